What follows belongs to an exercise in optimizing a design on an open flow for small area, a short achievable clock period and few clock cycles per item; a production flow would make more cautious choices.
Where RTL was checked, it was by simulation tests only, not by an equivalence proof against the original.
The runs stand in the order in which they began. Some may have run side by side, so a run need not build on the results above it, and the first need not be the original design.
Some runs may be left out. An edit can pass the tests and still lose a function that they never use.
Function not checked in runs 3 to 8, 12 and 13: the RTL went through the layout flow alone.
Power and IR drop assume default switching activity.

## config.mk

```make
export PLATFORM = sky130hd
export DESIGN_NAME = archive_block_cipher
export DESIGN_NICKNAME = archive_block_cipher
export VERILOG_FILES = /design/flow/design.v
export SDC_FILE = /design/flow/constraint.sdc
export NUM_CORES = 4
export LEC_CHECK = 0
export CAP_MARGIN = 20
export CORE_MARGIN = 2
export CORE_UTILIZATION = 30
export SLEW_MARGIN = 20
export SYNTH_MEMORY_MAX_BITS = 16384
```

## constraint.sdc

```tcl
create_clock -name core_clock -period 11.0 [get_ports {i_clk}]
set_input_delay 2.2000 -clock core_clock [delete_from_list [all_inputs] [get_ports {i_clk}]]
set_output_delay 2.2000 -clock core_clock [all_outputs]
set_load 0.01 [all_outputs]
```

## design.v

```verilog
`timescale 1ns / 1ps
package abc_pkg;
    typedef logic [31:0]            t_word;
    typedef logic [255:0][31:0]     t_crypt_table;
    localparam logic CFG_KEY  = 1'b0;
    localparam logic CFG_MODE = 1'b1;
    localparam logic MODE_ENCRYPT = 1'b0;
    localparam logic MODE_DECRYPT = 1'b1;
    localparam t_word SEED_TWO_INIT = 32'hEEEE_EEEE;
    localparam t_word SEED_ONE_ADD  = 32'h1111_1111;
    localparam int    SEED_ONE_SHL  = 'h15;
    localparam int    SEED_ONE_SHR  = 'h0B;
    localparam t_word LCG_INC   = 32'd3;
    function automatic t_word crypt_table(input logic [7:0] idx);
        case (idx)
            8'd0: crypt_table = 32'h193AA698;
            8'd1: crypt_table = 32'h5496F7D5;
            8'd2: crypt_table = 32'h4208931B;
            8'd3: crypt_table = 32'h7A4106EC;
            8'd4: crypt_table = 32'h83E86840;
            8'd5: crypt_table = 32'hF49B6F8C;
            8'd6: crypt_table = 32'hBA3D9A51;
            8'd7: crypt_table = 32'h55F54DDD;
            8'd8: crypt_table = 32'h2DE51372;
            8'd9: crypt_table = 32'h9AFB571B;
            8'd10: crypt_table = 32'h3AB35406;
            8'd11: crypt_table = 32'hAD64FF1F;
            8'd12: crypt_table = 32'hC77764FE;
            8'd13: crypt_table = 32'h7F864466;
            8'd14: crypt_table = 32'h416D9CD4;
            8'd15: crypt_table = 32'hA2489278;
            8'd16: crypt_table = 32'hE30B86E4;
            8'd17: crypt_table = 32'h0B5231B6;
            8'd18: crypt_table = 32'hBA67AED6;
            8'd19: crypt_table = 32'hE5AB2467;
            8'd20: crypt_table = 32'h60028B90;
            8'd21: crypt_table = 32'h1D9E20C6;
            8'd22: crypt_table = 32'h2A7C692A;
            8'd23: crypt_table = 32'h6B691CDB;
            8'd24: crypt_table = 32'h9E51F817;
            8'd25: crypt_table = 32'h9B763DEC;
            8'd26: crypt_table = 32'h3D29323F;
            8'd27: crypt_table = 32'hCFE12B68;
            8'd28: crypt_table = 32'h754B459B;
            8'd29: crypt_table = 32'hA2238047;
            8'd30: crypt_table = 32'hD9C55514;
            8'd31: crypt_table = 32'h6BDCFFC1;
            8'd32: crypt_table = 32'h693E6340;
            8'd33: crypt_table = 32'h82383FE7;
            8'd34: crypt_table = 32'h1916EA5F;
            8'd35: crypt_table = 32'hEC7BCD59;
            8'd36: crypt_table = 32'h72DE165A;
            8'd37: crypt_table = 32'hE79A1617;
            8'd38: crypt_table = 32'h8EC86234;
            8'd39: crypt_table = 32'hA8F0D284;
            8'd40: crypt_table = 32'h20C90226;
            8'd41: crypt_table = 32'h7BF98884;
            8'd42: crypt_table = 32'h28A58331;
            8'd43: crypt_table = 32'h3EC3FA6E;
            8'd44: crypt_table = 32'h4CE0895B;
            8'd45: crypt_table = 32'hC353B4D0;
            8'd46: crypt_table = 32'h33EF064F;
            8'd47: crypt_table = 32'h21E5E210;
            8'd48: crypt_table = 32'hC8BB589D;
            8'd49: crypt_table = 32'hE85DCAB2;
            8'd50: crypt_table = 32'hAC65829F;
            8'd51: crypt_table = 32'hA7BF92D0;
            8'd52: crypt_table = 32'h05A6174D;
            8'd53: crypt_table = 32'h25A50C2E;
            8'd54: crypt_table = 32'hE5C78777;
            8'd55: crypt_table = 32'h3D75021F;
            8'd56: crypt_table = 32'h4BAA9C98;
            8'd57: crypt_table = 32'h23BDC884;
            8'd58: crypt_table = 32'h9653BBD7;
            8'd59: crypt_table = 32'hBADCE7F5;
            8'd60: crypt_table = 32'hC283A484;
            8'd61: crypt_table = 32'hC040DF2E;
            8'd62: crypt_table = 32'h9370A841;
            8'd63: crypt_table = 32'h2F316022;
            8'd64: crypt_table = 32'h36EED231;
            8'd65: crypt_table = 32'hAC2CBC0C;
            8'd66: crypt_table = 32'h13C0A49B;
            8'd67: crypt_table = 32'hCDD12997;
            8'd68: crypt_table = 32'h07FE91B2;
            8'd69: crypt_table = 32'hCD7EABCD;
            8'd70: crypt_table = 32'h2C01271D;
            8'd71: crypt_table = 32'h18432DF8;
            8'd72: crypt_table = 32'h599C6BC7;
            8'd73: crypt_table = 32'h75E93D5A;
            8'd74: crypt_table = 32'hB67A6EE2;
            8'd75: crypt_table = 32'h8E738E16;
            8'd76: crypt_table = 32'hFF9073FD;
            8'd77: crypt_table = 32'hAF77026A;
            8'd78: crypt_table = 32'hF86EA2FC;
            8'd79: crypt_table = 32'h91509EA3;
            8'd80: crypt_table = 32'h33A78DC6;
            8'd81: crypt_table = 32'h4F79234A;
            8'd82: crypt_table = 32'h3A7535BC;
            8'd83: crypt_table = 32'h3539FCB1;
            8'd84: crypt_table = 32'h3103EE52;
            8'd85: crypt_table = 32'h4F6F1E69;
            8'd86: crypt_table = 32'h6BB3EBBC;
            8'd87: crypt_table = 32'h4CB77555;
            8'd88: crypt_table = 32'h8DD1E999;
            8'd89: crypt_table = 32'h2ADE439D;
            8'd90: crypt_table = 32'h11521FAE;
            8'd91: crypt_table = 32'hB94D2545;
            8'd92: crypt_table = 32'h8DDE9ABD;
            8'd93: crypt_table = 32'h1909393F;
            8'd94: crypt_table = 32'hB792A23D;
            8'd95: crypt_table = 32'h749C455B;
            8'd96: crypt_table = 32'hB5B60F2C;
            8'd97: crypt_table = 32'h380459CE;
            8'd98: crypt_table = 32'h0DAD5820;
            8'd99: crypt_table = 32'hB130845B;
            8'd100: crypt_table = 32'h291CBD52;
            8'd101: crypt_table = 32'hDE9A5BB7;
            8'd102: crypt_table = 32'h51DEF961;
            8'd103: crypt_table = 32'h515B6408;
            8'd104: crypt_table = 32'hCA6E823E;
            8'd105: crypt_table = 32'h382E6E74;
            8'd106: crypt_table = 32'hEEBE3D71;
            8'd107: crypt_table = 32'h4C8F0C6A;
            8'd108: crypt_table = 32'hE676DCEA;
            8'd109: crypt_table = 32'h14E1DC7C;
            8'd110: crypt_table = 32'h6F7FC634;
            8'd111: crypt_table = 32'hCF85A943;
            8'd112: crypt_table = 32'hD39EA96E;
            8'd113: crypt_table = 32'h136E7C93;
            8'd114: crypt_table = 32'h7164B304;
            8'd115: crypt_table = 32'hF32F1333;
            8'd116: crypt_table = 32'h35C34034;
            8'd117: crypt_table = 32'hDE39D721;
            8'd118: crypt_table = 32'h91A87439;
            8'd119: crypt_table = 32'hC410111F;
            8'd120: crypt_table = 32'h29F17AAC;
            8'd121: crypt_table = 32'h1316A6FF;
            8'd122: crypt_table = 32'h12F194EE;
            8'd123: crypt_table = 32'h420B9499;
            8'd124: crypt_table = 32'hF72DB0DC;
            8'd125: crypt_table = 32'h690B9F93;
            8'd126: crypt_table = 32'h17D14BB2;
            8'd127: crypt_table = 32'h8F931AB8;
            8'd128: crypt_table = 32'h217500BC;
            8'd129: crypt_table = 32'h875413F8;
            8'd130: crypt_table = 32'h98B2E43D;
            8'd131: crypt_table = 32'hC51F9571;
            8'd132: crypt_table = 32'h54CEBDCA;
            8'd133: crypt_table = 32'h0719CC79;
            8'd134: crypt_table = 32'hF3C7080D;
            8'd135: crypt_table = 32'hE4286771;
            8'd136: crypt_table = 32'hA3EAB3CD;
            8'd137: crypt_table = 32'h4A6B00E0;
            8'd138: crypt_table = 32'h11CF0759;
            8'd139: crypt_table = 32'h7E897379;
            8'd140: crypt_table = 32'h5B32876C;
            8'd141: crypt_table = 32'h5E8CD4F6;
            8'd142: crypt_table = 32'h0CEDFA64;
            8'd143: crypt_table = 32'h919AC2C7;
            8'd144: crypt_table = 32'hB214F3B3;
            8'd145: crypt_table = 32'h0E89C38C;
            8'd146: crypt_table = 32'hF0C43A39;
            8'd147: crypt_table = 32'hEAE10522;
            8'd148: crypt_table = 32'h835BCE06;
            8'd149: crypt_table = 32'h9EEC43C2;
            8'd150: crypt_table = 32'hEA26A9D6;
            8'd151: crypt_table = 32'h69531821;
            8'd152: crypt_table = 32'h6725B24A;
            8'd153: crypt_table = 32'hDA81B0E2;
            8'd154: crypt_table = 32'hD5B4AE33;
            8'd155: crypt_table = 32'h080F99FB;
            8'd156: crypt_table = 32'h15A83DAF;
            8'd157: crypt_table = 32'h29DFC720;
            8'd158: crypt_table = 32'h91E1900F;
            8'd159: crypt_table = 32'h28163D58;
            8'd160: crypt_table = 32'h83D107A2;
            8'd161: crypt_table = 32'h4EAC149A;
            8'd162: crypt_table = 32'h9F71DA18;
            8'd163: crypt_table = 32'h61D5C4FA;
            8'd164: crypt_table = 32'hE3AB2A5F;
            8'd165: crypt_table = 32'hC7B0D63F;
            8'd166: crypt_table = 32'hB3CC752A;
            8'd167: crypt_table = 32'h61EBCFB6;
            8'd168: crypt_table = 32'h26FFB52A;
            8'd169: crypt_table = 32'hED789E3F;
            8'd170: crypt_table = 32'hAA3BC958;
            8'd171: crypt_table = 32'h455A8788;
            8'd172: crypt_table = 32'hC9C082A9;
            8'd173: crypt_table = 32'h0A1BEF0E;
            8'd174: crypt_table = 32'hC29A5A7E;
            8'd175: crypt_table = 32'h150D4735;
            8'd176: crypt_table = 32'h943809E0;
            8'd177: crypt_table = 32'h69215510;
            8'd178: crypt_table = 32'hEF0B0DA9;
            8'd179: crypt_table = 32'h3B4E9FB3;
            8'd180: crypt_table = 32'hD8B5D04C;
            8'd181: crypt_table = 32'hC7A023A8;
            8'd182: crypt_table = 32'hB0D50288;
            8'd183: crypt_table = 32'h64821375;
            8'd184: crypt_table = 32'hC260E8CF;
            8'd185: crypt_table = 32'h8496BD2C;
            8'd186: crypt_table = 32'hFF4F5435;
            8'd187: crypt_table = 32'h0FB5560C;
            8'd188: crypt_table = 32'h7CD74A52;
            8'd189: crypt_table = 32'h93589C80;
            8'd190: crypt_table = 32'h88975C47;
            8'd191: crypt_table = 32'h83BDA89D;
            8'd192: crypt_table = 32'h8BCC4296;
            8'd193: crypt_table = 32'h01B82C21;
            8'd194: crypt_table = 32'hFD821DBF;
            8'd195: crypt_table = 32'h26520B47;
            8'd196: crypt_table = 32'h04983E19;
            8'd197: crypt_table = 32'hD3E1CA27;
            8'd198: crypt_table = 32'h782C580F;
            8'd199: crypt_table = 32'h326FF573;
            8'd200: crypt_table = 32'hC157BCC7;
            8'd201: crypt_table = 32'h4F5E6B84;
            8'd202: crypt_table = 32'h44EBFBFB;
            8'd203: crypt_table = 32'hDA26D9D8;
            8'd204: crypt_table = 32'h6CD9D08E;
            8'd205: crypt_table = 32'h1719F1D8;
            8'd206: crypt_table = 32'h715C0487;
            8'd207: crypt_table = 32'h2C2D3C92;
            8'd208: crypt_table = 32'h53FAABA9;
            8'd209: crypt_table = 32'hBC836146;
            8'd210: crypt_table = 32'h510C92D6;
            8'd211: crypt_table = 32'hE089F82A;
            8'd212: crypt_table = 32'h4680171F;
            8'd213: crypt_table = 32'h369F00DE;
            8'd214: crypt_table = 32'h70EC2331;
            8'd215: crypt_table = 32'h0E253D55;
            8'd216: crypt_table = 32'hDAFB9717;
            8'd217: crypt_table = 32'hE5DD922D;
            8'd218: crypt_table = 32'h95915D21;
            8'd219: crypt_table = 32'hA0202F96;
            8'd220: crypt_table = 32'hA161CC47;
            8'd221: crypt_table = 32'hEACFA6F1;
            8'd222: crypt_table = 32'hED5E9189;
            8'd223: crypt_table = 32'hDAB87684;
            8'd224: crypt_table = 32'hA4B76D4A;
            8'd225: crypt_table = 32'hFA704897;
            8'd226: crypt_table = 32'h631F10BA;
            8'd227: crypt_table = 32'hD39DA8F9;
            8'd228: crypt_table = 32'h5DB4C0E4;
            8'd229: crypt_table = 32'h16FDE42A;
            8'd230: crypt_table = 32'h2DFF7580;
            8'd231: crypt_table = 32'hB56FEC7E;
            8'd232: crypt_table = 32'hC3FFB370;
            8'd233: crypt_table = 32'h8E6F36BC;
            8'd234: crypt_table = 32'h6097D459;
            8'd235: crypt_table = 32'h514D5D36;
            8'd236: crypt_table = 32'hA5A737E2;
            8'd237: crypt_table = 32'h3977B9B3;
            8'd238: crypt_table = 32'hFD31A0CA;
            8'd239: crypt_table = 32'h903368DB;
            8'd240: crypt_table = 32'hE8370D61;
            8'd241: crypt_table = 32'h98109520;
            8'd242: crypt_table = 32'hADE23CAC;
            8'd243: crypt_table = 32'h99F82E04;
            8'd244: crypt_table = 32'h41DE7EA3;
            8'd245: crypt_table = 32'h84A1C295;
            8'd246: crypt_table = 32'h09191BE0;
            8'd247: crypt_table = 32'h30930D02;
            8'd248: crypt_table = 32'h1C9FA44A;
            8'd249: crypt_table = 32'hC406B6D7;
            8'd250: crypt_table = 32'hEEDCA152;
            8'd251: crypt_table = 32'h6149809C;
            8'd252: crypt_table = 32'hB0099EF4;
            8'd253: crypt_table = 32'hC5F653A5;
            8'd254: crypt_table = 32'h4C10790D;
            8'd255: crypt_table = 32'h7303286C;
            default: crypt_table = 32'h0;
        endcase
    endfunction
endpackage
`timescale 1ns / 1ps
module archive_block_cipher (
    input  logic        i_clk,
    input  logic        i_rst_n,
    input  logic        i_cfg_wr_en,
    input  logic        i_cfg_index,
    input  logic [31:0] i_cfg_data,
    input  logic        i_in_valid,
    output logic        o_in_stall,
    input  logic [31:0] i_data_word,
    input  logic        i_last,
    output logic        o_out_valid,
    input  logic        i_out_stall,
    output logic [31:0] o_result_word,
    output logic        o_last_out
);
    abc_pkg::t_word r_key;
    logic  r_mode;
    logic  r_in_valid;
    abc_pkg::t_word r_in_data;
    logic  r_in_last;
    logic  r_out_valid;
    abc_pkg::t_word r_out_word;
    logic  r_out_last;
    abc_pkg::t_word r_seed_one;
    abc_pkg::t_word r_seed_two;
    logic  r_block_start;
    logic  out_free;
    logic  move;
    logic  in_free;
    logic  in_xfer;
    abc_pkg::t_word seed_one;
    abc_pkg::t_word seed_two;
    abc_pkg::t_word seed_two_sum;
    abc_pkg::t_word result;
    abc_pkg::t_word plain;
    abc_pkg::t_word n_seed_one;
    abc_pkg::t_word n_seed_two;
    assign out_free   = !r_out_valid || !i_out_stall;
    assign move       = r_in_valid && out_free;
    assign in_free    = !r_in_valid || move;
    assign in_xfer    = i_in_valid && in_free;
    assign o_in_stall = !in_free;
    always_ff @(posedge i_clk) begin
        if (!i_rst_n) begin
            r_key  <= '0;
            r_mode <= abc_pkg::MODE_ENCRYPT;
        end else if (i_cfg_wr_en) begin
            case (i_cfg_index)
                abc_pkg::CFG_KEY:  r_key  <= i_cfg_data;
                abc_pkg::CFG_MODE: r_mode <= i_cfg_data[0];
                default:  r_key  <= r_key;
            endcase
        end
    end
    always_ff @(posedge i_clk) begin
        if (!i_rst_n) begin
            r_in_valid <= 1'b0;
        end else if (in_xfer) begin
            r_in_valid <= 1'b1;
        end else if (move) begin
            r_in_valid <= 1'b0;
        end
    end
    always_ff @(posedge i_clk) begin
        if (in_xfer) begin
            r_in_data <= i_data_word;
            r_in_last <= i_last;
        end
    end
    always_comb begin
        seed_one     = r_block_start ? r_key : r_seed_one;
        seed_two     = r_block_start ? abc_pkg::SEED_TWO_INIT : r_seed_two;
        seed_two_sum = seed_two + abc_pkg::crypt_table(seed_one[7:0]);
        result       = r_in_data ^ (seed_one + seed_two_sum);
        plain        = (r_mode == abc_pkg::MODE_DECRYPT) ? result : r_in_data;
        n_seed_one   = ((~seed_one << abc_pkg::SEED_ONE_SHL) + abc_pkg::SEED_ONE_ADD)
                       | (seed_one >> abc_pkg::SEED_ONE_SHR);
        n_seed_two   = plain + seed_two_sum + (seed_two_sum << 5) + abc_pkg::LCG_INC;
    end
    always_ff @(posedge i_clk) begin
        if (!i_rst_n) begin
            r_block_start <= 1'b1;
        end else if (move) begin
            r_block_start <= r_in_last;
        end
    end
    always_ff @(posedge i_clk) begin
        if (move) begin
            r_seed_one <= n_seed_one;
            r_seed_two <= n_seed_two;
        end
    end
    always_ff @(posedge i_clk) begin
        if (!i_rst_n) begin
            r_out_valid <= 1'b0;
        end else if (out_free) begin
            r_out_valid <= r_in_valid;
        end
    end
    always_ff @(posedge i_clk) begin
        if (move) begin
            r_out_word <= result;
            r_out_last <= r_in_last;
        end
    end
    assign o_out_valid   = r_out_valid;
    assign o_result_word = r_out_word;
    assign o_last_out    = r_out_last;
endmodule
```

## run.sh

```bash
#!/bin/bash
# synth_recipe.tcl (not shown) runs the flow's synth.tcl, then flattens the netlist and writes it again
# the make line also repeats each setting of config.mk as NAME=value (left out here)
make -C /OpenROAD-flow-scripts/flow DESIGN_CONFIG=/design/flow/config.mk WORK_HOME=/design/flow/orfs CLKGATE_MAP_FILE= SYNTH_SCRIPT=/design/flow/synth_recipe.tcl finish
```

==> results of run 1 <==
[final cells by class]
type	instances	area, um2	area share
timing repair buffer	691	5770	0.206
multi-input combinational	2381	15700	0.562
tap	940	1180	0.0421
clock inverter	15	169	0.00604
clock buffer	17	425	0.0152
antenna	6	15.0	0.000537
sequential	160	4450	0.159
inverter	60	235	0.00841
[routing by layer]
layer / track usage / share of wire / vias up
li1: - / - / 11700
met1: 0.479 / 0.36 / 13500
met2: 0.599 / 0.40 / 2236
met3: 0.179 / 0.13 / 841
met4: 0.346 / 0.11 / 28
met5: 0 / 0.0012 / -
[critical path: cells and delay by family, from the launching register on]
kind / cells / cell delay (ns)
adders and majority gates: 5 / 1.68
buffers and inverters: 4 / 1.08
AOI/OAI and AO/OA: 13 / 3.55
xor gates and xnor gates: 4 / 0.72
and+or+nand+nor: 12 / 2.56
DFF: 1 / 0.43
[worst max path at each step]
stage                              from        endpoint  slack [ns]  depth (start not counted)
final                     r_block_start  r_seed_two[31]        0.69                         38
after global routing      r_block_start  r_seed_two[31]        0.25                         38
after CTS                 r_block_start  r_seed_two[31]        0.93                         38
after detailed placement  r_block_start  r_seed_two[31]        0.98                         38
after global placement    r_block_start  r_seed_two[31]        1.06                         38
after floorplan           r_block_start  r_seed_two[31]        0.78                         44
[registers in the layout, summed over array words and instances (netlist names), 26 cells and up]
register    count
r_seed_one     26
r_seed_two     32
r_in_data      32
r_key          32
r_out_word     32
[Yosys cell counts (25+ instances only)]
cell type | n | area share
nor2b_1 | 25 | 0.0073
clkbuf_1 | 132 | 0.023
nand2_1 | 324 | 0.057
nor3_1 | 93 | 0.022
nor2_1 | 242 | 0.042
nand3_1 | 87 | 0.020
a311oi_1 | 58 | 0.024
a31oi_1 | 58 | 0.017
fa_1 | 29 | 0.027
a21oi_1 | 282 | 0.066
dfxtp_1 | 36 | 0.034
a221oi_1 | 30 | 0.012
inv_1 | 55 | 0.0097
buf_2 | 98 | 0.023
o22ai_1 | 28 | 0.0082
a21o_1 | 43 | 0.015
edfxtp_1 | 124 | 0.17
or2_2 | 25 | 0.0073
xnor2_1 | 91 | 0.037
a21boi_0 | 42 | 0.015
ha_1 | 123 | 0.072
o311ai_0 | 55 | 0.023
o21ai_0 | 229 | 0.054
xor2_1 | 39 | 0.016
a211oi_1 | 79 | 0.028
o211ai_1 | 70 | 0.025
mux2_2 | 42 | 0.022
[power groups by stage]
stage,sequential (mW),clock (mW),combinational [mW]
floorplan,1.08,0,3.47
global placement,1.07,0,6.28
global route,1.07,0.630,7.01
detailed placement,1.07,0,6.31
finish,1.06,0.599,6.52
CTS,1.06,0.614,6.36
[logic make-up after synthesis]
kind of cell	after synthesis	share of synthesized area
and+or+nand+nor	894	0.187
adders and majority gates	152	0.0991
DFF	160	0.208
xor gates and xnor gates	132	0.0556
AOI/OAI and AO/OA	1141	0.354
buffers and inverters	322	0.0637
muxes	62	0.0334
==> summary.md, run 1 <==
| Metric | Value |
|---|---|
| Final GP Congestion | `1.15` |
| Required time worst endpoint | `11.20 ns` |
| Critical Path AT | `about 11 ns` |
| Seq/Total Area, Yosys | `0.208` |
| IO Count | `106` |
| TritonCTS clock tree | `done` |
| Reg2Reg Setup Slack | `0.69 ns` |
| H-tree depth | `4` |
| Setup violators final | `0` |
| R2R Path Start | `r_block_start` |
| Std cell rows | `97` |
| Sink Count | `160` |
| EDFF count, synth | `124` |
| Nets | `3534` |
| ANT nets after route | `0` |
| Endpoint, Worst Hold | `r_out_last` |
| Avg WL per Cell | `36.7 um` |
| Detailed Route Iter0 Violations | `4374` |
| Hold_buf cts | `0` |
| Post-Route WL | `157000 um` |
| R2r endpoint | `r_seed_two[31]` |
| Clock skew | `0.0203 ns` |
| Worst Setup Path Type | `reg2reg` |
| Final period utilization | `0.938` |
| Vias in the first global route | `approximately 27000` |
| Finished Layout Cells | `4270` |
| GRT Util Overall | `0.418` |
| Async SR Flop Fraction | `0` |
| Worst slew pin tran | `roughly 1.4 ns` |
| Sw Ratio | `0.457` |
| Mapped Area | `0.0214 mm2` |
| Port Buffer Count | `about 110` |
| Pin count of the biggest net entering global routing | `107` |
| First-pass GRT wire length | `217000 um` |
| Hold_sp | `r_in_last` |
| Reg2Reg Depth | `38` |
| Int Pwr | `4.44 mW` |
| Unrepaired setup endpoints after global routing | `false` |
| Worst vdd ir | `0.000189 V` |
| Clk buf depth | `2` |
| Worst Path Max Fanout | `17` |
| Drt pass-1 iters | `8` |
| DIE HEIGHT | `about 270 um` |
| Die X | `271 um` |
| Placed cells | `about 4200` |
| Pins Over Slew Limit | `0` |
| Post-CTS Repair Setup Buffers | `0` |
| Synth cell types | `90` |
| Clk pin slew, worst setup/hold paths | `0.08 ns` |
| PD cells | `just under 300 mW/mm2` |
| Worst path slowest cell | `o311ai_0` |
| Worst skew pair latency | `0.46 ns` |
| Net Switching | `about 3.7 mW` |
| Final Cell Area | `0.0280 mm2` |
| Commonest non-fill, non-tap cell in the layout | `buf_4` |
| Final worst slack | `0.686 ns` |
| Total number of vias | `approximately 28000` |
| Detailed placer's ending HPWL | `around 120000 um` |
| Synthesis-to-layout area growth | `30.8%` |
| Status | `complete, no violations` |
| Slew HR | `0.0795` |
| Post-CTS Resized | `0` |
| Layout cell share with drive strength beyond 1 | `0.221` |
| Syn nets | `3086` |
| Max Cap Viol | `0` |
| Dominant synthesized flop cell | `edfxtp_1` |
| Total negative slack | `0 ns` |
| Minimum clock period | `about 10 ns` |
| Lkg Pwr | `approximately 11 nW` |
| CTS Buf Count | `17` |
| Syn_area_per_cell | `between 7 and 8 um2` |
| Clock root buffer | `clkbuf_16` |
| Post-synthesis register bit count | `between 150 and 200` |
| Fill count | `between 7000 and 8000` |
| Mapped Cells | `2863` |
| Fmax | `97.0 MHz` |
| Final core utilization | `0.398` |
| Final Hold Vio Count | `0` |
| CP max stage delay | `0.67 ns` |
| CP endpoint kind | `flip-flop` |
| Initial Utilization | `0.304` |
| Hold Crit Depth | `0` |
| Final Hold Slack | `0.455 ns` |
| Pre-CTS setup slack | `0.977 ns` |
| Commonest non-fill, non-tap cells in the layout | `559 x buf_4, 324 x nand2_1, 279 x a21oi_1` |
| Clk pwr share | `0.073` |
| Power, Total | `between 8 and 9 mW` |
| Antenna violations before repair | `25` |
| DRC violations left | `0` |
| Total core area | `between 0.07 and 0.08 mm2` |
| CP startpoint kind | `flip-flop` |
| Worst hold path class | `reg2reg` |
| Ys Warns | `1` |
| Combinational Power Share | `0.797` |
| Grt ovf | `0` |
| Post-DP Area | `0.0273 mm2` |
| Seq pwr share | `0.129` |
| Via density | `6.64` |
| Die area | `0.0734 mm2` |
Testbench counts, summed over its fixed seeds: cycles 8,224, items 8,192.
==> inputs of run 2 (changes only) <==
==> design.v (replaced) <==
`timescale 1ns / 1ps
package abc_pkg;
    typedef logic [31:0] t_word;
    localparam logic CFG_KEY  = 1'b0;
    localparam logic CFG_MODE = 1'b1;
    localparam t_word SEED_TWO_INIT_M3 = 32'hEEEE_EEEB;
    function automatic t_word crypt_table_p3(input logic [7:0] idx);
        case (idx)
            8'd0: crypt_table_p3 = 32'h193AA69B;
            8'd1: crypt_table_p3 = 32'h5496F7D8;
            8'd2: crypt_table_p3 = 32'h4208931E;
            8'd3: crypt_table_p3 = 32'h7A4106EF;
            8'd4: crypt_table_p3 = 32'h83E86843;
            8'd5: crypt_table_p3 = 32'hF49B6F8F;
            8'd6: crypt_table_p3 = 32'hBA3D9A54;
            8'd7: crypt_table_p3 = 32'h55F54DE0;
            8'd8: crypt_table_p3 = 32'h2DE51375;
            8'd9: crypt_table_p3 = 32'h9AFB571E;
            8'd10: crypt_table_p3 = 32'h3AB35409;
            8'd11: crypt_table_p3 = 32'hAD64FF22;
            8'd12: crypt_table_p3 = 32'hC7776501;
            8'd13: crypt_table_p3 = 32'h7F864469;
            8'd14: crypt_table_p3 = 32'h416D9CD7;
            8'd15: crypt_table_p3 = 32'hA248927B;
            8'd16: crypt_table_p3 = 32'hE30B86E7;
            8'd17: crypt_table_p3 = 32'h0B5231B9;
            8'd18: crypt_table_p3 = 32'hBA67AED9;
            8'd19: crypt_table_p3 = 32'hE5AB246A;
            8'd20: crypt_table_p3 = 32'h60028B93;
            8'd21: crypt_table_p3 = 32'h1D9E20C9;
            8'd22: crypt_table_p3 = 32'h2A7C692D;
            8'd23: crypt_table_p3 = 32'h6B691CDE;
            8'd24: crypt_table_p3 = 32'h9E51F81A;
            8'd25: crypt_table_p3 = 32'h9B763DEF;
            8'd26: crypt_table_p3 = 32'h3D293242;
            8'd27: crypt_table_p3 = 32'hCFE12B6B;
            8'd28: crypt_table_p3 = 32'h754B459E;
            8'd29: crypt_table_p3 = 32'hA223804A;
            8'd30: crypt_table_p3 = 32'hD9C55517;
            8'd31: crypt_table_p3 = 32'h6BDCFFC4;
            8'd32: crypt_table_p3 = 32'h693E6343;
            8'd33: crypt_table_p3 = 32'h82383FEA;
            8'd34: crypt_table_p3 = 32'h1916EA62;
            8'd35: crypt_table_p3 = 32'hEC7BCD5C;
            8'd36: crypt_table_p3 = 32'h72DE165D;
            8'd37: crypt_table_p3 = 32'hE79A161A;
            8'd38: crypt_table_p3 = 32'h8EC86237;
            8'd39: crypt_table_p3 = 32'hA8F0D287;
            8'd40: crypt_table_p3 = 32'h20C90229;
            8'd41: crypt_table_p3 = 32'h7BF98887;
            8'd42: crypt_table_p3 = 32'h28A58334;
            8'd43: crypt_table_p3 = 32'h3EC3FA71;
            8'd44: crypt_table_p3 = 32'h4CE0895E;
            8'd45: crypt_table_p3 = 32'hC353B4D3;
            8'd46: crypt_table_p3 = 32'h33EF0652;
            8'd47: crypt_table_p3 = 32'h21E5E213;
            8'd48: crypt_table_p3 = 32'hC8BB58A0;
            8'd49: crypt_table_p3 = 32'hE85DCAB5;
            8'd50: crypt_table_p3 = 32'hAC6582A2;
            8'd51: crypt_table_p3 = 32'hA7BF92D3;
            8'd52: crypt_table_p3 = 32'h05A61750;
            8'd53: crypt_table_p3 = 32'h25A50C31;
            8'd54: crypt_table_p3 = 32'hE5C7877A;
            8'd55: crypt_table_p3 = 32'h3D750222;
            8'd56: crypt_table_p3 = 32'h4BAA9C9B;
            8'd57: crypt_table_p3 = 32'h23BDC887;
            8'd58: crypt_table_p3 = 32'h9653BBDA;
            8'd59: crypt_table_p3 = 32'hBADCE7F8;
            8'd60: crypt_table_p3 = 32'hC283A487;
            8'd61: crypt_table_p3 = 32'hC040DF31;
            8'd62: crypt_table_p3 = 32'h9370A844;
            8'd63: crypt_table_p3 = 32'h2F316025;
            8'd64: crypt_table_p3 = 32'h36EED234;
            8'd65: crypt_table_p3 = 32'hAC2CBC0F;
            8'd66: crypt_table_p3 = 32'h13C0A49E;
            8'd67: crypt_table_p3 = 32'hCDD1299A;
            8'd68: crypt_table_p3 = 32'h07FE91B5;
            8'd69: crypt_table_p3 = 32'hCD7EABD0;
            8'd70: crypt_table_p3 = 32'h2C012720;
            8'd71: crypt_table_p3 = 32'h18432DFB;
            8'd72: crypt_table_p3 = 32'h599C6BCA;
            8'd73: crypt_table_p3 = 32'h75E93D5D;
            8'd74: crypt_table_p3 = 32'hB67A6EE5;
            8'd75: crypt_table_p3 = 32'h8E738E19;
            8'd76: crypt_table_p3 = 32'hFF907400;
            8'd77: crypt_table_p3 = 32'hAF77026D;
            8'd78: crypt_table_p3 = 32'hF86EA2FF;
            8'd79: crypt_table_p3 = 32'h91509EA6;
            8'd80: crypt_table_p3 = 32'h33A78DC9;
            8'd81: crypt_table_p3 = 32'h4F79234D;
            8'd82: crypt_table_p3 = 32'h3A7535BF;
            8'd83: crypt_table_p3 = 32'h3539FCB4;
            8'd84: crypt_table_p3 = 32'h3103EE55;
            8'd85: crypt_table_p3 = 32'h4F6F1E6C;
            8'd86: crypt_table_p3 = 32'h6BB3EBBF;
            8'd87: crypt_table_p3 = 32'h4CB77558;
            8'd88: crypt_table_p3 = 32'h8DD1E99C;
            8'd89: crypt_table_p3 = 32'h2ADE43A0;
            8'd90: crypt_table_p3 = 32'h11521FB1;
            8'd91: crypt_table_p3 = 32'hB94D2548;
            8'd92: crypt_table_p3 = 32'h8DDE9AC0;
            8'd93: crypt_table_p3 = 32'h19093942;
            8'd94: crypt_table_p3 = 32'hB792A240;
            8'd95: crypt_table_p3 = 32'h749C455E;
            8'd96: crypt_table_p3 = 32'hB5B60F2F;
            8'd97: crypt_table_p3 = 32'h380459D1;
            8'd98: crypt_table_p3 = 32'h0DAD5823;
            8'd99: crypt_table_p3 = 32'hB130845E;
            8'd100: crypt_table_p3 = 32'h291CBD55;
            8'd101: crypt_table_p3 = 32'hDE9A5BBA;
            8'd102: crypt_table_p3 = 32'h51DEF964;
            8'd103: crypt_table_p3 = 32'h515B640B;
            8'd104: crypt_table_p3 = 32'hCA6E8241;
            8'd105: crypt_table_p3 = 32'h382E6E77;
            8'd106: crypt_table_p3 = 32'hEEBE3D74;
            8'd107: crypt_table_p3 = 32'h4C8F0C6D;
            8'd108: crypt_table_p3 = 32'hE676DCED;
            8'd109: crypt_table_p3 = 32'h14E1DC7F;
            8'd110: crypt_table_p3 = 32'h6F7FC637;
            8'd111: crypt_table_p3 = 32'hCF85A946;
            8'd112: crypt_table_p3 = 32'hD39EA971;
            8'd113: crypt_table_p3 = 32'h136E7C96;
            8'd114: crypt_table_p3 = 32'h7164B307;
            8'd115: crypt_table_p3 = 32'hF32F1336;
            8'd116: crypt_table_p3 = 32'h35C34037;
            8'd117: crypt_table_p3 = 32'hDE39D724;
            8'd118: crypt_table_p3 = 32'h91A8743C;
            8'd119: crypt_table_p3 = 32'hC4101122;
            8'd120: crypt_table_p3 = 32'h29F17AAF;
            8'd121: crypt_table_p3 = 32'h1316A702;
            8'd122: crypt_table_p3 = 32'h12F194F1;
            8'd123: crypt_table_p3 = 32'h420B949C;
            8'd124: crypt_table_p3 = 32'hF72DB0DF;
            8'd125: crypt_table_p3 = 32'h690B9F96;
            8'd126: crypt_table_p3 = 32'h17D14BB5;
            8'd127: crypt_table_p3 = 32'h8F931ABB;
            8'd128: crypt_table_p3 = 32'h217500BF;
            8'd129: crypt_table_p3 = 32'h875413FB;
            8'd130: crypt_table_p3 = 32'h98B2E440;
            8'd131: crypt_table_p3 = 32'hC51F9574;
            8'd132: crypt_table_p3 = 32'h54CEBDCD;
            8'd133: crypt_table_p3 = 32'h0719CC7C;
            8'd134: crypt_table_p3 = 32'hF3C70810;
            8'd135: crypt_table_p3 = 32'hE4286774;
            8'd136: crypt_table_p3 = 32'hA3EAB3D0;
            8'd137: crypt_table_p3 = 32'h4A6B00E3;
            8'd138: crypt_table_p3 = 32'h11CF075C;
            8'd139: crypt_table_p3 = 32'h7E89737C;
            8'd140: crypt_table_p3 = 32'h5B32876F;
            8'd141: crypt_table_p3 = 32'h5E8CD4F9;
            8'd142: crypt_table_p3 = 32'h0CEDFA67;
            8'd143: crypt_table_p3 = 32'h919AC2CA;
            8'd144: crypt_table_p3 = 32'hB214F3B6;
            8'd145: crypt_table_p3 = 32'h0E89C38F;
            8'd146: crypt_table_p3 = 32'hF0C43A3C;
            8'd147: crypt_table_p3 = 32'hEAE10525;
            8'd148: crypt_table_p3 = 32'h835BCE09;
            8'd149: crypt_table_p3 = 32'h9EEC43C5;
            8'd150: crypt_table_p3 = 32'hEA26A9D9;
            8'd151: crypt_table_p3 = 32'h69531824;
            8'd152: crypt_table_p3 = 32'h6725B24D;
            8'd153: crypt_table_p3 = 32'hDA81B0E5;
            8'd154: crypt_table_p3 = 32'hD5B4AE36;
            8'd155: crypt_table_p3 = 32'h080F99FE;
            8'd156: crypt_table_p3 = 32'h15A83DB2;
            8'd157: crypt_table_p3 = 32'h29DFC723;
            8'd158: crypt_table_p3 = 32'h91E19012;
            8'd159: crypt_table_p3 = 32'h28163D5B;
            8'd160: crypt_table_p3 = 32'h83D107A5;
            8'd161: crypt_table_p3 = 32'h4EAC149D;
            8'd162: crypt_table_p3 = 32'h9F71DA1B;
            8'd163: crypt_table_p3 = 32'h61D5C4FD;
            8'd164: crypt_table_p3 = 32'hE3AB2A62;
            8'd165: crypt_table_p3 = 32'hC7B0D642;
            8'd166: crypt_table_p3 = 32'hB3CC752D;
            8'd167: crypt_table_p3 = 32'h61EBCFB9;
            8'd168: crypt_table_p3 = 32'h26FFB52D;
            8'd169: crypt_table_p3 = 32'hED789E42;
            8'd170: crypt_table_p3 = 32'hAA3BC95B;
            8'd171: crypt_table_p3 = 32'h455A878B;
            8'd172: crypt_table_p3 = 32'hC9C082AC;
            8'd173: crypt_table_p3 = 32'h0A1BEF11;
            8'd174: crypt_table_p3 = 32'hC29A5A81;
            8'd175: crypt_table_p3 = 32'h150D4738;
            8'd176: crypt_table_p3 = 32'h943809E3;
            8'd177: crypt_table_p3 = 32'h69215513;
            8'd178: crypt_table_p3 = 32'hEF0B0DAC;
            8'd179: crypt_table_p3 = 32'h3B4E9FB6;
            8'd180: crypt_table_p3 = 32'hD8B5D04F;
            8'd181: crypt_table_p3 = 32'hC7A023AB;
            8'd182: crypt_table_p3 = 32'hB0D5028B;
            8'd183: crypt_table_p3 = 32'h64821378;
            8'd184: crypt_table_p3 = 32'hC260E8D2;
            8'd185: crypt_table_p3 = 32'h8496BD2F;
            8'd186: crypt_table_p3 = 32'hFF4F5438;
            8'd187: crypt_table_p3 = 32'h0FB5560F;
            8'd188: crypt_table_p3 = 32'h7CD74A55;
            8'd189: crypt_table_p3 = 32'h93589C83;
            8'd190: crypt_table_p3 = 32'h88975C4A;
            8'd191: crypt_table_p3 = 32'h83BDA8A0;
            8'd192: crypt_table_p3 = 32'h8BCC4299;
            8'd193: crypt_table_p3 = 32'h01B82C24;
            8'd194: crypt_table_p3 = 32'hFD821DC2;
            8'd195: crypt_table_p3 = 32'h26520B4A;
            8'd196: crypt_table_p3 = 32'h04983E1C;
            8'd197: crypt_table_p3 = 32'hD3E1CA2A;
            8'd198: crypt_table_p3 = 32'h782C5812;
            8'd199: crypt_table_p3 = 32'h326FF576;
            8'd200: crypt_table_p3 = 32'hC157BCCA;
            8'd201: crypt_table_p3 = 32'h4F5E6B87;
            8'd202: crypt_table_p3 = 32'h44EBFBFE;
            8'd203: crypt_table_p3 = 32'hDA26D9DB;
            8'd204: crypt_table_p3 = 32'h6CD9D091;
            8'd205: crypt_table_p3 = 32'h1719F1DB;
            8'd206: crypt_table_p3 = 32'h715C048A;
            8'd207: crypt_table_p3 = 32'h2C2D3C95;
            8'd208: crypt_table_p3 = 32'h53FAABAC;
            8'd209: crypt_table_p3 = 32'hBC836149;
            8'd210: crypt_table_p3 = 32'h510C92D9;
            8'd211: crypt_table_p3 = 32'hE089F82D;
            8'd212: crypt_table_p3 = 32'h46801722;
            8'd213: crypt_table_p3 = 32'h369F00E1;
            8'd214: crypt_table_p3 = 32'h70EC2334;
            8'd215: crypt_table_p3 = 32'h0E253D58;
            8'd216: crypt_table_p3 = 32'hDAFB971A;
            8'd217: crypt_table_p3 = 32'hE5DD9230;
            8'd218: crypt_table_p3 = 32'h95915D24;
            8'd219: crypt_table_p3 = 32'hA0202F99;
            8'd220: crypt_table_p3 = 32'hA161CC4A;
            8'd221: crypt_table_p3 = 32'hEACFA6F4;
            8'd222: crypt_table_p3 = 32'hED5E918C;
            8'd223: crypt_table_p3 = 32'hDAB87687;
            8'd224: crypt_table_p3 = 32'hA4B76D4D;
            8'd225: crypt_table_p3 = 32'hFA70489A;
            8'd226: crypt_table_p3 = 32'h631F10BD;
            8'd227: crypt_table_p3 = 32'hD39DA8FC;
            8'd228: crypt_table_p3 = 32'h5DB4C0E7;
            8'd229: crypt_table_p3 = 32'h16FDE42D;
            8'd230: crypt_table_p3 = 32'h2DFF7583;
            8'd231: crypt_table_p3 = 32'hB56FEC81;
            8'd232: crypt_table_p3 = 32'hC3FFB373;
            8'd233: crypt_table_p3 = 32'h8E6F36BF;
            8'd234: crypt_table_p3 = 32'h6097D45C;
            8'd235: crypt_table_p3 = 32'h514D5D39;
            8'd236: crypt_table_p3 = 32'hA5A737E5;
            8'd237: crypt_table_p3 = 32'h3977B9B6;
            8'd238: crypt_table_p3 = 32'hFD31A0CD;
            8'd239: crypt_table_p3 = 32'h903368DE;
            8'd240: crypt_table_p3 = 32'hE8370D64;
            8'd241: crypt_table_p3 = 32'h98109523;
            8'd242: crypt_table_p3 = 32'hADE23CAF;
            8'd243: crypt_table_p3 = 32'h99F82E07;
            8'd244: crypt_table_p3 = 32'h41DE7EA6;
            8'd245: crypt_table_p3 = 32'h84A1C298;
            8'd246: crypt_table_p3 = 32'h09191BE3;
            8'd247: crypt_table_p3 = 32'h30930D05;
            8'd248: crypt_table_p3 = 32'h1C9FA44D;
            8'd249: crypt_table_p3 = 32'hC406B6DA;
            8'd250: crypt_table_p3 = 32'hEEDCA155;
            8'd251: crypt_table_p3 = 32'h6149809F;
            8'd252: crypt_table_p3 = 32'hB0099EF7;
            8'd253: crypt_table_p3 = 32'hC5F653A8;
            8'd254: crypt_table_p3 = 32'h4C107910;
            8'd255: crypt_table_p3 = 32'h7303286F;
            default: crypt_table_p3 = 32'h0;
        endcase
    endfunction
endpackage
`timescale 1ns / 1ps
module archive_block_cipher (
    input  logic        i_clk,
    input  logic        i_rst_n,
    input  logic        i_cfg_wr_en,
    input  logic        i_cfg_index,
    input  logic [31:0] i_cfg_data,
    input  logic        i_in_valid,
    output logic        o_in_stall,
    input  logic [31:0] i_data_word,
    input  logic        i_last,
    output logic        o_out_valid,
    input  logic        i_out_stall,
    output logic [31:0] o_result_word,
    output logic        o_last_out
);
    logic [31:0] r_key;
    logic        r_mode;
    logic        r_kseq;
    logic        r_stall;
    logic        r_nstart;
    logic        r_ir_v, r_ir_l;
    logic [31:0] r_ir_d;
    logic        r_sk_v, r_sk_l;
    logic [31:0] r_sk_d;
    logic        r_out_v, r_out_l;
    logic [31:0] r_out_d;
    logic [31:0] r_s1;
    logic [31:0] r_tc;
    logic [31:0] r_tk;
    logic [31:0] r_a;
    logic [31:0] r_b;
    logic        acc, adv, ir_free, out_free, sk_v_n;
    logic [31:0] s1_next, s1_nx;
    logic [7:0]  rom_idx;
    logic [31:0] rom_q;
    assign out_free = !r_out_v || !i_out_stall;
    assign adv      = r_ir_v && out_free;
    assign ir_free  = !r_ir_v || out_free;
    assign acc      = i_in_valid && !r_stall;
    assign sk_v_n   = ir_free ? (r_sk_v && acc) : (r_sk_v || acc);
    always_ff @(posedge i_clk) begin
        if (!i_rst_n) begin
            r_key  <= '0;
            r_mode <= 1'b0;
        end else if (i_cfg_wr_en) begin
            if (i_cfg_index == abc_pkg::CFG_KEY) r_key  <= i_cfg_data;
            else                                 r_mode <= i_cfg_data[0];
        end
    end
    always_ff @(posedge i_clk) begin
        if (!i_rst_n) begin
            r_kseq  <= 1'b1;
            r_stall <= 1'b1;
        end else begin
            r_kseq  <= i_cfg_wr_en && (i_cfg_index == abc_pkg::CFG_KEY);
            r_stall <= sk_v_n || (i_cfg_wr_en && (i_cfg_index == abc_pkg::CFG_KEY));
        end
    end
    assign o_in_stall = r_stall;
    always_ff @(posedge i_clk) begin
        if (!i_rst_n) begin
            r_ir_v <= 1'b0;
            r_sk_v <= 1'b0;
        end else begin
            r_ir_v <= ir_free ? (r_sk_v || acc) : 1'b1;
            r_sk_v <= sk_v_n;
        end
    end
    always_ff @(posedge i_clk) begin
        if (ir_free) begin
            r_ir_d <= r_sk_v ? r_sk_d : i_data_word;
            r_ir_l <= r_sk_v ? r_sk_l : i_last;
        end
        if (acc) begin
            r_sk_d <= i_data_word;
            r_sk_l <= i_last;
        end
    end
    assign s1_next = ((~r_s1 << 21) + 32'h1111_1111) | (r_s1 >> 11);
    always_comb begin
        if (adv)           s1_nx = r_ir_l ? r_key : s1_next;
        else if (r_nstart) s1_nx = r_key;
        else               s1_nx = r_s1;
        rom_idx = r_kseq ? r_key[7:0] : (8'h11 | s1_nx[18:11]);
        rom_q   = abc_pkg::crypt_table_p3(rom_idx);
    end
    always_ff @(posedge i_clk) begin
        if (!i_rst_n) begin
            r_nstart <= 1'b1;
        end else if (adv) begin
            r_nstart <= r_ir_l;
        end
    end
    always_ff @(posedge i_clk) begin
        r_s1 <= s1_nx;
        if (r_kseq) r_tk <= rom_q;
        else        r_tc <= rom_q;
    end
    logic [31:0] v_s, v_c, v;
    logic [31:0] res, p;
    logic [31:0] w1_s, w1_c, w2_s, w2_c, w3_s, w3_c, w;
    logic [31:0] a5, b5;
    always_comb begin
        v_s = r_s1 ^ r_a ^ r_b;
        v_c = ((r_s1 & r_a) | (r_s1 & r_b) | (r_a & r_b)) << 1;
        v   = v_s + v_c;
        res = r_ir_d ^ v;
        p   = r_mode ? res : r_ir_d;
        a5   = r_a << 5;
        b5   = r_b << 5;
        w1_s = r_a ^ r_b ^ r_tc;
        w1_c = ((r_a & r_b) | (r_a & r_tc) | (r_b & r_tc)) << 1;
        w2_s = w1_s ^ w1_c ^ a5;
        w2_c = ((w1_s & w1_c) | (w1_s & a5) | (w1_c & a5)) << 1;
        w3_s = w2_s ^ w2_c ^ b5;
        w3_c = ((w2_s & w2_c) | (w2_s & b5) | (w2_c & b5)) << 1;
        w    = w3_s + w3_c;
    end
    always_ff @(posedge i_clk) begin
        if (adv) begin
            r_a <= r_ir_l ? r_tk : p;
            r_b <= r_ir_l ? abc_pkg::SEED_TWO_INIT_M3 : w;
        end else if (r_nstart) begin
            r_a <= r_tk;
            r_b <= abc_pkg::SEED_TWO_INIT_M3;
        end
    end
    always_ff @(posedge i_clk) begin
        if (!i_rst_n) begin
            r_out_v <= 1'b0;
        end else if (out_free) begin
            r_out_v <= r_ir_v;
        end
    end
    always_ff @(posedge i_clk) begin
        if (adv) begin
            r_out_d <= res;
            r_out_l <= r_ir_l;
        end
    end
    assign o_out_valid   = r_out_v;
    assign o_result_word = r_out_d;
    assign o_last_out    = r_out_l;
endmodule
==> run 2 against run 1 <==
Wire length increased by 30%. Largest power group unchanged. Combinational power fell by 6.1%. Area after synthesis increased by 23%. Still clean on timing, DRC and antenna. Utilization shrank 4.5 points. Register-to-register slack improved by 3.9 ns. Sequential power is 57% higher. Sequential share of layout area increased by 12 points. Critical endpoint is now r_tk[16]. Power increased by 9.4%. First-iteration DRC count shrank 1.1%.
==> summary.md, run 2 <==
| Metric | Value |
|---|---|
| Status | `complete, no violations` |
| Setup violators final | `0 (unchanged)` |
| Worst vdd ir | `0.000395 V (+110%)` |
| CTS Buf Count | `35 (+18)` |
| Worst path slowest cell | `a211oi_1` |
| Worst Path Max Fanout | `41 (+24)` |
| Worst slew pin tran | `1.35 ns (-0.0242 ns)` |
| H-tree depth | `2 (-2)` |
| Port Buffer Count | `105 (unchanged)` |
| Total number of vias | `29500 (+4.2%)` |
| Seq pwr share | `0.185 (+0.056)` |
| Async SR Flop Fraction | `0 (unchanged)` |
| Final core utilization | `0.353 (-0.0451)` |
| Commonest non-fill, non-tap cell in the layout | `nand2_1` |
| Critical Path AT | `8.51 ns (-2.01 ns)` |
| Synthesis-to-layout area growth | `16.5%` |
| Final GP Congestion | `1.12 (-2.4%)` |
| Nets | `3497 (-1.0%)` |
| First-pass GRT wire length | `268000 um (+23%)` |
| Syn_area_per_cell | `8.41 um2 (+13%)` |
| Clock skew | `0.0382 ns (+0.0179 ns)` |
| Int Pwr | `4.46 mW (+0.56%)` |
| Die X | `300 um (+11%)` |
| Final period utilization | `0.739 (-0.199)` |
| Worst Setup Path Type | `in2reg` |
| Net Switching | `4.49 mW (+20%)` |
| PD cells | `292 mW/mm2 (-0.16%)` |
| Share of the synthesized area in the top cell type | `0.289 (+0.114)` |
| CP endpoint kind | `flip-flop` |
| Required time worst endpoint | `11.39 ns (+0.19 ns)` |
| Minimum clock period | `8.13 ns (-2.19 ns)` |
| Dominant synthesized flop cell | `edfxtp_1` |
| Top-count cell post-synth | `nand2_1` |
| Via density | `6.70 (+0.90%)` |
| Avg WL per Cell | `46.1 um (+26%)` |
| Seq/Total Area, Yosys | `0.323 (+0.115)` |
| Layout cell share with drive strength beyond 1 | `0.109 (-0.113)` |
| Clk pwr share | `0.131 (+0.058)` |
| GRT Util Overall | `0.443 (+0.0254)` |
| Post-CTS Resized | `0 (unchanged)` |
| Vias in the first global route | `28600 (+5.1%)` |
| CP max stage delay | `0.91 ns (+0.24 ns)` |
| Pin count of the biggest net entering global routing | `85 (-21%)` |
| Clk pin slew, worst setup/hold paths | `0.06 ns (-0.02 ns)` |
| Final Hold Slack | `0.466 ns (+0.0114 ns)` |
| Sw Ratio | `0.502 (+0.0441)` |
| Post-Route WL | `203000 um (+30%)` |
| EDFF count, synth | `253 (+100%)` |
| Mapped Area | `0.0263 mm2 (+23%)` |
| Drt pass-1 iters | `6 (-2)` |
| Detailed placer's ending HPWL | `151000 um (+31%)` |
| Worst hold path class | `reg2reg` |
| Sink Count | `298 (+86%)` |
| Clk buf depth | `3 (+1)` |
| CP startpoint kind | `input port` |
| Antenna violations before repair | `19 (-24%)` |
| Hold_buf cts | `0 (unchanged)` |
| ANT nets after route | `0 (unchanged)` |
| Top cell type by total area after synthesis | `edfxtp_1` |
| Detailed Route Iter0 Violations | `4325 (-1.1%)` |
| Pins Over Slew Limit | `0 (unchanged)` |
| Post-CTS Repair Setup Buffers | `0 (unchanged)` |
| Synth cell types | `88 (-2.2%)` |
| Mapped Cells | `3131 (+9.4%)` |
| Combinational Power Share | `0.684 (-0.113)` |
| Multi-input logic area | `0.0163 mm2 (+3.7%)` |
| Max Cap Viol | `0 (unchanged)` |
| Slew HR | `0.0904 (+0.0109)` |
| Top Family by Delay on Critical Path | `buffers and inverters` |
| Ranking of synthesized cells by area | `edfxtp_1 29%, fa_1 8.8%, nand2_1 6.0%, a21oi_1 5.9%, o21ai_0 5.2%` |
| DRC violations left | `0 (unchanged)` |
| DIE HEIGHT | `300 um (+11%)` |
| Die area | `0.0901 mm2 (+23%)` |
| Critical path buffer and inverter count | `7 (+3)` |
| Total negative slack | `0 ns (unchanged)` |
| IO Count | `106 (unchanged)` |
| Leading cell types by count after synthesis | `421 x nand2_1, 312 x a21oi_1, 272 x o21ai_0` |
| Syn nets | `3408 (+10%)` |
| Reg area | `0.00850 mm2 (+91%)` |
| Unrepaired setup endpoints after global routing | `false` |
| Commonest non-fill, non-tap cells in the layout | `420 x nand2_1, 311 x a21oi_1, 264 x o21ai_0` |
| TritonCTS clock tree | `done` |
| Power, Total | `8.95 mW (+9.4%)` |
| Std cell rows | `108 (+11%)` |
| Final Hold Vio Count | `0 (unchanged)` |
| Placed cells | `4335 (+2.5%)` |
| Total core area | `0.0869 mm2 (+24%)` |
| Initial Utilization | `0.303 (-0.00133)` |
| Fmax | `123 MHz (+27%)` |
| Post-synthesis register bit count | `298 (+86%)` |
| Worst skew pair latency | `0.57 ns (+0.11 ns)` |
| CP cell instances | `clkdlybuf4s50_1, a21bo_1, inv_4, mux2_4, inv_2, a21boi_4, inv_2, buf_12, ha_1, buf_4, nor2_1, o22ai_1, a311oi_1, a211oi_1, a31oi_1, a211oi_1, buf_4` |
| Fill count | `9121 (+23%)` |
| Lkg Pwr | `11.6 nW (+6.2%)` |
| Grt ovf | `0 (unchanged)` |
| Ys Warns | `1 (unchanged)` |
| Clock root buffer | `clkbuf_16` |
| Finished Layout Cells | `4410 (+3.3%)` |
## run 2: tightest hold or removal path, stage by stage (launching register included)
cell     delay [ns]
dfxtp_2        0.32
nand2_1        0.05
a21oi_1        0.06
## run 2: cell families (layout without fill, tap and decap cells)
kind of cell,Yosys count,count (layout),synth area share
and+or+nand+nor,926,926,0.152
other,0,12,0
xor gates and xnor gates,106,106,0.0353
DFF,298,298,0.323
AOI/OAI and AO/OA,1095,1095,0.266
buffers and inverters,435,547,0.0660
adders and majority gates,206,206,0.131
muxes,65,65,0.0268
## run 2: area by class of cell
type	count	share of cell area
Tap cell	1155	0.0471
Clock inverter	19	0.00710
Antenna cell	12	0.000980
Inverter	197	0.0243
Multi-Input combinational cell	2398	0.532
Timing Repair Buffer	290	0.0819
Sequential cell	298	0.277
Clock buffer	41	0.0293
## run 2: through the flow
stage	area [um2]	setup slack [ns]
final	30700	2.87
after global routing	30600	2.93
after CTS	30600	3.14
after detailed placement	29500	2.60
after global placement	29400	2.49
after floorplan	26300	4.86
## run 2: path summary, 6_finish.rpt
path,startpoint,endpoint,slack (ns),cells past startpoint
min,r_mode,r_mode,0.47,2
max,i_out_stall,r_tk[16],2.87,17
min reg2reg,r_mode,r_mode,0.47,2
max reg2reg,r_ir_v,r_tk[16],4.57,16
## run 2: power by group through the flow
stage / Sequential [mW] / Clock, mW / Combinational (mW)
floorplan: 1.62 / 0 / 4.08
global placement: 1.68 / 0 / 5.90
detailed placement: 1.68 / 0 / 5.90
CTS: 1.66 / 1.18 / 5.95
global route: 1.68 / 1.22 / 6.63
finish: 1.66 / 1.17 / 6.12
## run 2: metal layers
| metal | part of all wire | up-vias | global-route usage | routed length [um] |
|---|---|---|---|---|
| met5 | 0.00030 | - | 0.000529 | 61 |
| met4 | 0.11 | 10 | 0.372 | 21400 |
| met3 | 0.11 | 762 | 0.148 | 22700 |
| met2 | 0.41 | 2291 | 0.647 | 84000 |
| met1 | 0.37 | 14800 | 0.525 | 75100 |
| li1 | - | 11700 | - | - |
Testbench counts for the RTL of run 2, summed over its fixed seeds: cycles 8,224, items 8,192.
==> inputs of run 3 (changes only) <==
--- a/design.v
+++ b/design.v
@@ -285,5 +285,4 @@
     logic [31:0] r_key;
     logic        r_mode;
-    logic        r_kseq;
     logic        r_stall;
     logic        r_nstart;
@@ -295,12 +294,10 @@
     logic [31:0] r_out_d;
     logic [31:0] r_s1;
-    logic [31:0] r_tc;
-    logic [31:0] r_tk;
+        logic [31:0] r_tk;
     logic [31:0] r_a;
     logic [31:0] r_b;
     logic        acc, adv, ir_free, out_free, sk_v_n;
     logic [31:0] s1_next, s1_nx;
-    logic [7:0]  rom_idx;
-    logic [31:0] rom_q;
+    logic [31:0] tc;
     assign out_free = !r_out_v || !i_out_stall;
     assign adv      = r_ir_v && out_free;
@@ -319,8 +316,6 @@
     always_ff @(posedge i_clk) begin
         if (!i_rst_n) begin
-            r_kseq  <= 1'b1;
             r_stall <= 1'b1;
         end else begin
-            r_kseq  <= i_cfg_wr_en && (i_cfg_index == abc_pkg::CFG_KEY);
             r_stall <= sk_v_n || (i_cfg_wr_en && (i_cfg_index == abc_pkg::CFG_KEY));
         end
@@ -351,6 +346,5 @@
         else if (r_nstart) s1_nx = r_key;
         else               s1_nx = r_s1;
-        rom_idx = r_kseq ? r_key[7:0] : (8'h11 | s1_nx[18:11]);
-        rom_q   = abc_pkg::crypt_table_p3(rom_idx);
+        tc = abc_pkg::crypt_table_p3(8'h11 | r_s1[18:11]);
     end
     always_ff @(posedge i_clk) begin
@@ -363,6 +357,5 @@
     always_ff @(posedge i_clk) begin
         r_s1 <= s1_nx;
-        if (r_kseq) r_tk <= rom_q;
-        else        r_tc <= rom_q;
+        r_tk <= abc_pkg::crypt_table_p3(r_key[7:0]);
     end
     logic [31:0] v_s, v_c, v;
@@ -378,10 +371,10 @@
         a5   = r_a << 5;
         b5   = r_b << 5;
-        w1_s = r_a ^ r_b ^ r_tc;
-        w1_c = ((r_a & r_b) | (r_a & r_tc) | (r_b & r_tc)) << 1;
-        w2_s = w1_s ^ w1_c ^ a5;
-        w2_c = ((w1_s & w1_c) | (w1_s & a5) | (w1_c & a5)) << 1;
-        w3_s = w2_s ^ w2_c ^ b5;
-        w3_c = ((w2_s & w2_c) | (w2_s & b5) | (w2_c & b5)) << 1;
+        w1_s = r_a ^ r_b ^ a5;
+        w1_c = ((r_a & r_b) | (r_a & a5) | (r_b & a5)) << 1;
+        w2_s = w1_s ^ w1_c ^ b5;
+        w2_c = ((w1_s & w1_c) | (w1_s & b5) | (w1_c & b5)) << 1;
+        w3_s = w2_s ^ w2_c ^ tc;
+        w3_c = ((w2_s & w2_c) | (w2_s & tc) | (w2_c & tc)) << 1;
         w    = w3_s + w3_c;
     end
==> flow/run.sh (new file) <==
#!/bin/bash
# Standard ORFS layout (standard.sh), with timing repair asked to leave
# more setup slack than the default so that it works on paths under the period.
set -euo pipefail
export SETUP_SLACK_MARGIN=${MARGIN:-7.5}
bash standard.sh > flow_make.log 2>&1
==> standard.sh (new file) <==
#!/bin/bash
# synth_recipe.tcl (not shown) runs the flow's synth.tcl, then flattens the netlist and writes it again
# the make line also repeats each setting of config.mk as NAME=value (left out here)
make -C /OpenROAD-flow-scripts/flow DESIGN_CONFIG=/design/flow/config.mk WORK_HOME=/design/flow/orfs CLKGATE_MAP_FILE= SYNTH_SCRIPT=/design/flow/synth_recipe.tcl "${@:-finish}"
removed: run.sh
==> run 3 against run 2 <==
Global-route usage down 9.0 points. First-iteration DRC count grew 17%. Register-to-register slack better by 2.0 ns. Sequential power about the same. Area after synthesis increased by 7.5%. Via count rose by 11%. Clock skew is 0.0071 ns lower. Setup slack improved by 3.7 ns.
==> summary.md, run 3 <==
| Metric | Value |
|---|---|
| Total number of vias | `32900 (+11%)` |
| Final core utilization | `0.408 (+0.0554)` |
| Synthesis-to-layout area growth | `34.6%` |
| Synth cell types | `94 (+6.8%)` |
| CTS Buf Count | `30 (-14%)` |
| H-tree depth | `1 (-1)` |
| Post-synthesis register bit count | `297 (-0.34%)` |
| Final worst slack | `6.59 ns (+3.71 ns)` |
| Worst Path Max Fanout | `3 (-93%)` |
| Clk pin slew, worst setup/hold paths | `0.07 ns (about the same)` |
| Final GP Congestion | `1.10 (-2.0%)` |
| Final Cell Area | `0.0381 mm2 (+24%)` |
| Placed cells | `4703 (+8.5%)` |
| Total negative slack | `0 ns (unchanged)` |
| Pre-CTS setup slack | `3.94 ns (+1.34 ns)` |
| Sink Count | `297 (-0.34%)` |
| Initial Utilization | `0.303 (about the same)` |
| First-pass GRT wire length | `245000 um (-8.6%)` |
| Post-DP Area | `0.0309 mm2 (+4.9%)` |
| Std cell rows | `112 (+3.7%)` |
| Mapped Area | `0.0283 mm2 (+7.5%)` |
| Layout cell share with drive strength beyond 1 | `0.274 (+0.165)` |
| Mapped Cells | `3532 (+13%)` |
| Finished Layout Cells | `5095 (+16%)` |
| Avg WL per Cell | `35.7 um (-23%)` |
| Dominant synthesized flop cell | `edfxtp_1` |
| Die area | `0.0968 mm2 (+7.4%)` |
| Setup violators final | `0 (unchanged)` |
| Required time worst endpoint | `11.36 ns (-0.03 ns)` |
| Clock root buffer | `clkbuf_16` |
| Share of the synthesized area in the top cell type | `0.207 (-0.0817)` |
| GRT Util Overall | `0.353 (-0.0898)` |
| Final Hold Vio Count | `0 (unchanged)` |
| Unrepaired setup endpoints after global routing | `true` |
| Antenna violations before repair | `20 (+1)` |
| Worst hold path class | `reg2reg` |
| Total core area | `0.0933 mm2 (+7.4%)` |
| Vias in the first global route | `31100 (+8.9%)` |
| Max Cap Viol | `0 (unchanged)` |
| CP endpoint kind | `flip-flop` |
| Hold Crit Depth | `2 (unchanged)` |
| Status | `complete, no violations` |
| Minimum clock period | `4.41 ns (-3.71 ns)` |
| Syn_area_per_cell | `8.01 um2 (-4.7%)` |
| IO Count | `106 (unchanged)` |
| Pins Over Slew Limit | `0 (unchanged)` |
| PD cells | `291 mW/mm2 (-0.46%)` |
| TritonCTS clock tree | `done` |
| Die X | `311 um (+3.6%)` |
| Commonest non-fill, non-tap cell in the layout | `nand2_1` |
| Nets | `4106 (+17%)` |
| Lkg Pwr | `14.5 nW (+25%)` |
| Final Hold Slack | `0.461 ns (-0.00517 ns)` |
| Async SR Flop Fraction | `0 (unchanged)` |
| Port Buffer Count | `105 (unchanged)` |
| Leading cell types by count after synthesis | `490 x nand2_1, 332 x a21oi_1, 325 x o21ai_0` |
| Ranking of synthesized cells by area | `edfxtp_1 21%, fa_1 8.1%, dfxtp_1 7.2%, nand2_1 6.5%, a21oi_1 5.9%` |
| ANT nets after route | `0 (unchanged)` |
| EDFF count, synth | `195 (-23%)` |
| DRC violations left | `0 (unchanged)` |
| Top cell type by total area after synthesis | `edfxtp_1` |
| Top-count cell post-synth | `nand2_1` |
| Detailed placer's ending HPWL | `121000 um (-20%)` |
| Clock skew | `0.0311 ns (-0.00713 ns)` |
| DIE HEIGHT | `311 um (+3.6%)` |
| Final period utilization | `0.401 (-0.338)` |
| Commonest non-fill, non-tap cells in the layout | `431 x nand2_1, 277 x a21oi_1, 275 x buf_4` |
| Power, Total | `11.1 mW (+24%)` |
| Clk buf depth | `3 (unchanged)` |
| Syn nets | `3830 (+12%)` |
| Grt ovf | `0 (unchanged)` |
| Drt pass-1 iters | `8 (+2)` |
| Worst Setup Path Type | `reg2reg` |
| Worst slew pin tran | `1.16 ns (-0.187 ns)` |
| Post-Route WL | `182000 um (-10%)` |
| Reg2Reg Depth | `15 (-1)` |
| Seq/Total Area, Yosys | `0.279 (-0.0437)` |
| Fill count | `9316 (+2.1%)` |
| Worst skew pair latency | `0.63 ns (+0.06 ns)` |
| Reg area | `0.00792 mm2 (-6.8%)` |
| Worst vdd ir | `0.000443 V (+12%)` |
| Slew HR | `0.224 (+0.133)` |
| Multi-input logic area | `0.0214 mm2 (+31%)` |
| Critical Path AT | `4.77 ns (-3.74 ns)` |
| CP startpoint kind | `flip-flop` |
| Fmax | `227 MHz (+84%)` |
| Detailed Route Iter0 Violations | `5040 (+17%)` |
| Ys Warns | `1 (unchanged)` |
| Via density | `6.45 (-3.7%)` |
| Pin count of the biggest net entering global routing | `142 (+67%)` |
run 3: logic make-up (layout without fill, tap and decap cells):
| logic type | count (synthesis) | count (layout) | share of synthesized area |
|---|---|---|---|
| AOI/OAI and AO/OA | 1255 | 1255 | 0.280 |
| other | 0 | 9 | 0 |
| muxes | 96 | 98 | 0.0485 |
| xor gates and xnor gates | 103 | 103 | 0.0324 |
| and+or+nand+nor | 1064 | 1067 | 0.162 |
| DFF | 297 | 297 | 0.279 |
| buffers and inverters | 490 | 785 | 0.0676 |
| adders and majority gates | 227 | 227 | 0.131 |
run 3: worst paths after layout:
path / startpoint / to / slack [ns]
worst min register to register: r_key[18] / r_key[18] / 0.46
worst max-delay path: r_a[6] / r_b[27] / 6.59
worst max register to register: r_a[6] / r_b[27] / 6.59
worst min-delay path: r_key[18] / r_key[18] / 0.46
run 3: cell type report:
class                           instances  area share
Multi-Input combinational cell       2750       0.561
Clock inverter                         24     0.00769
Sequential cell                       297       0.208
Tap cell                             1254      0.0412
Antenna cell                            9    0.000591
Inverter                              195      0.0220
Timing Repair Buffer                  526       0.138
Clock buffer                           32      0.0202
Timing Repair inverter                  8     0.00191
run 3: per-layer routing:
layer  track usage  routed length (um)  share of wire  up-vias
met1         0.408               63200           0.35    15800
met4         0.287               18700           0.10       18
met5             0                 123        0.00068        -
met3         0.102               21000           0.12      906
met2         0.546               78900           0.43     2648
li1              -                   -              -    13500
run 3: repair_timing:
action	CTS	global route
gates cloned	22	5
setup endpoints to repair	295	124
setup buffers	178	122
pin swaps	173	186
hold buffers	0	0
resized for setup	575	305
run 3: report_power, final:
part / leakage, nW / total [mW] / internal [mW] / switching [mW]
clock: 0.495 / 1.13 / 0.614 / 0.513
combinational: 11.2 / 8.31 / 3.87 / 4.44
sequential: 2.82 / 1.63 / 1.43 / 0.202
run 3: critical path, stage by stage (launching register included):
cell	delay, ns
edfxtp_1	0.49
fa_1	0.52
inv_1	0.05
fa_1	0.47
fa_1	0.52
inv_2	0.05
ha_4	0.21
a21o_1	0.19
a31o_1	0.22
a221oi_4	0.36
o211a_4	0.24
o32ai_4	0.11
o41ai_4	0.34
buf_4	0.18
xor2_1	0.14
nand2_1	0.07
==> inputs of run 4 (changes only) <==
--- a/design.v
+++ b/design.v
@@ -289,20 +289,21 @@
     logic        r_ir_v, r_ir_l;
     logic [31:0] r_ir_d;
-    logic        r_sk_v, r_sk_l;
-    logic [31:0] r_sk_d;
     logic        r_out_v, r_out_l;
     logic [31:0] r_out_d;
+    logic        r_os_v, r_os_l;
+    logic [31:0] r_os_d;
     logic [31:0] r_s1;
-        logic [31:0] r_tk;
+    logic [31:0] r_tk;
     logic [31:0] r_a;
     logic [31:0] r_b;
-    logic        acc, adv, ir_free, out_free, sk_v_n;
+    logic        acc, proc, out_free, ir_v_n, os_v_n, key_wr;
     logic [31:0] s1_next, s1_nx;
     logic [31:0] tc;
+    assign proc     = r_ir_v && !r_os_v;
     assign out_free = !r_out_v || !i_out_stall;
-    assign adv      = r_ir_v && out_free;
-    assign ir_free  = !r_ir_v || out_free;
     assign acc      = i_in_valid && !r_stall;
-    assign sk_v_n   = ir_free ? (r_sk_v && acc) : (r_sk_v || acc);
+    assign ir_v_n   = acc || (r_ir_v && !proc);
+    assign os_v_n   = !out_free && (r_os_v || proc);
+    assign key_wr   = i_cfg_wr_en && (i_cfg_index == abc_pkg::CFG_KEY);
     always_ff @(posedge i_clk) begin
         if (!i_rst_n) begin
@@ -318,5 +319,5 @@
             r_stall <= 1'b1;
         end else begin
-            r_stall <= sk_v_n || (i_cfg_wr_en && (i_cfg_index == abc_pkg::CFG_KEY));
+            r_stall <= (ir_v_n && os_v_n) || key_wr;
         end
     end
@@ -325,23 +326,17 @@
         if (!i_rst_n) begin
             r_ir_v <= 1'b0;
-            r_sk_v <= 1'b0;
         end else begin
-            r_ir_v <= ir_free ? (r_sk_v || acc) : 1'b1;
-            r_sk_v <= sk_v_n;
+            r_ir_v <= ir_v_n;
         end
     end
     always_ff @(posedge i_clk) begin
-        if (ir_free) begin
-            r_ir_d <= r_sk_v ? r_sk_d : i_data_word;
-            r_ir_l <= r_sk_v ? r_sk_l : i_last;
-        end
         if (acc) begin
-            r_sk_d <= i_data_word;
-            r_sk_l <= i_last;
+            r_ir_d <= i_data_word;
+            r_ir_l <= i_last;
         end
     end
     assign s1_next = ((~r_s1 << 21) + 32'h1111_1111) | (r_s1 >> 11);
     always_comb begin
-        if (adv)           s1_nx = r_ir_l ? r_key : s1_next;
+        if (proc)          s1_nx = r_ir_l ? r_key : s1_next;
         else if (r_nstart) s1_nx = r_key;
         else               s1_nx = r_s1;
@@ -351,5 +346,5 @@
         if (!i_rst_n) begin
             r_nstart <= 1'b1;
-        end else if (adv) begin
+        end else if (proc) begin
             r_nstart <= r_ir_l;
         end
@@ -380,5 +375,5 @@
     end
     always_ff @(posedge i_clk) begin
-        if (adv) begin
+        if (proc) begin
             r_a <= r_ir_l ? r_tk : p;
             r_b <= r_ir_l ? abc_pkg::SEED_TWO_INIT_M3 : w;
@@ -391,12 +386,18 @@
         if (!i_rst_n) begin
             r_out_v <= 1'b0;
-        end else if (out_free) begin
-            r_out_v <= r_ir_v;
+            r_os_v  <= 1'b0;
+        end else begin
+            if (out_free) r_out_v <= r_os_v || proc;
+            r_os_v <= os_v_n;
         end
     end
     always_ff @(posedge i_clk) begin
-        if (adv) begin
-            r_out_d <= res;
-            r_out_l <= r_ir_l;
+        if (out_free) begin
+            r_out_d <= r_os_v ? r_os_d : res;
+            r_out_l <= r_os_v ? r_os_l : r_ir_l;
+        end
+        if (proc) begin
+            r_os_d <= res;
+            r_os_l <= r_ir_l;
         end
     end
==> run.sh (new file) <==
#!/bin/bash
# synth_recipe.tcl (not shown) runs the flow's synth.tcl, then flattens the netlist and writes it again
# the make line also repeats each setting of config.mk as NAME=value (left out here)
make -C /OpenROAD-flow-scripts/flow DESIGN_CONFIG=/design/flow/config.mk WORK_HOME=/design/flow/orfs CLKGATE_MAP_FILE= SYNTH_SCRIPT=/design/flow/synth_recipe.tcl finish
removed: flow/run.sh
removed: standard.sh
==> run 4 against run 3 <==
Still clean on timing, DRC and antenna. Power down 18%. Global-route usage down 1.8 points. Sequential power up 8%. Cell area down 16%. Setup slack worse by 0.38 ns. Critical path type unchanged. Largest cell class unchanged.
==> summary.md, run 4 <==
| Metric | Value |
|---|---|
| Status | `complete, no violations` |
| Lkg Pwr | `11.9 nW (-18%)` |
| IO Count | `106 (unchanged)` |
| Worst vdd ir | `0.000218 V (-51%)` |
| Final Hold Slack | `0.469 ns (+0.00795 ns)` |
| Post-CTS Repair Setup Buffers | `0 (-100%)` |
| Pins Over Slew Limit | `0 (unchanged)` |
| Final GP Congestion | `1.12 (+1.9%)` |
| Minimum clock period | `4.79 ns (+0.378 ns)` |
| Detailed Route Iter0 Violations | `5773 (+15%)` |
| GRT Util Overall | `0.336 (-0.0178)` |
| CP endpoint kind | `flip-flop` |
| Ranking of synthesized cells by area | `edfxtp_1 21%, fa_1 8.0%, dfxtp_1 7.2%, nand2_1 6.5%, o21ai_0 6.4%` |
| Commonest non-fill, non-tap cells in the layout | `492 x nand2_1, 361 x o21ai_0, 313 x a21oi_1` |
| Drt pass-1 iters | `7 (-1)` |
| Initial Utilization | `0.304 (+0.000563)` |
| Ys Warns | `1 (unchanged)` |
| Synth cell types | `85 (-9.6%)` |
| EDFF count, synth | `195 (unchanged)` |
| Dominant synthesized flop cell | `edfxtp_1` |
| Total negative slack | `0 ns (unchanged)` |
| Via density | `6.44 (-0.20%)` |
| Worst hold path class | `reg2reg` |
| Avg WL per Cell | `35.1 um (-1.7%)` |
| Hold_buf cts | `0 (unchanged)` |
| Final Hold Vio Count | `0 (unchanged)` |
| Mapped Area | `0.0284 mm2 (+0.49%)` |
| GR Util met3 | `0.125 (+0.0228)` |
| Synthesis-to-layout area growth | `13.1%` |
| First-pass GRT wire length | `232000 um (-5.2%)` |
| Syn nets | `3860 (+0.78%)` |
| Hold_sp | `r_key[30]` |
| Post-Route WL | `169000 um (-7.4%)` |
| Clk pin slew, worst setup/hold paths | `0.06 ns (about the same)` |
| DRC violations left | `0 (unchanged)` |
| Nets | `3802 (-7.4%)` |
| Antenna violations before repair | `23 (+15%)` |
| CP startpoint kind | `flip-flop` |
| Slew HR | `0.141 (-0.0825)` |
| Top-count cell post-synth | `nand2_1` |
| Seq/Total Area, Yosys | `0.278 (-0.00135)` |
| DIE HEIGHT | `312 um (+0.24%)` |
| Grt ovf | `0 (unchanged)` |
| Required time worst endpoint | `11.42 ns (+0.06 ns)` |
| Pin count of the biggest net entering global routing | `160 (+13%)` |
| Async SR Flop Fraction | `0 (unchanged)` |
| Fmax | `209 MHz (-7.9%)` |
| Vias in the first global route | `29100 (-6.3%)` |
| Critical path origin | `r_os_v` |
| Detailed placer's ending HPWL | `120000 um (-0.63%)` |
| Worst slew pin tran | `1.29 ns (+0.128 ns)` |
| Total core area | `0.0936 mm2 (+0.30%)` |
| Std cell rows | `112 (unchanged)` |
| Worst Path Max Fanout | `37 (+34)` |
| ANT nets after route | `0 (unchanged)` |
| Met1 GRT Util | `0.392 (-0.0157)` |
| Commonest non-fill, non-tap cell in the layout | `nand2_1` |
| Finished Layout Cells | `4801 (-5.8%)` |
| Port Buffer Count | `105 (unchanged)` |
| PD cells | `281 mW/mm2 (-3.3%)` |
| Die X | `312 um (+0.24%)` |
| Total number of vias | `30900 (-6.0%)` |
| Final period utilization | `0.435 (+0.0344)` |
| GR peak layer | `met2` |
| Clock root buffer | `clkbuf_16` |
| Leading cell types by count after synthesis | `492 x nand2_1, 366 x o21ai_0, 316 x a21oi_1` |
| CTS Buf Count | `39 (+30%)` |
| Post-CTS Resized | `0 (-100%)` |
| TritonCTS clock tree | `done` |
| Top cell type by total area after synthesis | `edfxtp_1` |
| Reg2Reg Depth | `13 (-2)` |
| Clock skew | `0.0463 ns (+0.0152 ns)` |
| Sink Count | `297 (unchanged)` |
| Post-synthesis register bit count | `297 (unchanged)` |
| Power, Total | `9.04 mW (-18%)` |
| H-tree depth | `2 (+1)` |
| R2R Path Start | `r_os_v` |
| Hold Crit Depth | `2 (unchanged)` |
| Worst Setup Path Type | `reg2reg` |
| Mapped Cells | `3562 (+0.85%)` |
| Worst skew pair latency | `0.60 ns (-0.03 ns)` |
| Unrepaired setup endpoints after global routing | `false` |
| Syn_area_per_cell | `7.98 um2 (-0.36%)` |
| Die area | `0.0973 mm2 (+0.48%)` |
| Layout cell share with drive strength beyond 1 | `0.0835 (-0.191)` |
| Clk buf depth | `3 (unchanged)` |
| Critical Path AT | `5.21 ns (+0.44 ns)` |
| Share of the synthesized area in the top cell type | `0.206 (-0.00100)` |
| Met2 Use GR | `0.507 (-0.0392)` |
| Max Cap Viol | `0 (unchanged)` |
| Setup violators final | `0 (unchanged)` |
| Placed cells | `4713 (+0.21%)` |
## run 4: logic make-up after synthesis
group / Yosys count / share of synthesized area
simple gates: 1080 / 0.164
xor+xnor: 111 / 0.0345
mux: 89 / 0.0474
compound gates: 1265 / 0.280
fa+ha+maj: 228 / 0.130
flops: 297 / 0.278
buf+inv: 492 / 0.0665
## run 4: layout make-up
class	count	area (um2)
fill	10100	61400
multi-input combinational	2773	18800
sequential	297	7920
timing repair buffer	203	1850
tap	1254	1570
clock buffer	57	1100
inverter	190	717
clock inverter	15	203
antenna	12	30.0
## run 4: metal layers
metal  wire (um)  share of wire
met1       60100           0.36
met2       72400           0.43
met3       20600           0.12
met4       15200          0.090
met5         184         0.0011
## run 4: path summary, 6_finish.rpt
path	to	slack [ns]
hold reg to reg	r_key[30]	0.47
hold / removal	r_key[30]	0.47
setup reg to reg	tc[24]	6.21
setup / recovery	tc[24]	6.21
## run 4: power by group
group          switching [mW]  internal, mW  total, mW
clock                   0.565         0.776       1.34
sequential              0.202          1.56       1.76
combinational            3.53          2.41       5.94
## run 4: per-stage QoR
stage | instance area (um2) | setup WS (ns) | util
3_3_place_gp | 30700 | 6.33 | 0.328
5_1_grt | 32100 | 5.95 | 0.343
6_report | 32200 | 6.21 | 0.344
3_5_place_dp | 30700 | 6.34 | 0.328
4_1_cts | 32100 | 6.28 | 0.342
2_1_floorplan | 28400 | 6.59 | -
## run 4: worst max-delay path: stages (launching register included)
cell      delay [ns]
dfxtp_1         0.29
buf_4           0.27
nand2b_4        0.23
inv_2           0.60
nor2_4          0.14
inv_4           0.41
o22ai_2         0.12
buf_4           0.24
inv_2           0.40
ha_1            0.77
nand2_1         0.50
a311o_1         0.43
o21ai_0         0.07
o21ai_0         0.10
==> inputs of run 5 (changes only) <==
==> design.v (replaced) <==
`timescale 1ns / 1ps
package abc_pkg;
    typedef logic [31:0] t_word;
    localparam logic CFG_KEY  = 1'b0;
    localparam logic CFG_MODE = 1'b1;
    localparam t_word SEED_TWO_INIT = 32'hEEEE_EEEE;
    localparam logic [21:0] LCG_MOD = 22'h2A_AAAB;
    function automatic t_word tail_table_p3(input logic [3:0] idx);
        case (idx)
            4'd0: tail_table_p3 = 32'hA7BF92D3;  
            4'd1: tail_table_p3 = 32'h3D750222;  
            4'd2: tail_table_p3 = 32'hBADCE7F8;  
            4'd3: tail_table_p3 = 32'h2F316025;  
            4'd4: tail_table_p3 = 32'hF32F1336;  
            4'd5: tail_table_p3 = 32'hC4101122;  
            4'd6: tail_table_p3 = 32'h420B949C;  
            4'd7: tail_table_p3 = 32'h8F931ABB;  
            4'd8: tail_table_p3 = 32'h3B4E9FB6;  
            4'd9: tail_table_p3 = 32'h64821378;  
            4'd10: tail_table_p3 = 32'h0FB5560F;  
            4'd11: tail_table_p3 = 32'h83BDA8A0;  
            4'd12: tail_table_p3 = 32'h99F82E07;  
            4'd13: tail_table_p3 = 32'h30930D05;  
            4'd14: tail_table_p3 = 32'h6149809F;  
            4'd15: tail_table_p3 = 32'h7303286F;  
            default: tail_table_p3 = 32'h0;
        endcase
    endfunction
    function automatic logic [21:0] jump_table(input logic [5:0] j);
        case (j)
            6'd0: jump_table = 22'h13193A;
            6'd1: jump_table = 22'h0B83E8;
            6'd2: jump_table = 22'h0D2DE5;
            6'd3: jump_table = 22'h20C777;
            6'd4: jump_table = 22'h29E30B;
            6'd5: jump_table = 22'h186002;
            6'd6: jump_table = 22'h249E51;
            6'd7: jump_table = 22'h07754B;
            6'd8: jump_table = 22'h09693E;
            6'd9: jump_table = 22'h0F72DE;
            6'd10: jump_table = 22'h0220C9;
            6'd11: jump_table = 22'h084CE0;
            6'd12: jump_table = 22'h0AC8BB;
            6'd13: jump_table = 22'h1A05A6;
            6'd14: jump_table = 22'h184BAA;
            6'd15: jump_table = 22'h21C283;
            6'd16: jump_table = 22'h0836EE;
            6'd17: jump_table = 22'h0207FE;
            6'd18: jump_table = 22'h13599C;
            6'd19: jump_table = 22'h00FF90;
            6'd20: jump_table = 22'h1E33A7;
            6'd21: jump_table = 22'h293103;
            6'd22: jump_table = 22'h228DD1;
            6'd23: jump_table = 22'h018DDE;
            6'd24: jump_table = 22'h0AB5B6;
            6'd25: jump_table = 22'h08291C;
            6'd26: jump_table = 22'h26CA6E;
            6'd27: jump_table = 22'h0CE676;
            6'd28: jump_table = 22'h10D39E;
            6'd29: jump_table = 22'h0635C3;
            6'd30: jump_table = 22'h0429F1;
            6'd31: jump_table = 22'h20F72D;
            6'd32: jump_table = 22'h132175;
            6'd33: jump_table = 22'h2554CE;
            6'd34: jump_table = 22'h23A3EA;
            6'd35: jump_table = 22'h015B32;
            6'd36: jump_table = 22'h14B214;
            6'd37: jump_table = 22'h17835B;
            6'd38: jump_table = 22'h206725;
            6'd39: jump_table = 22'h0715A8;
            6'd40: jump_table = 22'h1983D1;
            6'd41: jump_table = 22'h23E3AB;
            6'd42: jump_table = 22'h0726FF;
            6'd43: jump_table = 22'h1AC9C0;
            6'd44: jump_table = 22'h269438;
            6'd45: jump_table = 22'h18D8B5;
            6'd46: jump_table = 22'h14C260;
            6'd47: jump_table = 22'h017CD7;
            6'd48: jump_table = 22'h098BCC;
            6'd49: jump_table = 22'h230498;
            6'd50: jump_table = 22'h0CC157;
            6'd51: jump_table = 22'h156CD9;
            6'd52: jump_table = 22'h1753FA;
            6'd53: jump_table = 22'h0F4680;
            6'd54: jump_table = 22'h26DAFB;
            6'd55: jump_table = 22'h19A161;
            6'd56: jump_table = 22'h14A4B7;
            6'd57: jump_table = 22'h035DB4;
            6'd58: jump_table = 22'h16C3FF;
            6'd59: jump_table = 22'h01A5A7;
            6'd60: jump_table = 22'h28E837;
            6'd61: jump_table = 22'h1C41DE;
            6'd62: jump_table = 22'h071C9F;
            6'd63: jump_table = 22'h1FB009;
            default: jump_table = 22'h0;
        endcase
    endfunction
endpackage
`timescale 1ns / 1ps
module archive_block_cipher (
    input  logic        i_clk,
    input  logic        i_rst_n,
    input  logic        i_cfg_wr_en,
    input  logic        i_cfg_index,
    input  logic [31:0] i_cfg_data,
    input  logic        i_in_valid,
    output logic        o_in_stall,
    input  logic [31:0] i_data_word,
    input  logic        i_last,
    output logic        o_out_valid,
    input  logic        i_out_stall,
    output logic [31:0] o_result_word,
    output logic        o_last_out
);
    logic [31:0] r_key;
    logic        r_mode;
    logic        r_stall;
    logic        r_nstart;
    logic        r_out_v, r_out_l;
    logic [31:0] r_out_d;
    logic        r_os_v, r_os_l;
    logic [31:0] r_os_d;
    logic [31:0] r_s1;
    logic [31:0] r_tk;
    logic [31:0] r_tk1;
    logic        eng_busy_n;
    logic [31:0] r_a;
    logic [31:0] r_b;
    logic        proc, out_free, os_v_n, key_wr;
    logic [31:0] s1_next, s1_nx;
    logic [31:0] tc;
    assign proc     = i_in_valid && !r_stall;
    assign out_free = !r_out_v || !i_out_stall;
    assign os_v_n   = !out_free && (r_os_v || proc);
    assign key_wr   = i_cfg_wr_en && (i_cfg_index == abc_pkg::CFG_KEY);
    always_ff @(posedge i_clk) begin
        if (!i_rst_n) begin
            r_key  <= '0;
            r_mode <= 1'b0;
        end else if (i_cfg_wr_en) begin
            if (i_cfg_index == abc_pkg::CFG_KEY) r_key  <= i_cfg_data;
            else                                 r_mode <= i_cfg_data[0];
        end
    end
    always_ff @(posedge i_clk) begin
        if (!i_rst_n) begin
            r_stall <= 1'b1;
        end else begin
            r_stall <= os_v_n || key_wr || eng_busy_n;
        end
    end
    assign o_in_stall = r_stall;
    assign s1_next = ((~r_s1 << 21) + 32'h1111_1111) | (r_s1 >> 11);
    always_comb begin
        if (proc)          s1_nx = i_last ? r_key : s1_next;
        else if (r_nstart) s1_nx = r_key;
        else               s1_nx = r_s1;
        tc = r_nstart ? r_tk1
                      : abc_pkg::tail_table_p3({r_s1[18:17], r_s1[14:13]});
    end
    always_ff @(posedge i_clk) begin
        if (!i_rst_n) begin
            r_nstart <= 1'b1;
        end else if (proc) begin
            r_nstart <= i_last;
        end
    end
    always_ff @(posedge i_clk) begin
        r_s1 <= s1_nx;
    end
    localparam logic [2:0] E_IDLE = 3'd0, E_LOAD = 3'd1, E_STEP = 3'd2,
                           E_RHI  = 3'd3, E_SLO  = 3'd4, E_RLO  = 3'd5;
    localparam logic [25:0] E_BIAS = 26'h200_000B;    
    logic [2:0]  r_est;
    logic        r_eph;
    logic [4:0]  r_ecnt;
    logic [25:0] r_es;
    logic [7:0]  e_idx;
    logic [9:0]  e_h125;
    logic [25:0] e_o1, e_o2, e_o3, e_o4, e_o5;
    logic [25:0] e_s1, e_c1, e_s2, e_c2, e_s3, e_c3, e_s4, e_c4, e_step;
    logic [25:0] e_km, e_sub, e_red;
    logic        e_borrow, e_last_red;
    assign e_idx = r_eph ? (8'h11 | r_key[18:11]) : r_key[7:0];
    always_comb begin
        case (r_es[25:23])
            3'd0: e_h125 = 10'd0;
            3'd1: e_h125 = 10'd125;
            3'd2: e_h125 = 10'd250;
            3'd3: e_h125 = 10'd375;
            3'd4: e_h125 = 10'd500;
            3'd5: e_h125 = 10'd625;
            3'd6: e_h125 = 10'd750;
            default: e_h125 = 10'd875;
        endcase
        e_o1 = {3'b0, r_es[15:0], 7'b0};
        e_o2 = ~{19'b0, r_es[22:16]};
        e_o3 = ~{3'b0, r_es[22:0]};
        e_o4 = ~{2'b0, r_es[22:0], 1'b0};
        e_o5 = ~{16'b0, e_h125};
        e_s1 = e_o1 ^ e_o2 ^ e_o3;
        e_c1 = ((e_o1 & e_o2) | (e_o1 & e_o3) | (e_o2 & e_o3)) << 1;
        e_s2 = e_o4 ^ e_o5 ^ E_BIAS;
        e_c2 = ((e_o4 & e_o5) | (e_o4 & E_BIAS) | (e_o5 & E_BIAS)) << 1;
        e_s3 = e_s1 ^ e_c1 ^ e_s2;
        e_c3 = ((e_s1 & e_c1) | (e_s1 & e_s2) | (e_c1 & e_s2)) << 1;
        e_s4 = e_s3 ^ e_c3 ^ e_c2;
        e_c4 = ((e_s3 & e_c3) | (e_s3 & e_c2) | (e_c3 & e_c2)) << 1;
        e_step = e_s4 + e_c4;
        e_km = {4'b0, abc_pkg::LCG_MOD} << (3'd4 - r_ecnt[2:0]);
        {e_borrow, e_sub} = {1'b0, r_es} - {1'b0, e_km};
        e_red = e_borrow ? r_es : e_sub;
        e_last_red = (r_ecnt[2:0] == 3'd4);
    end
    assign eng_busy_n = (r_est != E_IDLE) && !(r_est == E_RLO && e_last_red && r_eph);
    always_ff @(posedge i_clk) begin
        if (!i_rst_n || key_wr) begin
            r_est <= E_LOAD;
            r_eph <= 1'b0;
        end else begin
            case (r_est)
                E_LOAD: begin
                    r_es   <= {4'b0, abc_pkg::jump_table(e_idx[7:2])};
                    r_ecnt <= (e_idx[1:0] == 2'd0) ? 5'd0 : {e_idx[1:0], 1'b0} + {e_idx[1:0], 3'b0} - 5'd1;
                    r_est  <= (e_idx[1:0] == 2'd0) ? E_RHI : E_STEP;
                end
                E_STEP: begin
                    r_es   <= e_step;
                    r_ecnt <= r_ecnt - 5'd1;
                    if (r_ecnt == 5'd0) begin
                        r_ecnt <= 5'd0;
                        r_est  <= E_RHI;
                    end
                end
                E_RHI: begin
                    r_es   <= e_red;
                    r_ecnt <= r_ecnt + 5'd1;
                    if (e_last_red) begin
                        r_est <= E_SLO;
                        if (r_eph) r_tk1[31:16] <= e_red[15:0];
                        else       r_tk[31:16]  <= e_red[15:0];
                    end
                end
                E_SLO: begin
                    r_es   <= e_step;
                    r_ecnt <= 5'd0;
                    r_est  <= E_RLO;
                end
                E_RLO: begin
                    r_es   <= e_red;
                    r_ecnt <= r_ecnt + 5'd1;
                    if (e_last_red) begin
                        if (r_eph) r_tk1[15:0] <= e_red[15:0];
                        else       r_tk[15:0]  <= e_red[15:0];
                        r_eph <= 1'b1;
                        r_est <= r_eph ? E_IDLE : E_LOAD;
                    end
                end
                default: ;
            endcase
        end
    end
    logic [31:0] v_s, v_c, v;
    logic [31:0] res, p;
    logic [31:0] w1_s, w1_c, w2_s, w2_c, w3_s, w3_c, w;
    logic [31:0] a5, b5;
    always_comb begin
        v_s = r_s1 ^ r_a ^ r_b;
        v_c = ((r_s1 & r_a) | (r_s1 & r_b) | (r_a & r_b)) << 1;
        v   = v_s + v_c;
        res = i_data_word ^ v;
        p   = r_mode ? res : i_data_word;
        a5   = r_a << 5;
        b5   = {r_b[26:0], 3'b000, r_nstart, r_nstart};
        w1_s = r_a ^ r_b ^ a5;
        w1_c = ((r_a & r_b) | (r_a & a5) | (r_b & a5)) << 1;
        w2_s = w1_s ^ w1_c ^ b5;
        w2_c = ((w1_s & w1_c) | (w1_s & b5) | (w1_c & b5)) << 1;
        w3_s = w2_s ^ w2_c ^ tc;
        w3_c = ((w2_s & w2_c) | (w2_s & tc) | (w2_c & tc)) << 1;
        w    = w3_s + w3_c;
    end
    always_ff @(posedge i_clk) begin
        if (proc) begin
            r_a <= i_last ? r_tk : p;
            r_b <= i_last ? abc_pkg::SEED_TWO_INIT : w;
        end else if (r_nstart) begin
            r_a <= r_tk;
            r_b <= abc_pkg::SEED_TWO_INIT;
        end
    end
    always_ff @(posedge i_clk) begin
        if (!i_rst_n) begin
            r_out_v <= 1'b0;
            r_os_v  <= 1'b0;
        end else begin
            if (out_free) r_out_v <= r_os_v || proc;
            r_os_v <= os_v_n;
        end
    end
    always_ff @(posedge i_clk) begin
        if (out_free) begin
            r_out_d <= r_os_v ? r_os_d : res;
            r_out_l <= r_os_v ? r_os_l : i_last;
        end
        if (proc) begin
            r_os_d <= res;
            r_os_l <= i_last;
        end
    end
    assign o_out_valid   = r_out_v;
    assign o_result_word = r_out_d;
    assign o_last_out    = r_out_l;
endmodule
==> run 5 against run 4 <==
Global-route usage is 15 points lower. Critical path depth is 2 higher. Cell area is 6.2% lower. Clock skew is 0.0029 ns lower. Combinational power is 49% lower. Sequential power is 7% lower. Register-to-register slack worse by 0.89 ns. Still clean on timing, DRC and antenna. Largest cell class unchanged.
==> summary.md, run 5 <==
| Metric | Value |
|---|---|
| Status | `complete, no violations` |
| Adder-Cell Fraction of Synth Area | `0.211 (+0.0806)` |
| Dominant synthesized flop cell | `edfxtp_1` |
| CTS Buf Count | `40 (+2.6%)` |
| Std cell rows | `108 (-3.6%)` |
| Worst Setup Path Type | `reg2reg` |
| PD cells | `200 mW/mm2 (-29%)` |
| Final Hold Slack | `0.455 ns (-0.0144 ns)` |
| Post-CTS Resized | `0 (unchanged)` |
| Endpoint, Worst Hold | `r_key[20]` |
| Critical path origin | `r_ecnt[0]` |
| Antenna violations before repair | `4 (-83%)` |
| Initial Utilization | `0.304 (about the same)` |
| Pin count of the biggest net entering global routing | `67 (-58%)` |
| Clock root buffer | `clkbuf_16` |
| Nets | `3244 (-15%)` |
| Clock skew | `0.0433 ns (-0.00294 ns)` |
| Hold Crit Depth | `2 (unchanged)` |
| Reg area | `0.00918 mm2 (+16%)` |
| Mapped Cells | `2766 (-22%)` |
| Post-synthesis compound-gate area fraction | `0.171 (-0.109)` |
| Fill count | `8866 (-12%)` |
| R2R Path Start | `r_ecnt[0]` |
| ANT nets after route | `0 (unchanged)` |
| Ys Warns | `1 (unchanged)` |
| Detailed Route Iter0 Violations | `2592 (-55%)` |
| Total negative slack | `0 ns (unchanged)` |
| CP endpoint kind | `flip-flop` |
| Final Hold Vio Count | `0 (unchanged)` |
| Die area | `0.0907 mm2 (-6.8%)` |
| Minimum clock period | `5.68 ns (+0.895 ns)` |
| Layout cell share with drive strength beyond 1 | `0.0639 (-0.0195)` |
| Synthesis-to-layout area growth | `13.9%` |
| Vias in the first global route | `19800 (-32%)` |
| Final period utilization | `0.517 (+0.0813)` |
| Fmax | `176 MHz (-16%)` |
| Simple logic cell fraction of the synthesized area | `0.109 (-0.0545)` |
| Final core utilization | `0.346 (+0.00238)` |
| Slew HR | `0.322 (+0.181)` |
| Grt ovf | `0 (unchanged)` |
| Unrepaired setup endpoints after global routing | `false` |
| Post-CTS Repair Setup Buffers | `0 (unchanged)` |
| Largest family of logic cells by synthesized area | `adder cells` |
| Hold_sp | `r_key[20]` |
| Worst slew pin tran | `1.02 ns (-0.273 ns)` |
| Top-count cell post-synth | `nand2_1` |
| Mapped Area | `0.0265 mm2 (-6.9%)` |
| Worst vdd ir | `0.000184 V (-16%)` |
| Total number of vias | `21000 (-32%)` |
| Critical Path AT | `6.12 ns (+0.91 ns)` |
| Avg WL per Cell | `20.9 um (-40%)` |
| GR peak layer | `met2` |
| Required time worst endpoint | `11.43 ns (about the same)` |
| Met1 GRT Util | `0.266 (-0.126)` |
| Share of the synthesized area in the top cell type | `0.291 (+0.0855)` |
| Die X | `301 um (-3.4%)` |
| Clk buf depth | `3 (unchanged)` |
| Hold_buf cts | `0 (unchanged)` |
| Power, Total | `6.05 mW (-33%)` |
| Via density | `5.24 (-19%)` |
| Worst Path Max Fanout | `24 (-35%)` |
| IO Count | `106 (unchanged)` |
| Commonest non-fill, non-tap cell in the layout | `nand2_1` |
| Seq/Total Area, Yosys | `0.347 (+0.0689)` |
| Commonest non-fill, non-tap cells in the layout | `341 x nand2_1, 288 x inv_1, 257 x edfxtp_1` |
| CP startpoint kind | `flip-flop` |
| Sink Count | `330 (+11%)` |
| Diodes inserted | `0 (-12)` |
| Worst hold path class | `reg2reg` |
| Synth cell types | `81 (-4.7%)` |
| Multi-input logic area | `0.0158 mm2 (-16%)` |
| Met2 Use GR | `0.280 (-0.226)` |
| Final GP Congestion | `0.914 (-18%)` |
| DRC violations left | `0 (unchanged)` |
| First-pass GRT wire length | `126000 um (-46%)` |
| GR Util met3 | `0.0346 (-0.0905)` |
| Port Buffer Count | `105 (unchanged)` |
| Xor and xnor fraction of the mapped netlist area | `0.0562 (+0.0217)` |
| TritonCTS clock tree | `done` |
| Ranking of synthesized cells by area | `edfxtp_1 29%, fa_1 11%, ha_1 9.8%, dfxtp_1 5.5%, nand2_1 4.8%` |
| Reg2Reg Setup Slack | `5.32 ns (-0.89 ns)` |
| Worst skew pair latency | `0.62 ns (+0.02 ns)` |
| Async SR Flop Fraction | `0 (unchanged)` |
| Post-synthesis register bit count | `330 (+11%)` |
| R2r endpoint | `r_es[15]` |
| Lkg Pwr | `12.4 nW (+4.3%)` |
| Detailed placer's ending HPWL | `64100 um (-47%)` |
| Total core area | `0.0872 mm2 (-6.9%)` |
| Setup violators final | `0 (unchanged)` |
| Syn_area_per_cell | `9.57 um2 (+20%)` |
| H-tree depth | `2 (unchanged)` |
| Reg2Reg Depth | `15 (+2)` |
| Pins Over Slew Limit | `0 (unchanged)` |
| Leading cell types by count after synthesis | `341 x nand2_1, 288 x inv_1, 257 x edfxtp_1` |
| EDFF count, synth | `257 (+32%)` |
| Drt pass-1 iters | `6 (-1)` |
| Post-Route WL | `83800 um (-50%)` |
| Max Cap Viol | `0 (unchanged)` |
| DIE HEIGHT | `301 um (-3.4%)` |
| Clk pin slew, worst setup/hold paths | `0.06 ns (about the same)` |
| GRT Util Overall | `0.183 (-0.152)` |
| Top cell type by total area after synthesis | `edfxtp_1` |
| Mux cell area share after synthesis | `0.0470 (-0.000472)` |
| Syn nets | `3194 (-17%)` |
[run 5: final cells by class]
type                            instances  area share
Sequential cell                       330       0.304
Timing Repair Buffer                  134      0.0419
Multi-Input combinational cell       2020       0.524
Tap cell                             1155      0.0479
Clock buffer                           55      0.0380
Inverter                              290      0.0361
Clock inverter                         19     0.00809
[run 5: report_power, final]
part / leakage, nW / switching (mW) / internal [mW]
clock: 0.672 / 0.592 / 0.794
sequential: 3.13 / 0.122 / 1.52
combinational: 8.63 / 1.75 / 1.26
total: 12.4 / 2.47 / 3.58
[run 5: metal layers]
metal	part of all wire	vias up
li1	-	9783
met5	0	-
met3	0.093	120
met4	0.024	0
met2	0.44	1002
met1	0.45	10100
[run 5: worst max-delay path by stage]
| stage | endpoint | slack (ns) | depth (start not counted) |
|---|---|---|---|
| 2_1_floorplan | flip-flop | 1.95 | 8 |
| 3_3_place_gp | flip-flop | 5.03 | 11 |
| 3_5_place_dp | flip-flop | 5.02 | 11 |
| 4_1_cts | r_es[15] | 5.41 | 15 |
| 5_1_grt | r_es[15] | 5.00 | 15 |
| 6_report | r_es[15] | 5.32 | 15 |
[run 5: kinds of logic (layout without fill, tap and decap cells)]
logic type / Yosys count / in the layout
AOI/OAI and AO/OA: 707 / 707
xor gates and xnor gates: 169 / 169
adders and majority gates: 357 / 357
buffers and inverters: 416 / 498
DFF: 330 / 330
muxes: 118 / 118
and+or+nand+nor: 669 / 669
[run 5: worst max-delay path, cell delays in order, from the launching register on]
cell and delay [ns]:
edfxtp_1 0.69, inv_1 0.37, ha_1 0.38, ha_1 0.44, or2_2 0.37, fa_1 0.43, a211o_1 0.31, a21oi_2 0.18
o21a_1 0.15, nor3_1 0.07, o31ai_2 0.41, nand3_1 0.14, a31o_2 0.48, mux2i_1 0.80, a21oi_1 0.16, a21oi_1 0.15
[run 5: through the flow]
stage	area (um2)	std cells	setup slack [ns]
detailed placement	28800	3929	5.02
CTS	30200	4003	5.41
global route	30200	4003	5.00
global placement	28800	3929	5.03
finish	30200	4003	5.32
floorplan	26500	2766	1.95
==> inputs of run 6 (changes only) <==
==> flow/run.sh (new file) <==
#!/bin/bash
# Standard ORFS layout (standard.sh), with timing repair asked to leave
# more setup slack than the default so that it works on paths under the period.
set -euo pipefail
export SETUP_SLACK_MARGIN=${MARGIN:-6.5}
bash standard.sh > flow_make.log 2>&1
==> standard.sh (new file) <==
#!/bin/bash
# synth_recipe.tcl (not shown) runs the flow's synth.tcl, then flattens the netlist and writes it again
# the make line also repeats each setting of config.mk as NAME=value (left out here)
make -C /OpenROAD-flow-scripts/flow DESIGN_CONFIG=/design/flow/config.mk WORK_HOME=/design/flow/orfs CLKGATE_MAP_FILE= SYNTH_SCRIPT=/design/flow/synth_recipe.tcl "${@:-finish}"
removed: run.sh
==> run 6 against run 5 <==
Critical path type unchanged. Sequential power is essentially flat. Combinational power is 22% higher. Worst hold slack improved by 0.0083 ns. Cell area up 5.3%. Clock power shrank 3%. Largest power group unchanged.
==> summary.md, run 6 <==
| Metric | Value |
|---|---|
| Layout cell share with drive strength beyond 1 | `0.132 (+0.0678)` |
| Final Hold Slack | `0.463 ns (+0.00830 ns)` |
| Drt pass-1 iters | `5 (-1)` |
| Async SR Flop Fraction | `0 (unchanged)` |
| PD cells | `209 mW/mm2 (+4.4%)` |
| Antenna violations before repair | `3 (-1)` |
| Slew HR | `0.274 (-0.0484)` |
| Leading cell types by count after synthesis | `341 x nand2_1, 288 x inv_1, 257 x edfxtp_1` |
| GRT Util Overall | `0.187 (+0.00415)` |
| Port Buffer Count | `105 (unchanged)` |
| Die X | `301 um (unchanged)` |
| Grt ovf | `0 (unchanged)` |
| First-pass GRT wire length | `128000 um (+1.9%)` |
| Minimum clock period | `4.78 ns (-0.906 ns)` |
| Fmax | `209 MHz (+19%)` |
| Final core utilization | `0.364 (+0.0182)` |
| Std cell rows | `108 (unchanged)` |
| Clk pin slew, worst setup/hold paths | `0.07 ns (about the same)` |
| Share of the synthesized area in the top cell type | `0.291 (unchanged)` |
| Pins Over Slew Limit | `0 (unchanged)` |
| DIE HEIGHT | `301 um (unchanged)` |
| Post-DP Area | `0.0289 mm2 (+0.36%)` |
| Via density | `5.29 (+0.85%)` |
| Final worst slack | `6.22 ns (+0.906 ns)` |
| TritonCTS clock tree | `done` |
| Status | `complete, no violations` |
| Worst hold path class | `reg2reg` |
| Commonest non-fill, non-tap cells in the layout | `336 x nand2_1, 279 x inv_1, 257 x edfxtp_1` |
| Final period utilization | `0.434 (-0.0823)` |
| Total negative slack | `0 ns (unchanged)` |
| Avg WL per Cell | `21.3 um (+2.0%)` |
| Post-synthesis register bit count | `330 (unchanged)` |
| Final Cell Area | `0.0317 mm2 (+5.3%)` |
| Met1 GRT Util | `0.275 (+0.00964)` |
| EDFF count, synth | `257 (unchanged)` |
| Worst Setup Path Type | `reg2reg` |
| Synthesis-to-layout area growth | `19.9%` |
| Detailed Route Iter0 Violations | `2526 (-2.5%)` |
| Worst slew pin tran | `1.09 ns (+0.0697 ns)` |
| CP endpoint kind | `flip-flop` |
| Critical Path AT | `5.09 ns (-1.03 ns)` |
| Syn nets | `3194 (unchanged)` |
| GR Util met3 | `0.0298 (-0.00475)` |
| H-tree depth | `2 (unchanged)` |
| Pre-CTS setup slack | `5.15 ns (+0.133 ns)` |
| Initial Utilization | `0.304 (unchanged)` |
| Top-count cell post-synth | `nand2_1` |
| IO Count | `106 (unchanged)` |
| Required time worst endpoint | `11.31 ns (-0.12 ns)` |
| Lkg Pwr | `12.9 nW (+4.1%)` |
| Post-Route WL | `87200 um (+4.1%)` |
| Top cell type by total area after synthesis | `edfxtp_1` |
| Mapped Area | `0.0265 mm2 (unchanged)` |
| DRC violations left | `0 (unchanged)` |
| Vias in the first global route | `20200 (+2.4%)` |
| Seq/Total Area, Yosys | `0.347 (unchanged)` |
| Unrepaired setup endpoints after global routing | `true` |
| CP startpoint kind | `flip-flop` |
| Worst skew pair latency | `0.58 ns (-0.04 ns)` |
| Ys Warns | `1 (unchanged)` |
| Mapped Cells | `2766 (unchanged)` |
| Final Hold Vio Count | `0 (unchanged)` |
| Clk buf depth | `3 (unchanged)` |
| Nets | `3330 (+2.7%)` |
| Ranking of synthesized cells by area | `edfxtp_1 29%, fa_1 11%, ha_1 9.8%, dfxtp_1 5.5%, nand2_1 4.8%` |
| Syn_area_per_cell | `9.57 um2 (unchanged)` |
| Setup violators final | `0 (unchanged)` |
| Final GP Congestion | `0.943 (+3.2%)` |
| Die area | `0.0907 mm2 (unchanged)` |
| Hold_buf cts | `0 (unchanged)` |
| ANT nets after route | `0 (unchanged)` |
| Detailed placer's ending HPWL | `64400 um (+0.50%)` |
| Total number of vias | `21600 (+2.9%)` |
| Met2 Use GR | `0.281 (+0.000930)` |
| Worst Path Max Fanout | `6 (-75%)` |
| CTS Buf Count | `37 (-7.5%)` |
| Max Cap Viol | `0 (unchanged)` |
| Pin count of the biggest net entering global routing | `91 (+36%)` |
| Synth cell types | `81 (unchanged)` |
| GR peak layer | `met2` |
| Total core area | `0.0872 mm2 (unchanged)` |
| Worst vdd ir | `0.000203 V (+10%)` |
| Clock root buffer | `clkbuf_16` |
| Dominant synthesized flop cell | `edfxtp_1` |
| Commonest non-fill, non-tap cell in the layout | `nand2_1` |
| Sink Count | `330 (unchanged)` |
| Diodes inserted | `0 (unchanged)` |
| Clock skew | `0.0301 ns (-0.0132 ns)` |
run 6: worst paths after layout:
check,from,to,slack (ns),depth (start not counted)
hold reg to reg,r_key[30],r_key[30],0.46,2
setup / recovery,r_es[24],r_es[23],6.22,17
setup reg to reg,r_es[24],r_es[23],6.22,17
hold / removal,r_key[30],r_key[30],0.46,2
run 6: cells by family (layout without fill, tap and decap cells):
| group | Yosys count | count (layout) | synth area share |
|---|---|---|---|
| muxes | 118 | 118 | 0.0470 |
| AOI/OAI and AO/OA | 707 | 710 | 0.171 |
| and+or+nand+nor | 669 | 671 | 0.109 |
| buffers and inverters | 416 | 575 | 0.0597 |
| xor gates and xnor gates | 169 | 169 | 0.0562 |
| adders and majority gates | 357 | 357 | 0.211 |
| DFF | 330 | 330 | 0.347 |
run 6: final cells by class:
class | count | area, um2
repair buffers | 217 | 1970
multi-input cells | 2025 | 16700
inverters | 290 | 1100
flip-flops and latches | 330 | 9180
clock inverters | 19 | 268
fillers | 8824 | 55400
well taps | 1155 | 1450
repair inverters | 1 | 7.51
clock buffers | 48 | 1030
run 6: critical path: stages (launching register included):
cell	delay [ns]
edfxtp_1	0.48
buf_6	0.18
xnor2_1	0.17
ha_1	0.27
fa_1	0.51
inv_1	0.05
fa_1	0.54
ha_4	0.23
a211oi_4	0.27
o21ai_1	0.13
a31oi_2	0.26
o41ai_4	0.11
a311o_2	0.40
a2111oi_4	0.33
o21bai_1	0.12
a21oi_1	0.19
xor2_1	0.18
o22ai_1	0.08
run 6: repair_timing:
action,CTS,global route
gates cloned,3,4
setup buffers,46,39
endpoints found under the setup margin,251,99
endpoints found under the hold margin,0,0
resized for setup,80,85
pin swaps,34,66
run 6: stage by stage:
stage / power, mW / std cells
finish: 6.64 / 4085
global route: 7.06 / 4085
CTS: 6.26 / 4042
detailed placement: 4.60 / 3926
global placement: 4.57 / 3926
floorplan: 3.80 / 2766
run 6: power by group:
| group | total, mW | internal [mW] | switching [mW] |
|---|---|---|---|
| combinational | 3.67 | 1.65 | 2.02 |
| sequential | 1.62 | 1.52 | 0.105 |
| clock | 1.35 | 0.787 | 0.559 |
| total | 6.64 | 3.96 | 2.68 |
run 6: metal layers:
layer / wire, um / up-vias
met5: 0 / -
met4: 3000 / 0
met3: 7580 / 150
met2: 37500 / 996
met1: 39100 / 10500
li1: - / 9971
==> inputs of run 7 (changes only) <==
--- a/design.v
+++ b/design.v
@@ -6,25 +6,22 @@
     localparam t_word SEED_TWO_INIT = 32'hEEEE_EEEE;
     localparam logic [21:0] LCG_MOD = 22'h2A_AAAB;
-    function automatic t_word tail_table_p3(input logic [3:0] idx);
-        case (idx)
-            4'd0: tail_table_p3 = 32'hA7BF92D3;  
-            4'd1: tail_table_p3 = 32'h3D750222;  
-            4'd2: tail_table_p3 = 32'hBADCE7F8;  
-            4'd3: tail_table_p3 = 32'h2F316025;  
-            4'd4: tail_table_p3 = 32'hF32F1336;  
-            4'd5: tail_table_p3 = 32'hC4101122;  
-            4'd6: tail_table_p3 = 32'h420B949C;  
-            4'd7: tail_table_p3 = 32'h8F931ABB;  
-            4'd8: tail_table_p3 = 32'h3B4E9FB6;  
-            4'd9: tail_table_p3 = 32'h64821378;  
-            4'd10: tail_table_p3 = 32'h0FB5560F;  
-            4'd11: tail_table_p3 = 32'h83BDA8A0;  
-            4'd12: tail_table_p3 = 32'h99F82E07;  
-            4'd13: tail_table_p3 = 32'h30930D05;  
-            4'd14: tail_table_p3 = 32'h6149809F;  
-            4'd15: tail_table_p3 = 32'h7303286F;  
-            default: tail_table_p3 = 32'h0;
-        endcase
-    endfunction
+    localparam logic [511:0] TAIL_TABLE_P3 = {
+        32'h7303286F,  
+        32'h6149809F,  
+        32'h30930D05,  
+        32'h99F82E07,  
+        32'h83BDA8A0,  
+        32'h0FB5560F,  
+        32'h64821378,  
+        32'h3B4E9FB6,  
+        32'h8F931ABB,  
+        32'h420B949C,  
+        32'hC4101122,  
+        32'hF32F1336,  
+        32'h2F316025,  
+        32'hBADCE7F8,  
+        32'h3D750222,  
+        32'hA7BF92D3   
+    };
     function automatic logic [21:0] jump_table(input logic [5:0] j);
         case (j)
@@ -157,5 +154,5 @@
         else               s1_nx = r_s1;
         tc = r_nstart ? r_tk1
-                      : abc_pkg::tail_table_p3({r_s1[18:17], r_s1[14:13]});
+                      : abc_pkg::TAIL_TABLE_P3[{r_s1[18:17], r_s1[14:13]} * 32 +: 32];
     end
     always_ff @(posedge i_clk) begin
@@ -171,13 +168,14 @@
     localparam logic [2:0] E_IDLE = 3'd0, E_LOAD = 3'd1, E_STEP = 3'd2,
                            E_RHI  = 3'd3, E_SLO  = 3'd4, E_RLO  = 3'd5;
-    localparam logic [25:0] E_BIAS = 26'h200_000B;    
+    localparam logic [25:0] E_BIAS = 26'h200_0007 + 26'h3 - 26'h80_0000 - 26'h100_0000 - 26'h400;
     logic [2:0]  r_est;
     logic        r_eph;
     logic [4:0]  r_ecnt;
+    logic [4:0]  r_rsel;
     logic [25:0] r_es;
     logic [7:0]  e_idx;
-    logic [9:0]  e_h125;
-    logic [25:0] e_o1, e_o2, e_o3, e_o4, e_o5;
-    logic [25:0] e_s1, e_c1, e_s2, e_c2, e_s3, e_c3, e_s4, e_c4, e_step;
+    logic [9:0]  e_h125, e_x;
+    logic [25:0] e_o1, e_o2, e_o3, e_o4;
+    logic [25:0] e_s1, e_c1, e_s2, e_c2, e_s3, e_c3, e_step;
     logic [25:0] e_km, e_sub, e_red;
     logic        e_borrow, e_last_red;
@@ -194,22 +192,24 @@
             default: e_h125 = 10'd875;
         endcase
+        e_x  = {3'b0, r_es[22:16]} + e_h125;
         e_o1 = {3'b0, r_es[15:0], 7'b0};
-        e_o2 = ~{19'b0, r_es[22:16]};
-        e_o3 = ~{3'b0, r_es[22:0]};
-        e_o4 = ~{2'b0, r_es[22:0], 1'b0};
-        e_o5 = ~{16'b0, e_h125};
+        e_o2 = {3'b0, ~r_es[22:0]};
+        e_o3 = {2'b0, ~r_es[22:0], 1'b1};
+        e_o4 = {16'b0, ~e_x};
         e_s1 = e_o1 ^ e_o2 ^ e_o3;
         e_c1 = ((e_o1 & e_o2) | (e_o1 & e_o3) | (e_o2 & e_o3)) << 1;
-        e_s2 = e_o4 ^ e_o5 ^ E_BIAS;
-        e_c2 = ((e_o4 & e_o5) | (e_o4 & E_BIAS) | (e_o5 & E_BIAS)) << 1;
-        e_s3 = e_s1 ^ e_c1 ^ e_s2;
-        e_c3 = ((e_s1 & e_c1) | (e_s1 & e_s2) | (e_c1 & e_s2)) << 1;
-        e_s4 = e_s3 ^ e_c3 ^ e_c2;
-        e_c4 = ((e_s3 & e_c3) | (e_s3 & e_c2) | (e_c3 & e_c2)) << 1;
-        e_step = e_s4 + e_c4;
-        e_km = {4'b0, abc_pkg::LCG_MOD} << (3'd4 - r_ecnt[2:0]);
+        e_s2 = e_s1 ^ e_c1 ^ e_o4;
+        e_c2 = ((e_s1 & e_c1) | (e_s1 & e_o4) | (e_c1 & e_o4)) << 1;
+        e_s3 = e_s2 ^ e_c2 ^ E_BIAS;
+        e_c3 = ((e_s2 & e_c2) | (e_s2 & E_BIAS) | (e_c2 & E_BIAS)) << 1;
+        e_step = e_s3 + e_c3;
+        e_km = ({26{r_rsel[0]}} & ({4'b0, abc_pkg::LCG_MOD} << 4))
+             | ({26{r_rsel[1]}} & ({4'b0, abc_pkg::LCG_MOD} << 3))
+             | ({26{r_rsel[2]}} & ({4'b0, abc_pkg::LCG_MOD} << 2))
+             | ({26{r_rsel[3]}} & ({4'b0, abc_pkg::LCG_MOD} << 1))
+             | ({26{r_rsel[4]}} &  {4'b0, abc_pkg::LCG_MOD});
         {e_borrow, e_sub} = {1'b0, r_es} - {1'b0, e_km};
         e_red = e_borrow ? r_es : e_sub;
-        e_last_red = (r_ecnt[2:0] == 3'd4);
+        e_last_red = r_rsel[4];
     end
     assign eng_busy_n = (r_est != E_IDLE) && !(r_est == E_RLO && e_last_red && r_eph);
@@ -224,4 +224,5 @@
                     r_ecnt <= (e_idx[1:0] == 2'd0) ? 5'd0 : {e_idx[1:0], 1'b0} + {e_idx[1:0], 3'b0} - 5'd1;
                     r_est  <= (e_idx[1:0] == 2'd0) ? E_RHI : E_STEP;
+                    r_rsel <= 5'b00001;
                 end
                 E_STEP: begin
@@ -235,5 +236,5 @@
                 E_RHI: begin
                     r_es   <= e_red;
-                    r_ecnt <= r_ecnt + 5'd1;
+                    r_rsel <= {r_rsel[3:0], r_rsel[4]};
                     if (e_last_red) begin
                         r_est <= E_SLO;
@@ -244,10 +245,9 @@
                 E_SLO: begin
                     r_es   <= e_step;
-                    r_ecnt <= 5'd0;
                     r_est  <= E_RLO;
                 end
                 E_RLO: begin
                     r_es   <= e_red;
-                    r_ecnt <= r_ecnt + 5'd1;
+                    r_rsel <= {r_rsel[3:0], r_rsel[4]};
                     if (e_last_red) begin
                         if (r_eph) r_tk1[15:0] <= e_red[15:0];
==> run.sh (new file) <==
#!/bin/bash
# synth_recipe.tcl (not shown) runs the flow's synth.tcl, then flattens the netlist and writes it again
# the make line also repeats each setting of config.mk as NAME=value (left out here)
make -C /OpenROAD-flow-scripts/flow DESIGN_CONFIG=/design/flow/config.mk WORK_HOME=/design/flow/orfs CLKGATE_MAP_FILE= SYNTH_SCRIPT=/design/flow/synth_recipe.tcl finish
removed: flow/run.sh
removed: standard.sh
==> run 7 against run 6 <==
Still clean. Die area shrank 4.2%. Fmax shrank 18%. Clock skew grew 0.0024 ns. Cell area shrank 9.0%. Synthesized cell count shrank 3.4%. Utilization shrank 1.9 points.
==> summary.md, run 7 <==
| Metric | Value |
|---|---|
| Status | `complete, no violations` |
| Commonest non-fill, non-tap cells in the layout | `334 x nand2_1, 273 x inv_1, 262 x edfxtp_1` |
| Synth cell types | `86 (+6.2%)` |
| Port Buffer Count | `105 (unchanged)` |
| Total core area | `0.0837 mm2 (-4.0%)` |
| Async SR Flop Fraction | `0 (unchanged)` |
| Minimum clock period | `5.83 ns (+1.05 ns)` |
| Reg2Reg Setup Slack | `5.17 ns (-1.05 ns)` |
| Final period utilization | `0.530 (+0.0952)` |
| Syn_area_per_cell | `9.49 um2 (-0.90%)` |
| Lkg Pwr | `11.6 nW (-10%)` |
| IO Count | `106 (unchanged)` |
| R2R Path Start | `r_es[23]` |
| Hold_buf cts | `0 (unchanged)` |
| Worst Setup Path Type | `reg2reg` |
| Die X | `295 um (-2.1%)` |
| CP startpoint kind | `flip-flop` |
| Pin count of the biggest net entering global routing | `73 (-20%)` |
| Total negative slack | `0 ns (unchanged)` |
| Mapped Cells | `2672 (-3.4%)` |
| Mapped Area | `0.0253 mm2 (-4.3%)` |
| Fill count | `8582 (-2.7%)` |
| Std cell rows | `106 (-1.9%)` |
| TritonCTS clock tree | `done` |
| Max Cap Viol | `0 (unchanged)` |
| Post-synthesis register bit count | `303 (-8.2%)` |
| Post-Route WL | `76700 um (-12%)` |
| CTS Buf Count | `38 (+2.7%)` |
| Commonest non-fill, non-tap cell in the layout | `nand2_1` |
| Grt ovf | `0 (unchanged)` |
| Antenna violations before repair | `0 (-3)` |
| Critical path origin | `r_es[23]` |
| H-tree depth | `2 (unchanged)` |
| Final Cell Area | `0.0289 mm2 (-9.0%)` |
| Worst setup path endpoint | `r_es[24]` |
| Avg WL per Cell | `19.8 um (-7.4%)` |
| First-pass GRT wire length | `118000 um (-8.1%)` |
| Worst skew pair latency | `0.58 ns (about the same)` |
| R2r endpoint | `r_es[24]` |
| Total number of vias | `19800 (-8.4%)` |
| Sink Count | `303 (-8.2%)` |
| ANT nets after route | `0 (unchanged)` |
| Detailed Route Iter0 Violations | `1683 (-33%)` |
| DIE HEIGHT | `295 um (-2.1%)` |
| Seq/Total Area, Yosys | `0.343 (-0.00388)` |
| Initial Utilization | `0.303 (-0.000915)` |
| Reg2Reg Depth | `22 (+5)` |
| Via density | `5.10 (-3.6%)` |
| Post-CTS Resized | `0 (-100%)` |
| Syn nets | `3079 (-3.6%)` |
| Final GP Congestion | `0.914 (-3.1%)` |
| Vias in the first global route | `19400 (-4.4%)` |
| EDFF count, synth | `262 (+1.9%)` |
| Worst vdd ir | `0.000164 V (-19%)` |
| Synthesis-to-layout area growth | `14.0%` |
| Pre-CTS setup slack | `5.30 ns (+0.147 ns)` |
| Worst Path Max Fanout | `8 (+2)` |
| Clock skew | `0.0325 ns (+0.00236 ns)` |
| Worst hold path class | `reg2reg` |
| Layout cell share with drive strength beyond 1 | `0.0648 (-0.0670)` |
| CP endpoint kind | `flip-flop` |
| Slew HR | `0.319 (+0.0457)` |
| Final Hold Vio Count | `0 (unchanged)` |
| Required time worst endpoint | `11.28 ns (-0.03 ns)` |
| Worst slew pin tran | `1.02 ns (-0.0645 ns)` |
| Final worst slack | `5.17 ns (-1.05 ns)` |
| Top cell type by total area after synthesis | `edfxtp_1` |
| Dominant synthesized flop cell | `edfxtp_1` |
| Post-CTS Repair Setup Buffers | `0 (-100%)` |
| Clk pin slew, worst setup/hold paths | `0.06 ns (about the same)` |
| Ys Warns | `1 (unchanged)` |
| Detailed placer's ending HPWL | `58100 um (-9.8%)` |
| Clock root buffer | `clkbuf_16` |
| DRC violations left | `0 (unchanged)` |
| Leading cell types by count after synthesis | `335 x nand2_1, 274 x inv_1, 262 x edfxtp_1` |
| Setup violators final | `0 (unchanged)` |
| Top-count cell post-synth | `nand2_1` |
| Post-DP Area | `0.0276 mm2 (-4.3%)` |
| Clk buf depth | `3 (unchanged)` |
| Fmax | `172 MHz (-18%)` |
| Die area | `0.0868 mm2 (-4.2%)` |
| Critical Path AT | `6.11 ns (+1.02 ns)` |
| Nets | `3126 (-6.1%)` |
| Pins Over Slew Limit | `0 (unchanged)` |
| GRT Util Overall | `0.177 (-0.0107)` |
| Drt pass-1 iters | `9 (+4)` |
| Share of the synthesized area in the top cell type | `0.310 (+0.0189)` |
| PD cells | `200 mW/mm2 (-4.5%)` |
| Diodes inserted | `0 (unchanged)` |
| Ranking of synthesized cells by area | `edfxtp_1 31%, fa_1 11%, ha_1 9.5%, nand2_1 5.0%, inv_1 4.1%` |
| Unrepaired setup endpoints after global routing | `false` |
[run 7: per-layer routing]
layer	global-route usage	routed length, um	share of wire
met5	0	0	0
met4	0.0545	2490	0.032
met3	0.0207	4030	0.053
met2	0.295	36100	0.47
met1	0.239	34100	0.44
[run 7: critical path, cell delays in order, from the launching register on]
cell	delay (ns)
edfxtp_1	0.53
ha_1	0.28
fa_1	0.43
a21oi_1	0.17
nor2_1	0.05
nor2_1	0.16
o21bai_1	0.08
a21oi_1	0.21
nor2b_1	0.07
nor3_1	0.19
mux2i_1	0.28
fa_1	0.43
ha_1	0.29
ha_1	0.24
a21oi_1	0.19
nand2_1	0.07
o21ai_0	0.32
o31ai_1	0.22
a2111oi_0	0.63
o31ai_1	0.22
a31oi_1	0.23
xor2_1	0.17
o22ai_1	0.08
[run 7: per-stage QoR]
step | util | hold WS, ns | std cells | power [mW]
floorplan | - | 0.438 | 2672 | 3.72
global route | 0.345 | 0.487 | 3882 | 6.24
finish | 0.345 | 0.458 | 3882 | 5.77
detailed placement | 0.330 | 0.452 | 3813 | 4.49
CTS | 0.345 | 0.460 | 3882 | 5.80
global placement | 0.330 | 0.449 | 3813 | 4.50
[run 7: logic make-up after synthesis]
| family | Yosys count | share of synthesized area |
|---|---|---|
| adders and majority gates | 337 | 0.209 |
| buffers and inverters | 404 | 0.0608 |
| xor gates and xnor gates | 156 | 0.0550 |
| and+or+nand+nor | 681 | 0.120 |
| AOI/OAI and AO/OA | 714 | 0.180 |
| muxes | 77 | 0.0327 |
| DFF | 303 | 0.343 |
[run 7: cell type report]
type / count / area (um2) / area share
Clock inverter: 24 / 275 / 0.00952
Multi-Input combinational cell: 1965 / 15200 / 0.526
Tap cell: 1134 / 1420 / 0.0491
Inverter: 275 / 1030 / 0.0358
Clock buffer: 45 / 987 / 0.0342
Timing Repair Buffer: 136 / 1280 / 0.0444
Sequential cell: 303 / 8690 / 0.301
[run 7: worst min-delay path by stage]
stage                         start        end  depth (start not counted)
after floorplan           r_key[20]  r_key[20]                          2
after global placement     r_key[8]   r_key[8]                          2
after CTS                  r_key[8]   r_key[8]                          2
after global routing       r_key[8]   r_key[8]                          2
final                      r_key[8]   r_key[8]                          2
after detailed placement   r_key[8]   r_key[8]                          2
[run 7: where the power goes]
part           switching, mW  internal, mW  leakage (nW)  total, mW
registers              0.109          1.41          2.91       1.52
clock network          0.530         0.744         0.604       1.27
logic                   1.68          1.30          8.13       2.98
total                   2.31          3.46          11.6       5.77
==> inputs of run 8 (changes only) <==
==> flow/run.sh (new file) <==
#!/bin/bash
# Standard ORFS layout (standard.sh), with timing repair asked to leave
# more setup slack than the default so that it works on paths under the period.
set -euo pipefail
export SETUP_SLACK_MARGIN=${MARGIN:-6.8}
bash standard.sh > flow_make.log 2>&1
==> standard.sh (new file) <==
#!/bin/bash
# synth_recipe.tcl (not shown) runs the flow's synth.tcl, then flattens the netlist and writes it again
# the make line also repeats each setting of config.mk as NAME=value (left out here)
make -C /OpenROAD-flow-scripts/flow DESIGN_CONFIG=/design/flow/config.mk WORK_HOME=/design/flow/orfs CLKGATE_MAP_FILE= SYNTH_SCRIPT=/design/flow/synth_recipe.tcl "${@:-finish}"
removed: run.sh
==> run 8 against run 7 <==
Clock power decreased by 9%. Still clean. Synthesized cell count stayed put. Clock skew is 0.019 ns lower. Non-clock buffer count grew 83. Count of clock-buffer cells in the layout increased by 2. Flip-flop and latch count unchanged. Wire length grew 5.4%. Utilization up 2.1 points. Via count is 4.4% higher. Power is 21% higher. Largest power group unchanged. Global-route usage grew 0.64 points. Largest cell class unchanged.
==> summary.md, run 8 <==
| Metric | Value |
|---|---|
| Fmax | `199 MHz (+16%)` |
| Avg WL per Cell | `20.4 um (+3.2%)` |
| Leading cell types by count after synthesis | `335 x nand2_1, 274 x inv_1, 262 x edfxtp_1` |
| CP startpoint kind | `flip-flop` |
| DRC violations left | `0 (unchanged)` |
| Hold_sp | `r_key[8]` |
| Fill count | `8323 (-3.0%)` |
| Final Hold Vio Count | `0 (unchanged)` |
| Int Pwr | `4.10 mW (+19%)` |
| CTS Buf Count | `36 (-5.3%)` |
| H-tree depth | `2 (unchanged)` |
| Total core area | `0.0837 mm2 (unchanged)` |
| CP endpoint kind | `flip-flop` |
| Detailed placer's ending HPWL | `58500 um (+0.69%)` |
| Lkg Pwr | `12.2 nW (+5.2%)` |
| Grt ovf | `0 (unchanged)` |
| First-pass GRT wire length | `122000 um (+3.7%)` |
| Detailed Route Iter0 Violations | `1911 (+14%)` |
| Unrepaired setup endpoints after global routing | `true` |
| Nets | `3212 (+2.8%)` |
| Net Switching | `2.86 mW (+23%)` |
| Setup violators final | `0 (unchanged)` |
| Mapped Area | `0.0253 mm2 (unchanged)` |
| Reg2Reg Setup Slack | `5.98 ns (+0.81 ns)` |
| Clk pwr share | `0.167 (-0.054)` |
| Clock skew | `0.0132 ns (-0.0193 ns)` |
| Worst Setup Path Type | `reg2reg` |
| Syn_area_per_cell | `9.49 um2 (unchanged)` |
| Required time worst endpoint | `11.29 ns (about the same)` |
| Final period utilization | `0.456 (-0.0734)` |
| EDFF count, synth | `262 (unchanged)` |
| Initial Utilization | `0.303 (unchanged)` |
| Total number of vias | `20700 (+4.4%)` |
| Std cell rows | `106 (unchanged)` |
| PD cells | `227 mW/mm2 (+14%)` |
| Worst hold path class | `reg2reg` |
| Ys Warns | `1 (unchanged)` |
| Diodes inserted | `0 (unchanged)` |
| Clk buf depth | `3 (unchanged)` |
| Seq/Total Area, Yosys | `0.343 (unchanged)` |
| Top-count cell post-synth | `nand2_1` |
| Endpoint, Worst Hold | `r_key[8]` |
| Minimum clock period | `5.02 ns (-0.807 ns)` |
| Worst Path Max Fanout | `6 (-2)` |
| Drt pass-1 iters | `6 (-3)` |
| Via density | `5.21 (+2.2%)` |
| Combinational Power Share | `0.616 (+0.100)` |
| Worst vdd ir | `0.000244 V (+49%)` |
| Seq pwr share | `0.218 (-0.045)` |
| Async SR Flop Fraction | `0 (unchanged)` |
| Die X | `295 um (unchanged)` |
| Mapped Cells | `2672 (unchanged)` |
| Total negative slack | `0 ns (unchanged)` |
| Synthesis-to-layout area growth | `21.0%` |
| Pin count of the biggest net entering global routing | `64 (-12%)` |
| Commonest non-fill, non-tap cells in the layout | `331 x nand2_1, 264 x inv_1, 262 x edfxtp_1` |
| Post-Route WL | `80800 um (+5.4%)` |
| Top cell type by total area after synthesis | `edfxtp_1` |
| Max Cap Viol | `0 (unchanged)` |
| Hold Crit Depth | `2 (unchanged)` |
| ANT nets after route | `0 (unchanged)` |
| Share of the synthesized area in the top cell type | `0.310 (unchanged)` |
| Worst skew pair latency | `0.55 ns (-0.03 ns)` |
| Worst slew pin tran | `0.981 ns (-0.0399 ns)` |
| Clock root buffer | `clkbuf_16` |
| R2r endpoint | `r_es[14]` |
| Clk pin slew, worst setup/hold paths | `0.06 ns (about the same)` |
| R2R Path Start | `r_es[25]` |
| Status | `complete, no violations` |
| DIE HEIGHT | `295 um (unchanged)` |
| Critical Path AT | `5.31 ns (-0.80 ns)` |
| Power, Total | `6.96 mW (+21%)` |
| IO Count | `106 (unchanged)` |
| Synth cell types | `86 (unchanged)` |
| Ranking of synthesized cells by area | `edfxtp_1 31%, fa_1 11%, ha_1 9.5%, nand2_1 5.0%, inv_1 4.1%` |
| Port Buffer Count | `105 (unchanged)` |
| GRT Util Overall | `0.183 (+0.00636)` |
| Pins Over Slew Limit | `0 (unchanged)` |
| Dominant synthesized flop cell | `edfxtp_1` |
| Sink Count | `303 (unchanged)` |
| Slew HR | `0.332 (+0.0126)` |
| Die area | `0.0868 mm2 (unchanged)` |
| Sw Ratio | `0.410 (+0.00962)` |
| Commonest non-fill, non-tap cell in the layout | `nand2_1` |
| Antenna violations before repair | `0 (unchanged)` |
| Final GP Congestion | `0.947 (+3.5%)` |
| Vias in the first global route | `19900 (+2.6%)` |
| Post-synthesis register bit count | `303 (unchanged)` |
| Syn nets | `3079 (unchanged)` |
| TritonCTS clock tree | `done` |
| Reg2Reg Depth | `24 (+9.1%)` |
| Layout cell share with drive strength beyond 1 | `0.144 (+0.0797)` |
-- run 8: cell counts after synthesis --
No cell type changed its count.
-- run 8: area by class of cell --
| type | count | area [um2] | share of cell area |
|---|---|---|---|
| tap | 1134 | 1420 | 0.0463 |
| multi-input combinational | 1968 | 16300 | 0.533 |
| sequential | 303 | 8690 | 0.283 |
| timing repair buffer | 219 | 2050 | 0.0670 |
| clock buffer | 47 | 963 | 0.0314 |
| clock inverter | 17 | 151 | 0.00494 |
| inverter | 275 | 1040 | 0.0340 |
| timing repair inverter | 2 | 10.0 | 0.000326 |
-- run 8: worst max-delay path by stage --
| stage | from | to | slack, ns | cells past startpoint |
|---|---|---|---|---|
| 2_1_floorplan | i_cfg_index | r_tk1[0] | 6.20 | 5 |
| 3_3_place_gp | i_in_valid | r_a[30] | 5.57 | 7 |
| 3_5_place_dp | i_in_valid | r_b[20] | 5.53 | 7 |
| 4_1_cts | r_es[23] | r_es[14] | 6.14 | 21 |
| 5_1_grt | r_es[23] | r_es[14] | 5.77 | 23 |
| 6_report | r_es[25] | r_es[14] | 5.98 | 24 |
-- run 8: critical path, cell delays in order, from the launching register on --
cell and delay [ns]:
edfxtp_1 0.51, nand2b_4 0.20, xnor2_2 0.14, ha_1 0.31, inv_2 0.09, nor2_1 0.07
nor2_2 0.13, o21bai_1 0.11, a21oi_2 0.16, nor2b_1 0.07, nor3_2 0.18, mux2i_1 0.25
fa_1 0.48, ha_4 0.27, ha_4 0.18, a21oi_4 0.13, nand2_2 0.08, o21ai_4 0.21
buf_4 0.14, nor2_1 0.03, o21a_1 0.19, o41a_1 0.34, xor2_1 0.15, mux2i_1 0.22
a21oi_1 0.10
-- run 8: what timing repair did --
item / in CTS / in global routing
hold endpoints to repair: 0 / 0
resized for setup: 115 / 90
gates cloned: 4 / 1
setup buffers: 53 / 33
setup endpoints to repair: 198 / 76
hold buffers: 0 / 0
pin swaps: 75 / 49
-- run 8: cells by family (layout without fill, tap and decap cells) --
group,Yosys count,after routing,synth area share
multiplexers,77,77,0.0327
buffers and inverters,404,560,0.0608
adder cells (fa/ha/maj),337,337,0.209
AND/OR/NAND/NOR,681,683,0.120
AO/OA/AOI/OAI,714,715,0.180
flip-flops,303,303,0.343
XOR/XNOR,156,156,0.0550
-- run 8: stage by stage --
stage | worst slack, ns | instances | utilization | hold WS (ns) | area [um2]
after global routing | 5.77 | 3965 | 0.366 | 0.484 | 30700
after floorplan | 6.20 | 2672 | - | 0.438 | 25600
after detailed placement | 5.53 | 3810 | 0.333 | 0.458 | 27900
after CTS | 6.14 | 3931 | 0.358 | 0.467 | 30000
after global placement | 5.57 | 3810 | 0.333 | 0.452 | 27900
final | 5.98 | 3965 | 0.366 | 0.463 | 30700
-- run 8: layer usage --
| metal | vias to the layer above | track usage | wire length, um |
|---|---|---|---|
| met5 | - | 0 | 0 |
| met4 | 0 | 0.0625 | 3270 |
| met3 | 158 | 0.0186 | 4700 |
| met2 | 742 | 0.304 | 38100 |
| met1 | 10100 | 0.249 | 34700 |
| li1 | 9678 | - | - |
-- run 8: power by group through the flow --
stage                     registers, mW  clock network (mW)  logic (mW)
after floorplan                    1.51                   0        2.49
after global placement             1.54                   0        3.30
after detailed placement           1.54                   0        3.32
after CTS                          1.52                1.18        3.87
after global routing               1.53                1.22        4.68
final                              1.52                1.16        4.29
==> inputs of run 9 (changes only) <==
--- a/design.v
+++ b/design.v
@@ -168,12 +168,14 @@
     localparam logic [2:0] E_IDLE = 3'd0, E_LOAD = 3'd1, E_STEP = 3'd2,
                            E_RHI  = 3'd3, E_SLO  = 3'd4, E_RLO  = 3'd5;
-    localparam logic [25:0] E_BIAS = 26'h200_0007 + 26'h3 - 26'h80_0000 - 26'h100_0000 - 26'h400;
+    localparam logic [25:0] E_BIAS = 26'h200_0007 + 26'h2 - 26'h3FF - 26'h80_0000 - 26'h100_0000;
     logic [2:0]  r_est;
     logic        r_eph;
     logic [4:0]  r_ecnt;
     logic [4:0]  r_rsel;
-    logic [25:0] r_es;
+    logic [25:0] r_es;      
+    logic [25:0] e_next;
+    logic        e_run;
     logic [7:0]  e_idx;
-    logic [9:0]  e_h125, e_x;
+    logic [4:0]  e_h3;
     logic [25:0] e_o1, e_o2, e_o3, e_o4;
     logic [25:0] e_s1, e_c1, e_s2, e_c2, e_s3, e_c3, e_step;
@@ -182,19 +184,9 @@
     assign e_idx = r_eph ? (8'h11 | r_key[18:11]) : r_key[7:0];
     always_comb begin
-        case (r_es[25:23])
-            3'd0: e_h125 = 10'd0;
-            3'd1: e_h125 = 10'd125;
-            3'd2: e_h125 = 10'd250;
-            3'd3: e_h125 = 10'd375;
-            3'd4: e_h125 = 10'd500;
-            3'd5: e_h125 = 10'd625;
-            3'd6: e_h125 = 10'd750;
-            default: e_h125 = 10'd875;
-        endcase
-        e_x  = {3'b0, r_es[22:16]} + e_h125;
-        e_o1 = {3'b0, r_es[15:0], 7'b0};
-        e_o2 = {3'b0, ~r_es[22:0]};
-        e_o3 = {2'b0, ~r_es[22:0], 1'b1};
-        e_o4 = {16'b0, ~e_x};
+        e_h3 = {2'b0, r_es[25:23]} + {1'b0, r_es[25:23], 1'b0};
+        e_o1 = {3'b0, r_es[15:0], 2'b0, e_h3};
+        e_o2 = {16'b0, ~r_es[25:16]};
+        e_o3 = {3'b0, ~r_es[22:0]};
+        e_o4 = {2'b0, ~r_es[22:0], 1'b1};
         e_s1 = e_o1 ^ e_o2 ^ e_o3;
         e_c1 = ((e_o1 & e_o2) | (e_o1 & e_o3) | (e_o2 & e_o3)) << 1;
@@ -213,4 +205,13 @@
         e_last_red = r_rsel[4];
     end
+    assign r_es  = r_os_d[25:0];
+    assign e_run = (r_est != E_IDLE);
+    always_comb begin
+        case (r_est)
+            E_LOAD:         e_next = {4'b0, abc_pkg::jump_table(e_idx[7:2])};
+            E_STEP, E_SLO:  e_next = e_step;
+            default:        e_next = e_red;
+        endcase
+    end
     assign eng_busy_n = (r_est != E_IDLE) && !(r_est == E_RLO && e_last_red && r_eph);
     always_ff @(posedge i_clk) begin
@@ -221,5 +222,4 @@
             case (r_est)
                 E_LOAD: begin
-                    r_es   <= {4'b0, abc_pkg::jump_table(e_idx[7:2])};
                     r_ecnt <= (e_idx[1:0] == 2'd0) ? 5'd0 : {e_idx[1:0], 1'b0} + {e_idx[1:0], 3'b0} - 5'd1;
                     r_est  <= (e_idx[1:0] == 2'd0) ? E_RHI : E_STEP;
@@ -227,5 +227,4 @@
                 end
                 E_STEP: begin
-                    r_es   <= e_step;
                     r_ecnt <= r_ecnt - 5'd1;
                     if (r_ecnt == 5'd0) begin
@@ -235,5 +234,4 @@
                 end
                 E_RHI: begin
-                    r_es   <= e_red;
                     r_rsel <= {r_rsel[3:0], r_rsel[4]};
                     if (e_last_red) begin
@@ -244,9 +242,7 @@
                 end
                 E_SLO: begin
-                    r_es   <= e_step;
                     r_est  <= E_RLO;
                 end
                 E_RLO: begin
-                    r_es   <= e_red;
                     r_rsel <= {r_rsel[3:0], r_rsel[4]};
                     if (e_last_red) begin
@@ -304,6 +300,10 @@
             r_out_l <= r_os_v ? r_os_l : i_last;
         end
-        if (proc) begin
+        if (e_run) begin
+            r_os_d[25:0] <= e_next;
+        end else if (proc) begin
             r_os_d <= res;
+        end
+        if (proc) begin
             r_os_l <= i_last;
         end
==> flow/run.sh (replaced) <==
#!/bin/bash
# Standard ORFS layout (standard.sh), with timing repair asked to leave
# more setup slack than the default so that it works on paths under the period.
set -euo pipefail
export SETUP_SLACK_MARGIN=${MARGIN:-6.5}
bash standard.sh > flow_make.log 2>&1
==> run 9 against run 8 <==
Still clean. Cell area fell by 4.3%. Setup slack improved by 0.12 ns. Power grew 49%. Combinational power up 77%. Sequential share of layout area fell by 1.4 points. Critical endpoint is now r_os_d[18]. Largest power group unchanged. Highest routed layer is now met5.
==> summary.md, run 9 <==
| Metric | Value |
|---|---|
| Status | `complete, no violations` |
| Clock skew | `0.0201 ns (+0.00689 ns)` |
| Async SR Flop Fraction | `0 (unchanged)` |
| Die area | `0.0849 mm2 (-2.2%)` |
| Top cell type by total area after synthesis | `edfxtp_1` |
| Total core area | `0.0820 mm2 (-2.0%)` |
| Diodes inserted | `0 (unchanged)` |
| Final GP Congestion | `0.940 (-0.64%)` |
| PD cells | `354 mW/mm2 (+56%)` |
| Die X | `291 um (-1.1%)` |
| Total number of vias | `21300 (+3.2%)` |
| IO Count | `106 (unchanged)` |
| Seq/Total Area, Yosys | `0.319 (-0.0236)` |
| Worst Path Max Fanout | `3 (-3)` |
| Leading cell types by count after synthesis | `339 x nand2_1, 257 x inv_1, 236 x edfxtp_1` |
| EDFF count, synth | `236 (-9.9%)` |
| Total negative slack | `0 ns (unchanged)` |
| CP max stage delay | `0.52 ns (about the same)` |
| R2r endpoint | `r_os_d[18]` |
| Worst setup path endpoint | `r_os_d[18]` |
| Reg2Reg Setup Slack | `6.10 ns (+0.12 ns)` |
| Clk buf depth | `3 (unchanged)` |
| Initial Utilization | `0.302 (-0.000690)` |
| Vias in the first global route | `20300 (+2.2%)` |
| Detailed Route Iter0 Violations | `2253 (+18%)` |
| Hold_buf cts | `0 (unchanged)` |
| Port Buffer Count | `105 (unchanged)` |
| H-tree depth | `2 (unchanged)` |
| CP startpoint kind | `flip-flop` |
| Worst path slowest cell | `fa_1` |
| Mapped Area | `0.0248 mm2 (-2.3%)` |
| DRC violations left | `0 (unchanged)` |
| Worst slew pin tran | `1.19 ns (+0.207 ns)` |
| Commonest non-fill, non-tap cell in the layout | `nand2_1` |
| Post-synthesis register bit count | `277 (-8.6%)` |
| Commonest non-fill, non-tap cells in the layout | `336 x nand2_1, 250 x inv_1, 236 x edfxtp_1` |
| Hold Crit Depth | `2 (unchanged)` |
| Pin count of the biggest net entering global routing | `66 (+3.1%)` |
| Std cell rows | `105 (-0.94%)` |
| Most frequent CP cell | `fa_1` |
| Pins Over Slew Limit | `0 (unchanged)` |
| Setup violators final | `0 (unchanged)` |
| CP cell instances | `ha_2, fa_1, inv_1, fa_1, inv_1, fa_1, ha_4, ha_4, fa_2, a211oi_4, o21ai_2, a41o_1, a21oi_4, o31ai_4, a31oi_1, xnor2_1, a22oi_1, a22oi_1` |
| R2R Path Start | `r_os_d[24]` |
| Drt pass-1 iters | `6 (unchanged)` |
| Critical Path AT | `5.17 ns (-0.14 ns)` |
| Layout cell share with drive strength beyond 1 | `0.106 (-0.0382)` |
| CTS Buf Count | `35 (-2.8%)` |
| DIE HEIGHT | `291 um (-1.1%)` |
| Clk pin slew, worst setup/hold paths | `0.06 ns (about the same)` |
| Max Cap Viol | `0 (unchanged)` |
| Post-Route WL | `87800 um (+8.6%)` |
| Top-count cell post-synth | `nand2_1` |
| Dominant synthesized flop cell | `edfxtp_1` |
| Required time worst endpoint | `11.27 ns (-0.02 ns)` |
| Mapped Cells | `2721 (+1.8%)` |
| Worst Setup Path Type | `reg2reg` |
| Syn nets | `3124 (+1.5%)` |
| Worst vdd ir | `0.000449 V (+84%)` |
| Final Hold Vio Count | `0 (unchanged)` |
| TritonCTS clock tree | `done` |
| Minimum clock period | `4.90 ns (-0.119 ns)` |
| Detailed placer's ending HPWL | `65600 um (+12%)` |
| Ys Warns | `1 (unchanged)` |
| Slew HR | `0.185 (-0.147)` |
| Sink Count | `277 (-8.6%)` |
| Grt ovf | `0 (unchanged)` |
| Via density | `5.44 (+4.4%)` |
| Reg2Reg Depth | `18 (-25%)` |
| Lkg Pwr | `12.0 nW (-2.2%)` |
| Share of the synthesized area in the top cell type | `0.286 (-0.0243)` |
| Nets | `3229 (+0.53%)` |
| Final period utilization | `0.446 (-0.0108)` |
| Synthesis-to-layout area growth | `18.4%` |
| Critical path origin | `r_os_d[24]` |
| Syn_area_per_cell | `9.11 um2 (-4.0%)` |
| Synth cell types | `90 (+4.7%)` |
| Fmax | `204 MHz (+2.4%)` |
| Worst skew pair latency | `0.55 ns (about the same)` |
| Fill count | `8393 (+0.84%)` |
| Antenna violations before repair | `2 (+2)` |
| Power, Total | `10.4 mW (+49%)` |
| CP endpoint kind | `flip-flop` |
| ANT nets after route | `0 (unchanged)` |
| GRT Util Overall | `0.201 (+0.0178)` |
| Unrepaired setup endpoints after global routing | `true` |
| Ranking of synthesized cells by area | `edfxtp_1 29%, fa_1 11%, ha_1 9.9%, nand2_1 5.1%, o21ai_0 4.2%` |
| Avg WL per Cell | `22.4 um (+9.9%)` |
| Final Hold Slack | `0.465 ns (+0.00161 ns)` |
| Clock root buffer | `clkbuf_16` |
| Worst hold path class | `reg2reg` |
| First-pass GRT wire length | `129000 um (+5.5%)` |
run 9: power by group:
| part | switching [mW] | leakage, nW | internal [mW] |
|---|---|---|---|
| sequential | 0.198 | 2.71 | 1.38 |
| clock | 0.491 | 0.591 | 0.743 |
| combinational | 4.44 | 8.68 | 3.15 |
run 9: cells by family after synthesis:
family                   Yosys count  synth area share
AO/OA/AOI/OAI                    775             0.203
multiplexers                      58            0.0244
AND/OR/NAND/NOR                  724             0.128
XOR/XNOR                         154            0.0550
buffers and inverters            401            0.0615
adder cells (fa/ha/maj)          332             0.209
flip-flops                       277             0.319
run 9: worst min path at each step:
stage	endpoint	slack, ns	start
floorplan	r_key[8]	0.44	r_key[8]
global placement	r_key[8]	0.45	r_key[8]
detailed placement	r_key[25]	0.46	r_key[25]
CTS	r_key[25]	0.47	r_key[25]
global route	r_key[8]	0.50	r_key[8]
finish	r_key[28]	0.46	r_key[28]
run 9: repair_timing:
item | in CTS | in global routing
cloned | 2 | 2
setup buffers | 31 | 35
endpoints found under the setup margin | 95 | 92
resized for setup | 43 | 94
pin swaps | 22 | 41
run 9: metal layers:
layer / track usage / vias to the layer above / wire length [um]
met4: 0.0769 / 2 / 3870
met5: 0 / - / 13
met2: 0.320 / 960 / 39300
met1: 0.275 / 10400 / 37600
met3: 0.0290 / 152 / 7010
li1: - / 9860 / -
run 9: final cells by class:
type | instances | area [um2] | area share
clock buffers | 46 | 1040 | 0.0356
inverters | 259 | 985 | 0.0336
repair inverters | 2 | 12.5 | 0.000426
multi-input cells | 2044 | 16000 | 0.545
clock inverters | 16 | 176 | 0.00601
well taps | 1070 | 1340 | 0.0456
flip-flops and latches | 277 | 7910 | 0.270
repair buffers | 207 | 1900 | 0.0646
run 9: worst max-delay path: cells and delay by family (launching register included):
family / cells / cell delay, ns
adder cells (fa/ha/maj): 7 / 2.46
flip-flops: 1 / 0.46
buffers and inverters: 2 / 0.10
XOR/XNOR: 1 / 0.15
AO/OA/AOI/OAI: 8 / 1.45
run 9: through the flow:
stage | area, um2 | util | cells | setup slack, ns
CTS | 28600 | 0.349 | 3884 | 6.05
floorplan | 24900 | - | 2721 | 6.27
detailed placement | 27000 | 0.330 | 3789 | 5.54
global placement | 27000 | 0.330 | 3789 | 5.60
global route | 29300 | 0.358 | 3921 | 5.94
finish | 29300 | 0.358 | 3921 | 6.10
Testbench counts for the RTL of run 9, summed over its fixed seeds: cycles 8,628, items 8,192.
==> inputs of run 10 (changes only) <==
==> flow/run.sh (replaced) <==
#!/bin/bash
# Standard ORFS layout (standard.sh), with timing repair asked to leave
# more setup slack than the default so that it works on paths under the period.
set -euo pipefail
export SETUP_SLACK_MARGIN=${MARGIN:-6.0}
bash standard.sh > flow_make.log 2>&1
==> run 10 against run 9 <==
Die area unchanged. Highest routed layer is now met4. Count of clock-buffer cells in the layout increased by 1. Clock power down 8%. Fmax is 1.4% higher. Area after synthesis unchanged. Cell area fell by 3.4%. Critical path depth is the same. Largest power group unchanged.
==> summary.md, run 10 <==
| Metric | Value |
|---|---|
| Hold_buf cts | `0 (unchanged)` |
| Worst skew pair latency | `0.56 ns (about the same)` |
| Hold Crit Depth | `2 (unchanged)` |
| Syn nets | `3124 (unchanged)` |
| Layout cell share with drive strength beyond 1 | `0.0635 (-0.0427)` |
| Unrepaired setup endpoints after global routing | `true` |
| Async SR Flop Fraction | `0 (unchanged)` |
| Critical path buffer and inverter count | `2 (unchanged)` |
| Sw Ratio | `0.490 (-0.00256)` |
| ANT nets after route | `0 (unchanged)` |
| Met2 Use GR | `0.307 (-0.0138)` |
| Status | `complete, no violations` |
| Post-Route WL | `84500 um (-3.7%)` |
| Endpoint, Worst Hold | `r_key[31]` |
| DIE HEIGHT | `291 um (unchanged)` |
| Combinational Power Share | `0.714 (-0.015)` |
| Mapped Area | `0.0248 mm2 (unchanged)` |
| Commonest non-fill, non-tap cell in the layout | `nand2_1` |
| Lkg Pwr | `11.6 nW (-2.9%)` |
| Met1 GRT Util | `0.268 (-0.00746)` |
| Synth cell types | `90 (unchanged)` |
| Total negative slack | `0 ns (unchanged)` |
| Seq/Total Area, Yosys | `0.319 (unchanged)` |
| Via density | `5.41 (-0.60%)` |
| First-pass GRT wire length | `126000 um (-2.6%)` |
| Worst Setup Path Type | `reg2reg` |
| Synthesis-to-layout area growth | `14.4%` |
| Syn_area_per_cell | `9.11 um2 (unchanged)` |
| Std cell rows | `105 (unchanged)` |
| Most frequent CP cell | `fa_1` |
| Pin count of the biggest net entering global routing | `63 (-4.5%)` |
| Nets | `3178 (-1.6%)` |
| Reg2Reg Setup Slack | `6.17 ns (+0.07 ns)` |
| Leading cell types by count after synthesis | `339 x nand2_1, 257 x inv_1, 236 x edfxtp_1` |
| Avg WL per Cell | `21.8 um (-2.5%)` |
| Clk pwr share | `0.119 (about the same)` |
| Final Hold Vio Count | `0 (unchanged)` |
| Total number of vias | `20900 (-1.9%)` |
| Vias in the first global route | `20000 (-1.5%)` |
| Drt pass-1 iters | `5 (-1)` |
| Worst path slowest cell | `fa_1` |
| Dominant synthesized flop cell | `edfxtp_1` |
| Slew HR | `0.165 (-0.0202)` |
| Worst Path Max Fanout | `3 (unchanged)` |
| Port Buffer Count | `105 (unchanged)` |
| Commonest non-fill, non-tap cells in the layout | `338 x nand2_1, 255 x inv_1, 236 x edfxtp_1` |
| Ys Warns | `1 (unchanged)` |
| Post-synthesis register bit count | `277 (unchanged)` |
| Ranking of synthesized cells by area | `edfxtp_1 29%, fa_1 11%, ha_1 9.9%, nand2_1 5.1%, o21ai_0 4.2%` |
| Worst vdd ir | `0.000371 V (-17%)` |
| Setup violators final | `0 (unchanged)` |
| Detailed Route Iter0 Violations | `2514 (+12%)` |
| IO Count | `106 (unchanged)` |
| Top cell type by total area after synthesis | `edfxtp_1` |
| Die X | `291 um (unchanged)` |
| Placed cells | `3792 (+0.079%)` |
| GR peak layer | `met2` |
| Max Cap Viol | `0 (unchanged)` |
| Clock skew | `0.0229 ns (+0.00285 ns)` |
| H-tree depth | `2 (unchanged)` |
| Initial Utilization | `0.302 (unchanged)` |
| Diodes inserted | `0 (unchanged)` |
| Worst slew pin tran | `1.22 ns (+0.0294 ns)` |
| Hold_sp | `r_key[31]` |
| Fmax | `207 MHz (+1.4%)` |
| Int Pwr | `4.84 mW (-8.2%)` |
| R2r endpoint | `r_os_d[22]` |
| GR Util met3 | `0.0315 (+0.00244)` |
| Final period utilization | `0.439 (-0.00602)` |
| Finished Layout Cells | `3871 (-1.3%)` |
| Post-DP Area | `0.0270 mm2 (-0.17%)` |
| Top Family by Delay on Critical Path | `adder cells` |
| Total core area | `0.0820 mm2 (unchanged)` |
| Minimum clock period | `4.83 ns (-0.0662 ns)` |
| Clock root buffer | `clkbuf_16` |
| Share of the synthesized area in the top cell type | `0.286 (unchanged)` |
| CP startpoint kind | `flip-flop` |
| TritonCTS clock tree | `done` |
| DRC violations left | `0 (unchanged)` |
| Reg2Reg Depth | `18 (unchanged)` |
| Critical Path AT | `5.15 ns (-0.02 ns)` |
| Pins Over Slew Limit | `0 (unchanged)` |
| Die area | `0.0849 mm2 (unchanged)` |
| CP cell instances | `ha_2, fa_1, inv_1, fa_1, inv_1, fa_1, ha_4, ha_4, fa_2, a211oi_2, o21ai_1, a41o_1, a31oi_1, o21ai_1, a31oi_1, xnor2_1, a221oi_1, nor2_1` |
| Clk pin slew, worst setup/hold paths | `0.06 ns (about the same)` |
| Final GP Congestion | `0.958 (+1.9%)` |
| PD cells | `335 mW/mm2 (-5.4%)` |
| Clk buf depth | `3 (unchanged)` |
| CP max stage delay | `0.52 ns (about the same)` |
| Detailed placer's ending HPWL | `64800 um (-1.3%)` |
| Net Switching | `4.66 mW (-9.1%)` |
| EDFF count, synth | `236 (unchanged)` |
| Antenna violations before repair | `3 (+1)` |
| CTS Buf Count | `35 (unchanged)` |
| Sink Count | `277 (unchanged)` |
| Top-count cell post-synth | `nand2_1` |
| Grt ovf | `0 (unchanged)` |
| Worst hold path class | `reg2reg` |
| Required time worst endpoint | `11.31 ns (+0.04 ns)` |
| Final Cell Area | `0.0283 mm2 (-3.4%)` |
| CP endpoint kind | `flip-flop` |
| Seq pwr share | `0.167 (+0.015)` |
| R2R Path Start | `r_os_d[24]` |
| Mapped Cells | `2721 (unchanged)` |
| GRT Util Overall | `0.195 (-0.00580)` |
## run 10: cell counts after synthesis
Identical to the previous run, type by type.
## run 10: through the flow
step | power [mW] | util | hold WS, ns | setup slack, ns
after global routing | 10.3 | 0.346 | 0.484 | 5.95
after floorplan | 6.10 | - | 0.438 | 6.01
after detailed placement | 7.83 | 0.329 | 0.460 | 5.50
final | 9.50 | 0.346 | 0.465 | 6.17
after CTS | 9.16 | 0.344 | 0.468 | 5.98
after global placement | 7.86 | 0.329 | 0.455 | 5.60
## run 10: layout make-up
class	count	area, um2
clock inverter	16	104
timing repair buffer	159	1490
multi-input combinational	2043	15500
tap	1070	1340
inverter	259	980
clock buffer	47	993
fill	8461	53600
sequential	277	7910
## run 10: per-layer routing
metal,routed length [um],up-vias
met5,0,-
met4,3650,0
met3,6840,157
met2,37500,898
met1,36500,10100
li1,-,9766
## run 10: cell families (layout without fill, tap and decap cells)
family | Yosys count | in the layout | share of synthesized area
AO/OA/AOI/OAI | 775 | 775 | 0.203
AND/OR/NAND/NOR | 724 | 724 | 0.128
buffers and inverters | 401 | 481 | 0.0615
adder cells (fa/ha/maj) | 332 | 332 | 0.209
flip-flops | 277 | 277 | 0.319
XOR/XNOR | 154 | 154 | 0.0550
multiplexers | 58 | 58 | 0.0244
## run 10: worst max-delay path by stage
| stage | from | endpoint | slack [ns] | cells after the start |
|---|---|---|---|---|
| 6_report | r_os_d[24] | r_os_d[22] | 6.17 | 18 |
| 3_5_place_dp | r_nstart | r_b[19] | 5.50 | 16 |
| 5_1_grt | r_os_d[24] | r_os_d[23] | 5.95 | 16 |
| 2_1_floorplan | r_os_d[24] | r_os_d[14] | 6.01 | 17 |
| 4_1_cts | r_nstart | r_b[19] | 5.98 | 16 |
| 3_3_place_gp | r_nstart | r_b[19] | 5.60 | 16 |
## run 10: tightest hold or removal path, cell delays in order, from the launching register on
cell and delay, ns:
dfxtp_1 0.31, nand2_1 0.05, a21boi_0 0.06
## run 10: what timing repair did
action,CTS,global route
setup buffers,12,4
resized for setup,12,29
pin swaps,4,14
setup endpoints to repair,23,26
## run 10: power groups by stage
stage	Combinational [mW]	Clock (mW)	Sequential (mW)
6_report	6.78	1.13	1.59
5_1_grt	7.50	1.18	1.60
4_1_cts	6.42	1.15	1.59
3_5_place_dp	6.22	0	1.61
3_3_place_gp	6.25	0	1.61
2_1_floorplan	4.58	0	1.52
==> inputs of run 11 (changes only) <==
--- a/config.mk
+++ b/config.mk
@@ -8,5 +8,5 @@
 export CAP_MARGIN = 20
 export CORE_MARGIN = 2
-export CORE_UTILIZATION = 30
+export CORE_UTILIZATION = 50
 export SLEW_MARGIN = 20
 export SYNTH_MEMORY_MAX_BITS = 16384
==> run 11 against run 10 <==
Wire length is 2.1% higher. Synthesized cell count did not move. Cell area is 1.2% lower. Utilization grew 23 points. First-iteration DRC count down 13%. Worst hold slack got worse by 0.0019 ns. Fmax shrank 3.0%. Setup slack lost 0.15 ns. Via count grew 1.7%. Register-to-register slack got worse by 0.15 ns. Critical path type unchanged.
==> summary.md, run 11 <==
| Metric | Value |
|---|---|
| Final GP Congestion | `0.948 (-1.1%)` |
| Slew HR | `0.239 (+0.0742)` |
| Lkg Pwr | `11.7 nW (+0.32%)` |
| Std cell rows | `81 (-23%)` |
| IO Count | `106 (unchanged)` |
| Ranking of synthesized cells by area | `edfxtp_1 29%, fa_1 11%, ha_1 9.9%, nand2_1 5.1%, o21ai_0 4.2%` |
| Setup violators final | `0 (unchanged)` |
| Die area | `0.0513 mm2 (-40%)` |
| Minimum clock period | `4.99 ns (+0.151 ns)` |
| Synth cell types | `90 (unchanged)` |
| Final worst slack | `6.01 ns (-0.151 ns)` |
| Via density | `6.14 (+14%)` |
| Final period utilization | `0.453 (+0.0138)` |
| Commonest non-fill, non-tap cell in the layout | `nand2_1` |
| Worst slew pin tran | `1.11 ns (-0.108 ns)` |
| TritonCTS clock tree | `done` |
| Clk buf depth | `3 (unchanged)` |
| Pins Over Slew Limit | `0 (unchanged)` |
| Final Hold Vio Count | `0 (unchanged)` |
| Pin count of the biggest net entering global routing | `69 (+9.5%)` |
| Critical path origin | `r_os_d[24]` |
| Critical Path AT | `5.31 ns (+0.16 ns)` |
| Max Cap Viol | `0 (unchanged)` |
| Required time worst endpoint | `11.32 ns (about the same)` |
| Syn_area_per_cell | `9.11 um2 (unchanged)` |
| DIE HEIGHT | `227 um (-22%)` |
| Antenna violations before repair | `1 (-2)` |
| Post-Route WL | `86400 um (+2.1%)` |
| DRC violations left | `0 (unchanged)` |
| GRT Util Overall | `0.337 (+0.141)` |
| H-tree depth | `2 (unchanged)` |
| Post-synthesis register bit count | `277 (unchanged)` |
| Vias in the first global route | `20600 (+3.2%)` |
| Syn nets | `3124 (unchanged)` |
| Top-count cell post-synth | `nand2_1` |
| CTS Buf Count | `36 (+2.9%)` |
| Total core area | `0.0490 mm2 (-40%)` |
| Mapped Cells | `2721 (unchanged)` |
| R2R Path Start | `r_os_d[24]` |
| Worst Setup Path Type | `reg2reg` |
| Initial Utilization | `0.506 (+0.204)` |
| Drt pass-1 iters | `6 (+1)` |
| Worst skew pair latency | `0.57 ns (about the same)` |
| Share of the synthesized area in the top cell type | `0.286 (unchanged)` |
| Status | `complete, no violations` |
| Fmax | `201 MHz (-3.0%)` |
| Seq/Total Area, Yosys | `0.319 (unchanged)` |
| Pre-CTS setup slack | `5.38 ns (-0.115 ns)` |
| Mapped Area | `0.0248 mm2 (unchanged)` |
| Hold_buf cts | `0 (unchanged)` |
| Ys Warns | `1 (unchanged)` |
| Nets | `3182 (+0.13%)` |
| Layout cell share with drive strength beyond 1 | `0.0692 (+0.00561)` |
| Synthesis-to-layout area growth | `13.0%` |
| Grt ovf | `0 (unchanged)` |
| Unrepaired setup endpoints after global routing | `true` |
| Clock root buffer | `clkbuf_16` |
| Clock skew | `0.0217 ns (-0.00125 ns)` |
| Hold_sp | `r_key[10]` |
| CP startpoint kind | `flip-flop` |
| Async SR Flop Fraction | `0 (unchanged)` |
| Total negative slack | `0 ns (unchanged)` |
| Leading cell types by count after synthesis | `339 x nand2_1, 257 x inv_1, 236 x edfxtp_1` |
| Dominant synthesized flop cell | `edfxtp_1` |
| Worst hold path class | `reg2reg` |
| Sink Count | `277 (unchanged)` |
| Worst Path Max Fanout | `3 (unchanged)` |
| Worst vdd ir | `0.000640 V (+72%)` |
| EDFF count, synth | `236 (unchanged)` |
| CP endpoint kind | `flip-flop` |
| Commonest non-fill, non-tap cells in the layout | `338 x nand2_1, 254 x inv_1, 236 x edfxtp_1` |
| Clk pin slew, worst setup/hold paths | `0.07 ns (about the same)` |
| Port Buffer Count | `105 (unchanged)` |
| ANT nets after route | `0 (unchanged)` |
| Die X | `227 um (-22%)` |
| Total number of vias | `21300 (+1.7%)` |
| Detailed Route Iter0 Violations | `2199 (-13%)` |
| PD cells | `356 mW/mm2 (+6.1%)` |
| First-pass GRT wire length | `128000 um (+1.7%)` |
| Detailed placer's ending HPWL | `65900 um (+1.7%)` |
| Top cell type by total area after synthesis | `edfxtp_1` |
| Avg WL per Cell | `24.9 um (+14%)` |
-- run 11: report_power, final --
group	internal (mW)	switching, mW	leakage, nW	total, mW
registers	1.38	0.188	2.71	1.57
clock network	0.712	0.492	0.560	1.20
logic	2.98	4.20	8.40	7.18
-- run 11: worst paths after layout --
kind,depth (start not counted),slack (ns),to
worst min register to register,2,0.46,r_key[10]
worst min-delay path,2,0.46,r_key[10]
worst max register to register,17,6.01,r_os_d[14]
worst max-delay path,17,6.01,r_os_d[14]
-- run 11: cells by family after synthesis --
logic type               synth area share
AO/OA/AOI/OAI                       0.203
XOR/XNOR                           0.0550
adder cells (fa/ha/maj)             0.209
buffers and inverters              0.0615
flip-flops                          0.319
multiplexers                       0.0244
AND/OR/NAND/NOR                     0.128
-- run 11: critical path, cell delays in order (launching register included) --
cell and delay (ns):
edfxtp_1 0.46, buf_6 0.16, fa_1 0.54, inv_1 0.05, fa_1 0.48, inv_1 0.05, fa_1 0.53, ha_4 0.22
ha_4 0.17, fa_2 0.42, a211oi_4 0.26, o21ai_2 0.10, a41o_1 0.31, a21oi_4 0.22, o21ai_0 0.15, xor2_1 0.17
a22o_1 0.23, a211o_1 0.22
-- run 11: repair_timing --
item | CTS | global route
gates resized for setup | 15 | 34
setup buffers | 11 | 12
pin swaps | 8 | 13
setup endpoints to repair | 27 | 23
cloned | 0 | 0
-- run 11: through the flow --
step,util,power [mW],instances,instance area (um2),hold WS (ns)
floorplan,-,6.10,2721,24800,0.438
global placement,0.540,7.83,3382,26400,0.449
detailed placement,0.540,7.87,3382,26400,0.459
CTS,0.567,9.42,3457,27700,0.467
global route,0.572,10.7,3470,28000,0.492
finish,0.572,9.95,3470,28000,0.463
-- run 11: cell type report --
cell class	count	area [um2]
Fill cell	4439	21000
Multi-Input combinational cell	2043	15600
Sequential cell	277	7910
Timing Repair Buffer	162	1490
Clock buffer	46	991
Inverter	259	978
Tap cell	664	831
Clock inverter	18	190
Antenna cell	1	2.50
-- run 11: routing by layer --
metal,track usage,up-vias,wire [um],share of wire
met1,0.448,10400,36100,0.42
met3,0.0380,210,5680,0.066
met2,0.547,939,39800,0.46
met4,0.163,0,4750,0.055
met5,0,-,0,0
li1,-,9767,-,-
==> inputs of run 12 (changes only) <==
--- a/design.v
+++ b/design.v
@@ -24,70 +24,70 @@
         32'hA7BF92D3   
     };
-    function automatic logic [21:0] jump_table(input logic [5:0] j);
-        case (j)
+    function automatic logic [21:0] jump_table(input logic [5:0] k);
+        case (k)
             6'd0: jump_table = 22'h13193A;
-            6'd1: jump_table = 22'h0B83E8;
-            6'd2: jump_table = 22'h0D2DE5;
-            6'd3: jump_table = 22'h20C777;
-            6'd4: jump_table = 22'h29E30B;
-            6'd5: jump_table = 22'h186002;
-            6'd6: jump_table = 22'h249E51;
-            6'd7: jump_table = 22'h07754B;
-            6'd8: jump_table = 22'h09693E;
-            6'd9: jump_table = 22'h0F72DE;
-            6'd10: jump_table = 22'h0220C9;
-            6'd11: jump_table = 22'h084CE0;
-            6'd12: jump_table = 22'h0AC8BB;
-            6'd13: jump_table = 22'h1A05A6;
-            6'd14: jump_table = 22'h184BAA;
-            6'd15: jump_table = 22'h21C283;
-            6'd16: jump_table = 22'h0836EE;
-            6'd17: jump_table = 22'h0207FE;
-            6'd18: jump_table = 22'h13599C;
-            6'd19: jump_table = 22'h00FF90;
-            6'd20: jump_table = 22'h1E33A7;
-            6'd21: jump_table = 22'h293103;
-            6'd22: jump_table = 22'h228DD1;
-            6'd23: jump_table = 22'h018DDE;
-            6'd24: jump_table = 22'h0AB5B6;
-            6'd25: jump_table = 22'h08291C;
-            6'd26: jump_table = 22'h26CA6E;
-            6'd27: jump_table = 22'h0CE676;
-            6'd28: jump_table = 22'h10D39E;
-            6'd29: jump_table = 22'h0635C3;
-            6'd30: jump_table = 22'h0429F1;
-            6'd31: jump_table = 22'h20F72D;
-            6'd32: jump_table = 22'h132175;
-            6'd33: jump_table = 22'h2554CE;
-            6'd34: jump_table = 22'h23A3EA;
-            6'd35: jump_table = 22'h015B32;
-            6'd36: jump_table = 22'h14B214;
-            6'd37: jump_table = 22'h17835B;
-            6'd38: jump_table = 22'h206725;
-            6'd39: jump_table = 22'h0715A8;
-            6'd40: jump_table = 22'h1983D1;
-            6'd41: jump_table = 22'h23E3AB;
-            6'd42: jump_table = 22'h0726FF;
-            6'd43: jump_table = 22'h1AC9C0;
-            6'd44: jump_table = 22'h269438;
-            6'd45: jump_table = 22'h18D8B5;
-            6'd46: jump_table = 22'h14C260;
-            6'd47: jump_table = 22'h017CD7;
-            6'd48: jump_table = 22'h098BCC;
-            6'd49: jump_table = 22'h230498;
-            6'd50: jump_table = 22'h0CC157;
-            6'd51: jump_table = 22'h156CD9;
-            6'd52: jump_table = 22'h1753FA;
-            6'd53: jump_table = 22'h0F4680;
-            6'd54: jump_table = 22'h26DAFB;
-            6'd55: jump_table = 22'h19A161;
-            6'd56: jump_table = 22'h14A4B7;
-            6'd57: jump_table = 22'h035DB4;
-            6'd58: jump_table = 22'h16C3FF;
-            6'd59: jump_table = 22'h01A5A7;
-            6'd60: jump_table = 22'h28E837;
-            6'd61: jump_table = 22'h1C41DE;
-            6'd62: jump_table = 22'h071C9F;
-            6'd63: jump_table = 22'h1FB009;
+            6'd1: jump_table = 22'h175496;
+            6'd2: jump_table = 22'h26F49B;
+            6'd3: jump_table = 22'h229AFB;
+            6'd4: jump_table = 22'h0B7F86;
+            6'd5: jump_table = 22'h020B52;
+            6'd6: jump_table = 22'h0E1D9E;
+            6'd7: jump_table = 22'h0A9B76;
+            6'd8: jump_table = 22'h29A223;
+            6'd9: jump_table = 22'h1F8238;
+            6'd10: jump_table = 22'h1EE79A;
+            6'd11: jump_table = 22'h147BF9;
+            6'd12: jump_table = 22'h0FC353;
+            6'd13: jump_table = 22'h0FE85D;
+            6'd14: jump_table = 22'h1125A5;
+            6'd15: jump_table = 22'h1E23BD;
+            6'd16: jump_table = 22'h15C040;
+            6'd17: jump_table = 22'h1EAC2C;
+            6'd18: jump_table = 22'h11CD7E;
+            6'd19: jump_table = 22'h1975E9;
+            6'd20: jump_table = 22'h09AF77;
+            6'd21: jump_table = 22'h244F79;
+            6'd22: jump_table = 22'h234F6F;
+            6'd23: jump_table = 22'h222ADE;
+            6'd24: jump_table = 22'h2A1909;
+            6'd25: jump_table = 22'h2A3804;
+            6'd26: jump_table = 22'h29DE9A;
+            6'd27: jump_table = 22'h05382E;
+            6'd28: jump_table = 22'h0F14E1;
+            6'd29: jump_table = 22'h27136E;
+            6'd30: jump_table = 22'h0CDE39;
+            6'd31: jump_table = 22'h181316;
+            6'd32: jump_table = 22'h25690B;
+            6'd33: jump_table = 22'h0F8754;
+            6'd34: jump_table = 22'h150719;
+            6'd35: jump_table = 22'h0D4A6B;
+            6'd36: jump_table = 22'h145E8C;
+            6'd37: jump_table = 22'h070E89;
+            6'd38: jump_table = 22'h289EEC;
+            6'd39: jump_table = 22'h1EDA81;
+            6'd40: jump_table = 22'h1C29DF;
+            6'd41: jump_table = 22'h104EAC;
+            6'd42: jump_table = 22'h09C7B0;
+            6'd43: jump_table = 22'h06ED78;
+            6'd44: jump_table = 22'h250A1B;
+            6'd45: jump_table = 22'h106921;
+            6'd46: jump_table = 22'h26C7A0;
+            6'd47: jump_table = 22'h158496;
+            6'd48: jump_table = 22'h269358;
+            6'd49: jump_table = 22'h1001B8;
+            6'd50: jump_table = 22'h0ED3E1;
+            6'd51: jump_table = 22'h104F5E;
+            6'd52: jump_table = 22'h0B1719;
+            6'd53: jump_table = 22'h09BC83;
+            6'd54: jump_table = 22'h1E369F;
+            6'd55: jump_table = 22'h14E5DD;
+            6'd56: jump_table = 22'h25EACF;
+            6'd57: jump_table = 22'h1CFA70;
+            6'd58: jump_table = 22'h0D16FD;
+            6'd59: jump_table = 22'h258E6F;
+            6'd60: jump_table = 22'h163977;
+            6'd61: jump_table = 22'h089810;
+            6'd62: jump_table = 22'h0B84A1;
+            6'd63: jump_table = 22'h1AC406;
             default: jump_table = 22'h0;
         endcase
@@ -171,5 +171,5 @@
     logic [2:0]  r_est;
     logic        r_eph;
-    logic [4:0]  r_ecnt;
+    logic [5:0]  r_ecnt;
     logic [4:0]  r_rsel;
     logic [25:0] r_es;      
@@ -177,22 +177,26 @@
     logic        e_run;
     logic [7:0]  e_idx;
+    logic [8:0]  e_k;       
+    logic [5:0]  e_j;       
+    logic [2:0]  e_n;       
     logic [4:0]  e_h3;
     logic [25:0] e_o1, e_o2, e_o3, e_o4;
-    logic [25:0] e_s1, e_c1, e_s2, e_c2, e_s3, e_c3, e_step;
+    logic [25:0] e_s1, e_c1, e_s3, e_c3, e_step;
     logic [25:0] e_km, e_sub, e_red;
     logic        e_borrow, e_last_red;
     assign e_idx = r_eph ? (8'h11 | r_key[18:11]) : r_key[7:0];
+    assign e_k   = (e_idx == 8'd0) ? 9'd0 : {1'b0, e_idx} + 9'd3;
+    assign e_j   = e_k[8] ? 6'd63 : e_k[7:2];
+    assign e_n   = {e_k[8], e_k[1:0]};
     always_comb begin
-        e_h3 = {2'b0, r_es[25:23]} + {1'b0, r_es[25:23], 1'b0};
+        e_h3 = {2'b0, r_es[25:23]} + {1'b0, r_es[25:23], 1'b0} + E_BIAS[4:0];
         e_o1 = {3'b0, r_es[15:0], 2'b0, e_h3};
-        e_o2 = {16'b0, ~r_es[25:16]};
+        e_o2 = {E_BIAS[25:10], ~r_es[25:16]};
         e_o3 = {3'b0, ~r_es[22:0]};
         e_o4 = {2'b0, ~r_es[22:0], 1'b1};
         e_s1 = e_o1 ^ e_o2 ^ e_o3;
         e_c1 = ((e_o1 & e_o2) | (e_o1 & e_o3) | (e_o2 & e_o3)) << 1;
-        e_s2 = e_s1 ^ e_c1 ^ e_o4;
-        e_c2 = ((e_s1 & e_c1) | (e_s1 & e_o4) | (e_c1 & e_o4)) << 1;
-        e_s3 = e_s2 ^ e_c2 ^ E_BIAS;
-        e_c3 = ((e_s2 & e_c2) | (e_s2 & E_BIAS) | (e_c2 & E_BIAS)) << 1;
+        e_s3 = e_s1 ^ e_c1 ^ e_o4;
+        e_c3 = ((e_s1 & e_c1) | (e_s1 & e_o4) | (e_c1 & e_o4)) << 1;
         e_step = e_s3 + e_c3;
         e_km = ({26{r_rsel[0]}} & ({4'b0, abc_pkg::LCG_MOD} << 4))
@@ -209,5 +213,5 @@
     always_comb begin
         case (r_est)
-            E_LOAD:         e_next = {4'b0, abc_pkg::jump_table(e_idx[7:2])};
+            E_LOAD:         e_next = {4'b0, abc_pkg::jump_table(e_j)};
             E_STEP, E_SLO:  e_next = e_step;
             default:        e_next = e_red;
@@ -222,12 +226,12 @@
             case (r_est)
                 E_LOAD: begin
-                    r_ecnt <= (e_idx[1:0] == 2'd0) ? 5'd0 : {e_idx[1:0], 1'b0} + {e_idx[1:0], 3'b0} - 5'd1;
-                    r_est  <= (e_idx[1:0] == 2'd0) ? E_RHI : E_STEP;
+                    r_ecnt <= (e_n == 3'd0) ? 6'd0 : {2'b0, e_n, 1'b0} + {e_n, 3'b0} - 6'd1;
+                    r_est  <= (e_n == 3'd0) ? E_RHI : E_STEP;
                     r_rsel <= 5'b00001;
                 end
                 E_STEP: begin
-                    r_ecnt <= r_ecnt - 5'd1;
-                    if (r_ecnt == 5'd0) begin
-                        r_ecnt <= 5'd0;
+                    r_ecnt <= r_ecnt - 6'd1;
+                    if (r_ecnt == 6'd0) begin
+                        r_ecnt <= 6'd0;
                         r_est  <= E_RHI;
                     end
--- a/config.mk
+++ b/config.mk
@@ -8,5 +8,5 @@
 export CAP_MARGIN = 20
 export CORE_MARGIN = 2
-export CORE_UTILIZATION = 50
+export CORE_UTILIZATION = 30
 export SLEW_MARGIN = 20
 export SYNTH_MEMORY_MAX_BITS = 16384
==> run 12 against run 11 <==
Final cell count increased by 11%. Power decreased by 13%. Die area increased by 66%. Non-clock buffer count decreased by 6. First-iteration DRC count increased by 24%. Largest power group unchanged. Setup slack improved by 0.18 ns. Critical path type unchanged. Combinational power decreased by about 20%. Via count decreased by 0.17%. Register-to-register slack improved by 0.18 ns. Global-route usage decreased by 13 points. Area after synthesis increased by 0.31%.
==> summary.md, run 12 <==
| Metric | Value |
|---|---|
| Worst vdd ir | `0.000294 V (-54%)` |
| Top Family by Delay on Critical Path | `adder cells` |
| Clock root buffer | `clkbuf_16` |
| Worst slew pin tran | `1.10 ns (-0.0135 ns)` |
| Total negative slack | `0 ns (unchanged)` |
| CTS Buf Count | `37 (+2.8%)` |
| Layout cell share with drive strength beyond 1 | `0.0693 (+0.000173)` |
| Critical path buffer and inverter count | `4 (+1)` |
| Fmax | `208 MHz (+3.7%)` |
| Hold Crit Depth | `2 (unchanged)` |
| Commonest non-fill, non-tap cell in the layout | `nand2_1` |
| H-tree depth | `2 (unchanged)` |
| Commonest non-fill, non-tap cells in the layout | `327 x nand2_1, 257 x inv_1, 237 x edfxtp_1` |
| Drt pass-1 iters | `6 (unchanged)` |
| Grt ovf | `0 (unchanged)` |
| Antenna violations before repair | `1 (unchanged)` |
| Vias in the first global route | `20600 (-0.23%)` |
| Syn nets | `3091 (-1.1%)` |
| Final GP Congestion | `0.967 (+2.0%)` |
| Critical Path AT | `5.09 ns (-0.22 ns)` |
| Initial Utilization | `0.303 (-0.203)` |
| CP max stage delay | `0.52 ns (-0.02 ns)` |
| Detailed placer's ending HPWL | `66800 um (+1.5%)` |
| GRT Util Overall | `0.204 (-0.133)` |
| Lkg Pwr | `11.7 nW (about the same)` |
| First-pass GRT wire length | `131000 um (+2.5%)` |
| Clk buf depth | `3 (unchanged)` |
| PD cells | `303 mW/mm2 (-15%)` |
| Final period utilization | `0.437 (-0.0161)` |
| CP startpoint kind | `flip-flop` |
| Worst path slowest cell | `fa_1` |
| Syn_area_per_cell | `9.18 um2 (+0.83%)` |
| Pin count of the biggest net entering global routing | `79 (+14%)` |
| DIE HEIGHT | `292 um (+29%)` |
| Critical Path Stages | `18 (+1)` |
| Ranking of synthesized cells by area | `edfxtp_1 29%, fa_1 12%, ha_1 8.3%, nand2_1 5.0%, inv_1 3.9%` |
| Met1 GRT Util | `0.274 (-0.174)` |
| Avg WL per Cell | `22.8 um (-8.4%)` |
| GR Util met3 | `0.0358 (-0.00219)` |
| Clk pin slew, worst setup/hold paths | `0.06 ns (about the same)` |
| Seq/Total Area, Yosys | `0.319 (about the same)` |
| Synthesis-to-layout area growth | `14.9%` |
| Setup violators final | `0 (unchanged)` |
| TritonCTS clock tree | `done` |
| Post-Route WL | `88200 um (+2.1%)` |
| Share of the synthesized area in the top cell type | `0.286 (+0.000315)` |
| Via density | `5.50 (-10%)` |
| Required time worst endpoint | `11.28 ns (-0.04 ns)` |
| Slew HR | `0.249 (+0.00928)` |
| DRC violations left | `0 (unchanged)` |
| Nets | `3154 (-0.88%)` |
| GR peak layer | `met2` |
| IO Count | `106 (unchanged)` |
| Unrepaired setup endpoints after global routing | `false` |
| Dominant synthesized flop cell | `edfxtp_1` |
| Total core area | `0.0821 mm2 (+68%)` |
| Final core utilization | `0.348 (-0.224)` |
| Die X | `292 um (+29%)` |
| Mapped Area | `0.0249 mm2 (+0.31%)` |
| Async SR Flop Fraction | `0 (unchanged)` |
| Worst Setup Path Type | `reg2reg` |
| Mapped Cells | `2707 (-0.51%)` |
| EDFF count, synth | `237 (+0.42%)` |
| Sink Count | `278 (+0.36%)` |
| CP cell instances | `inv_2, ha_1, inv_1, ha_1, inv_1, fa_1, fa_1, inv_1, fa_1, a211oi_2, o21a_1, o31ai_2, a2111o_1, nand2_2, o21bai_1, a21o_1, a31oi_2, a22oi_1` |
| Reg2Reg Depth | `18 (+1)` |
| Worst Path Max Fanout | `4 (+1)` |
| Met2 Use GR | `0.320 (-0.227)` |
| ANT nets after route | `0 (unchanged)` |
| Synth cell types | `90 (unchanged)` |
| Clock skew | `0.0254 ns (+0.00376 ns)` |
| Die area | `0.0852 mm2 (+66%)` |
| Ys Warns | `1 (unchanged)` |
| Status | `complete, no violations` |
| Detailed Route Iter0 Violations | `2731 (+24%)` |
| Leading cell types by count after synthesis | `329 x nand2_1, 260 x inv_1, 237 x edfxtp_1` |
| Post-synthesis register bit count | `278 (+0.36%)` |
| Hold_buf cts | `0 (unchanged)` |
| Diodes inserted | `0 (-1)` |
| Final Hold Vio Count | `0 (unchanged)` |
| Top-count cell post-synth | `nand2_1` |
| Max Cap Viol | `0 (unchanged)` |
| Minimum clock period | `4.81 ns (-0.177 ns)` |
| Std cell rows | `105 (+30%)` |
| Top cell type by total area after synthesis | `edfxtp_1` |
| Pins Over Slew Limit | `0 (unchanged)` |
| CP endpoint kind | `flip-flop` |
| Worst skew pair latency | `0.58 ns (about the same)` |
| Port Buffer Count | `105 (unchanged)` |
| Total number of vias | `21300 (-0.17%)` |
| Worst hold path class | `reg2reg` |
[run 12: worst paths after layout]
check / from / end / slack, ns
max: r_os_d[24] / r_os_d[25] / 6.19
min: r_key[31] / r_key[31] / 0.47
max reg2reg: r_os_d[24] / r_os_d[25] / 6.19
min reg2reg: r_key[31] / r_key[31] / 0.47
[run 12: metrics by stage]
| step | setup slack (ns) | hold slack [ns] | cell area, um2 | cells | power, mW |
|---|---|---|---|---|---|
| global placement | 5.72 | 0.457 | 27000 | 3785 | 6.98 |
| finish | 6.19 | 0.466 | 28500 | 3868 | 8.66 |
| floorplan | 6.20 | 0.438 | 24900 | 2707 | 5.41 |
| detailed placement | 5.60 | 0.462 | 27000 | 3785 | 6.98 |
| global route | 6.00 | 0.497 | 28500 | 3868 | 9.29 |
| CTS | 5.82 | 0.470 | 28300 | 3855 | 8.33 |
[run 12: where the power goes]
| part | switching, mW | internal [mW] |
|---|---|---|
| clock | 0.522 | 0.753 |
| sequential | 0.219 | 1.42 |
| combinational | 3.39 | 2.35 |
[run 12: what timing repair did]
item / CTS / global route
hold endpoints to repair: 0 / 0
setup buffers: 3 / 13
cloned: 0 / 0
pin swaps: 0 / 10
gates resized for setup: 5 / 36
setup endpoints to repair: 36 / 40
[run 12: worst reg2reg max path, stage by stage (launching register included)]
cell      delay, ns
edfxtp_1       0.43
inv_2          0.16
ha_1           0.25
inv_1          0.05
ha_1           0.23
inv_1          0.08
fa_1           0.43
fa_1           0.52
inv_1          0.07
fa_1           0.49
a211oi_2       0.28
o21a_1         0.20
o31ai_2        0.12
a2111o_1       0.46
nand2_2        0.12
o21bai_1       0.11
a21o_1         0.21
a31oi_2        0.23
a22oi_1        0.09
[run 12: logic make-up (layout without fill, tap and decap cells)]
| kind of cell | Yosys count | count (layout) | share of synthesized area |
|---|---|---|---|
| simple gates | 754 | 754 | 0.137 |
| compound gates | 749 | 749 | 0.197 |
| buf+inv | 394 | 485 | 0.0614 |
| fa+ha+maj | 313 | 313 | 0.202 |
| flops | 278 | 278 | 0.319 |
| xor+xnor | 154 | 154 | 0.0551 |
| mux | 65 | 65 | 0.0273 |
[run 12: cell type report]
class,count,area (um2)
well taps,1070,1340
flip-flops and latches,278,7950
fillers,8330,53600
repair buffers,156,1470
inverters,262,995
clock buffers,45,976
clock inverters,22,255
multi-input cells,2035,15600
[run 12: metal layers]
| metal | part of all wire | vias up | wire length, um |
|---|---|---|---|
| met5 | 0 | - | 0 |
| met4 | 0.050 | 0 | 4370 |
| met3 | 0.082 | 193 | 7270 |
| met2 | 0.45 | 1088 | 39400 |
| met1 | 0.42 | 10200 | 37200 |
| li1 | - | 9738 | - |
==> inputs of run 13 (changes only) <==
==> flow/run.sh (replaced) <==
#!/bin/bash
# Standard ORFS layout (standard.sh), with timing repair asked to leave
# more setup slack than the default so that it works on paths under the period.
set -euo pipefail
export SETUP_SLACK_MARGIN=${MARGIN:-6.3}
bash standard.sh > flow_make.log 2>&1
==> run 13 against run 12 <==
Via count is 0.97% higher. Setup slack improved by 0.13 ns. Wire length decreased by 0.50%. Synthesized cell count unchanged. Final cell count increased by 0.23%. Sequential power about the same. Power up 5.6%. Cell area is 1.3% higher. Largest power group unchanged. Highest routed layer unchanged.
==> summary.md, run 13 <==
| Metric | Value |
|---|---|
| Status | `complete, no violations` |
| Diodes inserted | `0 (unchanged)` |
| GRT Util Overall | `0.201 (-0.00303)` |
| Initial Utilization | `0.303 (unchanged)` |
| Setup violators final | `0 (unchanged)` |
| Dominant synthesized flop cell | `edfxtp_1` |
| Worst hold path class | `reg2reg` |
| Most frequent CP cell | `ha_4` |
| Mapped Area | `0.0249 mm2 (unchanged)` |
| PD cells | `316 mW/mm2 (+4.2%)` |
| ANT nets after route | `0 (unchanged)` |
| Worst Path Max Fanout | `4 (unchanged)` |
| Top Family by Delay on Critical Path | `adder cells` |
| DIE HEIGHT | `292 um (unchanged)` |
| Die area | `0.0852 mm2 (unchanged)` |
| Int Pwr | `4.82 mW (+6.7%)` |
| Met2 wire len | `39100 um (-0.77%)` |
| Detailed Route Iter0 Violations | `2605 (-4.6%)` |
| Combinational Power Share | `0.682 (+0.019)` |
| Pins Over Slew Limit | `0 (unchanged)` |
| Top-count cell post-synth | `nand2_1` |
| Adder-Cell Fraction of Synth Area | `0.202 (unchanged)` |
| Minimum clock period | `4.68 ns (-0.125 ns)` |
| Leading cell types by count after synthesis | `329 x nand2_1, 260 x inv_1, 237 x edfxtp_1` |
| Final GP Congestion | `0.964 (-0.32%)` |
| Critical path buffer and inverter count | `2 (-2)` |
| Required time worst endpoint | `11.30 ns (+0.02 ns)` |
| Net Switching | `4.32 mW (+4.4%)` |
| Vias in the first global route | `20500 (-0.51%)` |
| Final period utilization | `0.426 (-0.0114)` |
| Commonest non-fill, non-tap cells in the layout | `327 x nand2_1, 249 x inv_1, 237 x edfxtp_1` |
| Worst path slowest cell | `edfxtp_1` |
| CP max stage delay | `0.48 ns (-0.04 ns)` |
| Async SR Flop Fraction | `0 (unchanged)` |
| Pin count of the biggest net entering global routing | `64 (-19%)` |
| Sink Count | `278 (unchanged)` |
| Post-synthesis compound-gate area fraction | `0.197 (unchanged)` |
| Worst slew pin tran | `1.21 ns (+0.112 ns)` |
| Xor and xnor fraction of the mapped netlist area | `0.0551 (unchanged)` |
| Share of the synthesized area in the top cell type | `0.286 (unchanged)` |
| EDFF count, synth | `237 (unchanged)` |
| Ranking of synthesized cells by area | `edfxtp_1 29%, fa_1 12%, ha_1 8.3%, nand2_1 5.0%, inv_1 3.9%` |
| Via density | `5.54 (+0.74%)` |
| Slew HR | `0.192 (-0.0567)` |
| Std cell rows | `105 (unchanged)` |
| Die X | `292 um (unchanged)` |
| CP startpoint kind | `flip-flop` |
| Syn_area_per_cell | `9.18 um2 (unchanged)` |
| Grt ovf | `0 (unchanged)` |
| Simple logic cell fraction of the synthesized area | `0.137 (unchanged)` |
| Drt pass-1 iters | `6 (unchanged)` |
| Ys Warns | `1 (unchanged)` |
| Detailed placer's ending HPWL | `66500 um (-0.49%)` |
| Total core area | `0.0821 mm2 (unchanged)` |
| Top cell type by total area after synthesis | `edfxtp_1` |
| Sw Ratio | `0.472 (-0.00536)` |
| Unrepaired setup endpoints after global routing | `true` |
| CTS Buf Count | `35 (-5.4%)` |
| Critical Path AT | `4.98 ns (-0.11 ns)` |
| Clk pin slew, worst setup/hold paths | `0.06 ns (about the same)` |
| Antenna violations before repair | `0 (-1)` |
| Final Hold Vio Count | `0 (unchanged)` |
| Met3 routed WL | `7470 um (+2.7%)` |
| Total negative slack | `0 ns (unchanged)` |
| Top Layer Used | `met4` |
| Commonest non-fill, non-tap cell in the layout | `nand2_1` |
| Largest family of logic cells by synthesized area | `adder cells` |
| Pre-CTS setup slack | `5.58 ns (-0.0262 ns)` |
| Syn nets | `3091 (unchanged)` |
| Post-Route WL | `87800 um (-0.50%)` |
| Final worst slack | `6.32 ns (+0.125 ns)` |
| Seq/Total Area, Yosys | `0.319 (unchanged)` |
| Lkg Pwr | `11.7 nW (+0.40%)` |
| Worst skew pair latency | `0.58 ns (about the same)` |
| Mapped Cells | `2707 (unchanged)` |
| Final Hold Slack | `0.461 ns (-0.00507 ns)` |
| Power, Total | `9.14 mW (+5.6%)` |
| CP cell instances | `ha_4, inv_4, ha_4, ha_4, a21o_1, fa_1, fa_1, inv_1, ha_1, o21ai_0, a21oi_2, nand3_2, a31oi_4, o41a_1, a221oi_2, xnor2_2, a22oi_1, nand2_1` |
| Seq pwr share | `0.179 (-0.010)` |
| Synth cell types | `90 (unchanged)` |
| Hold_buf cts | `0 (unchanged)` |
| Post-synthesis register bit count | `278 (unchanged)` |
| IO Count | `106 (unchanged)` |
| Fill count | `8349 (+0.23%)` |
| Mux cell area share after synthesis | `0.0273 (unchanged)` |
| WL met1 | `37000 um (-0.39%)` |
| CP endpoint kind | `flip-flop` |
| Worst vdd ir | `0.000315 V (+7.3%)` |
| Clock skew | `0.0317 ns (+0.00630 ns)` |
| Placed cells | `3784 (-0.026%)` |
| First-pass GRT wire length | `130000 um (-1.1%)` |
| Nets | `3166 (+0.38%)` |
| Max Cap Viol | `0 (unchanged)` |
| Finished Layout Cells | `3877 (+0.23%)` |
| Synthesis-to-layout area growth | `16.3%` |
| Fmax | `214 MHz (+2.7%)` |
| Worst Setup Path Type | `reg2reg` |
| Layout cell share with drive strength beyond 1 | `0.0891 (+0.0197)` |
| TritonCTS clock tree | `done` |
| Clk buf depth | `3 (unchanged)` |
| Total number of vias | `21500 (+0.97%)` |
| Clk pwr share | `0.139 (-0.008)` |
| H-tree depth | `2 (unchanged)` |
| Clock root buffer | `clkbuf_16` |
| Avg WL per Cell | `22.6 um (-0.73%)` |
| DRC violations left | `0 (unchanged)` |
| Port Buffer Count | `105 (unchanged)` |
run 13: cell types whose count changed in the layout (fill, tap and decap cells not counted), moves of 5 or more:
cell	change
mux2i_1	-7
ha_1	-5
o21ai_1	+7
buf_4	+11
inv_2	+6
inv_1	-8
mux2i_2	+7
ha_4	+5
o21ai_0	-8
run 13: repair_timing:
action / 4_1_cts / 5_1_grt
setup buffers: 11 / 18
resized for setup: 30 / 70
setup endpoints to repair: 44 / 101
pin swaps: 12 / 30
cloned: 0 / 2
run 13: power groups by stage:
stage | combinational [mW] | sequential [mW] | clock, mW
finish | 6.23 | 1.64 | 1.27
global placement | 5.30 | 1.67 | 0
global route | 6.78 | 1.65 | 1.33
floorplan | 3.83 | 1.58 | 0
detailed placement | 5.32 | 1.66 | 0
CTS | 5.61 | 1.63 | 1.29
run 13: cell type report:
cell class                 count  area, um2  area share
sequential                   278       7950       0.275
timing repair inverter         2       10.0    0.000346
tap                         1070       1340      0.0463
clock buffer                  40        947      0.0328
inverter                     262       1000      0.0346
multi-input combinational   2035      15800       0.547
clock inverter                22        313      0.0108
timing repair buffer         168       1560      0.0538
run 13: layer usage:
| layer | vias up | GRT usage |
|---|---|---|
| li1 | 9773 | - |
| met1 | 10300 | 0.275 |
| met2 | 1127 | 0.317 |
| met3 | 223 | 0.0288 |
| met4 | 0 | 0.0825 |
| met5 | - | 0 |
run 13: worst register-to-register path: cells and delay by family, from the launching register on:
| family | cells | cell delay (ns) |
|---|---|---|
| adders and majority gates | 6 | 1.94 |
| AOI/OAI and AO/OA | 7 | 1.60 |
| xor gates and xnor gates | 1 | 0.12 |
| and+or+nand+nor | 2 | 0.21 |
| DFF | 1 | 0.48 |
| buffers and inverters | 2 | 0.08 |
run 13: cell families after synthesis:
kind of cell	count (synthesis)
adders and majority gates	313
and+or+nand+nor	754
AOI/OAI and AO/OA	749
xor gates and xnor gates	154
muxes	65
DFF	278
buffers and inverters	394
run 13: final timing paths:
check | start | slack (ns) | depth (start not counted) | to
setup / recovery | r_os_d[25] | 6.32 | 18 | r_os_d[24]
hold / removal | r_key[20] | 0.46 | 2 | r_key[20]
setup reg to reg | r_os_d[25] | 6.32 | 18 | r_os_d[24]
hold reg to reg | r_key[20] | 0.46 | 2 | r_key[20]
run 13: through the flow:
stage / instance area [um2] / utilization
6_report: 28900 / 0.352
5_1_grt: 28900 / 0.352
4_1_cts: 28500 / 0.347
3_5_place_dp: 27000 / 0.329
3_3_place_gp: 27000 / 0.329
2_1_floorplan: 24900 / -
==> inputs of run 14 (changes only) <==
--- a/design.v
+++ b/design.v
@@ -124,8 +124,9 @@
     logic [31:0] r_a;
     logic [31:0] r_b;
-    logic        proc, out_free, os_v_n, key_wr;
+    logic        proc, cont, out_free, os_v_n, key_wr;
     logic [31:0] s1_next, s1_nx;
     logic [31:0] tc;
     assign proc     = i_in_valid && !r_stall;
+    assign cont     = proc && !i_last;
     assign out_free = !r_out_v || !i_out_stall;
     assign os_v_n   = !out_free && (r_os_v || proc);
@@ -150,7 +151,7 @@
     assign s1_next = ((~r_s1 << 21) + 32'h1111_1111) | (r_s1 >> 11);
     always_comb begin
-        if (proc)          s1_nx = i_last ? r_key : s1_next;
-        else if (r_nstart) s1_nx = r_key;
-        else               s1_nx = r_s1;
+        if (cont)                 s1_nx = s1_next;
+        else if (proc || r_nstart) s1_nx = r_key;
+        else                      s1_nx = r_s1;
         tc = r_nstart ? r_tk1
                       : abc_pkg::TAIL_TABLE_P3[{r_s1[18:17], r_s1[14:13]} * 32 +: 32];
@@ -282,10 +283,7 @@
     end
     always_ff @(posedge i_clk) begin
-        if (proc) begin
-            r_a <= i_last ? r_tk : p;
-            r_b <= i_last ? abc_pkg::SEED_TWO_INIT : w;
-        end else if (r_nstart) begin
-            r_a <= r_tk;
-            r_b <= abc_pkg::SEED_TWO_INIT;
+        if (proc || r_nstart) begin
+            r_a <= cont ? p : r_tk;
+            r_b <= cont ? w : abc_pkg::SEED_TWO_INIT;
         end
     end
==> flow/run.sh (replaced) <==
#!/bin/bash
# Standard ORFS layout (standard.sh), with timing repair asked to leave
# more setup slack than the default so that it works on paths under the period.
set -euo pipefail
export SETUP_SLACK_MARGIN=${MARGIN:-6.6}
bash standard.sh > flow_make.log 2>&1
==> run 14 against run 13 <==
Worst hold slack improved by 0.0080 ns. Synthesized cell count rose by 0.44%. Final cell count rose by 1.2%. Area after synthesis fell by 0.12%. Via count fell by 0.97%. Clock skew fell by 0.0064 ns. Fmax fell by 1.2%.
==> summary.md, run 14 <==
| Metric | Value |
|---|---|
| Via density | `5.42 (-2.1%)` |
| Die area | `0.0851 mm2 (-0.12%)` |
| Clk pin slew, worst setup/hold paths | `0.06 ns (about the same)` |
| Syn_area_per_cell | `9.13 um2 (-0.56%)` |
| Total negative slack | `0 ns (unchanged)` |
| Reg2Reg Depth | `19 (+1)` |
| Std cell rows | `105 (unchanged)` |
| Mapped Cells | `2719 (+0.44%)` |
| Top-count cell post-synth | `nand2_1` |
| Worst slew pin tran | `1.07 ns (-0.139 ns)` |
| Ranking of synthesized cells by area | `edfxtp_1 29%, fa_1 12%, ha_1 8.3%, nand2_1 5.3%, a21oi_1 4.1%` |
| Setup violators final | `0 (unchanged)` |
| Total core area | `0.0820 mm2 (-0.16%)` |
| Drt pass-1 iters | `6 (unchanged)` |
| Avg WL per Cell | `22.8 um (+0.53%)` |
| Reg area | `0.00795 mm2 (unchanged)` |
| Final Cell Area | `0.0294 mm2 (+1.7%)` |
| DIE HEIGHT | `292 um (about the same)` |
| Clock root buffer | `clkbuf_16` |
| Layout cell share with drive strength beyond 1 | `0.123 (+0.0336)` |
| Worst Path Max Fanout | `5 (+1)` |
| Total number of vias | `21300 (-0.97%)` |
| Status | `complete, no violations` |
| Slew HR | `0.288 (+0.0956)` |
| Final GP Congestion | `1.00 (+3.8%)` |
| DRC violations left | `0 (unchanged)` |
| Lkg Pwr | `11.8 nW (+0.85%)` |
| Ys Warns | `1 (unchanged)` |
| Worst skew pair latency | `0.57 ns (about the same)` |
| Final Hold Vio Count | `0 (unchanged)` |
| Top cell type by total area after synthesis | `edfxtp_1` |
| Worst vdd ir | `0.000391 V (+24%)` |
| CP endpoint kind | `flip-flop` |
| First-pass GRT wire length | `130000 um (+0.54%)` |
| Hold Crit Depth | `2 (unchanged)` |
| Port Buffer Count | `105 (unchanged)` |
| Post-Route WL | `89300 um (+1.7%)` |
| Async SR Flop Fraction | `0 (unchanged)` |
| Initial Utilization | `0.303 (about the same)` |
| Diodes inserted | `0 (unchanged)` |
| Die X | `292 um (about the same)` |
| Critical Path AT | `5.05 ns (+0.07 ns)` |
| Mapped Area | `0.0248 mm2 (-0.12%)` |
| Share of the synthesized area in the top cell type | `0.287 (+0.000346)` |
| Multi-input logic area | `0.0161 mm2 (+1.8%)` |
| Worst Setup Path Type | `reg2reg` |
| Max Cap Viol | `0 (unchanged)` |
| H-tree depth | `2 (unchanged)` |
| Sink Count | `278 (unchanged)` |
| Hold_buf cts | `0 (unchanged)` |
| Pins Over Slew Limit | `0 (unchanged)` |
| Detailed Route Iter0 Violations | `2135 (-18%)` |
| Detailed placer's ending HPWL | `66900 um (+0.67%)` |
| Power, Total | `9.43 mW (+3.1%)` |
| Synthesis-to-layout area growth | `18.4%` |
| Antenna violations before repair | `1 (+1)` |
| Minimum clock period | `4.74 ns (+0.0591 ns)` |
| Commonest non-fill, non-tap cells in the layout | `347 x nand2_1, 255 x inv_1, 237 x edfxtp_1` |
| PD cells | `321 mW/mm2 (+1.4%)` |
| TritonCTS clock tree | `done` |
| Clock skew | `0.0254 ns (-0.00638 ns)` |
| Grt ovf | `0 (unchanged)` |
| Post-DP Area | `0.0270 mm2 (-0.17%)` |
| Fill count | `8324 (-0.30%)` |
| CP startpoint kind | `flip-flop` |
| IO Count | `106 (unchanged)` |
| Worst hold path class | `reg2reg` |
| Vias in the first global route | `20300 (-0.66%)` |
| Synth cell types | `96 (+6.7%)` |
| Final period utilization | `0.431 (+0.00537)` |
| GRT Util Overall | `0.203 (+0.00220)` |
| Unrepaired setup endpoints after global routing | `true` |
| Syn nets | `3103 (+0.39%)` |
| Dominant synthesized flop cell | `edfxtp_1` |
| Pin count of the biggest net entering global routing | `82 (+28%)` |
| Leading cell types by count after synthesis | `351 x nand2_1, 266 x inv_1, 237 x edfxtp_1` |
| CTS Buf Count | `36 (+2.9%)` |
| Required time worst endpoint | `11.31 ns (about the same)` |
| Nets | `3210 (+1.4%)` |
| Seq/Total Area, Yosys | `0.320 (+0.000386)` |
| Post-synthesis register bit count | `278 (unchanged)` |
| Fmax | `211 MHz (-1.2%)` |
| Clk buf depth | `3 (unchanged)` |
| Commonest non-fill, non-tap cell in the layout | `nand2_1` |
| ANT nets after route | `0 (unchanged)` |
| EDFF count, synth | `237 (unchanged)` |
==> run 14: worst max-delay path: stages (launching register included) <==
cell      delay, ns
edfxtp_1       0.46
ha_1           0.33
inv_2          0.04
ha_4           0.15
ha_4           0.25
inv_1          0.04
fa_1           0.44
fa_1           0.49
inv_1          0.06
ha_4           0.24
a211oi_4       0.32
nor3_2         0.09
o41a_1         0.41
a221oi_2       0.33
a31oi_1        0.15
o21ai_1        0.16
nand2b_1       0.11
xor2_1         0.15
a22oi_1        0.14
a21oi_1        0.09
==> run 14: report_power, final <==
part | internal, mW | switching [mW] | total (mW)
registers | 1.40 | 0.206 | 1.61
logic | 2.87 | 3.74 | 6.61
clock network | 0.699 | 0.509 | 1.21
total | 4.98 | 4.45 | 9.43
==> run 14: per-layer routing <==
| metal | vias up | track usage | routed length, um |
|---|---|---|---|
| met5 | - | 0 | 0 |
| met3 | 173 | 0.0279 | 6740 |
| met4 | 0 | 0.0830 | 4050 |
| met1 | 10400 | 0.274 | 37700 |
| met2 | 958 | 0.326 | 40800 |
| li1 | 9772 | - | - |
==> run 14: path summary, 6_finish.rpt <==
check	start	endpoint	slack, ns
worst max-delay path	r_os_d[25]	r_os_d[23]	6.26
worst min-delay path	r_key[10]	r_key[10]	0.47
worst max register to register	r_os_d[25]	r_os_d[23]	6.26
worst min register to register	r_key[10]	r_key[10]	0.47
==> run 14: area by class of cell <==
class | count | share of cell area
Multi-Input combinational cell | 2043 | 0.547
Inverter | 269 | 0.0349
Clock inverter | 22 | 0.00732
Timing Repair Buffer | 198 | 0.0624
Tap cell | 1070 | 0.0455
Clock buffer | 43 | 0.0326
Sequential cell | 278 | 0.270
==> run 14: what timing repair did <==
| action | CTS | global route |
|---|---|---|
| resized for setup | 75 | 107 |
| setup buffers | 35 | 28 |
| pin swaps | 61 | 76 |
| endpoints found under the hold margin | 0 | 0 |
| setup endpoints to repair | 59 | 104 |
| gates cloned | 0 | 1 |
==> run 14: kinds of logic after synthesis <==
kind of cell             Yosys count  synth area share
buffers and inverters            399            0.0640
multiplexers                      55            0.0231
AND/OR/NAND/NOR                  752             0.134
AO/OA/AOI/OAI                    767             0.201
adder cells (fa/ha/maj)          314             0.203
XOR/XNOR                         154            0.0549
flip-flops                       278             0.320
==> run 14: through the flow <==
stage                     hold slack (ns)  utilization  std cells  setup slack, ns
after floorplan                     0.438            -       2719             6.60
after global placement              0.456        0.329       3793             5.76
after detailed placement            0.466        0.329       3793             5.73
after CTS                           0.474        0.350       3893             6.20
after global routing                0.496        0.359       3923             6.10
final                               0.469        0.359       3923             6.26
Testbench counts for the RTL of run 14, summed over its fixed seeds: cycles 8,468, items 8,192.
==> inputs of run 15 (changes only) <==
==> flow/run.sh (replaced) <==
#!/bin/bash
# Standard ORFS layout (standard.sh), with timing repair asked to leave
# more setup slack than the default so that it works on paths under the period.
set -euo pipefail
export SETUP_SLACK_MARGIN=${MARGIN:-6.3}
bash standard.sh > flow_make.log 2>&1
==> run 15 against run 14 <==
Fmax rose by 1.9%. Clock power barely moved. Clock skew is 0.0037 ns higher. Utilization shrank 0.76 points. Cell area is 2.1% lower. Non-clock buffer count is 23 lower. Combinational power fell by 8.2%. Critical endpoint unchanged.
==> summary.md, run 15 <==
| Metric | Value |
|---|---|
| Status | `complete, no violations` |
| Leading cell types by count after synthesis | `351 x nand2_1, 266 x inv_1, 237 x edfxtp_1` |
| Pre-CTS setup slack | `5.63 ns (-0.0994 ns)` |
| IO Count | `106 (unchanged)` |
| GRT Util Overall | `0.203 (+0.000592)` |
| Reg2Reg Depth | `19 (unchanged)` |
| Die area | `0.0851 mm2 (unchanged)` |
| Clock skew | `0.0290 ns (+0.00369 ns)` |
| Initial Utilization | `0.303 (unchanged)` |
| Placed cells | `3795 (+0.053%)` |
| Fmax | `215 MHz (+1.9%)` |
| CP startpoint kind | `flip-flop` |
| Ranking of synthesized cells by area | `edfxtp_1 29%, fa_1 12%, ha_1 8.3%, nand2_1 5.3%, a21oi_1 4.1%` |
| Std cell rows | `105 (unchanged)` |
| Detailed placer's ending HPWL | `67000 um (about the same)` |
| Seq/Total Area, Yosys | `0.320 (unchanged)` |
| Worst vdd ir | `0.000411 V (+5.2%)` |
| Mapped Area | `0.0248 mm2 (unchanged)` |
| Final GP Congestion | `0.994 (-0.54%)` |
| Post-DP Area | `0.0269 mm2 (-0.13%)` |
| H-tree depth | `2 (unchanged)` |
| CTS Buf Count | `35 (-2.8%)` |
| Total number of vias | `21200 (-0.48%)` |
| Final Hold Slack | `0.464 ns (-0.00481 ns)` |
| Die X | `292 um (unchanged)` |
| Vias in the first global route | `20200 (-0.74%)` |
| Syn_area_per_cell | `9.13 um2 (unchanged)` |
| TritonCTS clock tree | `done` |
| Clock root buffer | `clkbuf_16` |
| Slew HR | `0.275 (-0.0130)` |
| Post-synthesis register bit count | `278 (unchanged)` |
| Final period utilization | `0.423 (-0.00805)` |
| Antenna violations before repair | `1 (unchanged)` |
| Syn nets | `3103 (unchanged)` |
| Worst skew pair latency | `0.57 ns (about the same)` |
| Worst slew pin tran | `1.09 ns (+0.0194 ns)` |
| Lkg Pwr | `11.6 nW (-2.0%)` |
| Total negative slack | `0 ns (unchanged)` |
| Worst Path Max Fanout | `3 (-2)` |
| Async SR Flop Fraction | `0 (unchanged)` |
| DIE HEIGHT | `292 um (unchanged)` |
| Worst setup path endpoint | `r_os_d[23]` |
| Via density | `5.43 (+0.15%)` |
| Worst Setup Path Type | `reg2reg` |
| Detailed Route Iter0 Violations | `2431 (+14%)` |
| Critical path origin | `r_os_d[25]` |
| Clk buf depth | `3 (unchanged)` |
| R2r endpoint | `r_os_d[23]` |
| Total core area | `0.0820 mm2 (unchanged)` |
| Finished Layout Cells | `3898 (-0.64%)` |
| Nets | `3186 (-0.75%)` |
| Synth cell types | `96 (unchanged)` |
| Power, Total | `8.88 mW (-5.8%)` |
| ANT nets after route | `0 (unchanged)` |
| Clk pin slew, worst setup/hold paths | `0.07 ns (about the same)` |
| Worst hold path class | `reg2reg` |
| PD cells | `308 mW/mm2 (-3.8%)` |
| Avg WL per Cell | `22.7 um (about the same)` |
| Port Buffer Count | `105 (unchanged)` |
| Minimum clock period | `4.65 ns (-0.0885 ns)` |
| Commonest non-fill, non-tap cell in the layout | `nand2_1` |
| Max Cap Viol | `0 (unchanged)` |
| First-pass GRT wire length | `130000 um (about the same)` |
| Diodes inserted | `0 (unchanged)` |
| Share of the synthesized area in the top cell type | `0.287 (unchanged)` |
| Unrepaired setup endpoints after global routing | `true` |
| Drt pass-1 iters | `6 (unchanged)` |
| Final worst slack | `6.35 ns (+0.0885 ns)` |
| Top-count cell post-synth | `nand2_1` |
| Ys Warns | `1 (unchanged)` |
| Grt ovf | `0 (unchanged)` |
| Pin count of the biggest net entering global routing | `72 (-12%)` |
| Dominant synthesized flop cell | `edfxtp_1` |
| R2R Path Start | `r_os_d[25]` |
| Final Cell Area | `0.0288 mm2 (-2.1%)` |
| Synthesis-to-layout area growth | `15.9%` |
| Setup violators final | `0 (unchanged)` |
| Reg2Reg Setup Slack | `6.35 ns (+0.09 ns)` |
| CP endpoint kind | `flip-flop` |
| Final Hold Vio Count | `0 (unchanged)` |
| Pins Over Slew Limit | `0 (unchanged)` |
| EDFF count, synth | `237 (unchanged)` |
| Sink Count | `278 (unchanged)` |
| Commonest non-fill, non-tap cells in the layout | `350 x nand2_1, 255 x inv_1, 237 x edfxtp_1` |
| Layout cell share with drive strength beyond 1 | `0.0941 (-0.0286)` |
| Critical Path AT | `4.93 ns (-0.12 ns)` |
| Required time worst endpoint | `11.28 ns (-0.03 ns)` |
| Mapped Cells | `2719 (unchanged)` |
| Final core utilization | `0.351 (-0.00760)` |
| DRC violations left | `0 (unchanged)` |
| Post-Route WL | `88700 um (-0.65%)` |
| Top cell type by total area after synthesis | `edfxtp_1` |
run 15: metal layers:
metal  track usage  share of wire
met5             0              0
met3        0.0276          0.075
met4        0.0890          0.052
met2         0.325           0.45
met1         0.274           0.42
run 15: final cells by class:
cell class,count,area [um2]
fillers,8490,53200
multi-input cells,2043,15700
repair buffers,175,1640
clock inverters,14,149
inverters,269,1020
clock buffers,49,990
flip-flops and latches,278,7950
well taps,1070,1340
run 15: logic make-up after synthesis:
family          synth area share
simple gates               0.134
flops                      0.320
fa+ha+maj                  0.203
xor+xnor                  0.0549
mux                       0.0231
compound gates             0.201
buf+inv                   0.0640
run 15: worst min path at each step:
stage / from / end / slack [ns] / cells after the start
global placement: r_key[22] / r_key[22] / 0.46 / 2
finish: r_key[28] / r_key[28] / 0.46 / 2
detailed placement: r_key[28] / r_key[28] / 0.46 / 2
floorplan: r_key[20] / r_key[20] / 0.44 / 2
global route: r_key[23] / r_key[23] / 0.49 / 2
CTS: r_key[28] / r_key[28] / 0.47 / 2
run 15: timing repair:
item | 4_1_cts | 5_1_grt
gates resized for setup | 27 | 68
setup buffers | 16 | 22
pin swaps | 5 | 34
hold buffers | 0 | 0
setup endpoints to repair | 42 | 40
gates cloned | 0 | 2
run 15: power by group:
| group | internal, mW | switching (mW) |
|---|---|---|
| combinational | 2.61 | 3.46 |
| sequential | 1.40 | 0.210 |
| clock | 0.682 | 0.509 |
| total | 4.69 | 4.18 |
run 15: critical path, cell delays in order, from the launching register on:
cell and delay, ns:
edfxtp_1 0.45, ha_4 0.30, inv_2 0.03, ha_4 0.15, ha_4 0.26, inv_2 0.03, fa_1 0.46, fa_1 0.53
inv_2 0.05, ha_4 0.24, a211oi_2 0.24, nor3_1 0.08, o41a_1 0.37, a221oi_2 0.32, a31oi_1 0.15, o21ai_1 0.15
nand2b_1 0.10, xor2_1 0.16, a22oi_1 0.20, a21oi_1 0.09
==> inputs of run 16 (changes only) <==
==> flow/run.sh (replaced) <==
#!/bin/bash
# Standard ORFS layout (standard.sh), with timing repair asked to leave
# more setup slack than the default so that it works on paths under the period.
set -euo pipefail
export SETUP_SLACK_MARGIN=${MARGIN:-6.4}
bash standard.sh > flow_make.log 2>&1
==> run 16 against run 15 <==
Area after synthesis unchanged. Clock skew down 0.0090 ns. Power up 2.5%. Non-clock buffer count up 11. Cell area up 0.85%. Via count up 0.33%. Utilization up 0.30 points. Final cell count up 0.33%. Flip-flop and latch count unchanged. Largest power group unchanged. Highest routed layer unchanged.
==> summary.md, run 16 <==
| Metric | Value |
|---|---|
| Syn nets | `3103 (unchanged)` |
| Total core area | `0.0820 mm2 (unchanged)` |
| Port Buffer Count | `105 (unchanged)` |
| Mapped Area | `0.0248 mm2 (unchanged)` |
| First-pass GRT wire length | `131000 um (+0.20%)` |
| Fill count | `8349 (-1.7%)` |
| Sink Count | `278 (unchanged)` |
| Worst vdd ir | `0.000481 V (+17%)` |
| Lkg Pwr | `11.6 nW (+0.58%)` |
| Leading cell types by count after synthesis | `351 x nand2_1, 266 x inv_1, 237 x edfxtp_1` |
| Placed cells | `3796 (+0.026%)` |
| Nets | `3198 (+0.38%)` |
| Finished Layout Cells | `3911 (+0.33%)` |
| Worst Path Max Fanout | `3 (unchanged)` |
| Setup violators final | `0 (unchanged)` |
| Clock skew | `0.0200 ns (-0.00904 ns)` |
| Pre-CTS setup slack | `5.59 ns (-0.0348 ns)` |
| Critical path origin | `r_os_d[25]` |
| Top-count cell post-synth | `nand2_1` |
| Critical Path AT | `4.84 ns (-0.09 ns)` |
| Hold_buf cts | `0 (unchanged)` |
| Unrepaired setup endpoints after global routing | `true` |
| Final Cell Area | `0.0290 mm2 (+0.85%)` |
| Antenna violations before repair | `1 (unchanged)` |
| ANT nets after route | `0 (unchanged)` |
| Pins Over Slew Limit | `0 (unchanged)` |
| Layout cell share with drive strength beyond 1 | `0.105 (+0.0109)` |
| Clock root buffer | `clkbuf_16` |
| Detailed placer's ending HPWL | `66400 um (-0.90%)` |
| Final GP Congestion | `1.02 (+2.2%)` |
| EDFF count, synth | `237 (unchanged)` |
| TritonCTS clock tree | `done` |
| Slew HR | `0.367 (+0.0921)` |
| DIE HEIGHT | `292 um (unchanged)` |
| Pin count of the biggest net entering global routing | `52 (-28%)` |
| Reg area | `0.00795 mm2 (unchanged)` |
| Std cell rows | `105 (unchanged)` |
| Total negative slack | `0 ns (unchanged)` |
| Post-DP Area | `0.0270 mm2 (about the same)` |
| Worst hold path class | `reg2reg` |
| Detailed Route Iter0 Violations | `2457 (+1.1%)` |
| Commonest non-fill, non-tap cells in the layout | `349 x nand2_1, 254 x inv_1, 237 x edfxtp_1` |
| Worst setup path endpoint | `r_os_d[19]` |
| Reg2Reg Depth | `17 (-2)` |
| Required time worst endpoint | `11.25 ns (-0.03 ns)` |
| Synthesis-to-layout area growth | `16.9%` |
| Fmax | `218 MHz (+1.6%)` |
| Max Cap Viol | `0 (unchanged)` |
| Avg WL per Cell | `22.4 um (-1.3%)` |
| Multi-input logic area | `0.0159 mm2 (+1.1%)` |
| GRT Util Overall | `0.203 (-0.000599)` |
| Top cell type by total area after synthesis | `edfxtp_1` |
| IO Count | `106 (unchanged)` |
| Worst skew pair latency | `0.57 ns (about the same)` |
| Final worst slack | `6.42 ns (+0.0712 ns)` |
| Vias in the first global route | `20500 (+1.6%)` |
| R2R Path Start | `r_os_d[25]` |
| Synth cell types | `96 (unchanged)` |
| Seq/Total Area, Yosys | `0.320 (unchanged)` |
| Grt ovf | `0 (unchanged)` |
| Via density | `5.43 (about the same)` |
| Drt pass-1 iters | `6 (unchanged)` |
| CP endpoint kind | `flip-flop` |
| Power, Total | `9.10 mW (+2.5%)` |
| Clk pin slew, worst setup/hold paths | `0.06 ns (about the same)` |
| Die area | `0.0851 mm2 (unchanged)` |
| Status | `complete, no violations` |
| Initial Utilization | `0.303 (unchanged)` |
| Reg2Reg Setup Slack | `6.42 ns (+0.07 ns)` |
| Ranking of synthesized cells by area | `edfxtp_1 29%, fa_1 12%, ha_1 8.3%, nand2_1 5.3%, a21oi_1 4.1%` |
| Dominant synthesized flop cell | `edfxtp_1` |
| Total number of vias | `21200 (+0.33%)` |
| Post-synthesis register bit count | `278 (unchanged)` |
| Worst slew pin tran | `0.943 ns (-0.145 ns)` |
| Mapped Cells | `2719 (unchanged)` |
| PD cells | `314 mW/mm2 (+1.6%)` |
| DRC violations left | `0 (unchanged)` |
| CTS Buf Count | `36 (+2.9%)` |
| CP startpoint kind | `flip-flop` |
| Clk buf depth | `3 (unchanged)` |
| H-tree depth | `2 (unchanged)` |
| Die X | `292 um (unchanged)` |
| Syn_area_per_cell | `9.13 um2 (unchanged)` |
| Final Hold Vio Count | `0 (unchanged)` |
| Worst Setup Path Type | `reg2reg` |
| Async SR Flop Fraction | `0 (unchanged)` |
| Final period utilization | `0.417 (-0.00648)` |
| Share of the synthesized area in the top cell type | `0.287 (unchanged)` |
| Minimum clock period | `4.58 ns (-0.0712 ns)` |
| Commonest non-fill, non-tap cell in the layout | `nand2_1` |
| R2r endpoint | `r_os_d[19]` |
| Ys Warns | `1 (unchanged)` |
| Post-Route WL | `87800 um (-1.0%)` |
run 16: worst min-delay path by stage:
stage                    from         to  slack, ns  cells after the start
detailed placement  r_key[28]  r_key[28]       0.46                      2
global placement    r_key[20]  r_key[20]       0.46                      2
finish              r_key[20]  r_key[20]       0.47                      2
global route        r_key[10]  r_key[10]       0.49                      2
floorplan           r_key[20]  r_key[20]       0.44                      2
CTS                 r_key[10]  r_key[10]       0.47                      2
run 16: where the power goes:
part	total (mW)	switching (mW)	internal, mW
registers	1.61	0.210	1.40
clock network	1.17	0.497	0.673
logic	6.31	3.58	2.73
total	9.10	4.29	4.81
run 16: cell type report:
class / count / area share
clock inverter: 14 / 0.00384
tap: 1070 / 0.0461
timing repair buffer: 186 / 0.0595
antenna: 1 / 0.0000862
inverter: 269 / 0.0351
clock buffer: 50 / 0.0351
multi-input combinational: 2043 / 0.546
sequential: 278 / 0.274
run 16: what timing repair did:
item,in CTS,in global routing
gates cloned,0,1
resized for setup,47,85
endpoints found under the setup margin,44,38
pin swaps,25,62
setup buffers,27,21
run 16: logic make-up (layout without fill, tap and decap cells):
family	after synthesis	count (layout)	share of synthesized area
flops	278	278	0.320
mux	55	55	0.0231
fa+ha+maj	314	314	0.203
xor+xnor	154	154	0.0549
simple gates	752	753	0.134
other cells	0	1	0
buf+inv	399	519	0.0640
compound gates	767	767	0.201
run 16: critical path, stage by stage, from the launching register on:
cell and delay (ns):
edfxtp_1 0.43, ha_4 0.29, inv_2 0.04, ha_4 0.25
inv_2 0.03, fa_1 0.46, fa_1 0.53, inv_2 0.05
fa_2 0.37, a211oi_4 0.27, nor3_1 0.09, o41a_1 0.42
nand2_1 0.11, nand2_2 0.09, a31oi_4 0.21, xnor2_2 0.10
a221oi_2 0.38, a22oi_1 0.14
run 16: per-layer routing:
layer / routed length (um) / vias to the layer above / GRT usage
met3: 7550 / 242 / 0.0359
met2: 39300 / 1037 / 0.320
met1: 35400 / 10200 / 0.264
li1: - / 9762 / -
met5: 0 / - / 0
met4: 5490 / 0 / 0.109
run 16: stage by stage:
stage	util	hold slack [ns]
after CTS	0.348	0.473
after detailed placement	0.329	0.462
after floorplan	-	0.438
after global placement	0.329	0.458
final	0.354	0.470
after global routing	0.354	0.494
==> inputs of run 17 (changes only) <==
==> flow/run.sh (replaced) <==
#!/bin/bash
# Standard ORFS layout (standard.sh), with timing repair asked to leave
# more setup slack than the default so that it works on paths under the period.
set -euo pipefail
export SETUP_SLACK_MARGIN=${MARGIN:-6.3}
bash standard.sh > flow_make.log 2>&1
--- a/config.mk
+++ b/config.mk
@@ -11,2 +11,3 @@
 export SLEW_MARGIN = 20
 export SYNTH_MEMORY_MAX_BITS = 16384
+export TNS_END_PERCENT = 10
==> run 17 against run 16 <==
Critical path type unchanged. Power decreased by 6.1%. Setup slack got worse by 0.18 ns. Fmax decreased by 3.8%. Still clean. Count of clock-buffer cells in the layout decreased by 1. Register-to-register slack got worse by 0.18 ns. Via count decreased by 1.2%. Combinational power decreased by 9.0%. Wire length increased by 0.27%. Clock skew increased by 0.0085 ns.
==> summary.md, run 17 <==
| Metric | Value |
|---|---|
| Synth cell types | `96 (unchanged)` |
| Worst slew pin tran | `1.09 ns (+0.144 ns)` |
| Power, Total | `8.54 mW (-6.1%)` |
| Vias in the first global route | `20100 (-1.9%)` |
| Max Cap Viol | `0 (unchanged)` |
| Synthesis-to-layout area growth | `14.9%` |
| TritonCTS clock tree | `done` |
| Slew HR | `0.271 (-0.0961)` |
| Pin count of the biggest net entering global routing | `72 (+38%)` |
| Detailed Route Iter0 Violations | `2389 (-2.8%)` |
| Ranking of synthesized cells by area | `edfxtp_1 29%, fa_1 12%, ha_1 8.3%, nand2_1 5.3%, a21oi_1 4.1%` |
| Share of the synthesized area in the top cell type | `0.287 (unchanged)` |
| Post-Route WL | `88000 um (+0.27%)` |
| Fmax | `210 MHz (-3.8%)` |
| R2r endpoint | `r_os_d[14]` |
| PD cells | `300 mW/mm2 (-4.4%)` |
| CP endpoint kind | `flip-flop` |
| Layout cell share with drive strength beyond 1 | `0.0818 (-0.0231)` |
| Critical path origin | `r_rsel[1]` |
| Mapped Cells | `2719 (unchanged)` |
| Diodes inserted | `0 (-1)` |
| Std cell rows | `105 (unchanged)` |
| Pre-CTS setup slack | `5.63 ns (+0.0348 ns)` |
| CTS Buf Count | `35 (-2.8%)` |
| CP startpoint kind | `flip-flop` |
| First-pass GRT wire length | `130000 um (-0.41%)` |
| Clock skew | `0.0285 ns (+0.00849 ns)` |
| Total number of vias | `21000 (-1.2%)` |
| Detailed placer's ending HPWL | `67000 um (+0.90%)` |
| Worst Setup Path Type | `reg2reg` |
| Initial Utilization | `0.303 (unchanged)` |
| Final period utilization | `0.433 (+0.0163)` |
| Unrepaired setup endpoints after global routing | `true` |
| Required time worst endpoint | `11.40 ns (+0.15 ns)` |
| Worst setup path endpoint | `r_os_d[14]` |
| Setup violators final | `0 (unchanged)` |
| Async SR Flop Fraction | `0 (unchanged)` |
| Syn nets | `3103 (unchanged)` |
| Post-synthesis register bit count | `278 (unchanged)` |
| Finished Layout Cells | `3882 (-0.74%)` |
| ANT nets after route | `0 (unchanged)` |
| Mapped Area | `0.0248 mm2 (unchanged)` |
| Hold Crit Depth | `2 (unchanged)` |
| Worst vdd ir | `0.000383 V (-20%)` |
| Drt pass-1 iters | `8 (+2)` |
| Final GP Congestion | `0.994 (-2.2%)` |
| Avg WL per Cell | `22.7 um (+1.0%)` |
| Syn_area_per_cell | `9.13 um2 (unchanged)` |
| Placed cells | `3795 (-0.026%)` |
| H-tree depth | `2 (unchanged)` |
| Worst Path Max Fanout | `30 (+27)` |
| DRC violations left | `0 (unchanged)` |
| Leading cell types by count after synthesis | `351 x nand2_1, 266 x inv_1, 237 x edfxtp_1` |
| Clk pin slew, worst setup/hold paths | `0.06 ns (about the same)` |
| Port Buffer Count | `105 (unchanged)` |
| Pins Over Slew Limit | `0 (unchanged)` |
| Die area | `0.0851 mm2 (unchanged)` |
| Ys Warns | `1 (unchanged)` |
| Top-count cell post-synth | `nand2_1` |
| Critical Path AT | `5.16 ns (+0.32 ns)` |
| Worst hold path class | `reg2reg` |
| Seq/Total Area, Yosys | `0.320 (unchanged)` |
| Total negative slack | `0 ns (unchanged)` |
| Minimum clock period | `4.76 ns (+0.179 ns)` |
| EDFF count, synth | `237 (unchanged)` |
| R2R Path Start | `r_rsel[1]` |
| Status | `complete, no violations` |
| Worst skew pair latency | `0.57 ns (about the same)` |
| Sink Count | `278 (unchanged)` |
| Dominant synthesized flop cell | `edfxtp_1` |
| Top cell type by total area after synthesis | `edfxtp_1` |
| DIE HEIGHT | `292 um (unchanged)` |
| Reg2Reg Depth | `13 (-4)` |
| GRT Util Overall | `0.203 (about the same)` |
| Reg2Reg Setup Slack | `6.24 ns (-0.18 ns)` |
| Clk buf depth | `3 (unchanged)` |
| Via density | `5.40 (-0.43%)` |
| Lkg Pwr | `11.5 nW (-1.3%)` |
| Hold_buf cts | `0 (unchanged)` |
| Nets | `3170 (-0.88%)` |
| Die X | `292 um (unchanged)` |
| Final worst slack | `6.24 ns (-0.179 ns)` |
| Final core utilization | `0.348 (-0.00612)` |
| Final Hold Vio Count | `0 (unchanged)` |
| Commonest non-fill, non-tap cell in the layout | `nand2_1` |
| Grt ovf | `0 (unchanged)` |
| IO Count | `106 (unchanged)` |
| Clock root buffer | `clkbuf_16` |
| Total core area | `0.0820 mm2 (unchanged)` |
| Antenna violations before repair | `1 (unchanged)` |
| Commonest non-fill, non-tap cells in the layout | `350 x nand2_1, 260 x inv_1, 237 x edfxtp_1` |
## run 17: worst max-delay path: stages (launching register included)
cell and delay (ns):
edfxtp_1 0.50, nor2_1 0.75, ha_1 0.38, o21ai_0 0.10, o21bai_1 0.18, a41oi_1 0.28
o21ai_2 0.36, a31oi_4 0.16, o21ai_2 0.15, buf_4 0.36, mux2i_1 0.86, nand2_1 0.19
a41oi_1 0.18, o21bai_1 0.13
## run 17: repair_timing
item / 4_1_cts / 5_1_grt
pin swaps: 2 / 13
resized for setup: 16 / 51
setup buffers: 7 / 16
gates cloned: 0 / 1
endpoints found under the setup margin: 42 / 42
## run 17: logic make-up (layout without fill, tap and decap cells)
| kind of cell | count (synthesis) | in the layout | synth area share |
|---|---|---|---|
| XOR/XNOR | 154 | 154 | 0.0549 |
| flip-flops | 278 | 278 | 0.320 |
| AO/OA/AOI/OAI | 767 | 767 | 0.201 |
| multiplexers | 55 | 55 | 0.0231 |
| AND/OR/NAND/NOR | 752 | 752 | 0.134 |
| buffers and inverters | 399 | 492 | 0.0640 |
| adder cells (fa/ha/maj) | 314 | 314 | 0.203 |
## run 17: worst min path at each step
stage	startpoint	to	slack [ns]
finish	r_key[28]	r_key[28]	0.46
global route	r_key[23]	r_key[23]	0.49
CTS	r_key[28]	r_key[28]	0.47
detailed placement	r_key[28]	r_key[28]	0.46
global placement	r_key[22]	r_key[22]	0.46
floorplan	r_key[20]	r_key[20]	0.44
## run 17: layout make-up
type / instances / area, um2
well taps: 1070 / 1340
clock inverters: 14 / 149
repair inverters: 1 / 5.00
repair buffers: 159 / 1500
fillers: 8505 / 53500
inverters: 269 / 1020
clock buffers: 49 / 990
multi-input cells: 2042 / 15600
flip-flops and latches: 278 / 7940
## run 17: metal layers
metal | share of wire | wire length, um | vias up | track usage
li1 | - | - | 9699 | -
met1 | 0.42 | 37300 | 10100 | 0.273
met2 | 0.45 | 39600 | 988 | 0.325
met3 | 0.075 | 6600 | 224 | 0.0282
met4 | 0.052 | 4550 | 0 | 0.0876
met5 | 0 | 0 | - | 0
## run 17: through the flow
step | hold slack [ns] | cell area [um2]
floorplan | 0.438 | 24800
global placement | 0.456 | 26900
detailed placement | 0.460 | 26900
CTS | 0.469 | 28200
global route | 0.492 | 28500
finish | 0.464 | 28500
## run 17: report_power, final
part	switching, mW	leakage [nW]	internal (mW)	total [mW]
Sequential	0.209	2.71	1.41	1.61
Combinational	3.34	8.23	2.40	5.74
Clock	0.506	0.558	0.682	1.19
Total	4.06	11.5	4.49	8.54

[re-timing with driven ports]
No port has a modelled driver above. Below, the same layouts with a new extraction and two added sets of constraints.
Step 1 (the two cells are an assumption about what drives the block):
set clk [get_ports {i_clk}]
set_driving_cell -lib_cell sky130_fd_sc_hd__clkbuf_16 $clk
set_driving_cell -lib_cell sky130_fd_sc_hd__buf_2 [delete_from_list [all_inputs] $clk]
Step 2 times the ports against the registers' clock, not the clock port: input delays grow and output delays shrink by t, the midpoint of the rising clock arrivals with the driver on.
Three values: ideal ports, drivers, drivers and shift; two values: the first two.
run | t, ns | slack for setup (ns) | worst slew at a driven data input, ns
run 1 | 0.501 | 0.686 / 0.686 / 0.686 | 0.07
run 2 | 0.619 | 2.874 / 2.920 / 2.301 | 0.07
run 3 | 0.667 | 6.588 / 6.588 / 6.284 | 0.06
run 4 | 0.647 | 6.210 / 6.210 / 6.210 | 0.06
run 5 | 0.662 | 5.315 / 5.315 / 4.939 | 0.07
run 6 | 0.627 | 6.221 / 6.221 / 6.060 | 0.06
run 7 | 0.625 | 5.174 / 5.174 / 5.174 | 0.07
run 8 | 0.597 | 5.981 / 5.981 / 5.981 | 0.07
run 9 | 0.603 | 6.099 / 6.099 / 6.099 | 0.16
run 10 | 0.615 | 6.166 / 6.166 / 5.947 | 0.09
run 11 | 0.608 | 6.014 / 6.014 / 6.002 | 0.09
run 12 | 0.639 | 6.192 / 6.192 / 6.075 | 0.05
run 13 | 0.623 | 6.317 / 6.317 / 5.960 | 0.05
run 14 | 0.622 | 6.258 / 6.258 / 6.170 | 0.17
run 15 | 0.621 | 6.346 / 6.346 / 5.983 | 0.17
run 16 | 0.621 | 6.418 / 6.418 / 6.039 | 0.18
run 17 | 0.619 | 6.238 / 6.238 / 5.907 | 0.16
After both steps setup and hold are still met in every run listed. The setup slack of run 2, which loses most, moves by +0.046 ns with the drivers and by -0.573 ns with both steps.
